What follows belongs to an exercise in optimizing a design on an open flow for small area; a production flow would make more cautious choices.
RTL that was checked went through simulation tests only; none was proved equivalent to the original.
Runs are listed by start time; runs that overlapped did not see each other's results, and the first one shown may already differ from the original design.
Not every run is shown, and edits may drop behaviour that the tests do not exercise.
No functional check of the RTL was part of run 16.
Power figures rest on the tool's default switching activity, not on a simulated workload. The flow treats the clock pin as an ideal source, which a real chip does not have.

## flow/run.sh

```bash
#!/bin/bash
# synth_recipe.tcl (not shown) runs the flow's synth.tcl, then flattens the netlist and writes it again
# the make line also repeats each setting of config.mk as NAME=value (left out here)
make -C /OpenROAD-flow-scripts/flow DESIGN_CONFIG=/design/flow/config.mk WORK_HOME=/design/flow/orfs CLKGATE_MAP_FILE= SYNTH_SCRIPT=/design/flow/synth_recipe.tcl finish
```

## flow/config.mk

```make
export PLATFORM = sky130hd
export DESIGN_NAME = ofdm_cfg_alloc_regs
export DESIGN_NICKNAME = ofdm_cfg_alloc_regs
export VERILOG_FILES = /design/flow/design.v
export SDC_FILE = /design/flow/constraint.sdc
export NUM_CORES = 4
export LEC_CHECK = 0
export CAP_MARGIN = 20
export CORE_MARGIN = 2
export CORE_UTILIZATION = 30
export SETUP_SLACK_MARGIN = 0.2
export SLEW_MARGIN = 20
```

## flow/constraint.sdc

```tcl
create_clock -name core_clock -period 8.0 [get_ports {CLK_I}]
set_input_delay 1.6000 -clock core_clock [delete_from_list [all_inputs] [get_ports {CLK_I}]]
set_output_delay 1.6000 -clock core_clock [all_outputs]
set_load 0.01 [all_outputs]
```

## flow/design.v

```verilog
module ofdm_cfg_alloc_regs #(
  parameter int AW   = 7,
  parameter int LEN0 = 4,
  parameter int LEN1 = 16,
  parameter int LEN2 = 128
) (
  input  logic        CLK_I,
  input  logic        RST_I,
  input  logic [31:0] CFG_DAT_I,
  input  logic [1:0]  CFG_ADR_I,
  input  logic        CFG_WE_I,
  input  logic        CFG_STB_I,
  output logic        CFG_ACK_O,
  output logic [31:0] CFG_DAT_O,
  output logic        CFG_RDY_O,
  output logic [1:0]  STD_O,
  output logic        AL_BIT_O,
  output logic        AL_VLD_O,
  output logic        AL_LAST_O,
  input  logic        AL_RD_I
);
  localparam int PW = AW + 1;   
  localparam int RW = AW + 5;   
  typedef enum logic [1:0] {
    RD_IDLE,
    RD_FETCH,
    RD_RUN
  } rd_state_e;
  localparam logic [PW-1:0] LEN0_W = LEN0;
  localparam logic [PW-1:0] LEN1_W = LEN1;
  localparam logic [PW-1:0] LEN2_W = LEN2;
  function automatic logic [PW-1:0] std_len(input logic [1:0] s);
    case (s)
      2'd0:    std_len = LEN0_W;
      2'd1:    std_len = LEN1_W;
      2'd2:    std_len = LEN2_W;
      default: std_len = '0;
    endcase
  endfunction
  logic          ack_q;
  logic [1:0]    std_q, std_n;
  logic [PW-1:0] len_q, len_n;
  logic [PW-1:0] wptr_q, wptr_n;
  logic          rdy_q;
  logic wr_std;
  logic wr_word;
  logic word_ok;
  assign wr_std  = CFG_STB_I && CFG_WE_I && (CFG_ADR_I == 2'd0);
  assign wr_word = CFG_STB_I && CFG_WE_I && (CFG_ADR_I == 2'd1);
  assign word_ok = wr_word && (wptr_q < len_q);
  always_comb begin
    std_n  = std_q;
    len_n  = len_q;
    wptr_n = wptr_q;
    if (wr_std) begin
      std_n  = CFG_DAT_I[1:0];
      len_n  = std_len(CFG_DAT_I[1:0]);
      wptr_n = '0;
    end else if (word_ok) begin
      wptr_n = wptr_q + 1'b1;
    end
  end
  always_ff @(posedge CLK_I or posedge RST_I) begin
    if (RST_I) begin
      ack_q  <= 1'b0;
      std_q  <= 2'd0;
      len_q  <= LEN0_W;
      wptr_q <= '0;
      rdy_q  <= 1'b0;
    end else begin
      ack_q  <= CFG_STB_I;
      std_q  <= std_n;
      len_q  <= len_n;
      wptr_q <= wptr_n;
      rdy_q  <= (wptr_n == len_n);
    end
  end
  assign CFG_ACK_O = ack_q;
  assign CFG_RDY_O = rdy_q;
  assign STD_O     = std_q;
  logic [31:0]   mem [2**AW];
  logic [AW-1:0] raddr;
  logic [31:0]   rd_q;
  always_ff @(posedge CLK_I) begin
    if (word_ok) begin
      mem[wptr_q[AW-1:0]] <= CFG_DAT_I;
    end
    rd_q <= mem[raddr];
  end
  rd_state_e      state_q, state_n;
  logic [RW-1:0]  rptr_q;
  logic [31:0]    cur_word_q;
  logic [AW-1:0]  widx;
  logic [PW-1:0]  widx_inc;
  logic [AW-1:0]  next_widx;
  logic [RW:0]    last_idx;
  logic           run;
  logic           pop;
  logic           at_last;
  assign run       = (state_q == RD_RUN);
  assign widx      = rptr_q[RW-1:5];
  assign widx_inc  = {1'b0, widx} + 1'b1;
  assign next_widx = (widx_inc == len_q) ? '0 : widx_inc[AW-1:0];
  assign last_idx  = {len_q, 5'b0} - 1'b1;
  assign at_last   = ({1'b0, rptr_q} == last_idx);
  assign pop       = run && AL_RD_I && !wr_std;
  assign raddr     = run ? next_widx : '0;
  always_ff @(posedge CLK_I or posedge RST_I) begin
    if (RST_I) begin
      state_q <= RD_IDLE;
    end else begin
      state_q <= state_n;
    end
  end
  always_comb begin
    state_n = state_q;
    case (state_q)
      RD_IDLE:  if (rdy_q && (len_q != '0)) state_n = RD_FETCH;
      RD_FETCH: state_n = RD_RUN;
      RD_RUN:   state_n = RD_RUN;
      default:  state_n = RD_IDLE;
    endcase
    if (wr_std) begin
      state_n = RD_IDLE;
    end
  end
  always_ff @(posedge CLK_I or posedge RST_I) begin
    if (RST_I) begin
      rptr_q     <= '0;
      cur_word_q <= '0;
    end else if (wr_std) begin
      rptr_q <= '0;
    end else if (state_q == RD_FETCH) begin
      rptr_q     <= '0;
      cur_word_q <= rd_q;
    end else if (pop) begin
      rptr_q <= at_last ? '0 : rptr_q + 1'b1;
      if (rptr_q[4:0] == 5'd31) begin
        cur_word_q <= rd_q;
      end
    end
  end
  assign AL_VLD_O  = run;
  assign AL_BIT_O  = run && cur_word_q[rptr_q[4:0]];
  assign AL_LAST_O = run && at_last;
  logic        ovf_q;
  logic [31:0] rd_mux;
  logic [31:0] dat_q;
  always_ff @(posedge CLK_I or posedge RST_I) begin
    if (RST_I) begin
      ovf_q <= 1'b0;
    end else if (wr_std) begin
      ovf_q <= 1'b0;
    end else if (wr_word && !word_ok) begin
      ovf_q <= 1'b1;
    end
  end
  always_comb begin
    rd_mux = '0;
    case (CFG_ADR_I)
      2'd0: rd_mux[1:0] = std_q;
      2'd2: begin
        rd_mux[0]      = rdy_q;
        rd_mux[1]      = ovf_q;
        rd_mux[3:2]    = std_q;
        rd_mux[8 +: PW] = wptr_q;
      end
      default: rd_mux = '0;
    endcase
  end
  always_ff @(posedge CLK_I or posedge RST_I) begin
    if (RST_I) begin
      dat_q <= '0;
    end else begin
      dat_q <= (CFG_STB_I && !CFG_WE_I) ? rd_mux : '0;
    end
  end
  assign CFG_DAT_O = dat_q;
endmodule
```

==> out/qor.txt, run 1 <==
PD cells = 268 nW/um2
Drt first pass iters = 7
Unrepaired setup endpoints after global routing = false
Setup_tns = 0 ps
Post-synth top area cell = edfxtp_1
Synth top area share = 74.7%
Die height = 745 um
Commonest cells after routing, fill and taps aside = edfxtp_1 (4096), nand2_1 (1483), mux2i_1 (533)
Yosys warns = 1
Ys flop type = edfxtp_1
Overall die area = 555000 um2
Crit path kind = reg -> reg
Vias/cell = 5.89
Worst skew pair latency = 1060 ps
Total global-route track usage = 23.4%
I/O pins = 78
Pleak = 60.6 nW
Max-Cap Viols = 0
Worst hold path type = reg -> reg
Count of cell types in the netlist = 100
Grt total ovfl = 0
Setup Viol. Count Final = 0
Largest net degree at the start of global routing = 130
Share of layout cells above drive strength 1 = 14.0%
Critical Path Start Type = flop
Mean Syn Cell Area = 15.3 um2
Share of power burned in the clock network = 39.5%
Relative slew slack = 13.5%
Mapped cell area = 165000 um2
Cts-stage hold buffer count = 0
Sw frac = 26.9%
Post-CTS Setup Bufs = 0
Clock buffer depth = 4
Final wirelength = 675 mm
Slew @ Worst Pin = 1280 ps
Buffers added on ports = 57
First-pass GRT wire length = 898 mm
CP endpoint kind = flop
Async set-or-reset flop fraction in the synthesized netlist = 1.88%
Routed WL per cell = 36.0 um
Max VDD drop = 0.339 mV
Die X = 745 um
Post-synth EDFFs = 4096
Overall power = 0.0513 W
Area grow syn2layout = 16.4%
# fillers = 51600
Switching pwr = 0.0138 W
Clk slew on worst S/H paths = 70 ps
P_int = 0.0375 W
Worst path required time = 9010 ps
Vias in the first global route = 101000
Initial antenna violation count = 87
Clock sink count = 4207
CTS resizes = 0
Yosys reg bits = 4207
Nets = 11200
Min Clock Period, post-route = 6750 ps
Commonest non-fill, non-tap cell in the layout = edfxtp_1
Seq/Total Area, Yosys = 76.3%
Pins Over Slew Limit = 0
DR DRC count = 0
Fin. Hold Viols = 0
Root buf cell = clkbuf_16
Run status = finished clean
Logic pwr share = 12.7%
Vias = 111000
H-tree levels = 5
Crit path arrival time = 7750 ps
DRT iter0 DRCs = 20800
Syn Inst Count = 10800
Gp weighted congestion = 1.03
CTS tree = built
Initial Util = 30.1%
DRT antenna net count = 0
Final setup skew = 66.8 ps
Final worst-path cycle share = 84.4%
Synth top area cells = edfxtp_1 (75%), nand2_1 (3.4%), mux2i_1 (3.2%)
Max Fclk = 148 MHz
CTS buffer count = 427
Detailed Place HPWL = 417 mm
Core Footprint = 548000 um2
CP max FO = 16
Seq pwr share = 47.8%
Cell Rows = 272
==> path summary, 6_finish.rpt <==
kind                                 from              to  slack, ps  depth (start not counted)
worst max-delay path            rptr_q[7]         rd_q[3]       1250                         13
worst min-delay path              rd_q[5]   cur_word_q[5]        450                          1
worst max register to register  rptr_q[7]         rd_q[3]       1250                         13
worst min register to register    rd_q[5]   cur_word_q[5]        450                          1
max in group asynchronous           RST_I  cur_word_q[12]       5790                          3
min in group asynchronous           RST_I       wptr_q[6]        960                          2
==> cells by family (layout without fill, tap and decap cells) <==
kind of cell	count (synthesis)	after routing	share of synthesized area, %
DFF	4207	4207	76.3
and+or+nand+nor	2895	2895	7.66
AOI/OAI and AO/OA	2217	2217	9.46
buffers and inverters	767	1436	2.18
muxes	638	638	4.10
xor gates and xnor gates	35	35	0.186
adders and majority gates	16	16	0.122
other	1	72	0.00228
==> sequential cells by signal, indices dropped and copies added (netlist names), 2 cells and up <==
signal / flops
mem: 4096
rd_q: 32
std_q: 2
state_q: 2
len_q: 8
rptr_q: 12
wptr_q: 8
dat_q: 12
cur_word_q: 32
==> synth_stat cells (all sizes together), types with 15 or more instances <==
master and number:
o221a 18, a31oi 188, o22a 30, or3 63, a211o 24, a221oi 123, o221ai 234, mux2i 533
and2 17, o21ai 362, nand4 65, nor4 37, a22o 17, a32oi 34, nor2 424, xor2 21
buf 403, edfxtp 4096, a31o 15, inv 22, a221o 49, dfrtp 78, a211oi 82, clkbuf 340
nand2 1505, o22ai 212, nor3 144, ha 16, o31ai 33, nand3 502, a22oi 93, o211ai 122
a2bb2oi 17, mux2 85, dfxtp 32, a2111oi 18, o2111ai 25, mux4 20, and3 74, a21oi 366
==> power by group through the flow <==
stage          Sequential [W]  Clock, W  Combinational [W]
2_1_floorplan          0.0249         0            0.00319
3_3_place_gp           0.0250         0            0.00614
3_5_place_dp           0.0250         0            0.00618
4_1_cts                0.0245    0.0202            0.00620
5_1_grt                0.0245    0.0211            0.00656
6_report               0.0245    0.0203            0.00652
==> layer usage <==
layer,track usage (%),vias to the layer above,wire length (um)
met2,34.4,9201,288000
met5,0.251,-,470
met4,14.8,42,50500
met3,8.37,1910,99200
li1,-,43100,-
met1,29.4,56300,237000
==> metrics by stage <==
stage	instances	hold WS, ps	util, %	worst slack [ps]	area (um2)
6_report	18800	448	35.0	1250	192000
5_1_grt	18700	465	35.0	1480	192000
4_1_cts	18700	456	34.9	1600	191000
3_5_place_dp	17900	446	32.4	1620	177000
3_3_place_gp	17900	447	32.4	1090	177000
2_1_floorplan	10800	439	-	2930	165000
==> cell type report <==
type	instances	area, um2	area share (%)
tap	7261	9080	4.74
sequential	4207	126000	65.5
multi-input combinational	5821	37100	19.4
antenna	52	130	0.0679
timing repair buffer	630	5670	2.96
inverter	24	98.8	0.0516
clock buffer	542	11300	5.89
clock inverter	240	2640	1.38
==> worst max-delay path, cell delays in order (launching register included) <==
cell      delay, ps
dfrtp_1         840
nand3_1         410
xor2_1          280
nor4b_4         870
a31oi_4         260
buf_4           360
nand2_2         830
nand2_1         720
o221ai_1        670
nor4_2          110
buf_4           200
a311oi_1        670
buf_4           310
o32a_1          150
==> run 2: changes to the inputs <==
--- a/flow/design.v
+++ b/flow/design.v
@@ -21,6 +21,12 @@
 );
   localparam int PW = AW + 1;   
   localparam int RW = AW + 5;   
+  localparam int NW = 2**AW;    
+  localparam int SB = 3;        
+  localparam int S  = 2**SB;
+  localparam int TB = 4;        
+  localparam int NI = NW / S;   
+  localparam int NT = NW / (2**TB);
   typedef enum logic [1:0] {
     RD_IDLE,
     RD_FETCH,
@@ -47,30 +53,28 @@
   logic word_ok;
   assign wr_std  = CFG_STB_I && CFG_WE_I && (CFG_ADR_I == 2'd0);
   assign wr_word = CFG_STB_I && CFG_WE_I && (CFG_ADR_I == 2'd1);
+  assign len_q   = std_len(std_q);
   assign word_ok = wr_word && (wptr_q < len_q);
   always_comb begin
     std_n  = std_q;
-    len_n  = len_q;
     wptr_n = wptr_q;
     if (wr_std) begin
       std_n  = CFG_DAT_I[1:0];
-      len_n  = std_len(CFG_DAT_I[1:0]);
       wptr_n = '0;
     end else if (word_ok) begin
       wptr_n = wptr_q + 1'b1;
     end
+    len_n = std_len(std_n);
   end
   always_ff @(posedge CLK_I or posedge RST_I) begin
     if (RST_I) begin
       ack_q  <= 1'b0;
       std_q  <= 2'd0;
-      len_q  <= LEN0_W;
       wptr_q <= '0;
       rdy_q  <= 1'b0;
     end else begin
       ack_q  <= CFG_STB_I;
       std_q  <= std_n;
-      len_q  <= len_n;
       wptr_q <= wptr_n;
       rdy_q  <= (wptr_n == len_n);
     end
@@ -78,21 +82,70 @@
   assign CFG_ACK_O = ack_q;
   assign CFG_RDY_O = rdy_q;
   assign STD_O     = std_q;
-  logic [31:0]   mem [2**AW];
-  logic [AW-1:0] raddr;
-  logic [31:0]   rd_q;
+  logic [NW-1:0][31:0] ring_q;
+  logic [AW-1:0]       p0_q;     
+  logic [AW-1:0]       iw_q;     
+  logic                wr0;      
+  logic [S-1:1][31:0]  dl_dq;
+  logic [S-1:1]        dl_vq;
+  logic [S-1:1][SB-1:0] dl_cq;
+  logic [S-1:0][31:0]  dl_d;
+  logic [S-1:0]        dl_v;
+  logic [S-1:0][SB-1:0] dl_c;
+  logic [S-1:0]        dl_ins;
+  logic [AW-1:0]       w_pos;    
+  logic [AW-1:0]       k_pos;
+  logic                ins;
+  logic [31:0]         ins_dat;
+  logic [AW-SB-1:0]    ins_pt;
+  assign wr0     = word_ok && (wptr_q == '0);
+  assign k_pos   = wptr_q[AW-1:0] - p0_q - 1'b1;
+  assign dl_d    = {dl_dq, CFG_DAT_I};
+  assign dl_v    = {dl_vq, word_ok && (wptr_q != '0)};
+  assign dl_c    = {dl_cq, k_pos[SB-1:0]};
+  always_comb begin
+    ins_dat = '0;
+    for (int j = 0; j < S; j++) begin
+      dl_ins[j] = dl_v[j] && (dl_c[j] == '0);
+      if (dl_ins[j]) ins_dat = ins_dat | dl_d[j];
+    end
+    if (wr0) ins_dat = CFG_DAT_I;
+  end
+  assign ins    = wr0 || (|dl_ins);
+  assign w_pos  = p0_q + 1'b1 - iw_q;
+  assign ins_pt = wr0 ? '0 : w_pos[AW-1:SB];
+  always_ff @(posedge CLK_I or posedge RST_I) begin
+    if (RST_I) begin
+      dl_vq <= '0;
+    end else begin
+      for (int j = 1; j < S; j++) begin
+        dl_vq[j] <= dl_v[j-1] && (dl_c[j-1] != '0) && !wr_std;
+      end
+    end
+  end
   always_ff @(posedge CLK_I) begin
-    if (word_ok) begin
-      mem[wptr_q[AW-1:0]] <= CFG_DAT_I;
-    end
-    rd_q <= mem[raddr];
+    for (int j = 1; j < S; j++) begin
+      dl_dq[j] <= dl_d[j-1];
+      dl_cq[j] <= dl_c[j-1] - 1'b1;
+    end
+    p0_q <= wr0 ? '0 : p0_q + 1'b1;
+    iw_q <= wr0 ? AW'(1) : iw_q + AW'(|dl_ins);
+    for (int p = 0; p < NW; p++) begin
+      if ((p % S) == 0 && ins && ins_pt == (p / S))
+        ring_q[p] <= ins_dat;
+      else
+        ring_q[p] <= ring_q[(p + NW - 1) % NW];
+    end
   end
   rd_state_e      state_q, state_n;
   logic [RW-1:0]  rptr_q;
   logic [31:0]    cur_word_q;
+  logic [31:0]    nxt_word_q;
   logic [AW-1:0]  widx;
   logic [PW-1:0]  widx_inc;
   logic [AW-1:0]  next_widx;
+  logic [AW-1:0]  hunt;
+  logic [AW-1:0]  hpos;
   logic [RW:0]    last_idx;
   logic           run;
   logic           pop;
@@ -104,7 +157,15 @@
   assign last_idx  = {len_q, 5'b0} - 1'b1;
   assign at_last   = ({1'b0, rptr_q} == last_idx);
   assign pop       = run && AL_RD_I && !wr_std;
-  assign raddr     = run ? next_widx : '0;
+  assign hunt      = run ? next_widx : '0;
+  assign hpos      = p0_q - hunt;
+  always_ff @(posedge CLK_I) begin
+    if (wr0) begin
+      nxt_word_q <= CFG_DAT_I;
+    end else if (hpos[TB-1:0] == '0) begin
+      nxt_word_q <= ring_q[{hpos[AW-1:TB], {TB{1'b0}}}];
+    end
+  end
   always_ff @(posedge CLK_I or posedge RST_I) begin
     if (RST_I) begin
       state_q <= RD_IDLE;
@@ -126,18 +187,18 @@
   end
   always_ff @(posedge CLK_I or posedge RST_I) begin
     if (RST_I) begin
-      rptr_q     <= '0;
-      cur_word_q <= '0;
+      rptr_q <= '0;
     end else if (wr_std) begin
       rptr_q <= '0;
     end else if (state_q == RD_FETCH) begin
-      rptr_q     <= '0;
-      cur_word_q <= rd_q;
+      rptr_q <= '0;
     end else if (pop) begin
       rptr_q <= at_last ? '0 : rptr_q + 1'b1;
-      if (rptr_q[4:0] == 5'd31) begin
-        cur_word_q <= rd_q;
-      end
+    end
+  end
+  always_ff @(posedge CLK_I) begin
+    if (!wr_std && ((state_q == RD_FETCH) || (pop && rptr_q[4:0] == 5'd31))) begin
+      cur_word_q <= nxt_word_q;
     end
   end
   assign AL_VLD_O  = run;
==> out/qor.txt, run 2 <==
Gr busiest metal = met2
Max-Cap Viols = 0
Post-CTS Setup Bufs = 0
Area grow syn2layout = 17.4%
Fin. Hold Viols = 0
Mapped cell area = 104000 um2
I/O pins = 78
Worst skew pair latency = 880 ps
Worst hold path type = reg -> reg
Sw frac = 23.4%
H-tree levels = 5
Logic pwr share = 9.3%
DR DRC count = 0
Post-synth EDFFs = 64
Final setup skew = 91.6 ps
Vias in the first global route = 46500
Slew @ Worst Pin = 1100 ps
DRT iter0 DRCs = 2561
Routed WL per cell = 15.6 um
Cell Rows = 216
Seq pwr share = 51.5%
Mean Syn Cell Area = 15.8 um2
Final worst-path cycle share = 74.6%
Run status = finished clean
Max VDD drop = 0.312 mV
Max Fclk = 167 MHz
CTS tree = built
Yosys warns = 1
CP max FO = 39
Total global-route track usage = 10.3%
Worst hold stages = 0
Pins Over Slew Limit = 0
Unrepaired setup endpoints after global routing = false
Vias/cell = 3.82
Largest net degree at the start of global routing = 65
Switching pwr = 0.0108 W
Seq/Total Area, Yosys = 86.9%
Count of cell types in the netlist = 78
Met3 Use GR = 1.75%
Commonest non-fill, non-tap cell in the layout = dfxtp_1
Synth top area share = 83.9%
Min Clock Period, post-route = 5970 ps
Initial antenna violation count = 6
Pleak = 49.1 nW
P_int = 0.0354 W
DP Area = 110000 um2
Commonest cells after routing, fill and taps aside = dfxtp_1 (4355), nand2_1 (445), clkbuf_16 (385)
Buffers added on ports = 57
Worst path required time = 8550 ps
Clk slew on worst S/H paths = 70 ps
Crit path kind = reg -> reg
Count leader, synth = dfxtp_1
FF-to-FF path depth = 16
Die height = 593 um
Met1 Use GR = 14.3%
Drt first pass iters = 5
Crit path arrival time = 6520 ps
Critical Path Start Type = flop
Clock sink count = 4465
DRT antenna net count = 0
Final Cell Area = 122000 um2
# fillers = 32400
CP endpoint kind = flop
Vias = 44800
Core Footprint = 345000 um2
Overall die area = 351000 um2
Core Util, Final = 35.3%
Ys flop type = dfxtp_1
Share of power burned in the clock network = 39.2%
Cts-stage hold buffer count = 0
First-pass GRT wire length = 281 mm
Gp weighted congestion = 0.753
Detailed Place HPWL = 103 mm
Max reg flops = 4096
Syn Inst Count = 6580
Clock buffer depth = 4
Async set-or-reset flop fraction in the synthesized netlist = 1.03%
Global-route track usage on met2 = 16.4%
Root buf cell = clkbuf_16
CTS buffer count = 370
Final wirelength = 184 mm
PD cells = 378 nW/um2
Top cells by instance count after synthesis = dfxtp_1 (4355), nand2_1 (445), mux2i_1 (359)
Post-synth top area cell = dfxtp_1
CTS resizes = 0
Relative slew slack = 26.5%
Die X = 593 um
Nets = 6939
Setup Viol. Count Final = 0
Yosys reg bits = 4465
Share of layout cells above drive strength 1 = 10.3%
Setup_tns = 0 ps
Initial Util = 30.1%
Grt total ovfl = 0
Synth top area cells = dfxtp_1 (84%), mux2i_1 (3.5%), edfxtp_1 (1.8%)
-- run 2: cell types whose count changed in the layout (fill, tap and decap cells not counted), moves of 174 or more --
cell	previous run	this run
a21oi_1	364	10
buf_4	531	47
dfxtp_1	32	4355
edfxtp_1	4096	64
mux2i_1	533	359
nand2_1	1483	445
nand3_1	499	50
nor2_1	264	38
o21ai_1	19	227
o221ai_1	234	0
o22ai_1	211	2
-- run 2: worst max-delay path: stages, from the launching register on --
cell and delay [ps]:
dfrtp_1 480, ha_1 310, nand3_1 180, o21a_1 240
or4b_2 660, o31a_1 310, nor2b_1 150, ha_1 220
fa_1 440, nand2b_1 160, a21oi_1 390, xor2_4 370
buf_4 710, mux2i_1 300, mux2i_1 90, mux2i_1 370
o21ai_0 140
-- run 2: metal layers --
| metal | part of all wire, % | vias to the layer above | routed length [um] |
|---|---|---|---|
| met2 | 45 | 741 | 81900 |
| met5 | 0 | - | 0 |
| met4 | 2.5 | 0 | 4670 |
| li1 | - | 21900 | - |
| met1 | 49 | 21800 | 90000 |
| met3 | 3.8 | 330 | 6990 |
-- run 2: logic make-up after synthesis --
| family | synth area share, % |
|---|---|
| buffers and inverters | 1.89 |
| other | 0.00361 |
| and+or+nand+nor | 2.85 |
| AOI/OAI and AO/OA | 3.85 |
| DFF | 86.9 |
| xor gates and xnor gates | 0.342 |
| muxes | 3.69 |
| adders and majority gates | 0.532 |
-- run 2: path summary, 6_finish.rpt --
check	start	to	slack, ps
setup reg to reg	rptr_q[5]	nxt_word_q[23]	2030
setup / recovery	rptr_q[5]	nxt_word_q[23]	2030
hold / removal	ring_q[2645]	ring_q[2677]	270
min in group asynchronous	RST_I	wptr_q[3]	1200
hold reg to reg	ring_q[2645]	ring_q[2677]	270
max in group asynchronous	RST_I	rptr_q[4]	6260
-- run 2: final cells by class --
cell class | instances | area [um2] | area share [%]
Timing Repair Buffer | 108 | 993 | 0.814
Sequential cell | 4465 | 90300 | 74.0
Antenna cell | 5 | 12.5 | 0.0103
Clock buffer | 519 | 10800 | 8.83
Multi-Input combinational cell | 1735 | 11900 | 9.75
Tap cell | 4578 | 5730 | 4.69
Clock inverter | 146 | 1710 | 1.40
Inverter | 177 | 666 | 0.545
-- run 2: per-stage QoR --
stage	hold slack, ps	setup WS [ps]	total power (W)	instances
global route	273	1710	0.0479	11700
global placement	310	2070	0.0285	11100
finish	274	2030	0.0462	11700
detailed placement	312	1920	0.0286	11100
CTS	265	1890	0.0467	11700
floorplan	310	2310	0.0270	6599
-- run 2: power by group through the flow --
stage / clock, W / combinational (W) / sequential [W]
detailed placement: 0 / 0.00435 / 0.0243
floorplan: 0 / 0.00291 / 0.0241
global route: 0.0194 / 0.00461 / 0.0239
CTS: 0.0185 / 0.00437 / 0.0238
global placement: 0 / 0.00423 / 0.0242
finish: 0.0181 / 0.00429 / 0.0238
==> run 3: changes to the inputs <==
--- a/flow/config.mk
+++ b/flow/config.mk
@@ -8,5 +8,6 @@
 export CAP_MARGIN = 20
 export CORE_MARGIN = 2
 export CORE_UTILIZATION = 30
+export CTS_BUF_LIST = sky130_fd_sc_hd__clkbuf_4
 export SETUP_SLACK_MARGIN = 0.2
 export SLEW_MARGIN = 20
==> out/qor.txt, run 3 <==
Final Non-Filler Cells = 12600
Final setup skew = 162 ps
Async set-or-reset flop fraction in the synthesized netlist = 1.03%
Setup Viol. Count Final = 0
Fin. Hold Viols = 0
Crit path arrival time = 7130 ps
PD cells = 363 nW/um2
CP max stage delay = 740 ps
Relative slew slack = 29.1%
Dpl cells = 11100
Logic pwr share = 9.8%
Yosys reg bits = 4465
Grt total ovfl = 0
Share of layout cells above drive strength 1 = 19.5%
Worst hold path type = reg -> reg
Max reg flops = 4096
Area grow syn2layout = 16.3%
CTS resizes = 0
Yosys warns = 1
Cell Rows = 216
Worst skew pair latency = 1370 ps
# fillers = 33000
Worst path required time = 9060 ps
Die X = 593 um
Overall die area = 351000 um2
Clk slew on worst S/H paths = 70 ps
Total global-route track usage = 10.7%
Area of the multi-input gates = 11900 um2
Max Fclk = 165 MHz
R2R Path End = nxt_word_q[19]
Buffers added on ports = 57
Sw frac = 24.9%
Die height = 593 um
Critical Path Start Type = flop
Synth top area cells = dfxtp_1 (84%), mux2i_1 (3.5%), edfxtp_1 (1.8%)
Unrepaired setup endpoints after global routing = false
Cts-stage hold buffer count = 0
Seq pwr share = 54.2%
Max VDD drop = 0.275 mV
Pins Over Slew Limit = 0
FF+latch area = 90300 um2
Clock sink count = 4465
Critical Path Most Common Cell = mux2i_1
Setup_tns = 0 ps
Top cells by instance count after synthesis = dfxtp_1 (4355), nand2_1 (445), mux2i_1 (359)
Critical path buffers and inverters = 1
Core Util, Final = 35.0%
Mean Syn Cell Area = 15.8 um2
Dominant delay contributor by cell family on the critical path = simple AND/OR/NAND/NOR gates
First-pass GRT wire length = 291 mm
Gp weighted congestion = 0.753
Largest net degree at the start of global routing = 65
Synth top area share = 83.9%
Detailed Place HPWL = 103 mm
Hold path start = ring_q[3421]
Post-synth top area cell = dfxtp_1
Worst hold stages = 0
CP endpoint kind = flop
Ys flop type = dfxtp_1
Core Footprint = 345000 um2
Slowest CP cell = buf_4
Hold Path End = ring_q[3453]
Vias in the first global route = 51400
Final worst setup slack = 1930 ps
DRT antenna net count = 0
Pleak = 49.7 nW
CTS buffer count = 911
Crit-path cells = ha_1 > nand3_1 > o21a_1 > or4b_2 > o31a_1 > nor2b_1 > ha_1 > fa_1 > nand2b_1 > a21oi_1 > xor2_4 > buf_4 > mux2i_1 > mux2i_1 > mux2i_1 > o21ai_0
R2r startpoint = rptr_q[5]
Drt first pass iters = 6
Routed WL per cell = 14.9 um
FF-to-FF path depth = 16
Crit path kind = reg -> reg
Min Clock Period, post-route = 6070 ps
Mapped cell area = 104000 um2
Pre-CTS setup slack = 1920 ps
P_int = 0.0330 W
Vias = 47900
Switching pwr = 0.0109 W
Seq/Total Area, Yosys = 86.9%
Share of power burned in the clock network = 36.0%
Final wirelength = 188 mm
Overall power = 0.0439 W
H-tree levels = 6
Root buf cell = clkbuf_4
Count leader, synth = dfxtp_1
Vias/cell = 3.80
CTS tree = built
Max-Cap Viols = 0
Post-synth EDFFs = 64
Commonest non-fill, non-tap cell in the layout = dfxtp_1
Count of cell types in the netlist = 78
DR DRC count = 0
Clock buffer depth = 4
Nets = 7481
Commonest cells after routing, fill and taps aside = dfxtp_1 (4355), clkbuf_4 (1358), nand2_1 (445)
Final worst-path cycle share = 75.9%
Syn Inst Count = 6580
Slew @ Worst Pin = 1060 ps
Post-CTS Setup Bufs = 0
I/O pins = 78
Initial antenna violation count = 9
Worst reg-to-reg setup slack = 1930 ps
Run status = finished clean
CP max FO = 39
Initial Util = 30.1%
DRT iter0 DRCs = 2415
run 3: cell counts after synthesis:
No cell type changed its count.
run 3: cell type report:
cell class                 instances  share of cell area (%)
clock buffer                    1358                    8.44
tap                             4578                    4.74
antenna                            9                  0.0186
clock inverter                   181                   0.875
timing repair buffer             109                   0.835
inverter                         177                   0.551
sequential                      4465                    74.7
multi-input combinational       1735                    9.85
run 3: per-stage QoR:
step | area, um2 | hold WS [ps]
finish | 121000 | 239
detailed placement | 110000 | 312
global placement | 109000 | 310
CTS | 121000 | 204
global route | 121000 | 235
floorplan | 104000 | 310
run 3: worst max path at each step:
| stage | endpoint | cells past startpoint | slack [ps] | start |
|---|---|---|---|---|
| CTS | nxt_word_q[19] | 16 | 1870 | rptr_q[5] |
| global route | nxt_word_q[19] | 16 | 1680 | rptr_q[5] |
| floorplan | nxt_word_q[0] | 11 | 2310 | rptr_q[5] |
| global placement | nxt_word_q[19] | 16 | 2070 | rptr_q[5] |
| detailed placement | nxt_word_q[19] | 16 | 1920 | rptr_q[5] |
| finish | nxt_word_q[19] | 16 | 1930 | rptr_q[5] |
run 3: cell families after synthesis:
logic type                 count (synthesis)  share of synthesized area (%)
other                                      1                        0.00361
adders and majority gates                 43                          0.532
DFF                                     4465                           86.9
xor gates and xnor gates                  38                          0.342
and+or+nand+nor                          641                           2.85
AOI/OAI and AO/OA                        623                           3.85
buffers and inverters                    399                           1.89
muxes                                    370                           3.69
run 3: power groups by stage:
stage | combinational, W | sequential, W | clock (W)
2_1_floorplan | 0.00291 | 0.0241 | 0
6_report | 0.00431 | 0.0238 | 0.0158
5_1_grt | 0.00461 | 0.0238 | 0.0175
4_1_cts | 0.00437 | 0.0238 | 0.0163
3_3_place_gp | 0.00423 | 0.0242 | 0
3_5_place_dp | 0.00435 | 0.0243 | 0
run 3: layer usage:
layer | up-vias | GRT usage [%] | wire length, um
li1 | 23500 | - | -
met1 | 23100 | 14.2 | 91000
met2 | 988 | 16.5 | 84300
met3 | 311 | 2.73 | 8200
met4 | 6 | 4.38 | 4200
met5 | - | 0 | 46
==> run 4: changes to the inputs <==
--- a/flow/config.mk
+++ b/flow/config.mk
@@ -7,7 +7,8 @@
 export LEC_CHECK = 0
 export CAP_MARGIN = 20
 export CORE_MARGIN = 2
-export CORE_UTILIZATION = 30
-export CTS_BUF_LIST = sky130_fd_sc_hd__clkbuf_4
+export CORE_UTILIZATION = 60
+export CTS_BUF_LIST = sky130_fd_sc_hd__clkbuf_8
+export CTS_CLUSTER_SIZE = 30
 export SETUP_SLACK_MARGIN = 0.2
 export SLEW_MARGIN = 20
==> out/qor.txt, run 4 <==
Final Non-Filler Cells = 9908
Critical path buffers and inverters = 2
Overall die area = 177000 um2
Final setup skew = 54.4 ps
Commonest non-fill, non-tap cell in the layout = dfxtp_1
Area grow syn2layout = 14.9%
First-pass GRT wire length = 276 mm
CTS tree = built
Max reg flops = 4096
Max VDD drop = 0.699 mV
Dpl cells = 8791
Max-Cap Viols = 0
Commonest cells after routing, fill and taps aside = dfxtp_1 (4355), clkbuf_8 (822), nand2_1 (445)
Die height = 420 um
CTS buffer count = 640
Vias in the first global route = 46900
Min Clock Period, post-route = 5850 ps
Unrepaired setup endpoints after global routing = false
Worst path required time = 6400 ps
Routed WL per cell = 18.3 um
Final wirelength = 181 mm
Worst hold path type = reg -> reg
Core Footprint = 172000 um2
Run status = finished clean
Top cells by instance count after synthesis = dfxtp_1 (4355), nand2_1 (445), mux2i_1 (359)
Yosys reg bits = 4465
Gp weighted congestion = 0.799
DRT antenna net count = 0
Yosys warns = 1
Count of cell types in the netlist = 78
Slowest CP cell = dfrtp_1
CTS resizes = 0
Mapped cell area = 104000 um2
CP max stage delay = 690 ps
Area of the multi-input gates = 11900 um2
Fin. Hold Viols = 0
Root buf cell = clkbuf_8
CP max FO = 8
PD cells = 377 nW/um2
Setup_tns = 0 ps
Crit-path cells = buf_4 > mux4_2 > mux4_2 > mux2i_1 > nor2b_1 > clkdlybuf4s50_1
DRT iter0 DRCs = 2410
Share of layout cells above drive strength 1 = 13.6%
Critical Path Start Type = flop
H-tree levels = 6
CP endpoint kind = output pin
Post-synth EDFFs = 64
Ys flop type = dfxtp_1
Drt first pass iters = 5
Initial antenna violation count = 13
Clk slew on worst S/H paths = 70 ps
Grt total ovfl = 0
Final worst-path cycle share = 73.1%
Crit path kind = reg -> out
Detailed Place HPWL = 104 mm
Critical Path Most Common Cell = mux4_2
Syn Inst Count = 6580
Clock sink count = 4465
DR DRC count = 0
Max Fclk = 171 MHz
Total global-route track usage = 20.9%
Die X = 420 um
Synth top area share = 83.9%
Mean Syn Cell Area = 15.8 um2
Post-CTS Setup Bufs = 0
Vias = 45700
I/O pins = 78
Clock buffer depth = 4
# fillers = 11900
Cell Rows = 152
Setup Viol. Count Final = 0
Slew @ Worst Pin = 1140 ps
Dominant delay contributor by cell family on the critical path = multiplexers
Buffers added on ports = 57
Pins Over Slew Limit = 0
Pleak = 50.3 nW
Synth top area cells = dfxtp_1 (84%), mux2i_1 (3.5%), edfxtp_1 (1.8%)
Nets = 7206
Largest net degree at the start of global routing = 65
Count leader, synth = dfxtp_1
Cts-stage hold buffer count = 0
Post-synth top area cell = dfxtp_1
Initial Util = 60.4%
Seq/Total Area, Yosys = 86.9%
Relative slew slack = 24.0%
FF+latch area = 90300 um2
Async set-or-reset flop fraction in the synthesized netlist = 1.03%
Vias/cell = 4.61
Worst skew pair latency = 1040 ps
Crit path arrival time = 4250 ps
-- run 4: cell counts after synthesis --
No cell type changed its count.
-- run 4: metrics by stage --
stage | setup WS (ps) | power (W) | hold slack [ps] | area [um2] | utilization [%]
3_3_place_gp | 2270 | 0.0282 | 309 | 107000 | 62.0
2_1_floorplan | 2310 | 0.0270 | 310 | 104000 | -
3_5_place_dp | 2170 | 0.0283 | 312 | 107000 | 62.0
4_1_cts | 1950 | 0.0455 | 273 | 119000 | 69.4
5_1_grt | 1960 | 0.0469 | 280 | 119000 | 69.5
6_report | 2150 | 0.0450 | 272 | 119000 | 69.5
-- run 4: report_power, final --
group          internal, W  switching, W  leakage (nW)
combinational      0.00158       0.00241          6.43
clock              0.00944       0.00774          7.38
sequential          0.0234      0.000407          36.5
total               0.0344        0.0106          50.3
-- run 4: logic make-up after synthesis --
kind of cell / Yosys count / synth area share [%]
buffers and inverters: 399 / 1.89
AND/OR/NAND/NOR: 641 / 2.85
other: 1 / 0.00361
XOR/XNOR: 38 / 0.342
flip-flops: 4465 / 86.9
adder cells (fa/ha/maj): 43 / 0.532
multiplexers: 370 / 3.69
AO/OA/AOI/OAI: 623 / 3.85
-- run 4: worst paths after layout --
check	start	to	slack [ps]	cells past startpoint
worst max register to register	rptr_q[5]	nxt_word_q[21]	2390	16
worst min-delay path	ring_q[2488]	ring_q[2520]	270	0
worst max-delay path	rptr_q[0]	AL_BIT_O	2150	6
max in group asynchronous	RST_I	dl_vq[3]	6400	2
worst min register to register	ring_q[2488]	ring_q[2520]	270	0
min in group asynchronous	RST_I	rptr_q[9]	1050	2
-- run 4: area by class of cell --
| type | count | area share (%) |
|---|---|---|
| flip-flops and latches | 4465 | 75.6 |
| multi-input cells | 1735 | 9.97 |
| clock buffers | 822 | 9.47 |
| well taps | 2310 | 2.42 |
| clock inverters | 287 | 1.18 |
| repair buffers | 105 | 0.817 |
| inverters | 177 | 0.557 |
| diodes | 7 | 0.0147 |
-- run 4: metal layers --
metal	share of wire [%]	track usage, %
met5	0	0
met4	2.4	8.07
met3	3.9	4.47
met2	46	32.5
met1	48	28.6
==> run 5: changes to the inputs <==
--- a/flow/design.v
+++ b/flow/design.v
@@ -84,52 +84,49 @@
   assign STD_O     = std_q;
   logic [NW-1:0][31:0] ring_q;
   logic [AW-1:0]       p0_q;     
-  logic [AW-1:0]       iw_q;     
+  logic [AW-1:0]       wn_q;     
   logic                wr0;      
   logic [S-1:1][31:0]  dl_dq;
   logic [S-1:1]        dl_vq;
-  logic [S-1:1][SB-1:0] dl_cq;
   logic [S-1:0][31:0]  dl_d;
   logic [S-1:0]        dl_v;
-  logic [S-1:0][SB-1:0] dl_c;
-  logic [S-1:0]        dl_ins;
-  logic [AW-1:0]       w_pos;    
-  logic [AW-1:0]       k_pos;
+  logic [S-1:0]        dl_sel;
   logic                ins;
+  logic                ins_tok;
   logic [31:0]         ins_dat;
   logic [AW-SB-1:0]    ins_pt;
   assign wr0     = word_ok && (wptr_q == '0);
-  assign k_pos   = wptr_q[AW-1:0] - p0_q - 1'b1;
   assign dl_d    = {dl_dq, CFG_DAT_I};
   assign dl_v    = {dl_vq, word_ok && (wptr_q != '0)};
-  assign dl_c    = {dl_cq, k_pos[SB-1:0]};
-  always_comb begin
+  always_comb begin
+    logic older;
+    older   = 1'b0;
     ins_dat = '0;
-    for (int j = 0; j < S; j++) begin
-      dl_ins[j] = dl_v[j] && (dl_c[j] == '0);
-      if (dl_ins[j]) ins_dat = ins_dat | dl_d[j];
+    for (int j = S - 1; j >= 0; j--) begin
+      dl_sel[j] = dl_v[j] && !older;
+      older     = older || dl_v[j];
+      if (dl_sel[j]) ins_dat = ins_dat | dl_d[j];
     end
     if (wr0) ins_dat = CFG_DAT_I;
   end
-  assign ins    = wr0 || (|dl_ins);
-  assign w_pos  = p0_q + 1'b1 - iw_q;
-  assign ins_pt = wr0 ? '0 : w_pos[AW-1:SB];
+  assign ins_tok = (|dl_v) && (wn_q[SB-1:0] == '0);
+  assign ins     = wr0 || ins_tok;
+  assign ins_pt  = wr0 ? '0 : wn_q[AW-1:SB];
   always_ff @(posedge CLK_I or posedge RST_I) begin
     if (RST_I) begin
       dl_vq <= '0;
     end else begin
       for (int j = 1; j < S; j++) begin
-        dl_vq[j] <= dl_v[j-1] && (dl_c[j-1] != '0) && !wr_std;
+        dl_vq[j] <= dl_v[j-1] && !(ins_tok && dl_sel[j-1]) && !wr_std;
       end
     end
   end
   always_ff @(posedge CLK_I) begin
     for (int j = 1; j < S; j++) begin
       dl_dq[j] <= dl_d[j-1];
-      dl_cq[j] <= dl_c[j-1] - 1'b1;
     end
     p0_q <= wr0 ? '0 : p0_q + 1'b1;
-    iw_q <= wr0 ? AW'(1) : iw_q + AW'(|dl_ins);
+    wn_q <= wr0 ? '0 : wn_q + AW'(!ins_tok);
     for (int p = 0; p < NW; p++) begin
       if ((p % S) == 0 && ins && ins_pt == (p / S))
         ring_q[p] <= ins_dat;
@@ -160,9 +157,7 @@
   assign hunt      = run ? next_widx : '0;
   assign hpos      = p0_q - hunt;
   always_ff @(posedge CLK_I) begin
-    if (wr0) begin
-      nxt_word_q <= CFG_DAT_I;
-    end else if (hpos[TB-1:0] == '0) begin
+    if (hpos[TB-1:0] == '0) begin
       nxt_word_q <= ring_q[{hpos[AW-1:TB], {TB{1'b0}}}];
     end
   end
@@ -185,10 +180,8 @@
       state_n = RD_IDLE;
     end
   end
-  always_ff @(posedge CLK_I or posedge RST_I) begin
-    if (RST_I) begin
-      rptr_q <= '0;
-    end else if (wr_std) begin
+  always_ff @(posedge CLK_I) begin
+    if (wr_std) begin
       rptr_q <= '0;
     end else if (state_q == RD_FETCH) begin
       rptr_q <= '0;
--- a/flow/config.mk
+++ b/flow/config.mk
@@ -7,8 +7,7 @@
 export LEC_CHECK = 0
 export CAP_MARGIN = 20
 export CORE_MARGIN = 2
-export CORE_UTILIZATION = 60
-export CTS_BUF_LIST = sky130_fd_sc_hd__clkbuf_8
-export CTS_CLUSTER_SIZE = 30
+export CORE_UTILIZATION = 30
+export CTS_BUF_LIST = sky130_fd_sc_hd__clkbuf_4
 export SETUP_SLACK_MARGIN = 0.2
 export SLEW_MARGIN = 20
==> out/qor.txt, run 5 <==
DRT iter0 DRCs = 2358
Clk slew on worst S/H paths = 70 ps
P_int = 0.0323 W
Initial antenna violation count = 17
First-pass GRT wire length = 288 mm
Pins Over Slew Limit = 0
Final worst-path cycle share = 75.6%
Max Fclk = 165 MHz
Initial Util = 30.1%
Top cells by instance count after synthesis = dfxtp_1 (4346), a21oi_1 (451), nor2_1 (407)
Share of power burned in the clock network = 39.2%
Grt total ovfl = 0
Buffers added on ports = 57
Seq/Total Area, Yosys = 88.5%
H-tree levels = 6
Max-Cap Viols = 0
Crit path arrival time = 4450 ps
Nets = 7554
Levels on crit path = 5
Clock sink count = 4444
DR DRC count = 0
Count leader, synth = dfxtp_1
Worst skew pair latency = 1400 ps
Routed WL per cell = 14.7 um
Setup_tns = 0 ps
Seq pwr share = 54.6%
Area grow syn2layout = 18.0%
Max reg flops = 4096
CP max FO = 12
Setup Viol. Count Final = 0
Relative slew slack = 26.7%
CTS tree = built
Cell Rows = 213
CTS resizes = 0
Die height = 585 um
Mapped cell area = 101000 um2
Detailed Place HPWL = 97.8 mm
FF-to-FF path depth = 17
Syn Inst Count = 6616
Synth top area cells = dfxtp_1 (86%), a21oi_1 (2.2%), edfxtp_1 (1.9%)
Largest net degree at the start of global routing = 77
Critical Path Start Type = flop
Worst reg-to-reg setup slack = 2340 ps
CP endpoint kind = output pin
Logic pwr share = 6.3%
Worst path required time = 6400 ps
Cts-stage hold buffer count = 0
Gp weighted congestion = 0.759
Worst hold stages = 0
Min Clock Period, post-route = 6050 ps
Post-CTS Setup Bufs = 0
Sw frac = 24.1%
Vias/cell = 3.83
Slew @ Worst Pin = 1100 ps
I/O pins = 78
Critical path buffers and inverters = 1
Commonest non-fill, non-tap cell in the layout = dfxtp_1
Crit path kind = reg -> out
Post-synth EDFFs = 64
Ys flop type = dfxtp_1
Vias in the first global route = 51100
DRT antenna net count = 0
CP max stage delay = 850 ps
PD cells = 355 nW/um2
Synth top area share = 85.8%
Post-synth top area cell = dfxtp_1
Yosys warns = 1
Fin. Hold Viols = 0
Total global-route track usage = 10.9%
Commonest cells after routing, fill and taps aside = dfxtp_1 (4344), clkbuf_4 (1480), a21oi_1 (447)
Vias = 48800
Final Non-Filler Cells = 12700
Critical Path Most Common Cell = mux4_2
Overall die area = 343000 um2
Switching pwr = 0.0102 W
Final wirelength = 188 mm
Async set-or-reset flop fraction in the synthesized netlist = 0.765%
Max VDD drop = 0.552 mV
Dpl cells = 11000
Drt first pass iters = 7
Slowest CP cell = dfxtp_2
Unrepaired setup endpoints after global routing = false
Yosys reg bits = 4444
Clock buffer depth = 4
Dominant delay contributor by cell family on the critical path = multiplexers
Final setup skew = 89.8 ps
Pleak = 48.0 nW
Share of layout cells above drive strength 1 = 20.3%
CTS buffer count = 974
Run status = finished clean
Crit-path cells = mux4_2 > mux4_2 > mux2i_1 > nor2_1 > clkdlybuf4s50_1
Worst hold path type = reg -> reg
Root buf cell = clkbuf_4
Mean Syn Cell Area = 15.3 um2
Core Footprint = 337000 um2
Die X = 585 um
Count of cell types in the netlist = 69
run 5: path summary, 6_finish.rpt:
path	start	to
max in group asynchronous	RST_I	dl_vq[3]
worst max register to register	rptr_q[7]	nxt_word_q[30]
worst min-delay path	ring_q[1800]	ring_q[1832]
worst min register to register	ring_q[1800]	ring_q[1832]
min in group asynchronous	RST_I	wptr_q[4]
worst max-delay path	rptr_q[0]	AL_BIT_O
run 5: power groups by stage:
| stage | sequential [W] | combinational (W) | clock, W |
|---|---|---|---|
| after global placement | 0.0237 | 0.00260 | 0 |
| final | 0.0232 | 0.00266 | 0.0166 |
| after detailed placement | 0.0237 | 0.00266 | 0 |
| after global routing | 0.0233 | 0.00276 | 0.0183 |
| after floorplan | 0.0235 | 0.00146 | 0 |
| after CTS | 0.0232 | 0.00267 | 0.0172 |
run 5: cell type report:
cell class / count / area [um2]
clock buffers: 1480 / 11100
inverters: 14 / 52.6
clock inverters: 220 / 1200
fillers: 32100 / 217000
well taps: 4515 / 5650
flip-flops and latches: 4444 / 89800
diodes: 12 / 30.0
multi-input cells: 1933 / 10600
repair buffers: 126 / 1150
run 5: cell families (layout without fill, tap and decap cells):
group	after synthesis	in the layout	synth area share, %
other	1	32	0.00370
and+or+nand+nor	946	946	4.03
buffers and inverters	258	1840	1.18
AOI/OAI and AO/OA	827	827	4.69
DFF	4444	4444	88.5
muxes	81	81	0.923
adders and majority gates	22	22	0.279
xor gates and xnor gates	37	37	0.348
run 5: per-stage QoR:
stage | power (W) | utilization (%) | instance area, um2 | hold slack (ps) | worst slack, ps
floorplan | 0.0250 | - | 101000 | 310 | 1790
global placement | 0.0263 | 31.9 | 107000 | 310 | 2520
detailed placement | 0.0264 | 31.9 | 107000 | 312 | 2480
CTS | 0.0431 | 35.5 | 120000 | 250 | 1710
global route | 0.0443 | 35.5 | 120000 | 259 | 1730
finish | 0.0425 | 35.5 | 120000 | 262 | 1950
run 5: routing by layer:
layer / vias up / wire length [um] / GRT usage [%]
met3: 304 / 9950 / 2.80
met5: - / 13 / 0
met1: 23500 / 89900 / 14.6
met2: 1164 / 83600 / 16.6
li1: 23900 / - / -
met4: 2 / 4380 / 4.93
==> run 6: changes to the inputs <==
==> flow/flow/run.sh (new file) <==
#!/bin/bash
set -euo pipefail
bash standard.sh CTS_ARGS="-sink_clustering_enable -repair_clock_nets -dont_use_dummy_load -buf_list sky130_fd_sc_hd__clkbuf_16" finish > standard.log 2>&1
==> flow/standard.sh (new file) <==
#!/bin/bash
# synth_recipe.tcl (not shown) runs the flow's synth.tcl, then flattens the netlist and writes it again
# the make line also repeats each setting of config.mk as NAME=value (left out here)
make -C /OpenROAD-flow-scripts/flow DESIGN_CONFIG=/design/flow/config.mk WORK_HOME=/design/flow/orfs CLKGATE_MAP_FILE= SYNTH_SCRIPT=/design/flow/synth_recipe.tcl "${@:-finish}"
--- a/flow/config.mk
+++ b/flow/config.mk
@@ -8,6 +8,5 @@
 export CAP_MARGIN = 20
 export CORE_MARGIN = 2
 export CORE_UTILIZATION = 30
-export CTS_BUF_LIST = sky130_fd_sc_hd__clkbuf_4
 export SETUP_SLACK_MARGIN = 0.2
 export SLEW_MARGIN = 20
removed: flow/run.sh
==> out/qor.txt, run 6 <==
Post-synth top area cell = dfxtp_1
# fillers = 31600
Hold Path End = ring_q[3019]
FF-to-FF path depth = 17
Setup_tns = 0 ps
Run status = finished clean
H-tree levels = 5
Async set-or-reset flop fraction in the synthesized netlist = 0.765%
Share of layout cells above drive strength 1 = 7.87%
Commonest non-fill, non-tap cell in the layout = dfxtp_1
Synth top area cells = dfxtp_1 (86%), a21oi_1 (2.2%), edfxtp_1 (1.9%)
Seq pwr share = 55.5%
Mapped cell area = 101000 um2
Area of the multi-input gates = 10600 um2
Gp weighted congestion = 0.759
Pins Over Slew Limit = 0
Vias in the first global route = 45900
Crit path arrival time = 6310 ps
FF+latch area = 89800 um2
Overall die area = 343000 um2
Total global-route track usage = 10.5%
CTS resizes = 0
Core Util, Final = 34.9%
Routed WL per cell = 15.9 um
Fin. Hold Viols = 0
First-pass GRT wire length = 276 mm
CTS buffer count = 406
Grt total ovfl = 0
Clock sink count = 4444
Buffers added on ports = 57
Cts-stage hold buffer count = 0
Nets = 6986
Max VDD drop = 0.543 mV
Final Non-Filler Cells = 11400
Worst reg-to-reg setup slack = 2340 ps
CTS tree = built
R2R Path End = nxt_word_q[1]
Max-Cap Viols = 0
Initial Util = 30.1%
Largest net degree at the start of global routing = 77
Detailed Place HPWL = 97.8 mm
Min Clock Period, post-route = 5660 ps
Yosys reg bits = 4444
Core Footprint = 337000 um2
Post-CTS Setup Bufs = 0
Final setup skew = 75.5 ps
Max reg flops = 4096
Clk slew on worst S/H paths = 60 ps
DRT antenna net count = 0
Ys flop type = dfxtp_1
Worst path required time = 8650 ps
Final worst-path cycle share = 70.7%
Mean Syn Cell Area = 15.3 um2
Switching pwr = 0.00944 W
Setup Viol. Count Final = 0
P_int = 0.0324 W
Pleak = 45.6 nW
Root buf cell = clkbuf_16
CP endpoint kind = flop
Share of power burned in the clock network = 38.1%
Seq/Total Area, Yosys = 88.5%
Cell Rows = 213
I/O pins = 78
Syn Inst Count = 6616
Worst hold path type = reg -> reg
Commonest cells after routing, fill and taps aside = dfxtp_1 (4344), a21oi_1 (447), clkbuf_16 (406)
Synth top area share = 85.8%
Die X = 585 um
Worst hold stages = 0
Max Fclk = 177 MHz
Slew @ Worst Pin = 1100 ps
Dpl cells = 11000
Initial antenna violation count = 12
Hold path start = ring_q[2987]
Final wirelength = 182 mm
Yosys warns = 1
R2r startpoint = rptr_q[7]
Relative slew slack = 26.5%
Clock buffer depth = 4
CP startpoint = rptr_q[7]
Unrepaired setup endpoints after global routing = false
CP max FO = 19
Count leader, synth = dfxtp_1
Count of cell types in the netlist = 69
Post-synth EDFFs = 64
DRT iter0 DRCs = 2662
Logic pwr share = 6.4%
DR DRC count = 0
Critical Path Start Type = flop
Worst skew pair latency = 960 ps
Area grow syn2layout = 15.8%
Vias/cell = 3.92
Overall power = 0.0418 W
Drt first pass iters = 7
Crit path kind = reg -> reg
Vias = 44900
PD cells = 356 nW/um2
Die height = 585 um
Top cells by instance count after synthesis = dfxtp_1 (4346), a21oi_1 (451), nor2_1 (407)
Sw frac = 22.6%
==> run 6: stage by stage <==
stage	cell area, um2	hold WS (ps)	setup slack, ps
floorplan	101000	310	1790
global placement	107000	310	2520
detailed placement	107000	312	2480
CTS	117000	266	2340
global route	117000	275	2040
finish	117000	270	2340
==> run 6: worst max path at each step <==
stage | slack (ps) | end
floorplan | 1790 | nxt_word_q[0]
global placement | 2520 | nxt_word_q[2]
detailed placement | 2480 | nxt_word_q[29]
CTS | 2340 | AL_BIT_O
global route | 2040 | nxt_word_q[30]
finish | 2340 | nxt_word_q[1]
==> run 6: cells by family after synthesis <==
family,after synthesis,share of synthesized area (%)
AO/OA/AOI/OAI,827,4.69
AND/OR/NAND/NOR,946,4.03
buffers and inverters,258,1.18
flip-flops,4444,88.5
adder cells (fa/ha/maj),22,0.279
XOR/XNOR,37,0.348
other,1,0.00370
multiplexers,81,0.923
==> run 6: power by group through the flow <==
stage | sequential [W] | combinational (W) | clock, W
after floorplan | 0.0235 | 0.00146 | 0
after global placement | 0.0237 | 0.00260 | 0
after detailed placement | 0.0237 | 0.00266 | 0
after CTS | 0.0232 | 0.00267 | 0.0163
after global routing | 0.0233 | 0.00276 | 0.0172
final | 0.0232 | 0.00266 | 0.0159
==> run 6: routing by layer <==
metal	track usage, %	up-vias	routed length (um)
met5	0	-	13
met4	3.75	2	5000
met3	2.20	360	8190
met2	16.2	900	79300
met1	14.6	21900	89800
li1	-	21700	-
==> run 6: layout make-up <==
| type | count | share of cell area (%) |
|---|---|---|
| Sequential cell | 4444 | 76.5 |
| Antenna cell | 3 | 0.00639 |
| Clock buffer | 406 | 8.65 |
| Timing Repair Buffer | 126 | 0.976 |
| Inverter | 14 | 0.0448 |
| Multi-Input combinational cell | 1933 | 9.05 |
| Tap cell | 4515 | 4.81 |
==> run 6: worst max-delay path: stages, from the launching register on <==
cell	delay (ps)
dfxtp_1	520
nand2_1	220
nor2_1	190
nand2_1	140
nor2_1	230
xnor2_1	170
o31a_1	230
nor2b_1	180
ha_1	190
inv_1	60
fa_1	450
a21o_1	180
a21oi_1	180
xor2_1	510
or3_2	980
buf_4	530
o22ai_1	130
a211o_1	260
==> run 7: changes to the inputs <==
==> flow/flow/run.sh (replaced) <==
#!/bin/bash
set -euo pipefail
bash standard.sh CTS_ARGS="-sink_clustering_enable -repair_clock_nets -dont_use_dummy_load -buf_list sky130_fd_sc_hd__clkbuf_8 -sink_clustering_size 20 -sink_clustering_max_diameter 60" finish > standard.log 2>&1
--- a/flow/config.mk
+++ b/flow/config.mk
@@ -7,6 +7,6 @@
 export LEC_CHECK = 0
 export CAP_MARGIN = 20
 export CORE_MARGIN = 2
-export CORE_UTILIZATION = 30
+export CORE_UTILIZATION = 50
 export SETUP_SLACK_MARGIN = 0.2
 export SLEW_MARGIN = 20
==> out/qor.txt, run 7 <==
DRT iter0 DRCs = 2591
Mapped cell area = 101000 um2
Vias = 43800
Worst hold path type = reg -> reg
Run status = finished clean
Drt first pass iters = 5
Nets = 6854
R2r startpoint = rptr_q[7]
Total global-route track usage = 17.1%
Root buf cell = clkbuf_8
Simple-gate share of the synthesized area = 4.03%
Switching pwr = 0.00836 W
Area grow syn2layout = 7.37%
Min Clock Period, post-route = 5420 ps
Commonest cells after routing, fill and taps aside = dfxtp_1 (4345), a21oi_1 (443), nor2_1 (403)
Pins Over Slew Limit = 0
Sw frac = 23.9%
I/O pins = 78
Final wirelength = 176 mm
Clock buffer depth = 4
Crit path arrival time = 3820 ps
Post-synth top area cell = dfxtp_1
CP endpoint kind = output pin
Setup Viol. Count Final = 0
CTS resizes = 0
Max Fclk = 184 MHz
Final setup skew = 118 ps
Async set-or-reset flop fraction in the synthesized netlist = 0.765%
R2R Path End = nxt_word_q[30]
Count leader, synth = dfxtp_1
Post-synth EDFFs = 64
Critical Path Start Type = flop
Fin. Hold Viols = 0
Die X = 454 um
Critical path buffers and inverters = 2
Yosys warns = 1
Vias in the first global route = 42800
Dominant delay contributor by cell family on the critical path = multiplexers
H-tree levels = 5
CTS buffer count = 278
Critical Path Most Common Cell = mux4_2
Max VDD drop = 0.304 mV
Vias/cell = 4.62
Share of power burned in the clock network = 26.3%
XOR/XNOR Fraction of Synth Area = 0.348%
Worst skew pair latency = 1040 ps
Mean Syn Cell Area = 15.3 um2
Gp weighted congestion = 0.776
Overall die area = 206000 um2
Hold Path End = ring_q[2203]
P_int = 0.0267 W
Hold path start = ring_q[2171]
Grt total ovfl = 0
Synth top area share = 85.8%
CP max stage delay = 670 ps
Largest net degree at the start of global routing = 81
Crit-path cells = buf_4 > mux4_2 > mux4_2 > mux2i_1 > nor2_1 > clkdlybuf4s50_1
PD cells = 322 nW/um2
Ys flop type = dfxtp_1
Max-Cap Viols = 0
Pleak = 42.6 nW
Initial Util = 50.2%
Largest family of logic cells by synthesized area = compound AO/OA/AOI/OAI gates
Count of cell types in the netlist = 69
Syn Inst Count = 6616
Clock sink count = 4444
Synth top area cells = dfxtp_1 (86%), a21oi_1 (2.2%), edfxtp_1 (1.9%)
Worst hold stages = 0
CTS tree = built
Compound-Gate Fraction of Synth Area = 4.69%
CP max FO = 12
FF-to-FF path depth = 17
Slowest CP cell = mux4_2
Top cells by instance count after synthesis = dfxtp_1 (4346), a21oi_1 (451), nor2_1 (407)
Detailed Place HPWL = 96.6 mm
Cts-stage hold buffer count = 0
Slew @ Worst Pin = 1160 ps
Post-synthesis adder-cell area fraction = 0.279%
Post-CTS Setup Bufs = 0
Crit path kind = reg -> out
Unrepaired setup endpoints after global routing = false
DRT antenna net count = 0
Final worst-path cycle share = 67.8%
Buffers added on ports = 57
Initial antenna violation count = 14
Max reg flops = 4096
Routed WL per cell = 18.6 um
Cell Rows = 165
Relative slew slack = 22.7%
Share of layout cells above drive strength 1 = 6.13%
Yosys reg bits = 4444
Mux contribution to synthesized area = 0.923%
Die height = 454 um
Tightest hold margin = 250 ps
# fillers = 16300
Worst reg-to-reg setup slack = 2660 ps
Logic pwr share = 7.5%
Clk slew on worst S/H paths = 110 ps
DR DRC count = 0
Commonest non-fill, non-tap cell in the layout = dfxtp_1
Core Footprint = 202000 um2
Worst path required time = 6400 ps
Seq pwr share = 66.2%
Setup_tns = 0 ps
Seq/Total Area, Yosys = 88.5%
First-pass GRT wire length = 263 mm
[run 7: how the worst max path moves through the flow]
stage | startpoint | endpoint | slack [ps] | depth (start not counted)
floorplan | std_q[1] | nxt_word_q[0] | 1790 | 13
global route | std_q[1] | nxt_word_q[4] | 2390 | 17
global placement | CFG_ADR_I[1] | ring_q[2330] | 2720 | 8
finish | rptr_q[0] | AL_BIT_O | 2580 | 6
CTS | rptr_q[0] | AL_BIT_O | 2440 | 6
detailed placement | CFG_ADR_I[1] | ring_q[1294] | 2690 | 8
[run 7: area by class of cell]
cell class	instances	area [um2]	area share [%]
flip-flops and latches	4444	89800	82.5
multi-input cells	1933	10700	9.83
clock buffers	278	3830	3.51
well taps	2672	3340	3.07
repair buffers	122	1150	1.05
inverters	14	52.6	0.0483
diodes	4	10.0	0.00920
[run 7: metal layers]
metal	routed length [um]	up-vias	GRT usage (%)
met3	7000	312	2.89
met4	4770	2	5.62
li1	-	21400	-
met2	75400	753	25.7
met1	88600	21300	25.1
met5	13	-	0
[run 7: power by group through the flow]
stage / sequential [W] / clock, W / combinational (W)
floorplan: 0.0235 / 0 / 0.00146
global placement: 0.0237 / 0 / 0.00261
detailed placement: 0.0237 / 0 / 0.00265
CTS: 0.0232 / 0.00957 / 0.00266
global route: 0.0232 / 0.0104 / 0.00275
finish: 0.0232 / 0.00921 / 0.00263
[run 7: cell families after synthesis]
| kind of cell | after synthesis |
|---|---|
| XOR/XNOR | 37 |
| adder cells (fa/ha/maj) | 22 |
| AND/OR/NAND/NOR | 946 |
| other | 1 |
| buffers and inverters | 258 |
| AO/OA/AOI/OAI | 827 |
| flip-flops | 4444 |
| multiplexers | 81 |
[run 7: stage by stage]
stage	util [%]	power [W]	worst slack [ps]	std cells	instance area (um2)
2_1_floorplan	-	0.0250	1790	6635	101000
3_3_place_gp	52.0	0.0263	2720	9185	105000
3_5_place_dp	52.0	0.0263	2690	9185	105000
4_1_cts	53.9	0.0354	2440	9463	109000
5_1_grt	53.9	0.0364	2390	9465	109000
6_report	53.9	0.0350	2580	9467	109000
[run 7: worst register-to-register path, cell delays in order (launching register included)]
cell and delay, ps:
dfxtp_1 530, nand2_1 210, nor2_1 170, nand2_1 120, nor2_1 200, xnor2_1 140, o31a_1 210, nor2b_1 180
ha_1 190, inv_1 60, fa_1 450, a21o_1 180, a21oi_1 200, xor2_1 590, or3_2 580, buf_4 590
o22ai_1 200, a211o_1 260
==> run 8: changes to the inputs <==
==> flow/flow/run.sh (replaced) <==
#!/bin/bash
set -euo pipefail
bash standard.sh CTS_ARGS="-sink_clustering_enable -repair_clock_nets -dont_use_dummy_load -buf_list sky130_fd_sc_hd__clkbuf_16 -sink_clustering_size 30 -sink_clustering_max_diameter 60" finish > standard.log 2>&1
--- a/flow/config.mk
+++ b/flow/config.mk
@@ -7,6 +7,6 @@
 export LEC_CHECK = 0
 export CAP_MARGIN = 20
 export CORE_MARGIN = 2
-export CORE_UTILIZATION = 50
+export CORE_UTILIZATION = 70
 export SETUP_SLACK_MARGIN = 0.2
 export SLEW_MARGIN = 20
==> out/qor.txt, run 8 <==
PD cells = 330 nW/um2
CP endpoint kind = output pin
Drt first pass iters = 18
Relative slew slack = 27.1%
Clock sink count = 4444
Async set-or-reset flop fraction in the synthesized netlist = 0.765%
Routed WL per cell = 20.1 um
Pleak = 42.8 nW
Max-Cap Viols = 0
Overall die area = 148000 um2
CTS resizes = 0
Crit-path cells = mux4_2 > mux4_2 > mux2i_1 > nor2_1 > clkdlybuf4s50_1
Critical path buffers and inverters = 1
Root buf cell = clkbuf_16
Final Cell Area = 108000 um2
I/O pins = 78
Worst skew pair latency = 830 ps
Slowest CP cell = dfxtp_2
Yosys warns = 1
Count of cell types in the netlist = 69
Final worst setup slack = 2440 ps
Syn Inst Count = 6616
Worst hold path type = reg -> reg
Gp weighted congestion = 0.784
Critical Path Most Common Cell = mux4_2
Final worst-path cycle share = 69.5%
Commonest cells after routing, fill and taps aside = dfxtp_1 (4345), a21oi_1 (445), nor2_1 (403)
Unrepaired setup endpoints after global routing = false
Max VDD drop = 0.395 mV
DR DRC count = 0
Tightest hold margin = 300 ps
Initial antenna violation count = 1
Share of power burned in the clock network = 27.8%
Dominant delay contributor by cell family on the critical path = multiplexers
Max Fclk = 180 MHz
Count leader, synth = dfxtp_1
Synth top area share = 85.8%
Vias/cell = 5.05
Die X = 385 um
Final wirelength = 173 mm
Commonest non-fill, non-tap cell in the layout = dfxtp_1
Crit path kind = reg -> out
Pins Over Slew Limit = 0
Mapped cell area = 101000 um2
Sw frac = 23.2%
Setup_tns = 0 ps
Core Util, Final = 75.5%
Switching pwr = 0.00830 W
Max reg flops = 4096
Seq/Total Area, Yosys = 88.5%
Initial Util = 70.6%
DRT antenna net count = 0
Share of layout cells above drive strength 1 = 4.76%
Cell Rows = 139
Post-CTS Setup Bufs = 0
Critical Path Start Type = flop
H-tree levels = 4
Min Clock Period, post-route = 5560 ps
Final setup skew = 69.5 ps
Slew @ Worst Pin = 1090 ps
Run status = finished clean
DRT iter0 DRCs = 2544
Pre-CTS setup slack = 2570 ps
Crit path arrival time = 3960 ps
CTS tree = built
Vias = 43500
Clk slew on worst S/H paths = 100 ps
Grt total ovfl = 0
CTS buffer count = 177
Detailed Place HPWL = 95.7 mm
Mean Syn Cell Area = 15.3 um2
P_int = 0.0275 W
Die height = 385 um
Setup Viol. Count Final = 0
Total global-route track usage = 23.6%
Area grow syn2layout = 6.98%
Fin. Hold Viols = 0
Cts-stage hold buffer count = 0
Nets = 6759
Core Footprint = 144000 um2
First-pass GRT wire length = 260 mm
Buffers added on ports = 57
Yosys reg bits = 4444
Vias in the first global route = 43000
Antenna cells = 0
Top cells by instance count after synthesis = dfxtp_1 (4346), a21oi_1 (451), nor2_1 (407)
DP Area = 104000 um2
Worst path required time = 6400 ps
Clock buffer depth = 3
Logic pwr share = 7.4%
Synth top area cells = dfxtp_1 (86%), a21oi_1 (2.2%), edfxtp_1 (1.9%)
Post-synth top area cell = dfxtp_1
Largest net degree at the start of global routing = 83
Seq pwr share = 64.8%
CP max stage delay = 880 ps
Ys flop type = dfxtp_1
Post-synth EDFFs = 64
CP max FO = 12
==> run 8: cell types whose count changed in the layout (fill, tap and decap cells not counted), sizes merged <==
cell | before | now
buf | 65 | 71
clkbuf | 278 | 177
diode | 4 | 0
==> run 8: path summary, 6_finish.rpt <==
check	from	to	slack [ps]	cells after the start
hold reg to reg	ring_q[1101]	ring_q[1133]	300	0
min in group asynchronous	RST_I	dl_vq[5]	1220	3
setup reg to reg	rptr_q[7]	nxt_word_q[25]	2610	18
max in group asynchronous	RST_I	dl_vq[3]	6450	3
setup / recovery	rptr_q[0]	AL_BIT_O	2440	5
hold / removal	ring_q[1101]	ring_q[1133]	300	0
==> run 8: through the flow <==
stage,power [W],instances
after detailed placement,0.0263,8422
after floorplan,0.0250,6635
after global routing,0.0369,8599
after global placement,0.0262,8422
final,0.0358,8599
after CTS,0.0359,8599
==> run 8: cells by family after synthesis <==
logic type / count (synthesis) / share of synthesized area [%]
mux: 81 / 0.923
fa+ha+maj: 22 / 0.279
compound gates: 827 / 4.69
xor+xnor: 37 / 0.348
other cells: 1 / 0.00370
buf+inv: 258 / 1.18
flops: 4444 / 88.5
simple gates: 946 / 4.03
==> run 8: final cells by class <==
class	instances	area, um2
Timing Repair Buffer	128	1150
Multi-Input combinational cell	1933	10700
Inverter	14	52.6
Sequential cell	4444	89800
Fill cell	8825	35200
Tap cell	1903	2380
Clock buffer	177	4430
==> run 8: power by group through the flow <==
stage	clock (W)	sequential [W]	combinational [W]
after floorplan	0	0.0235	0.00146
after global placement	0	0.0237	0.00258
after detailed placement	0	0.0237	0.00262
after CTS	0.0101	0.0232	0.00263
after global routing	0.0109	0.0232	0.00274
final	0.00995	0.0232	0.00265
==> run 8: layer usage <==
metal	share of wire [%]	wire length (um)	track usage, %
met4	1.6	2810	4.99
met3	3.7	6440	2.99
met5	0	0	0
met1	49	85400	35.7
met2	45	78300	37.1
==> run 9: changes to the inputs <==
==> flow/run.sh (new file) <==
#!/bin/bash
# synth_recipe.tcl (not shown) runs the flow's synth.tcl, then flattens the netlist and writes it again
# the make line also repeats each setting of config.mk as NAME=value (left out here)
make -C /OpenROAD-flow-scripts/flow DESIGN_CONFIG=/design/flow/config.mk WORK_HOME=/design/flow/orfs CLKGATE_MAP_FILE= SYNTH_SCRIPT=/design/flow/synth_recipe.tcl finish
--- a/flow/config.mk
+++ b/flow/config.mk
@@ -7,6 +7,9 @@
 export LEC_CHECK = 0
 export CAP_MARGIN = 20
 export CORE_MARGIN = 2
-export CORE_UTILIZATION = 70
+export CORE_UTILIZATION = 50
+export CTS_BUF_LIST = sky130_fd_sc_hd__clkbuf_8
+export CTS_CLUSTER_DIAMETER = 60
+export CTS_CLUSTER_SIZE = 20
 export SETUP_SLACK_MARGIN = 0.2
 export SLEW_MARGIN = 20
removed: flow/flow/run.sh
removed: flow/standard.sh
==> out/qor.txt, run 9 <==
Area grow syn2layout = 7.86%
Initial Util = 50.2%
CTS resizes = 0
Die height = 454 um
Buffers added on ports = 57
Worst hold path type = reg -> reg
Pleak = 43.0 nW
Met1 Use GR = 25.1%
Cell Rows = 165
Setup Viol. Count Final = 0
Share of power burned in the clock network = 27.1%
Logic pwr share = 7.5%
Vias = 43800
Yosys reg bits = 4444
Grt total ovfl = 0
Sw frac = 24.2%
Overall die area = 206000 um2
CTS tree = built
CTS buffer count = 278
P_int = 0.0269 W
Min Clock Period, post-route = 5440 ps
Drt first pass iters = 5
Top cells by instance count after synthesis = dfxtp_1 (4346), a21oi_1 (451), nor2_1 (407)
Final Non-Filler Cells = 9538
Switching pwr = 0.00857 W
Share of layout cells above drive strength 1 = 6.47%
Synth top area cells = dfxtp_1 (86%), a21oi_1 (2.2%), edfxtp_1 (1.9%)
Fin. Hold Viols = 0
Total global-route track usage = 17.1%
Post-synth top area cell = dfxtp_1
Core Footprint = 202000 um2
Synth top area share = 85.8%
Gr busiest metal = met2
Initial antenna violation count = 12
PD cells = 324 nW/um2
Ys flop type = dfxtp_1
Critical Path Start Type = flop
Largest net degree at the start of global routing = 81
Max Fclk = 184 MHz
Clock sink count = 4444
First-pass GRT wire length = 264 mm
Unrepaired setup endpoints after global routing = false
Crit path arrival time = 3840 ps
Yosys warns = 1
Max reg flops = 4096
Global-route track usage on met2 = 25.8%
Slew @ Worst Pin = 1120 ps
Count of cell types in the netlist = 69
Setup_tns = 0 ps
FF+latch area = 89800 um2
Syn Inst Count = 6616
Cts-stage hold buffer count = 0
Dpl cells = 9185
Mean Syn Cell Area = 15.3 um2
Commonest non-fill, non-tap cell in the layout = dfxtp_1
DRT antenna net count = 0
Pins Over Slew Limit = 0
Vias in the first global route = 42800
Worst skew pair latency = 1050 ps
Final worst-path cycle share = 68.0%
Clock buffer depth = 4
Relative slew slack = 25.0%
Final setup skew = 73.3 ps
Count leader, synth = dfxtp_1
DR DRC count = 0
Async set-or-reset flop fraction in the synthesized netlist = 0.765%
Post-CTS Setup Bufs = 0
H-tree levels = 5
Final wirelength = 176 mm
Die X = 454 um
Clk slew on worst S/H paths = 110 ps
Area of the multi-input gates = 10700 um2
Seq/Total Area, Yosys = 88.5%
Max-Cap Viols = 0
CP max FO = 12
Detailed Place HPWL = 96.6 mm
Gp weighted congestion = 0.776
CP endpoint kind = output pin
Routed WL per cell = 18.5 um
Run status = finished clean
Mapped cell area = 101000 um2
Root buf cell = clkbuf_8
Worst path required time = 6400 ps
Max VDD drop = 0.304 mV
# fillers = 16300
DRT iter0 DRCs = 2724
Seq pwr share = 65.4%
Nets = 6854
Vias/cell = 4.59
Post-synth EDFFs = 64
Crit path kind = reg -> out
Met3 Use GR = 2.90%
I/O pins = 78
Worst reg-to-reg setup slack = 2680 ps
Commonest cells after routing, fill and taps aside = dfxtp_1 (4345), a21oi_1 (443), nor2_1 (403)
==> run 9: changes by cell type in the layout (fill, tap and decap cells not counted), moves of 2 or more <==
cell / delta
clkbuf_16: -177
buf_4: -9
inv_1: +42
a21oi_1: -2
clkinvlp_4: +6
diode_2: +5
clkbuf_8: +285
clkinv_8: +3
a21oi_4: +2
buf_12: +3
inv_6: +4
inv_12: +2
==> run 9: cell type report <==
cell class	count	area share [%]
flip-flops and latches	4444	82.1
multi-input cells	1933	9.78
clock buffers	285	3.59
well taps	2672	3.06
repair buffers	122	1.05
clock inverters	63	0.366
inverters	14	0.0481
diodes	5	0.0114
==> run 9: worst max-delay path: stages, from the launching register on <==
cell and delay [ps]:
dfxtp_1 330, buf_4 350, mux4_2 670, mux4_2 510, mux2i_1 280, nor2_1 120, clkdlybuf4s50_1 500
==> run 9: worst paths after layout <==
check,start,end,depth (start not counted)
setup / recovery,rptr_q[0],AL_BIT_O,6
hold / removal,ring_q[4017],ring_q[4049],0
setup reg to reg,rptr_q[7],nxt_word_q[30],17
hold reg to reg,ring_q[4017],ring_q[4049],0
max in group asynchronous,RST_I,dat_q[9],3
min in group asynchronous,RST_I,dat_q[10],3
==> run 9: stage by stage <==
| step | hold slack [ps] | total power, W | instance area, um2 | utilization (%) | setup WS (ps) |
|---|---|---|---|---|---|
| after global routing | 302 | 0.0368 | 109000 | 54.2 | 2400 |
| after CTS | 291 | 0.0358 | 109000 | 54.1 | 2430 |
| after floorplan | 310 | 0.0250 | 101000 | - | 1790 |
| after detailed placement | 312 | 0.0263 | 105000 | 52.0 | 2690 |
| final | 293 | 0.0354 | 109000 | 54.2 | 2560 |
| after global placement | 310 | 0.0263 | 105000 | 52.0 | 2720 |
==> run 9: routing by layer <==
layer	vias to the layer above	part of all wire (%)
li1	21500	-
met1	21200	51
met2	759	43
met3	288	3.9
met4	0	2.5
met5	-	0
==> run 9: logic make-up after synthesis <==
group | after synthesis | share of synthesized area (%)
and+or+nand+nor | 946 | 4.03
other | 1 | 0.00370
adders and majority gates | 22 | 0.279
buffers and inverters | 258 | 1.18
DFF | 4444 | 88.5
xor gates and xnor gates | 37 | 0.348
AOI/OAI and AO/OA | 827 | 4.69
muxes | 81 | 0.923
==> run 9: power groups by stage <==
| stage | Sequential, W | Combinational (W) | Clock, W |
|---|---|---|---|
| after floorplan | 0.0235 | 0.00146 | 0 |
| after global placement | 0.0237 | 0.00261 | 0 |
| after detailed placement | 0.0237 | 0.00265 | 0 |
| after CTS | 0.0232 | 0.00266 | 0.00994 |
| after global routing | 0.0232 | 0.00275 | 0.0108 |
| final | 0.0232 | 0.00265 | 0.00960 |
==> run 10: changes to the inputs <==
--- a/flow/config.mk
+++ b/flow/config.mk
@@ -7,9 +7,9 @@
 export LEC_CHECK = 0
 export CAP_MARGIN = 20
 export CORE_MARGIN = 2
-export CORE_UTILIZATION = 50
-export CTS_BUF_LIST = sky130_fd_sc_hd__clkbuf_8
+export CORE_UTILIZATION = 70
+export CTS_BUF_LIST = sky130_fd_sc_hd__clkbuf_16
 export CTS_CLUSTER_DIAMETER = 60
-export CTS_CLUSTER_SIZE = 20
+export CTS_CLUSTER_SIZE = 30
 export SETUP_SLACK_MARGIN = 0.2
 export SLEW_MARGIN = 20
==> out/qor.txt, run 10 <==
Sw frac = 23.6%
Clock buffer depth = 3
Nets = 6759
Fin. Hold Viols = 0
I/O pins = 78
CTS tree = built
DR DRC count = 0
Pleak = 43.4 nW
Grt total ovfl = 0
Antenna cells = 0
Crit-path cells = mux4_2 > mux4_2 > mux2i_1 > nor2_1 > clkdlybuf4s50_1
CP endpoint kind = output pin
CP max FO = 12
Final wirelength = 174 mm
Initial Util = 70.6%
Crit path kind = reg -> out
Run status = finished clean
Vias/cell = 5.01
Area grow syn2layout = 7.91%
Ys flop type = dfxtp_1
Dpl cells = 8422
Pins Over Slew Limit = 0
Core Util, Final = 76.2%
Setup_tns = 0 ps
CTS resizes = 0
Syn Inst Count = 6616
Max reg flops = 4096
Logic pwr share = 7.2%
Crit path arrival time = 4010 ps
Max-Cap Viols = 0
Worst skew pair latency = 830 ps
Top cells by instance count after synthesis = dfxtp_1 (4346), a21oi_1 (451), nor2_1 (407)
Largest net degree at the start of global routing = 83
Buffers added on ports = 57
Setup Viol. Count Final = 0
Clock sink count = 4444
Max VDD drop = 0.395 mV
Cell Rows = 139
Synth top area share = 85.8%
Vias = 43600
Final setup skew = 29.1 ps
Total global-route track usage = 23.7%
Yosys reg bits = 4444
Slew @ Worst Pin = 1080 ps
Initial antenna violation count = 2
Slowest CP cell = dfxtp_2
Commonest non-fill, non-tap cell in the layout = dfxtp_1
Share of layout cells above drive strength 1 = 5.50%
Die height = 385 um
Commonest cells after routing, fill and taps aside = dfxtp_1 (4345), a21oi_1 (445), nor2_1 (403)
Cts-stage hold buffer count = 0
Count leader, synth = dfxtp_1
Count of cell types in the netlist = 69
Seq/Total Area, Yosys = 88.5%
CTS buffer count = 177
Drt first pass iters = 16
Clk slew on worst S/H paths = 100 ps
Max Fclk = 178 MHz
P_int = 0.0280 W
Worst path required time = 6400 ps
Min Clock Period, post-route = 5610 ps
First-pass GRT wire length = 261 mm
Post-CTS Setup Bufs = 0
Detailed Place HPWL = 95.7 mm
Routed WL per cell = 20.0 um
Vias in the first global route = 43200
Async set-or-reset flop fraction in the synthesized netlist = 0.765%
DRT iter0 DRCs = 2535
CP max stage delay = 880 ps
Mapped cell area = 101000 um2
Die X = 385 um
Root buf cell = clkbuf_16
Final worst-path cycle share = 70.1%
Post-synth top area cell = dfxtp_1
Critical Path Most Common Cell = mux4_2
Worst hold path type = reg -> reg
Post-synth EDFFs = 64
Share of power burned in the clock network = 29.4%
H-tree levels = 4
Unrepaired setup endpoints after global routing = false
Core Footprint = 144000 um2
Seq pwr share = 63.3%
Final Non-Filler Cells = 8706
PD cells = 335 nW/um2
Yosys warns = 1
Mean Syn Cell Area = 15.3 um2
Switching pwr = 0.00864 W
Relative slew slack = 27.7%
Overall power = 0.0366 W
DP Area = 104000 um2
DRT antenna net count = 0
Gp weighted congestion = 0.784
Final Cell Area = 109000 um2
Critical Path Start Type = flop
Overall die area = 148000 um2
Synth top area cells = dfxtp_1 (86%), a21oi_1 (2.2%), edfxtp_1 (1.9%)
run 10: cell counts after synthesis:
No cell type changed its count.
run 10: worst max-delay path: cells and delay by family (launching register included):
kind | cells | cell delay [ps]
muxes | 3 | 1650
buffers and inverters | 1 | 500
and+or+nand+nor | 1 | 130
DFF | 1 | 880
run 10: worst paths after layout:
kind | from | to | slack, ps | cells past startpoint
worst min-delay path | ring_q[1101] | ring_q[1133] | 320 | 0
worst min register to register | ring_q[1101] | ring_q[1133] | 320 | 0
max in group asynchronous | RST_I | dl_vq[7] | 6490 | 3
min in group asynchronous | RST_I | dat_q[8] | 1190 | 3
worst max register to register | rptr_q[7] | nxt_word_q[25] | 2570 | 18
worst max-delay path | rptr_q[0] | AL_BIT_O | 2390 | 5
run 10: per-stage QoR:
stage | worst slack (ps) | hold slack (ps)
after global routing | 2250 | 323
after CTS | 2320 | 321
final | 2390 | 320
after detailed placement | 2570 | 312
after floorplan | 1790 | 310
after global placement | 2760 | 310
run 10: power by group through the flow:
stage / Clock, W / Sequential [W] / Combinational (W)
2_1_floorplan: 0 / 0.0235 / 0.00146
3_3_place_gp: 0 / 0.0237 / 0.00258
3_5_place_dp: 0 / 0.0237 / 0.00262
4_1_cts: 0.0110 / 0.0232 / 0.00264
5_1_grt: 0.0117 / 0.0233 / 0.00274
6_report: 0.0108 / 0.0232 / 0.00265
run 10: cell type report:
class	instances	area, um2
timing repair buffer	128	1150
fill	8739	34200
clock buffer	183	4580
sequential	4444	89800
inverter	14	52.6
clock inverter	101	792
multi-input combinational	1933	10700
tap	1903	2380
run 10: logic make-up after synthesis:
group | Yosys count | synth area share, %
other cells | 1 | 0.00370
mux | 81 | 0.923
simple gates | 946 | 4.03
compound gates | 827 | 4.69
xor+xnor | 37 | 0.348
flops | 4444 | 88.5
buf+inv | 258 | 1.18
fa+ha+maj | 22 | 0.279
run 10: metal layers:
| metal | vias up | wire, um | track usage [%] |
|---|---|---|---|
| met5 | - | 0 | 0 |
| met4 | 0 | 2810 | 5.08 |
| met3 | 212 | 6130 | 2.93 |
| met2 | 683 | 78800 | 37.2 |
| met1 | 21400 | 86100 | 35.9 |
| li1 | 21400 | - | - |
==> run 11: changes to the inputs <==
==> flow/flow/run.sh (new file) <==
#!/bin/bash
set -euo pipefail
bash standard.sh \
  CTS_ARGS="-sink_clustering_enable -repair_clock_nets -dont_use_dummy_load -buf_list sky130_fd_sc_hd__clkbuf_8 -sink_clustering_size 16 -sink_clustering_max_diameter 40" \
  BUFFER_PORTS_ARGS="-buffer_cell sky130_fd_sc_hd__buf_1" \
  finish > standard.log 2>&1
==> flow/standard.sh (new file) <==
#!/bin/bash
# synth_recipe.tcl (not shown) runs the flow's synth.tcl, then flattens the netlist and writes it again
# the make line also repeats each setting of config.mk as NAME=value (left out here)
make -C /OpenROAD-flow-scripts/flow DESIGN_CONFIG=/design/flow/config.mk WORK_HOME=/design/flow/orfs CLKGATE_MAP_FILE= SYNTH_SCRIPT=/design/flow/synth_recipe.tcl "${@:-finish}"
--- a/flow/config.mk
+++ b/flow/config.mk
@@ -8,8 +8,5 @@
 export CAP_MARGIN = 20
 export CORE_MARGIN = 2
 export CORE_UTILIZATION = 70
-export CTS_BUF_LIST = sky130_fd_sc_hd__clkbuf_16
-export CTS_CLUSTER_DIAMETER = 60
-export CTS_CLUSTER_SIZE = 30
 export SETUP_SLACK_MARGIN = 0.2
 export SLEW_MARGIN = 20
removed: flow/run.sh
==> out/qor.txt, run 11 <==
Cell Rows = 139
Slew @ Worst Pin = 1070 ps
FF-to-FF path depth = 17
DRT antenna net count = 0
Detailed Place HPWL = 95.6 mm
Commonest cells after routing, fill and taps aside = dfxtp_1 (4345), a21oi_1 (443), nor2_1 (403)
H-tree levels = 5
Seq/Total Area, Yosys = 88.5%
Nets = 6955
Die height = 385 um
Crit path kind = reg -> reg
Root buf cell = clkbuf_8
Critical Path Start Type = flop
DRT iter0 DRCs = 2275
Grt total ovfl = 0
PD cells = 333 nW/um2
P_int = 0.0276 W
First-pass GRT wire length = 259 mm
DR DRC count = 0
Vias in the first global route = 44000
Unrepaired setup endpoints after global routing = false
Run status = finished clean
Min Clock Period, post-route = 5360 ps
Async set-or-reset flop fraction in the synthesized netlist = 0.765%
Pins Over Slew Limit = 0
Critical path buffers and inverters = 2
Share of layout cells above drive strength 1 = 7.50%
Crit-path cells = nand2_1 > nor2_1 > nand2_1 > nor2_1 > xnor2_1 > o31a_1 > nor2b_1 > ha_1 > inv_1 > fa_1 > a21o_1 > a21oi_1 > xor2_1 > or3_2 > buf_4 > o22ai_1 > a211o_1
Setup_tns = 0 ps
Synth top area cells = dfxtp_1 (86%), a21oi_1 (2.2%), edfxtp_1 (1.9%)
Logic pwr share = 7.3%
Routed WL per cell = 19.6 um
I/O pins = 78
Worst path required time = 8700 ps
Drt first pass iters = 16
Relative slew slack = 28.8%
Share of power burned in the clock network = 28.7%
Area grow syn2layout = 7.34%
Max Fclk = 187 MHz
Initial antenna violation count = 3
Max-Cap Viols = 0
Slowest CP cell = or3_2
Initial Util = 70.6%
Switching pwr = 0.00860 W
Worst hold path type = reg -> reg
Worst hold stages = 0
# fillers = 8836
CP max stage delay = 830 ps
Post-synth top area cell = dfxtp_1
Largest net degree at the start of global routing = 77
Commonest non-fill, non-tap cell in the layout = dfxtp_1
Die X = 385 um
Count of cell types in the netlist = 69
Sw frac = 23.7%
Vias/cell = 5.02
Post-CTS Setup Bufs = 0
Max reg flops = 4096
Synth top area share = 85.8%
Seq pwr share = 64.0%
Post-synth EDFFs = 64
Final wirelength = 172 mm
Fin. Hold Viols = 0
Ys flop type = dfxtp_1
Cts-stage hold buffer count = 0
CP max FO = 17
Pleak = 43.2 nW
Yosys reg bits = 4444
Final worst-path cycle share = 67.0%
Core Footprint = 144000 um2
Buffers added on ports = 57
CP endpoint kind = flop
Clk slew on worst S/H paths = 80 ps
Crit path arrival time = 6060 ps
Vias = 44200
Setup Viol. Count Final = 0
Clock buffer depth = 4
Syn Inst Count = 6616
Levels on crit path = 17
Max VDD drop = 0.515 mV
Gp weighted congestion = 0.804
Overall die area = 148000 um2
Yosys warns = 1
Pre-CTS setup slack = 2670 ps
Count leader, synth = dfxtp_1
Worst skew pair latency = 1050 ps
Core Util, Final = 75.8%
Clock sink count = 4444
Final worst setup slack = 2640 ps
Final setup skew = 103 ps
Total global-route track usage = 23.5%
Top cells by instance count after synthesis = dfxtp_1 (4346), a21oi_1 (451), nor2_1 (407)
Dominant delay contributor by cell family on the critical path = simple AND/OR/NAND/NOR gates
CTS buffer count = 372
CTS resizes = 0
Mapped cell area = 101000 um2
CTS tree = built
Mean Syn Cell Area = 15.3 um2
-- run 11: power by group through the flow --
stage | Clock, W | Sequential [W] | Combinational (W)
finish | 0.0104 | 0.0232 | 0.00266
global route | 0.0114 | 0.0232 | 0.00275
CTS | 0.0106 | 0.0232 | 0.00264
detailed placement | 0 | 0.0237 | 0.00264
global placement | 0 | 0.0237 | 0.00260
floorplan | 0 | 0.0235 | 0.00146
-- run 11: kinds of logic after synthesis --
kind of cell               count (synthesis)  share of synthesized area (%)
buffers and inverters                    258                           1.18
other                                      1                        0.00370
DFF                                     4444                           88.5
xor gates and xnor gates                  37                          0.348
muxes                                     81                          0.923
AOI/OAI and AO/OA                        827                           4.69
adders and majority gates                 22                          0.279
and+or+nand+nor                          946                           4.03
-- run 11: metal layers --
layer	vias up	global-route usage, %	wire length (um)
met5	-	0	13
met4	2	6.97	3970
met3	320	3.47	6260
met2	789	36.1	76800
met1	21500	34.9	85300
li1	21600	-	-
-- run 11: path summary, 6_finish.rpt --
check	startpoint	end	slack [ps]
setup / recovery	rptr_q[7]	nxt_word_q[10]	2640
hold / removal	ring_q[852]	ring_q[884]	260
setup reg to reg	rptr_q[7]	nxt_word_q[10]	2640
hold reg to reg	ring_q[852]	ring_q[884]	260
max in group asynchronous	RST_I	dl_vq[6]	6970
min in group asynchronous	RST_I	dat_q[0]	670
-- run 11: layout make-up --
class | count | area [um2] | share of cell area (%)
diodes | 11 | 27.5 | 0.0253
clock buffers | 372 | 5120 | 4.70
inverters | 14 | 52.6 | 0.0483
multi-input cells | 1933 | 10700 | 9.81
flip-flops and latches | 4444 | 89800 | 82.5
well taps | 1903 | 2380 | 2.19
repair buffers | 129 | 792 | 0.728
-- run 11: stage by stage --
stage / power (W) / instances / hold slack (ps) / cell area [um2]
floorplan: 0.0250 / 6635 / 310 / 101000
global placement: 0.0263 / 8423 / 310 / 104000
detailed placement: 0.0263 / 8423 / 312 / 104000
CTS: 0.0365 / 8795 / 252 / 109000
global route: 0.0374 / 8801 / 269 / 109000
finish: 0.0362 / 8806 / 264 / 109000
==> run 12: changes to the inputs <==
==> flow/flow/run.sh (replaced) <==
#!/bin/bash
set -euo pipefail
bash standard.sh \
  CTS_ARGS="-sink_clustering_enable -repair_clock_nets -dont_use_dummy_load -buf_list sky130_fd_sc_hd__clkbuf_8 -sink_clustering_size 20 -sink_clustering_max_diameter 50" \
  BUFFER_PORTS_ARGS="-buffer_cell sky130_fd_sc_hd__buf_1" \
  finish > standard.log 2>&1
==> out/qor.txt, run 12 <==
Run status = finished clean
Critical Path Start Type = flop
CP endpoint kind = flop
Commonest cells after routing, fill and taps aside = dfxtp_1 (4345), a21oi_1 (443), nor2_1 (403)
CTS buffer count = 279
Top cells by instance count after synthesis = dfxtp_1 (4346), a21oi_1 (451), nor2_1 (407)
Ys flop type = dfxtp_1
DR DRC count = 0
Final setup skew = 105 ps
Buffers added on ports = 57
Worst skew pair latency = 1000 ps
Commonest non-fill, non-tap cell in the layout = dfxtp_1
Count leader, synth = dfxtp_1
Initial Util = 70.6%
Global-route track usage on met2 = 35.6%
Min Clock Period, post-route = 5360 ps
Yosys warns = 1
DRT antenna net count = 0
Seq/Total Area, Yosys = 88.5%
Synth top area share = 85.8%
Vias in the first global route = 42800
Post-synth EDFFs = 64
Vias = 43600
Routed WL per cell = 19.6 um
Clock buffer depth = 4
Setup Viol. Count Final = 0
Gr busiest metal = met2
I/O pins = 78
Root buf cell = clkbuf_8
Crit path kind = reg -> reg
Largest net degree at the start of global routing = 77
Relative slew slack = 28.3%
Pleak = 42.5 nW
Overall die area = 148000 um2
Final Cell Area = 108000 um2
Worst hold path type = reg -> reg
Yosys reg bits = 4444
# fillers = 9002
Post-synth top area cell = dfxtp_1
Synth top area cells = dfxtp_1 (86%), a21oi_1 (2.2%), edfxtp_1 (1.9%)
Total global-route track usage = 23.2%
Gp weighted congestion = 0.804
Async set-or-reset flop fraction in the synthesized netlist = 0.765%
Crit path arrival time = 6090 ps
Clk slew on worst S/H paths = 110 ps
Setup_tns = 0 ps
Unrepaired setup endpoints after global routing = false
Mapped cell area = 101000 um2
Die X = 385 um
CTS tree = built
H-tree levels = 5
Core Footprint = 144000 um2
Nets = 6862
Worst path required time = 8730 ps
Syn Inst Count = 6616
Vias/cell = 5.01
Slew @ Worst Pin = 1070 ps
Drt first pass iters = 18
Max VDD drop = 0.510 mV
PD cells = 326 nW/um2
Mean Syn Cell Area = 15.3 um2
Clock sink count = 4444
First-pass GRT wire length = 256 mm
Count of cell types in the netlist = 69
Met1 Use GR = 35.0%
DRT iter0 DRCs = 2291
Cell Rows = 139
Initial antenna violation count = 3
Grt total ovfl = 0
Final wirelength = 171 mm
DP Area = 104000 um2
Pins Over Slew Limit = 0
Max reg flops = 4096
CP max FO = 17
Final worst-path cycle share = 67.0%
Fin. Hold Viols = 0
Die height = 385 um
Detailed Place HPWL = 95.6 mm
Share of layout cells above drive strength 1 = 6.24%
Met3 Use GR = 3.26%
CTS resizes = 0
Area grow syn2layout = 6.06%
Max Fclk = 187 MHz
Max-Cap Viols = 0
Post-CTS Setup Bufs = 0
Cts-stage hold buffer count = 0
## run 12: cell types whose count changed in the layout (fill, tap and decap cells not counted)
cell	change
clkbuf_8	-93
diode_2	-8
## run 12: layout make-up
class	instances	area, um2	share of cell area [%]
well taps	1903	2380	2.21
inverters	14	52.6	0.0489
multi-input cells	1933	10700	9.93
repair buffers	129	792	0.737
flip-flops and latches	4444	89800	83.5
diodes	3	7.51	0.00698
clock buffers	279	3840	3.57
## run 12: power breakdown
part	total (W)	internal (W)	leakage, nW	switching, W
combinational	0.00267	0.000617	4.34	0.00205
clock	0.00917	0.00317	2.01	0.00600
sequential	0.0232	0.0229	36.1	0.000326
## run 12: routing by layer
| layer | vias up | part of all wire, % |
|---|---|---|
| met5 | - | 0.0076 |
| met3 | 282 | 3.4 |
| met1 | 21200 | 50 |
| met2 | 684 | 44 |
| li1 | 21400 | - |
| met4 | 2 | 2.1 |
## run 12: worst max-delay path, cell delays in order, from the launching register on
cell and delay [ps]:
dfrtp_1 570, nand2b_1 290, nor2_1 60, a211oi_1 180, a31oi_1 60, o21ai_0 180, o31a_1 210, nor2b_1 160
ha_1 180, inv_1 60, fa_1 440, a21o_1 180, a21oi_1 160, xor2_1 560, or3_2 860, buf_4 580
o22ai_1 160, a211o_1 260
## run 12: kinds of logic (layout without fill, tap and decap cells)
| logic type | count (synthesis) | in the layout | synth area share, % |
|---|---|---|---|
| other | 1 | 23 | 0.00370 |
| AOI/OAI and AO/OA | 827 | 827 | 4.69 |
| xor gates and xnor gates | 37 | 37 | 0.348 |
| and+or+nand+nor | 946 | 946 | 4.03 |
| adders and majority gates | 22 | 22 | 0.279 |
| DFF | 4444 | 4444 | 88.5 |
| muxes | 81 | 81 | 0.923 |
| buffers and inverters | 258 | 422 | 1.18 |
## run 12: final timing paths
kind | start | end | slack [ps] | cells past startpoint
setup / recovery | std_q[1] | nxt_word_q[12] | 2640 | 17
hold / removal | ring_q[3028] | ring_q[3060] | 290 | 0
setup reg to reg | std_q[1] | nxt_word_q[12] | 2640 | 17
hold reg to reg | ring_q[3028] | ring_q[3060] | 290 | 0
max in group asynchronous | RST_I | dl_vq[7] | 6900 | 3
min in group asynchronous | RST_I | dl_vq[2] | 700 | 3
## run 12: per-stage QoR
stage / utilization, % / total power, W / hold slack [ps] / instances / setup WS (ps)
floorplan: - / 0.0250 / 310 / 6635 / 1790
global placement: 72.2 / 0.0263 / 310 / 8423 / 2740
detailed placement: 72.2 / 0.0263 / 312 / 8423 / 2670
CTS: 74.8 / 0.0352 / 287 / 8702 / 2560
global route: 74.9 / 0.0362 / 287 / 8704 / 2310
finish: 74.9 / 0.0350 / 293 / 8705 / 2640
==> run 13: changes to the inputs <==
==> flow/flow/run.sh (replaced) <==
#!/bin/bash
set -euo pipefail
bash standard.sh \
  CTS_ARGS="-sink_clustering_enable -repair_clock_nets -dont_use_dummy_load -buf_list sky130_fd_sc_hd__clkbuf_8 -root_buf sky130_fd_sc_hd__clkbuf_16 -tree_buf sky130_fd_sc_hd__clkbuf_16 -sink_clustering_size 20 -sink_clustering_max_diameter 50 -distance_between_buffers 80" \
  BUFFER_PORTS_ARGS="-buffer_cell sky130_fd_sc_hd__buf_1" \
  finish > standard.log 2>&1
==> out/qor.txt, run 13 <==
Run status = finished clean
Wire length on met2 = 77.3 mm
Fin. Hold Viols = 0
Final Non-Filler Cells = 8720
Total global-route track usage = 23.4%
Worst path required time = 8780 ps
Initial antenna violation count = 2
Slowest CP cell = or3_2
I/O pins = 78
Nets = 6876
Synth top area share = 85.8%
Yosys reg bits = 4444
Root buf cell = clkbuf_16
Min Clock Period, post-route = 5370 ps
Final setup skew = 88.1 ps
Final worst-path cycle share = 67.1%
Area grow syn2layout = 6.95%
Slew @ Worst Pin = 1070 ps
Initial Util = 70.6%
Commonest cells after routing, fill and taps aside = dfxtp_1 (4345), a21oi_1 (443), nor2_1 (403)
Vias in the first global route = 43400
Count of cell types in the netlist = 69
Max-Cap Viols = 0
Max Fclk = 186 MHz
Pleak = 42.9 nW
Mapped cell area = 101000 um2
Crit-path cells = nand2b_1 > nor2_1 > a211oi_1 > a31oi_1 > o21ai_0 > o31a_1 > nor2b_1 > ha_1 > inv_1 > fa_1 > a21o_1 > a21oi_1 > xor2_1 > or3_2 > buf_4 > o22ai_1 > a211o_1
Top cells by instance count after synthesis = dfxtp_1 (4346), a21oi_1 (451), nor2_1 (407)
CP endpoint kind = flop
M1 WL = 86.2 mm
Worst hold path type = reg -> reg
Mean Syn Cell Area = 15.3 um2
Share of layout cells above drive strength 1 = 6.43%
DRT antenna net count = 0
Commonest non-fill, non-tap cell in the layout = dfxtp_1
Buffers added on ports = 57
Pins Over Slew Limit = 0
Yosys warns = 1
DRT iter0 DRCs = 2324
Cell Rows = 139
Core Footprint = 144000 um2
Relative slew slack = 29.0%
Crit path kind = reg -> reg
Detailed Place HPWL = 95.6 mm
Async set-or-reset flop fraction in the synthesized netlist = 0.765%
Cts-stage hold buffer count = 0
Max reg flops = 4096
Seq/Total Area, Yosys = 88.5%
Post-CTS Setup Bufs = 0
CP max stage delay = 850 ps
Clk slew on worst S/H paths = 110 ps
Drt first pass iters = 16
Die X = 385 um
Unrepaired setup endpoints after global routing = false
Routed WL per cell = 19.9 um
Overall die area = 148000 um2
Met3 routed WL = 5.75 mm
Count leader, synth = dfxtp_1
CTS tree = built
Final wirelength = 173 mm
Vias/cell = 5.03
Tightest hold margin = 291 ps
Crit path arrival time = 6150 ps
DR DRC count = 0
Worst skew pair latency = 1040 ps
CTS resizes = 0
Largest net degree at the start of global routing = 77
Vias = 43900
Die height = 385 um
Setup Viol. Count Final = 0
Synth top area cells = dfxtp_1 (86%), a21oi_1 (2.2%), edfxtp_1 (1.9%)
PD cells = 332 nW/um2
Max VDD drop = 0.510 mV
Setup_tns = 0 ps
Clock buffer depth = 7
H-tree levels = 5
Ys flop type = dfxtp_1
Top Layer Used = met4
Post-synth EDFFs = 64
Gp weighted congestion = 0.804
CTS buffer count = 293
Grt total ovfl = 0
CP max FO = 17
Dpl cells = 8423
Syn Inst Count = 6616
Critical Path Start Type = flop
Post-synth top area cell = dfxtp_1
First-pass GRT wire length = 260 mm
Clock sink count = 4444
[run 13: changes by cell type in the layout (fill, tap and decap cells not counted)]
cell,change
diode_2,+1
clkbuf_8,-49
clkbuf_16,+63
[run 13: worst paths after layout]
kind                                   start              to  slack [ps]  cells after the start
worst min-delay path            ring_q[3028]    ring_q[3060]         290                      0
worst max-delay path                std_q[1]  nxt_word_q[12]        2630                     17
max in group asynchronous              RST_I        dl_vq[7]        6950                      3
worst min register to register  ring_q[3028]    ring_q[3060]         290                      0
worst max register to register      std_q[1]  nxt_word_q[12]        2630                     17
min in group asynchronous              RST_I        dl_vq[2]         650                      3
[run 13: cell families (layout without fill, tap and decap cells)]
group / Yosys count / after routing / share of synthesized area (%)
simple gates: 946 / 946 / 4.03
flops: 4444 / 4444 / 88.5
other cells: 1 / 24 / 0.00370
fa+ha+maj: 22 / 22 / 0.279
mux: 81 / 81 / 0.923
xor+xnor: 37 / 37 / 0.348
compound gates: 827 / 827 / 4.69
buf+inv: 258 / 436 / 1.18
[run 13: power by group]
group / switching (W) / internal (W) / total [W]
Clock: 0.00615 / 0.00403 / 0.0102
Combinational: 0.00205 / 0.000617 / 0.00267
Sequential: 0.000328 / 0.0229 / 0.0232
[run 13: area by class of cell]
| type | instances | area, um2 |
|---|---|---|
| Antenna cell | 4 | 10.0 |
| Clock buffer | 293 | 4740 |
| Fill cell | 8786 | 35200 |
| Inverter | 14 | 52.6 |
| Multi-Input combinational cell | 1933 | 10700 |
| Sequential cell | 4444 | 89800 |
| Tap cell | 1903 | 2380 |
| Timing Repair Buffer | 129 | 792 |
[run 13: worst max-delay path: cells and delay by family (launching register included)]
kind,cells,cell delay [ps]
buffers and inverters,2,630
xor gates and xnor gates,1,560
and+or+nand+nor,4,1360
DFF,1,570
adders and majority gates,2,620
AOI/OAI and AO/OA,8,1400
[run 13: per-stage QoR]
stage          util, %  power [W]  cell area (um2)  setup slack (ps)
6_report          75.5     0.0360           108000              2630
5_1_grt           75.5     0.0372           108000              2300
4_1_cts           75.5     0.0363           108000              2580
3_5_place_dp      72.2     0.0263           104000              2670
3_3_place_gp      72.2     0.0263           104000              2740
2_1_floorplan        -     0.0250           101000              1790
[run 13: metal layers]
metal / GRT usage [%] / up-vias
li1: - / 21500
met1: 35.2 / 21400
met2: 36.4 / 736
met3: 2.94 / 287
met4: 6.47 / 0
met5: 0 / -
==> run 14: changes to the inputs <==
==> flow/flow/run.sh (replaced) <==
#!/bin/bash
set -euo pipefail
bash standard.sh \
  CTS_ARGS="-sink_clustering_enable -repair_clock_nets -dont_use_dummy_load -buf_list sky130_fd_sc_hd__clkbuf_16 -sink_clustering_size 30 -sink_clustering_max_diameter 60" \
  BUFFER_PORTS_ARGS="-buffer_cell sky130_fd_sc_hd__buf_1" \
  finish > standard.log 2>&1
==> out/qor.txt, run 14 <==
Run status = finished clean
Yosys reg bits = 4444
Pre-CTS setup slack = 2670 ps
Met1 Use GR = 35.2%
Initial Util = 70.6%
Vias/cell = 5.04
Cts-stage hold buffer count = 0
Max VDD drop = 0.515 mV
Yosys warns = 1
CTS buffer count = 177
Final wirelength = 174 mm
DRT antenna net count = 0
Clk slew on worst S/H paths = 100 ps
Slowest CP cell = or3_2
Final setup skew = 84.2 ps
Cell Rows = 139
Final worst setup slack = 2660 ps
Root buf cell = clkbuf_16
Mapped cell area = 101000 um2
# fillers = 8804
Buffers added on ports = 57
Vias in the first global route = 42600
DR DRC count = 0
Unrepaired setup endpoints after global routing = false
Max Fclk = 187 MHz
Total global-route track usage = 23.6%
Synth top area cells = dfxtp_1 (86%), a21oi_1 (2.2%), edfxtp_1 (1.9%)
Critical Path Start Type = flop
Initial antenna violation count = 4
Synth top area share = 85.8%
Post-synth top area cell = dfxtp_1
Tightest hold margin = 283 ps
Seq pwr share = 64.7%
Seq/Total Area, Yosys = 88.5%
I/O pins = 78
P_int = 0.0275 W
Crit-path cells = nand2b_1 > nor2_1 > a211oi_1 > a31oi_1 > o21ai_0 > o31a_1 > nor2b_1 > ha_1 > inv_1 > fa_1 > a21o_1 > a21oi_1 > xor2_1 > or3_2 > buf_4 > o22ai_1 > a211o_1
Share of power burned in the clock network = 27.9%
Die height = 385 um
Worst path required time = 8560 ps
Max-Cap Viols = 0
First-pass GRT wire length = 258 mm
Min Clock Period, post-route = 5340 ps
Global-route track usage on met2 = 36.6%
Max reg flops = 4096
Count of cell types in the netlist = 69
Relative slew slack = 28.6%
Drt first pass iters = 18
Switching pwr = 0.00840 W
Slew @ Worst Pin = 1070 ps
CP max stage delay = 850 ps
FF+latch area = 89800 um2
Routed WL per cell = 20.2 um
Area of the multi-input gates = 10700 um2
Logic pwr share = 7.4%
Grt total ovfl = 0
Count leader, synth = dfxtp_1
DRT iter0 DRCs = 2523
PD cells = 332 nW/um2
Nets = 6760
Setup Viol. Count Final = 0
Met3 Use GR = 3.65%
CP endpoint kind = flop
H-tree levels = 4
Vias = 43400
Mean Syn Cell Area = 15.3 um2
Overall die area = 148000 um2
Top cells by instance count after synthesis = dfxtp_1 (4346), a21oi_1 (451), nor2_1 (407)
Final worst-path cycle share = 66.8%
CTS tree = built
CTS resizes = 0
Share of layout cells above drive strength 1 = 4.81%
Post-CTS Setup Bufs = 0
Clock buffer depth = 3
Pleak = 42.7 nW
Post-synth EDFFs = 64
Largest net degree at the start of global routing = 77
Commonest cells after routing, fill and taps aside = dfxtp_1 (4345), a21oi_1 (443), nor2_1 (403)
Overall power = 0.0358 W
Worst skew pair latency = 810 ps
Pins Over Slew Limit = 0
Setup_tns = 0 ps
Crit path kind = reg -> reg
Async set-or-reset flop fraction in the synthesized netlist = 0.765%
Syn Inst Count = 6616
Commonest non-fill, non-tap cell in the layout = dfxtp_1
Crit path arrival time = 5900 ps
Gr busiest metal = met2
Core Footprint = 144000 um2
Gp weighted congestion = 0.804
Detailed Place HPWL = 95.6 mm
Sw frac = 23.4%
Worst hold path type = reg -> reg
Die X = 385 um
Area grow syn2layout = 6.64%
Clock sink count = 4444
Ys flop type = dfxtp_1
CP max FO = 17
Fin. Hold Viols = 0
## run 14: cell counts after synthesis
No cell type changed its count.
## run 14: power by group through the flow
stage	sequential (W)	combinational [W]	clock, W
6_report	0.0232	0.00266	0.00999
5_1_grt	0.0233	0.00276	0.0109
4_1_cts	0.0232	0.00264	0.0102
3_5_place_dp	0.0237	0.00264	0
3_3_place_gp	0.0237	0.00260	0
2_1_floorplan	0.0235	0.00146	0
## run 14: critical path, delay by kind of cell, from the launching register on
family                   cells  cell delay (ps)
AO/OA/AOI/OAI                8             1380
XOR/XNOR                     1              550
adder cells (fa/ha/maj)      2              620
buffers and inverters        2              630
flip-flops                   1              570
AND/OR/NAND/NOR              4             1360
## run 14: path summary, 6_finish.rpt
| path | from | depth (start not counted) | slack (ps) | end |
|---|---|---|---|---|
| max | std_q[1] | 17 | 2660 | nxt_word_q[12] |
| min | ring_q[1106] | 0 | 280 | ring_q[1138] |
| max reg2reg | std_q[1] | 17 | 2660 | nxt_word_q[12] |
| min reg2reg | ring_q[1106] | 0 | 280 | ring_q[1138] |
| max in group asynchronous | RST_I | 3 | 6740 | dl_vq[7] |
| min in group asynchronous | RST_I | 3 | 900 | dl_vq[2] |
## run 14: stage by stage
step	std cells	area (um2)	util, %
final	8602	108000	75.3
after global placement	8423	104000	72.2
after CTS	8600	108000	75.3
after global routing	8600	108000	75.3
after detailed placement	8423	104000	72.2
after floorplan	6635	101000	-
## run 14: cells by family after synthesis
kind of cell | Yosys count | share of synthesized area, %
compound gates | 827 | 4.69
buf+inv | 258 | 1.18
other cells | 1 | 0.00370
xor+xnor | 37 | 0.348
mux | 81 | 0.923
flops | 4444 | 88.5
fa+ha+maj | 22 | 0.279
simple gates | 946 | 4.03
## run 14: area by class of cell
type | instances | share of cell area [%]
antenna | 2 | 0.00463
multi-input combinational | 1933 | 9.88
clock buffer | 177 | 4.10
inverter | 14 | 0.0486
timing repair buffer | 129 | 0.733
tap | 1903 | 2.20
sequential | 4444 | 83.0
## run 14: layer usage
metal	up-vias	wire, um
met3	267	6710
met1	21200	85700
met5	-	14
li1	21300	-
met4	2	3940
met2	673	77400
==> run 15: changes to the inputs <==
--- a/flow/design.v
+++ b/flow/design.v
@@ -125,7 +125,7 @@
     for (int j = 1; j < S; j++) begin
       dl_dq[j] <= dl_d[j-1];
     end
-    p0_q <= wr0 ? '0 : p0_q + 1'b1;
+    p0_q <= p0_n;
     wn_q <= wr0 ? '0 : wn_q + AW'(!ins_tok);
     for (int p = 0; p < NW; p++) begin
       if ((p % S) == 0 && ins && ins_pt == (p / S))
@@ -135,30 +135,54 @@
     end
   end
   rd_state_e      state_q, state_n;
-  logic [RW-1:0]  rptr_q;
+  logic [RW-1:0]  rptr_q, rptr_n;
   logic [31:0]    cur_word_q;
   logic [31:0]    nxt_word_q;
+  logic [31:0]    tap_dat;
   logic [AW-1:0]  widx;
-  logic [PW-1:0]  widx_inc;
-  logic [AW-1:0]  next_widx;
-  logic [AW-1:0]  hunt;
-  logic [AW-1:0]  hpos;
   logic [RW:0]    last_idx;
   logic           run;
   logic           pop;
   logic           at_last;
+  logic [AW-1:0]  p0_n;
+  logic [AW-1:0]  widx_n;
+  logic [PW-1:0]  widx_inc_n;
+  logic [AW-1:0]  hunt_n;
+  logic [AW-1:0]  hpos_n;
+  logic [NT-1:0]  tsel_q;      
   assign run       = (state_q == RD_RUN);
   assign widx      = rptr_q[RW-1:5];
-  assign widx_inc  = {1'b0, widx} + 1'b1;
-  assign next_widx = (widx_inc == len_q) ? '0 : widx_inc[AW-1:0];
   assign last_idx  = {len_q, 5'b0} - 1'b1;
   assign at_last   = ({1'b0, rptr_q} == last_idx);
   assign pop       = run && AL_RD_I && !wr_std;
-  assign hunt      = run ? next_widx : '0;
-  assign hpos      = p0_q - hunt;
-  always_ff @(posedge CLK_I) begin
-    if (hpos[TB-1:0] == '0) begin
-      nxt_word_q <= ring_q[{hpos[AW-1:TB], {TB{1'b0}}}];
+  always_comb begin
+    rptr_n = rptr_q;
+    if (wr_std || state_q == RD_FETCH) begin
+      rptr_n = '0;
+    end else if (pop) begin
+      rptr_n = at_last ? '0 : rptr_q + 1'b1;
+    end
+  end
+  assign p0_n       = wr0 ? '0 : p0_q + 1'b1;
+  assign widx_n     = rptr_n[RW-1:5];
+  assign widx_inc_n = {1'b0, widx_n} + 1'b1;
+  assign hunt_n     = (state_n != RD_RUN) ? '0 :
+                      (widx_inc_n == len_q) ? '0 : widx_inc_n[AW-1:0];
+  assign hpos_n     = p0_n - hunt_n;
+  always_ff @(posedge CLK_I) begin
+    for (int k = 0; k < NT; k++) begin
+      tsel_q[k] <= (hpos_n[TB-1:0] == '0) && (hpos_n[AW-1:TB] == k);
+    end
+  end
+  always_comb begin
+    tap_dat = '0;
+    for (int k = 0; k < NT; k++) begin
+      if (tsel_q[k]) tap_dat = tap_dat | ring_q[k * (2**TB)];
+    end
+  end
+  always_ff @(posedge CLK_I) begin
+    if (|tsel_q) begin
+      nxt_word_q <= tap_dat;
     end
   end
   always_ff @(posedge CLK_I or posedge RST_I) begin
@@ -181,13 +205,7 @@
     end
   end
   always_ff @(posedge CLK_I) begin
-    if (wr_std) begin
-      rptr_q <= '0;
-    end else if (state_q == RD_FETCH) begin
-      rptr_q <= '0;
-    end else if (pop) begin
-      rptr_q <= at_last ? '0 : rptr_q + 1'b1;
-    end
+    rptr_q <= rptr_n;
   end
   always_ff @(posedge CLK_I) begin
     if (!wr_std && ((state_q == RD_FETCH) || (pop && rptr_q[4:0] == 5'd31))) begin
==> out/qor.txt, run 15 <==
Setup_tns = 0 ps
Mean Syn Cell Area = 15.6 um2
Critical Path Start Type = input port
Run status = finished clean
Cell Rows = 139
# fillers = 8599
CP startpoint = CFG_ADR_I[1]
Commonest cells after routing, fill and taps aside = dfxtp_1 (4346), nor2_1 (601), a21oi_1 (530)
Max-Cap Viols = 0
Vias/cell = 5.08
R2R Path End = tsel_q[1]
Initial antenna violation count = 6
Post-CTS Setup Bufs = 0
Routed WL per cell = 21.4 um
Final worst setup slack = 1780 ps
Clk slew on worst S/H paths = 80 ps
I/O pins = 78
Post-synth EDFFs = 64
Vias = 43100
Worst skew pair latency = 810 ps
Largest net degree at the start of global routing = 69
Switching pwr = 0.00768 W
Seq/Total Area, Yosys = 89.0%
DR DRC count = 0
Mapped cell area = 101000 um2
PD cells = 333 nW/um2
Yosys warns = 1
Post-synth top area cell = dfxtp_1
Unrepaired setup endpoints after global routing = false
Crit path arrival time = 6880 ps
DRT iter0 DRCs = 2637
Worst reg-to-reg setup slack = 1910 ps
Grt total ovfl = 0
Hold Path End = dl_dq[181]
Synth top area share = 86.3%
Dpl cells = 8293
Commonest non-fill, non-tap cell in the layout = dfxtp_1
Final setup skew = 95.1 ps
Pleak = 43.0 nW
Pins Over Slew Limit = 0
Final worst-path cycle share = 77.8%
Syn Inst Count = 6482
Top cells by instance count after synthesis = dfxtp_1 (4354), nor2_1 (603), a21oi_1 (533)
Ys flop type = dfxtp_1
Clock buffer depth = 3
Initial Util = 70.4%
Sw frac = 21.4%
Fin. Hold Viols = 0
Async set-or-reset flop fraction in the synthesized netlist = 0.764%
P_int = 0.0282 W
Worst path required time = 8650 ps
Max reg flops = 4096
Logic pwr share = 4.1%
Overall die area = 147000 um2
Slew @ Worst Pin = 1130 ps
H-tree levels = 4
Final wirelength = 181 mm
Area of the multi-input gates = 10100 um2
Detailed Place HPWL = 98.1 mm
Final Non-Filler Cells = 8471
Relative slew slack = 24.7%
CTS tree = built
Clock sink count = 4452
Seq pwr share = 68.0%
Area grow syn2layout = 6.60%
Root buf cell = clkbuf_16
CP max FO = 8
Total global-route track usage = 24.7%
Share of power burned in the clock network = 27.9%
Crit path kind = in -> reg
Gp weighted congestion = 0.809
Vias in the first global route = 42900
FF+latch area = 89900 um2
DRT antenna net count = 0
Nets = 6629
Synth top area cells = dfxtp_1 (86%), a21oi_1 (2.6%), nor2_1 (2.2%)
Max VDD drop = 0.339 mV
CTS resizes = 0
Drt first pass iters = 7
Die X = 384 um
CP endpoint kind = flop
Cts-stage hold buffer count = 0
Worst hold stages = 0
Pre-CTS setup slack = 983 ps
First-pass GRT wire length = 269 mm
Min Clock Period, post-route = 6220 ps
Overall power = 0.0359 W
Die height = 384 um
Hold path start = dl_dq[149]
CTS buffer count = 177
Worst hold path type = reg -> reg
Buffers added on ports = 57
Setup Viol. Count Final = 0
Core Util, Final = 75.1%
Max Fclk = 161 MHz
Count leader, synth = dfxtp_1
R2r startpoint = rptr_q[1]
Count of cell types in the netlist = 73
Yosys reg bits = 4452
Share of layout cells above drive strength 1 = 5.09%
Core Footprint = 143000 um2
FF-to-FF path depth = 22
-- run 15: stage by stage --
step                      cell area [um2]  hold slack [ps]
after floorplan                    101000              310
after global placement             103000              310
after detailed placement           103000              312
after CTS                          108000              284
after global routing               108000              279
final                              108000              281
-- run 15: critical path, cell delays in order --
cell	delay, ps
buf_1	210
and4bb_1	260
or4_1	590
xor2_1	170
nor2_1	220
ha_1	280
inv_1	90
a211o_1	330
and3_1	200
a22o_1	220
a2111oi_0	460
nor2_1	140
o2111ai_1	220
ha_1	270
nor2b_1	140
o21ai_0	190
a21boi_0	150
o21a_1	220
o21a_1	170
nor2_1	120
xnor3_1	430
nor2b_1	180
-- run 15: per-layer routing --
layer	up-vias	GRT usage [%]	routed length [um]
met1	21100	36.6	87900
met4	2	6.96	4750
met5	-	0	13
met2	733	38.7	82000
li1	21000	-	-
met3	268	3.32	6740
-- run 15: worst max-delay path by stage --
stage                      endpoint  slack [ps]  depth (start not counted)
after global routing      tsel_q[2]        1250                         22
after CTS                 tsel_q[2]        1810                         22
after floorplan           tsel_q[0]        1820                         24
final                     tsel_q[1]        1780                         22
after global placement    tsel_q[0]        1040                         22
after detailed placement  tsel_q[1]         980                         22
-- run 15: layout make-up --
class / count / share of cell area [%]
antenna: 1 / 0.00232
clock buffer: 177 / 4.11
inverter: 21 / 0.0732
multi-input combinational: 1787 / 9.35
sequential: 4452 / 83.5
tap: 1903 / 2.21
timing repair buffer: 130 / 0.742
-- run 15: logic make-up after synthesis --
group	Yosys count	synth area share, %
flops	4452	89.0
compound gates	855	5.11
simple gates	840	3.83
buf+inv	262	1.18
xor+xnor	36	0.333
fa+ha+maj	21	0.260
mux	15	0.272
other cells	1	0.00371
-- run 15: power groups by stage --
stage | combinational [W] | sequential, W | clock, W
finish | 0.00146 | 0.0244 | 0.0100
global route | 0.00158 | 0.0246 | 0.0109
global placement | 0.00146 | 0.0249 | 0
detailed placement | 0.00147 | 0.0249 | 0
floorplan | 0.000934 | 0.0246 | 0
CTS | 0.00148 | 0.0244 | 0.0102
==> run 16: changes to the inputs <==
--- a/flow/design.v
+++ b/flow/design.v
@@ -216,7 +216,6 @@
   assign AL_BIT_O  = run && cur_word_q[rptr_q[4:0]];
   assign AL_LAST_O = run && at_last;
   logic        ovf_q;
-  logic [31:0] rd_mux;
   logic [31:0] dat_q;
   always_ff @(posedge CLK_I or posedge RST_I) begin
     if (RST_I) begin
@@ -227,24 +226,27 @@
       ovf_q <= 1'b1;
     end
   end
-  always_comb begin
-    rd_mux = '0;
-    case (CFG_ADR_I)
-      2'd0: rd_mux[1:0] = std_q;
-      2'd2: begin
-        rd_mux[0]      = rdy_q;
-        rd_mux[1]      = ovf_q;
-        rd_mux[3:2]    = std_q;
-        rd_mux[8 +: PW] = wptr_q;
-      end
-      default: rd_mux = '0;
-    endcase
-  end
-  always_ff @(posedge CLK_I or posedge RST_I) begin
-    if (RST_I) begin
-      dat_q <= '0;
-    end else begin
-      dat_q <= (CFG_STB_I && !CFG_WE_I) ? rd_mux : '0;
+  logic rd0_q;
+  logic rd2_q;
+  always_ff @(posedge CLK_I or posedge RST_I) begin
+    if (RST_I) begin
+      rd0_q <= 1'b0;
+      rd2_q <= 1'b0;
+    end else begin
+      rd0_q <= CFG_STB_I && !CFG_WE_I && (CFG_ADR_I == 2'd0);
+      rd2_q <= CFG_STB_I && !CFG_WE_I && (CFG_ADR_I == 2'd2);
+    end
+  end
+  always_comb begin
+    dat_q = '0;
+    if (rd0_q) begin
+      dat_q[1:0] = std_q;
+    end
+    if (rd2_q) begin
+      dat_q[0]       = rdy_q;
+      dat_q[1]       = ovf_q;
+      dat_q[3:2]     = std_q;
+      dat_q[8 +: PW] = wptr_q;
     end
   end
   assign CFG_DAT_O = dat_q;
==> out/qor.txt, run 16 <==
Crit path arrival time = 7030 ps
Core Footprint = 144000 um2
Cell Rows = 139
Synth top area cells = dfxtp_1 (86%), mux2_2 (5.6%), edfxtp_1 (1.9%)
CP max FO = 15
Nets = 6019
Async set-or-reset flop fraction in the synthesized netlist = 0.540%
Post-CTS Setup Bufs = 0
CTS resizes = 0
Area of the multi-input gates = 10900 um2
Share of layout cells above drive strength 1 = 13.0%
Vias in the first global route = 39400
Largest net degree at the start of global routing = 69
Vias = 39800
Core Util, Final = 75.2%
H-tree levels = 4
Pleak = 43.5 nW
Worst skew pair latency = 820 ps
Crit path kind = reg -> reg
Synth top area share = 86.0%
Mapped cell area = 101000 um2
Gp weighted congestion = 0.798
FF+latch area = 89700 um2
Commonest non-fill, non-tap cell in the layout = dfxtp_1
Syn Inst Count = 5856
Worst hold stages = 0
# fillers = 8564
Detailed Place HPWL = 90.3 mm
Count leader, synth = dfxtp_1
Yosys reg bits = 4442
Fin. Hold Viols = 0
Drt first pass iters = 25
Mean Syn Cell Area = 17.3 um2
Cts-stage hold buffer count = 0
Max reg flops = 4096
Commonest cells after routing, fill and taps aside = dfxtp_1 (4346), mux2_2 (501), clkbuf_16 (178)
Slowest CP cell = dfxtp_1
I/O pins = 78
Hold path start = ring_q[1742]
CTS tree = built
Top cells by instance count after synthesis = dfxtp_1 (4354), mux2_2 (501), a22oi_1 (162)
Buffers added on ports = 57
Run status = finished clean
Initial antenna violation count = 6
CP endpoint kind = flop
Post-synth EDFFs = 64
First-pass GRT wire length = 250 mm
Clock sink count = 4442
Initial Util = 70.5%
Grt total ovfl = 0
Max-Cap Viols = 0
Yosys warns = 1
Die X = 384 um
Post-synth top area cell = dfxtp_1
Relative slew slack = 19.8%
Ys flop type = dfxtp_1
Hold Path End = ring_q[1774]
FF-to-FF path depth = 22
DRT antenna net count = 0
CP max stage delay = 840 ps
Die height = 384 um
Clk slew on worst S/H paths = 100 ps
Overall power = 0.0341 W
Seq/Total Area, Yosys = 88.5%
Vias/cell = 5.06
Area grow syn2layout = 6.61%
Final wirelength = 169 mm
Critical path buffers and inverters = 1
Critical Path Most Common Cell = ha_1
Crit-path cells = ha_1 > nand2_1 > or2_0 > or3_1 > o21ai_1 > nor2_1 > ha_1 > inv_1 > a211o_1 > o21ai_1 > or3b_2 > or3b_1 > o211ai_1 > ha_1 > nor2b_1 > o21a_1 > o21ai_0 > nand2b_1 > a21o_1 > a21oi_1 > xnor3_1 > nor2_1
Worst hold path type = reg -> reg
Overall die area = 148000 um2
Final Non-Filler Cells = 7865
Final worst-path cycle share = 78.9%
Dpl cells = 7683
R2R Path End = tsel_q[4]
Clock buffer depth = 3
Final setup skew = 63.7 ps
Unrepaired setup endpoints after global routing = false
Setup_tns = 0 ps
DP Area = 104000 um2
PD cells = 316 nW/um2
Total global-route track usage = 23.0%
R2r startpoint = rptr_q[0]
Pins Over Slew Limit = 0
Slew @ Worst Pin = 1200 ps
Min Clock Period, post-route = 6310 ps
Worst path required time = 8720 ps
Setup Viol. Count Final = 0
Max VDD drop = 0.289 mV
Dominant delay contributor by cell family on the critical path = simple AND/OR/NAND/NOR gates
Count of cell types in the netlist = 76
Root buf cell = clkbuf_16
Routed WL per cell = 21.5 um
Final Cell Area = 108000 um2
CTS buffer count = 178
Critical Path Start Type = flop
DR DRC count = 0
DRT iter0 DRCs = 2507
Max Fclk = 159 MHz
Worst reg-to-reg setup slack = 1690 ps
-- run 16: cell count changes after synthesis, sizes merged, moves of 12 or more --
cell / before / now
buf: 116 / 68
nand2: 67 / 48
a21o: 3 / 33
a31oi: 32 / 3
a22oi: 192 / 162
nor2: 604 / 93
nor4: 25 / 13
a21oi: 561 / 42
a222oi: 0 / 31
mux2: 0 / 514
-- run 16: through the flow --
step / hold WS, ps / setup slack [ps]
finish: 279 / 1690
detailed placement: 312 / 1480
global placement: 310 / 1690
floorplan: 310 / 2370
CTS: 281 / 1680
global route: 291 / 1130
-- run 16: area by class of cell --
cell class / count / share of cell area [%]
clock buffer: 178 / 4.12
sequential: 4442 / 83.0
tap: 1903 / 2.20
timing repair buffer: 91 / 0.434
antenna: 4 / 0.00927
inverter: 20 / 0.0718
multi-input combinational: 1227 / 10.1
-- run 16: report_power, final --
group	total, W	switching [W]	internal (W)	leakage (nW)
Sequential	0.0228	0.000217	0.0226	36.1
Combinational	0.00130	0.000942	0.000356	5.17
Clock	0.00999	0.00599	0.00400	2.19
-- run 16: worst reg2reg max path: stages, from the launching register on --
cell and delay, ps:
dfxtp_1 840, ha_1 310, nand2_1 100, or2_0 350, or3_1 420, o21ai_1 790, nor2_1 220, ha_1 280
inv_1 90, a211o_1 160, o21ai_1 100, or3b_2 220, or3b_1 390, o211ai_1 200, ha_1 260, nor2b_1 140
o21a_1 180, o21ai_0 150, nand2b_1 180, a21o_1 220, a21oi_1 210, xnor3_1 300, nor2_1 150
-- run 16: worst max-delay path by stage --
stage / from / end / slack [ps] / cells past startpoint
after detailed placement: CFG_ADR_I[1] / tsel_q[4] / 1480 / 21
after global placement: CFG_ADR_I[0] / tsel_q[2] / 1690 / 21
after CTS: rptr_q[0] / tsel_q[4] / 1680 / 22
final: rptr_q[0] / tsel_q[4] / 1690 / 22
after floorplan: CFG_ADR_I[0] / tsel_q[0] / 2370 / 21
after global routing: rptr_q[0] / tsel_q[0] / 1130 / 22
-- run 16: kinds of logic (layout without fill, tap and decap cells) --
kind of cell    after synthesis  in the layout  share of synthesized area [%]
xor+xnor                     29             29                          0.279
buf+inv                     206            289                          0.924
flops                      4442           4442                           88.5
mux                         528            528                           5.99
fa+ha+maj                    20             20                          0.247
other cells                   1             24                        0.00370
simple gates                289            289                           1.49
compound gates              341            341                           2.55
-- run 16: routing by layer --
layer / wire length, um / share of wire (%) / vias to the layer above / global-route usage (%)
li1: - / - / 19300 / -
met3: 5730 / 3.4 / 237 / 3.11
met2: 73100 / 43 / 644 / 34.6
met4: 4060 / 2.4 / 0 / 6.19
met1: 86100 / 51 / 19700 / 35.6
met5: 0 / 0 / - / 0
==> run 17: changes to the inputs <==
--- a/flow/design.v
+++ b/flow/design.v
@@ -216,6 +216,7 @@
   assign AL_BIT_O  = run && cur_word_q[rptr_q[4:0]];
   assign AL_LAST_O = run && at_last;
   logic        ovf_q;
+  logic [31:0] rd_mux;
   logic [31:0] dat_q;
   always_ff @(posedge CLK_I or posedge RST_I) begin
     if (RST_I) begin
@@ -226,27 +227,24 @@
       ovf_q <= 1'b1;
     end
   end
-  logic rd0_q;
-  logic rd2_q;
-  always_ff @(posedge CLK_I or posedge RST_I) begin
-    if (RST_I) begin
-      rd0_q <= 1'b0;
-      rd2_q <= 1'b0;
-    end else begin
-      rd0_q <= CFG_STB_I && !CFG_WE_I && (CFG_ADR_I == 2'd0);
-      rd2_q <= CFG_STB_I && !CFG_WE_I && (CFG_ADR_I == 2'd2);
-    end
-  end
-  always_comb begin
-    dat_q = '0;
-    if (rd0_q) begin
-      dat_q[1:0] = std_q;
-    end
-    if (rd2_q) begin
-      dat_q[0]       = rdy_q;
-      dat_q[1]       = ovf_q;
-      dat_q[3:2]     = std_q;
-      dat_q[8 +: PW] = wptr_q;
+  always_comb begin
+    rd_mux = '0;
+    case (CFG_ADR_I)
+      2'd0: rd_mux[1:0] = std_q;
+      2'd2: begin
+        rd_mux[0]      = rdy_q;
+        rd_mux[1]      = ovf_q;
+        rd_mux[3:2]    = std_q;
+        rd_mux[8 +: PW] = wptr_q;
+      end
+      default: rd_mux = '0;
+    endcase
+  end
+  always_ff @(posedge CLK_I or posedge RST_I) begin
+    if (RST_I) begin
+      dat_q <= '0;
+    end else begin
+      dat_q <= (CFG_STB_I && !CFG_WE_I) ? rd_mux : '0;
     end
   end
   assign CFG_DAT_O = dat_q;
==> flow/flow/run.sh (replaced) <==
#!/bin/bash
set -euo pipefail
bash standard.sh \
  CTS_ARGS="-sink_clustering_enable -repair_clock_nets -dont_use_dummy_load -buf_list sky130_fd_sc_hd__clkbuf_16 -sink_clustering_size 32 -sink_clustering_max_diameter 64" \
  BUFFER_PORTS_ARGS="-buffer_cell sky130_fd_sc_hd__buf_1" \
  finish > standard.log 2>&1
--- a/flow/config.mk
+++ b/flow/config.mk
@@ -5,8 +5,8 @@
 export SDC_FILE = /design/flow/constraint.sdc
 export NUM_CORES = 4
 export LEC_CHECK = 0
-export CAP_MARGIN = 20
+export CAP_MARGIN = 5
 export CORE_MARGIN = 2
 export CORE_UTILIZATION = 70
 export SETUP_SLACK_MARGIN = 0.2
-export SLEW_MARGIN = 20
+export SLEW_MARGIN = 5
==> out/qor.txt, run 17 <==
Root buf cell = clkbuf_16
Post-CTS Setup Bufs = 0
CTS tree = built
Critical path buffers and inverters = 2
CP max FO = 8
Worst reg-to-reg setup slack = 1850 ps
Yosys warns = 1
Levels on crit path = 22
Pins Over Slew Limit = 0
Crit path arrival time = 6970 ps
Setup_tns = 0 ps
Mean Syn Cell Area = 15.6 um2
CTS buffer count = 167
Max VDD drop = 0.286 mV
Mapped cell area = 101000 um2
DRT iter0 DRCs = 2787
Final worst-path cycle share = 78.7%
Share of power burned in the clock network = 27.4%
Ys flop type = dfxtp_1
Count of cell types in the netlist = 73
Crit path kind = in -> reg
Seq pwr share = 68.5%
Top cells by instance count after synthesis = dfxtp_1 (4354), nor2_1 (603), a21oi_1 (533)
Post-synth top area cell = dfxtp_1
Final wirelength = 180 mm
Commonest non-fill, non-tap cell in the layout = dfxtp_1
Synth top area share = 86.3%
Slew @ Worst Pin = 1230 ps
Fin. Hold Viols = 0
Vias/cell = 5.09
CTS resizes = 0
Clock buffer depth = 3
CP startpoint = CFG_ADR_I[1]
Total global-route track usage = 24.5%
Max reg flops = 4096
Unrepaired setup endpoints after global routing = false
Yosys reg bits = 4452
DR DRC count = 0
Tightest hold margin = 260 ps
Overall power = 0.0357 W
Final worst setup slack = 1700 ps
Critical Path Most Common Cell = nor2_1
Share of layout cells above drive strength 1 = 4.94%
Clk slew on worst S/H paths = 100 ps
Seq/Total Area, Yosys = 89.0%
CP endpoint kind = flop
Switching pwr = 0.00763 W
Global-route track usage on met2 = 38.4%
Largest net degree at the start of global routing = 69
Critical Path Start Type = input port
Commonest cells after routing, fill and taps aside = dfxtp_1 (4346), nor2_1 (601), a21oi_1 (530)
Nets = 6619
Grt total ovfl = 0
Slowest CP cell = or4_1
DRT antenna net count = 0
Routed WL per cell = 21.2 um
Min Clock Period, post-route = 6300 ps
Clock sink count = 4452
Synth top area cells = dfxtp_1 (86%), a21oi_1 (2.6%), nor2_1 (2.2%)
FF-to-FF path depth = 22
Initial Util = 70.4%
Gr busiest metal = met2
Worst path required time = 8670 ps
R2R Path End = tsel_q[1]
Core Footprint = 143000 um2
CP max stage delay = 590 ps
Worst hold path type = reg -> reg
Async set-or-reset flop fraction in the synthesized netlist = 0.764%
Detailed Place HPWL = 98.1 mm
Vias = 43100
Worst skew pair latency = 820 ps
Cell Rows = 139
R2r startpoint = rptr_q[1]
Relative slew slack = 18.1%
Pre-CTS setup slack = 950 ps
Met3 Use GR = 2.92%
Overall die area = 147000 um2
Count leader, synth = dfxtp_1
Worst setup path endpoint = tsel_q[1]
Initial antenna violation count = 6
Logic pwr share = 4.1%
H-tree levels = 4
Setup Viol. Count Final = 0
PD cells = 332 nW/um2
Area grow syn2layout = 6.33%
Crit-path cells = buf_1 > and4bb_1 > or4_1 > xor2_1 > nor2_1 > ha_1 > inv_1 > a211o_1 > and3_1 > a22o_1 > a2111oi_0 > nor2_1 > o2111ai_1 > ha_1 > nor2b_1 > o21ai_0 > a21boi_0 > o21a_1 > o21a_1 > nor2_1 > xnor3_1 > nor2b_1
Dominant delay contributor by cell family on the critical path = compound AO/OA/AOI/OAI gates
Final setup skew = 95.5 ps
Cts-stage hold buffer count = 0
Die height = 384 um
P_int = 0.0280 W
First-pass GRT wire length = 268 mm
Max-Cap Viols = 0
Vias in the first global route = 42700
Syn Inst Count = 6482
I/O pins = 78
Sw frac = 21.4%
Post-synth EDFFs = 64
Run status = finished clean
Gp weighted congestion = 0.809
Die X = 384 um
Buffers added on ports = 57
Pleak = 42.9 nW
Met1 Use GR = 36.7%
Drt first pass iters = 6
Max Fclk = 159 MHz
## run 17: power groups by stage
stage / Sequential [W] / Clock (W) / Combinational, W
after floorplan: 0.0246 / 0 / 0.000934
after global placement: 0.0249 / 0 / 0.00146
after detailed placement: 0.0249 / 0 / 0.00146
after CTS: 0.0244 / 0.00991 / 0.00148
after global routing: 0.0246 / 0.0106 / 0.00158
final: 0.0244 / 0.00978 / 0.00146
## run 17: worst min path at each step
stage               cells past startpoint    startpoint  slack, ps           end
floorplan                               0   ring_q[968]        310  ring_q[1000]
global placement                        0  ring_q[1153]        310  ring_q[1185]
CTS                                     0  ring_q[3354]        260  ring_q[3386]
global route                            0  ring_q[3354]        250  ring_q[3386]
finish                                  0  ring_q[3354]        260  ring_q[3386]
detailed placement                      0  ring_q[1234]        310  ring_q[1266]
## run 17: routing by layer
| layer | wire length [um] | up-vias |
|---|---|---|
| met5 | 13 | - |
| met4 | 4310 | 2 |
| met3 | 6060 | 259 |
| met2 | 81200 | 653 |
| met1 | 88100 | 21200 |
| li1 | - | 21000 |
## run 17: layout make-up
class | count | area (um2)
diodes | 2 | 5.00
clock buffers | 167 | 4180
fillers | 8702 | 36000
inverters | 21 | 78.8
multi-input cells | 1787 | 10000
flip-flops and latches | 4452 | 89900
well taps | 1903 | 2380
repair buffers | 130 | 800
## run 17: worst reg2reg max path: stages (launching register included)
cell       delay, ps
dfxtp_1          730
buf_4            330
nand3_2          190
or4_1            510
xor2_1           170
nor2_1           230
ha_1             290
inv_1             90
a211o_1          330
and3_1           200
a22o_1           220
a2111oi_0        480
nor2_1           140
o2111ai_1        220
ha_1             270
nor2b_1          140
o21ai_0          200
a21boi_0         150
o21a_1           220
o21a_1           180
nor2_1           150
xnor3_1          440
nor2b_1          180
## run 17: metrics by stage
step                      util (%)  area, um2  std cells
after floorplan                  -     101000       6501
final                         74.9     107000       8462
after global routing          74.9     107000       8460
after detailed placement      72.0     103000       8293
after CTS                     74.9     107000       8460
after global placement        72.0     103000       8293
## run 17: logic make-up after synthesis
group | synth area share, %
flip-flops | 89.0
AO/OA/AOI/OAI | 5.11
AND/OR/NAND/NOR | 3.83
buffers and inverters | 1.18
XOR/XNOR | 0.333
adder cells (fa/ha/maj) | 0.260
multiplexers | 0.272
other | 0.00371
==> run 18: changes to the inputs <==
--- a/flow/config.mk
+++ b/flow/config.mk
@@ -5,8 +5,8 @@
 export SDC_FILE = /design/flow/constraint.sdc
 export NUM_CORES = 4
 export LEC_CHECK = 0
-export CAP_MARGIN = 5
+export CAP_MARGIN = 20
 export CORE_MARGIN = 2
 export CORE_UTILIZATION = 70
 export SETUP_SLACK_MARGIN = 0.2
-export SLEW_MARGIN = 5
+export SLEW_MARGIN = 20
==> out/qor.txt, run 18 <==
Run status = finished clean
Crit path arrival time = 6890 ps
DRT antenna net count = 0
P_int = 0.0280 W
Root buf cell = clkbuf_16
Sw frac = 21.4%
First-pass GRT wire length = 267 mm
Clk slew on worst S/H paths = 110 ps
Overall die area = 147000 um2
Hold Path End = ring_q[3178]
Die height = 384 um
Routed WL per cell = 21.3 um
Mapped cell area = 101000 um2
Vias in the first global route = 42700
CTS buffer count = 165
Post-synth top area cell = dfxtp_1
Final setup skew = 96.5 ps
CTS tree = built
Hold path start = ring_q[3146]
Ys flop type = dfxtp_1
Cts-stage hold buffer count = 0
Crit path kind = in -> reg
Worst reg-to-reg setup slack = 1920 ps
R2R Path End = tsel_q[2]
Final worst-path cycle share = 78.0%
Relative slew slack = 22.3%
Clock buffer depth = 3
Initial antenna violation count = 7
Worst hold stages = 0
Nets = 6617
Worst path required time = 8650 ps
Critical Path Start Type = input port
DRT iter0 DRCs = 2559
Share of power burned in the clock network = 27.2%
Final worst setup slack = 1760 ps
DR DRC count = 0
Synth top area share = 86.3%
FF-to-FF path depth = 22
Share of layout cells above drive strength 1 = 4.91%
Final wirelength = 180 mm
Initial Util = 70.4%
Count leader, synth = dfxtp_1
R2r startpoint = rptr_q[1]
Max VDD drop = 0.342 mV
Logic pwr share = 4.1%
Synth top area cells = dfxtp_1 (86%), a21oi_1 (2.6%), nor2_1 (2.2%)
Yosys warns = 1
CP endpoint kind = flop
Core Footprint = 143000 um2
Unrepaired setup endpoints after global routing = false
Grt total ovfl = 0
Setup_tns = 0 ps
Dpl cells = 8293
Setup Viol. Count Final = 0
Gp weighted congestion = 0.809
CTS resizes = 0
Final Non-Filler Cells = 8459
Max Fclk = 160 MHz
Drt first pass iters = 7
Overall power = 0.0356 W
Min Clock Period, post-route = 6240 ps
Top cells by instance count after synthesis = dfxtp_1 (4354), nor2_1 (603), a21oi_1 (533)
Slew @ Worst Pin = 1170 ps
Worst hold path type = reg -> reg
Commonest non-fill, non-tap cell in the layout = dfxtp_1
Area grow syn2layout = 6.30%
Pleak = 42.9 nW
Total global-route track usage = 24.6%
Max reg flops = 4096
Cell Rows = 139
Max-Cap Viols = 0
H-tree levels = 4
Async set-or-reset flop fraction in the synthesized netlist = 0.764%
Syn Inst Count = 6482
Yosys reg bits = 4452
Post-synth EDFFs = 64
Buffers added on ports = 57
Fin. Hold Viols = 0
Pre-CTS setup slack = 983 ps
Clock sink count = 4452
Vias/cell = 5.07
Detailed Place HPWL = 98.1 mm
Pins Over Slew Limit = 0
I/O pins = 78
Largest net degree at the start of global routing = 69
Worst skew pair latency = 830 ps
Die X = 384 um
Vias = 42900
Core Util, Final = 74.9%
Commonest cells after routing, fill and taps aside = dfxtp_1 (4346), nor2_1 (601), a21oi_1 (530)
Count of cell types in the netlist = 73
Mean Syn Cell Area = 15.6 um2
Seq/Total Area, Yosys = 89.0%
Switching pwr = 0.00760 W
CP max FO = 8
CP startpoint = CFG_ADR_I[1]
Seq pwr share = 68.6%
Post-CTS Setup Bufs = 0
PD cells = 331 nW/um2
[run 18: cell families (layout without fill, tap and decap cells)]
group	Yosys count	count (layout)	share of synthesized area, %
other cells	1	21	0.00371
flops	4452	4452	89.0
fa+ha+maj	21	21	0.260
simple gates	840	840	3.83
mux	15	15	0.272
buf+inv	262	316	1.18
compound gates	855	855	5.11
xor+xnor	36	36	0.333
[run 18: worst max-delay path by stage]
| stage | end | cells past startpoint |
|---|---|---|
| floorplan | tsel_q[0] | 24 |
| global placement | tsel_q[0] | 22 |
| detailed placement | tsel_q[1] | 22 |
| CTS | tsel_q[2] | 22 |
| global route | tsel_q[2] | 22 |
| finish | tsel_q[2] | 22 |
[run 18: worst max-delay path, cell delays in order]
cell and delay (ps):
buf_1 210, and4bb_1 260, or4_1 590, xor2_1 170, nor2_1 230, ha_1 280, inv_1 90, a211o_1 330
and3_1 200, a22o_1 220, a2111oi_0 460, nor2_1 140, o2111ai_1 220, ha_1 270, nor2b_1 140, o21ai_0 190
a21boi_0 150, o21a_1 220, o21a_1 170, nor2_1 120, xnor3_1 440, nor2b_1 180
[run 18: area by class of cell]
cell class / instances / area (um2)
well taps: 1903 / 2380
fillers: 8679 / 36100
flip-flops and latches: 4452 / 89900
diodes: 1 / 2.50
inverters: 21 / 78.8
multi-input cells: 1787 / 10100
repair buffers: 130 / 800
clock buffers: 165 / 4130
[run 18: stage by stage]
step | cell area (um2) | hold WS [ps]
finish | 107000 | 288
global route | 107000 | 291
CTS | 107000 | 292
detailed placement | 103000 | 312
global placement | 103000 | 310
floorplan | 101000 | 310
[run 18: metal layers]
metal | vias to the layer above | global-route usage (%) | routed length [um]
met5 | - | 0 | 27
met3 | 265 | 3.31 | 6660
met2 | 655 | 38.4 | 81500
met4 | 4 | 7.13 | 4720
li1 | 21000 | - | -
met1 | 21000 | 36.3 | 87100
[run 18: power by group through the flow]
stage | Sequential, W | Combinational [W] | Clock [W]
after floorplan | 0.0246 | 0.000934 | 0
after CTS | 0.0244 | 0.00148 | 0.00987
after global routing | 0.0246 | 0.00158 | 0.0106
after detailed placement | 0.0249 | 0.00147 | 0
after global placement | 0.0249 | 0.00146 | 0
final | 0.0244 | 0.00147 | 0.00969
==> run 19: changes to the inputs <==
--- a/flow/design.v
+++ b/flow/design.v
@@ -24,9 +24,9 @@
   localparam int NW = 2**AW;    
   localparam int SB = 3;        
   localparam int S  = 2**SB;
-  localparam int TB = 4;        
+  localparam int TG = 26;       
   localparam int NI = NW / S;   
-  localparam int NT = NW / (2**TB);
+  localparam int NT = (NW + TG - 1) / TG;
   typedef enum logic [1:0] {
     RD_IDLE,
     RD_FETCH,
@@ -171,13 +171,13 @@
   assign hpos_n     = p0_n - hunt_n;
   always_ff @(posedge CLK_I) begin
     for (int k = 0; k < NT; k++) begin
-      tsel_q[k] <= (hpos_n[TB-1:0] == '0) && (hpos_n[AW-1:TB] == k);
+      tsel_q[k] <= (hpos_n == AW'(k * TG));
     end
   end
   always_comb begin
     tap_dat = '0;
     for (int k = 0; k < NT; k++) begin
-      if (tsel_q[k]) tap_dat = tap_dat | ring_q[k * (2**TB)];
+      if (tsel_q[k]) tap_dat = tap_dat | ring_q[k * TG];
     end
   end
   always_ff @(posedge CLK_I) begin
==> out/qor.txt, run 19 <==
Run status = finished clean
Final worst setup slack = 1980 ps
Syn Inst Count = 6385
Total global-route track usage = 22.6%
Crit path kind = reg -> reg
Gp weighted congestion = 0.800
Mean Syn Cell Area = 15.7 um2
Die height = 382 um
Hold path start = ring_q[579]
CTS tree = built
Seq pwr share = 68.3%
Root buf cell = clkbuf_16
Hold Path End = ring_q[611]
Nets = 6503
Yosys reg bits = 4449
Unrepaired setup endpoints after global routing = false
Final worst-path cycle share = 75.2%
CTS resizes = 0
Core Footprint = 142000 um2
Pins Over Slew Limit = 0
Count of cell types in the netlist = 80
Post-synth top area cell = dfxtp_1
Drt first pass iters = 7
Synth top area cells = dfxtp_1 (87%), edfxtp_1 (1.9%), nand2_1 (1.8%)
Count leader, synth = dfxtp_1
Vias in the first global route = 40800
Seq/Total Area, Yosys = 89.7%
First-pass GRT wire length = 247 mm
Max reg flops = 4096
Pre-CTS setup slack = 1590 ps
R2R Path End = tsel_q[0]
DRT iter0 DRCs = 2858
Setup Viol. Count Final = 0
Sw frac = 21.0%
Share of power burned in the clock network = 27.8%
Crit path arrival time = 6600 ps
Final setup skew = 104 ps
Initial Util = 70.7%
Commonest cells after routing, fill and taps aside = dfxtp_1 (4346), nand2_1 (475), o21ai_0 (259)
Max Fclk = 166 MHz
Clock sink count = 4449
H-tree levels = 4
Final wirelength = 164 mm
Share of layout cells above drive strength 1 = 4.53%
Top cells by instance count after synthesis = dfxtp_1 (4351), nand2_1 (476), o21ai_0 (259)
Post-synth EDFFs = 64
Detailed Place HPWL = 90.0 mm
P_int = 0.0274 W
PD cells = 326 nW/um2
Cell Rows = 138
Largest net degree at the start of global routing = 68
Critical Path Start Type = flop
Ys flop type = dfxtp_1
CP endpoint kind = flop
Async set-or-reset flop fraction in the synthesized netlist = 0.764%
Area grow syn2layout = 6.41%
Grt total ovfl = 0
Mapped cell area = 100000 um2
Worst path required time = 8590 ps
Relative slew slack = 26.1%
Buffers added on ports = 57
Min Clock Period, post-route = 6020 ps
Clock buffer depth = 3
Synth top area share = 86.9%
Worst reg-to-reg setup slack = 1980 ps
CTS buffer count = 165
R2r startpoint = rptr_q[1]
Setup_tns = 0 ps
Initial antenna violation count = 11
Vias/cell = 4.97
Logic pwr share = 3.9%
Worst hold path type = reg -> reg
Post-CTS Setup Bufs = 0
Max-Cap Viols = 0
Vias = 41400
Yosys warns = 1
Cts-stage hold buffer count = 0
Clk slew on worst S/H paths = 110 ps
Pleak = 41.7 nW
Die X = 382 um
CP max FO = 11
Switching pwr = 0.00731 W
Fin. Hold Viols = 0
Overall die area = 146000 um2
Max VDD drop = 0.314 mV
Commonest non-fill, non-tap cell in the layout = dfxtp_1
Routed WL per cell = 19.7 um
Worst skew pair latency = 800 ps
Worst hold stages = 0
DR DRC count = 0
I/O pins = 78
Slew @ Worst Pin = 1110 ps
DRT antenna net count = 0
FF-to-FF path depth = 23
run 19: cell types whose count changed after synthesis, sizes merged, moves of 29 or more:
cell     before  now
a22oi       192   96
buf         116   69
a21oi       561  174
o21ai         8  389
clkbuf      125  168
a2bb2oi       0   32
nand2        67  478
a31oi        32    3
nor2        604  207
a222oi        0   32
run 19: final cells by class:
cell class              count  area (um2)
well taps                1890        2360
fillers                  8493       35100
diodes                      2        5.00
inverters                  19        71.3
flip-flops and latches   4449       89900
repair buffers            109         637
multi-input cells        1699        9540
clock buffers             165        4130
run 19: logic make-up (layout without fill, tap and decap cells):
group           after synthesis  count (layout)  synth area share, %
buf+inv                     256             293                 1.10
mux                          16              16                0.286
compound gates              782             782                 4.75
simple gates                818             818                 3.53
fa+ha+maj                    21              21                0.270
xor+xnor                     42              42                0.367
flops                      4449            4449                 89.7
other cells                   1              22              0.00374
run 19: how the worst max path moves through the flow:
stage / from / cells after the start / endpoint
after global placement: CFG_ADR_I[1] / 22 / tsel_q[0]
after global routing: std_q[1] / 24 / tsel_q[0]
after detailed placement: CFG_ADR_I[1] / 22 / tsel_q[0]
after floorplan: AL_RD_I / 17 / tsel_q[0]
after CTS: rptr_q[1] / 23 / tsel_q[0]
final: rptr_q[1] / 23 / tsel_q[0]
run 19: metrics by stage:
step	power (W)	hold WS [ps]	area, um2	instances	util [%]
after floorplan	0.0249	310	100000	6404	-
after global placement	0.0256	310	102000	8165	72.3
after detailed placement	0.0256	312	102000	8165	72.3
after CTS	0.0349	285	107000	8330	75.2
after global routing	0.0359	275	107000	8331	75.2
final	0.0347	283	107000	8333	75.2
run 19: critical path, stage by stage, from the launching register on:
cell and delay (ps):
dfxtp_1 940, ha_1 340, nand2_1 120, a2111oi_0 680, nand4_1 260, nand2_1 390
nor2_1 150, ha_1 270, nand2_1 80, mux2i_1 100, a21oi_1 170, nor3b_1 80
o32a_1 200, o211ai_2 180, nand3_1 150, fa_1 420, a21oi_1 160, nor2_1 60
nor2_1 160, o21bai_1 80, a21oi_1 180, xor2_1 190, xnor2_1 160, nor4b_1 330
run 19: power by group through the flow:
stage          registers, W  logic [W]  clock network, W
3_5_place_dp         0.0242    0.00137                 0
2_1_floorplan        0.0240   0.000892                 0
6_report             0.0237    0.00137           0.00964
4_1_cts              0.0237    0.00138           0.00983
3_3_place_gp         0.0242    0.00136                 0
5_1_grt              0.0238    0.00149            0.0106
run 19: metal layers:
layer  up-vias  part of all wire, %  track usage (%)  routed length [um]
met5         -                0.046                0                  76
met4        10                  2.2             5.45                3580
met3       230                  4.0             3.38                6540
met2       586                   44             34.6               71900
met1     20100                   50             34.4               81900
li1      20500                    -                -                   -
==> run 20: changes to the inputs <==
--- a/flow/design.v
+++ b/flow/design.v
@@ -216,7 +216,6 @@
   assign AL_BIT_O  = run && cur_word_q[rptr_q[4:0]];
   assign AL_LAST_O = run && at_last;
   logic        ovf_q;
-  logic [31:0] rd_mux;
   logic [31:0] dat_q;
   always_ff @(posedge CLK_I or posedge RST_I) begin
     if (RST_I) begin
@@ -227,24 +226,27 @@
       ovf_q <= 1'b1;
     end
   end
-  always_comb begin
-    rd_mux = '0;
-    case (CFG_ADR_I)
-      2'd0: rd_mux[1:0] = std_q;
-      2'd2: begin
-        rd_mux[0]      = rdy_q;
-        rd_mux[1]      = ovf_q;
-        rd_mux[3:2]    = std_q;
-        rd_mux[8 +: PW] = wptr_q;
-      end
-      default: rd_mux = '0;
-    endcase
-  end
-  always_ff @(posedge CLK_I or posedge RST_I) begin
-    if (RST_I) begin
-      dat_q <= '0;
-    end else begin
-      dat_q <= (CFG_STB_I && !CFG_WE_I) ? rd_mux : '0;
+  logic rd0_q;
+  logic rd2_q;
+  always_ff @(posedge CLK_I or posedge RST_I) begin
+    if (RST_I) begin
+      rd0_q <= 1'b0;
+      rd2_q <= 1'b0;
+    end else begin
+      rd0_q <= CFG_STB_I && !CFG_WE_I && (CFG_ADR_I == 2'd0);
+      rd2_q <= CFG_STB_I && !CFG_WE_I && (CFG_ADR_I == 2'd2);
+    end
+  end
+  always_comb begin
+    dat_q = '0;
+    if (rd0_q) begin
+      dat_q[1:0] = std_q;
+    end
+    if (rd2_q) begin
+      dat_q[0]       = rdy_q;
+      dat_q[1]       = ovf_q;
+      dat_q[3:2]     = std_q;
+      dat_q[8 +: PW] = wptr_q;
     end
   end
   assign CFG_DAT_O = dat_q;
==> out/qor.txt, run 20 <==
Max Fclk = 169 MHz
Logic pwr share = 4.1%
Cell Rows = 138
Switching pwr = 0.00728 W
Ys flop type = dfxtp_1
Commonest cells after routing, fill and taps aside = dfxtp_1 (4346), nand2_1 (460), o21ai_0 (343)
CTS tree = built
Synth top area cells = dfxtp_1 (87%), edfxtp_1 (1.9%), nand2_1 (1.7%)
Slew @ Worst Pin = 1100 ps
Pins Over Slew Limit = 0
Share of power burned in the clock network = 28.0%
Yosys warns = 1
Die height = 382 um
Final setup skew = 94.1 ps
Pre-CTS setup slack = 1280 ps
Initial antenna violation count = 14
Async set-or-reset flop fraction in the synthesized netlist = 0.541%
# fillers = 8623
Post-CTS Setup Bufs = 0
Nets = 6516
Gp weighted congestion = 0.796
Yosys reg bits = 4439
DR DRC count = 0
Clock sink count = 4439
Mapped cell area = 100000 um2
CP endpoint kind = flop
Core Footprint = 142000 um2
Setup_tns = 0 ps
Unrepaired setup endpoints after global routing = false
Routed WL per cell = 19.8 um
CP max FO = 14
Clock buffer depth = 3
Count of cell types in the netlist = 77
Worst skew pair latency = 800 ps
CTS buffer count = 164
Final wirelength = 166 mm
Worst path required time = 8710 ps
Synth top area share = 87.0%
Max VDD drop = 0.321 mV
DRT antenna net count = 0
Sw frac = 21.1%
Commonest non-fill, non-tap cell in the layout = dfxtp_1
Syn Inst Count = 6396
Detailed Place HPWL = 90.1 mm
Run status = finished clean
Vias in the first global route = 41000
Top cells by instance count after synthesis = dfxtp_1 (4351), nand2_1 (461), o21ai_0 (343)
Grt total ovfl = 0
First-pass GRT wire length = 249 mm
Critical Path Start Type = input port
Vias/cell = 4.95
Share of layout cells above drive strength 1 = 4.46%
Total global-route track usage = 22.8%
Area grow syn2layout = 6.32%
P_int = 0.0272 W
Buffers added on ports = 57
Max-Cap Viols = 0
Max reg flops = 4096
Fin. Hold Viols = 0
Final worst setup slack = 2090 ps
Vias = 41300
Final worst-path cycle share = 73.8%
H-tree levels = 4
Largest net degree at the start of global routing = 68
Root buf cell = clkbuf_16
Post-synth EDFFs = 64
Area of the multi-input gates = 9550 um2
PD cells = 323 nW/um2
CTS resizes = 0
Cts-stage hold buffer count = 0
Worst hold path type = reg -> reg
Count leader, synth = dfxtp_1
Seq pwr share = 67.9%
Crit path arrival time = 6620 ps
Die X = 382 um
Overall die area = 146000 um2
I/O pins = 78
Post-synth top area cell = dfxtp_1
FF+latch area = 89600 um2
Crit path kind = in -> reg
Min Clock Period, post-route = 5910 ps
Initial Util = 70.7%
Relative slew slack = 26.5%
Seq/Total Area, Yosys = 89.5%
Pleak = 42.6 nW
Drt first pass iters = 5
Clk slew on worst S/H paths = 100 ps
Setup Viol. Count Final = 0
DRT iter0 DRCs = 2669
Mean Syn Cell Area = 15.7 um2
[run 20: cell count changes after synthesis, sizes merged, moves of 5 or more]
cell	delta
dfrtp	-10
buf	+45
mux2i	+28
nand2	-16
nor3	+8
nand4	-8
nor2	-7
o21ai	-30
xnor2	-5
clkbuf	-43
or3	+10
inv	+29
nand3	-12
[run 20: area by class of cell]
type	instances	share of cell area (%)
flip-flops and latches	4439	84.2
multi-input cells	1689	8.97
clock buffers	164	3.85
well taps	1890	2.22
repair buffers	113	0.614
inverters	48	0.169
diodes	2	0.00470
[run 20: worst paths after layout]
check	end	startpoint	depth (start not counted)	slack, ps
setup / recovery	tsel_q[3]	CFG_WE_I	20	2090
hold / removal	ring_q[1859]	ring_q[1827]	0	250
setup reg to reg	tsel_q[3]	rptr_q[0]	19	2360
hold reg to reg	ring_q[1859]	ring_q[1827]	0	250
max in group asynchronous	dl_vq[7]	RST_I	2	6350
min in group asynchronous	dl_vq[6]	RST_I	2	1030
[run 20: per-layer routing]
metal / up-vias / global-route usage (%) / part of all wire (%)
met2: 559 / 36.3 / 46
met3: 232 / 3.72 / 3.9
met5: - / 0 / 0.045
li1: 20500 / - / -
met4: 12 / 5.99 / 2.3
met1: 20000 / 32.8 / 48
[run 20: power by group through the flow]
| stage | sequential [W] | clock (W) | combinational (W) |
|---|---|---|---|
| after floorplan | 0.0237 | 0 | 0.000974 |
| after detailed placement | 0.0239 | 0 | 0.00143 |
| after global routing | 0.0235 | 0.0105 | 0.00155 |
| final | 0.0234 | 0.00963 | 0.00141 |
| after global placement | 0.0239 | 0 | 0.00142 |
| after CTS | 0.0234 | 0.00982 | 0.00143 |
[run 20: critical path, cell delays in order]
cell,delay [ps]
buf_1,170
or4bb_1,780
nand2_1,510
nor3_1,130
xnor2_1,150
nor2_1,170
ha_1,260
o2111ai_1,220
nand4bb_1,240
mux2_2,290
o31ai_1,260
nand2b_1,180
ha_1,240
a21o_1,180
a21o_1,190
a21o_1,180
a21oi_1,160
xor2_1,280
nand4_1,180
nor4b_2,220
[run 20: cell families after synthesis]
logic type,share of synthesized area (%)
flops,89.5
simple gates,3.43
fa+ha+maj,0.282
other cells,0.00374
mux,0.577
buf+inv,1.29
xor+xnor,0.324
compound gates,4.62
[run 20: stage by stage]
stage	cell area (um2)	utilization, %	total power, W	hold slack [ps]	std cells
2_1_floorplan	100000	-	0.0246	310	6415
3_3_place_gp	102000	72.2	0.0253	309	8178
3_5_place_dp	102000	72.2	0.0253	312	8178
4_1_cts	106000	75.1	0.0346	253	8342
5_1_grt	106000	75.1	0.0356	268	8344
6_report	106000	75.1	0.0344	254	8345
==> run 21: changes to the inputs <==
==> flow/flow/run.sh (replaced) <==
#!/bin/bash
set -euo pipefail
bash standard.sh \
  CTS_ARGS="-sink_clustering_enable -repair_clock_nets -dont_use_dummy_load -buf_list {sky130_fd_sc_hd__clkbuf_8 sky130_fd_sc_hd__clkbuf_16} -sink_clustering_size 32 -sink_clustering_max_diameter 64" \
  BUFFER_PORTS_ARGS="-buffer_cell sky130_fd_sc_hd__buf_1" \
  finish > standard.log 2>&1
==> out/qor.txt, run 21 <==
Seq/Total Area, Yosys = 89.5%
# fillers = 8623
CTS buffer count = 164
Min Clock Period, post-route = 5910 ps
Max-Cap Viols = 0
Slew @ Worst Pin = 1100 ps
CP max stage delay = 780 ps
Yosys reg bits = 4439
Worst skew pair latency = 800 ps
CTS resizes = 0
Tightest hold margin = 254 ps
Commonest non-fill, non-tap cell in the layout = dfxtp_1
Initial Util = 70.7%
Top cells by instance count after synthesis = dfxtp_1 (4351), nand2_1 (461), o21ai_0 (343)
Async set-or-reset flop fraction in the synthesized netlist = 0.541%
Max VDD drop = 0.321 mV
DRT iter0 DRCs = 2669
Unrepaired setup endpoints after global routing = false
Cell Rows = 138
Clock sink count = 4439
Initial antenna violation count = 14
Root buf cell = clkbuf_16
CP endpoint kind = flop
Commonest cells after routing, fill and taps aside = dfxtp_1 (4346), nand2_1 (460), o21ai_0 (343)
PD cells = 323 nW/um2
Ys flop type = dfxtp_1
Setup Viol. Count Final = 0
FF+latch area = 89600 um2
Die height = 382 um
Share of power burned in the clock network = 28.0%
Final worst-path cycle share = 73.8%
Clk slew on worst S/H paths = 100 ps
Crit path kind = in -> reg
Mean Syn Cell Area = 15.7 um2
Largest net degree at the start of global routing = 68
Simple-gate share of the synthesized area = 3.43%
DRT antenna net count = 0
Core Footprint = 142000 um2
Synth top area share = 87.0%
Vias = 41300
Worst path required time = 8710 ps
Grt total ovfl = 0
Mux contribution to synthesized area = 0.577%
Logic pwr share = 4.1%
Buffers added on ports = 57
H-tree levels = 4
Share of layout cells above drive strength 1 = 4.46%
Crit path arrival time = 6620 ps
Clock buffer depth = 3
Yosys warns = 1
Slowest CP cell = or4bb_1
Compound-Gate Fraction of Synth Area = 4.62%
Fin. Hold Viols = 0
Worst hold path type = reg -> reg
DP Area = 102000 um2
Mapped cell area = 100000 um2
First-pass GRT wire length = 249 mm
Relative slew slack = 26.5%
Count leader, synth = dfxtp_1
Count of cell types in the netlist = 77
I/O pins = 78
Switching pwr = 0.00728 W
Final worst setup slack = 2090 ps
Setup_tns = 0 ps
Final Cell Area = 106000 um2
Vias/cell = 4.95
Pins Over Slew Limit = 0
CP max FO = 14
Drt first pass iters = 5
Largest family of logic cells by synthesized area = compound AO/OA/AOI/OAI gates
Area of the multi-input gates = 9550 um2
Post-CTS Setup Bufs = 0
Post-synthesis adder-cell area fraction = 0.282%
XOR/XNOR Fraction of Synth Area = 0.324%
Crit-path cells = buf_1 > or4bb_1 > nand2_1 > nor3_1 > xnor2_1 > nor2_1 > ha_1 > o2111ai_1 > nand4bb_1 > mux2_2 > o31ai_1 > nand2b_1 > ha_1 > a21o_1 > a21o_1 > a21o_1 > a21oi_1 > xor2_1 > nand4_1 > nor4b_2
Max Fclk = 169 MHz
P_int = 0.0272 W
Pleak = 42.6 nW
Syn Inst Count = 6396
Sw frac = 21.1%
Nets = 6516
Routed WL per cell = 19.8 um
Critical Path Start Type = input port
Final setup skew = 94.1 ps
Detailed Place HPWL = 90.1 mm
Pre-CTS setup slack = 1280 ps
Area grow syn2layout = 6.32%
Gp weighted congestion = 0.796
Overall die area = 146000 um2
Final wirelength = 166 mm
Seq pwr share = 67.9%
Run status = finished clean
Synth top area cells = dfxtp_1 (87%), edfxtp_1 (1.9%), nand2_1 (1.7%)
Cts-stage hold buffer count = 0
DR DRC count = 0
Post-synth top area cell = dfxtp_1
Critical Path Most Common Cell = a21o_1
Die X = 382 um
Max reg flops = 4096
Core Util, Final = 75.1%
CTS tree = built
Total global-route track usage = 22.8%
Post-synth EDFFs = 64
Vias in the first global route = 41000
[run 21: cell counts in the layout (fill, tap and decap cells not counted)]
No cell type changed its count.
[run 21: final cells by class]
type / count / area share [%]
sequential: 4439 / 84.2
multi-input combinational: 1689 / 8.97
clock buffer: 164 / 3.85
tap: 1890 / 2.22
timing repair buffer: 113 / 0.614
inverter: 48 / 0.169
antenna: 2 / 0.00470
[run 21: per-stage QoR]
step / total power [W] / instances
6_report: 0.0344 / 8345
5_1_grt: 0.0356 / 8344
4_1_cts: 0.0346 / 8342
3_5_place_dp: 0.0253 / 8178
3_3_place_gp: 0.0253 / 8178
2_1_floorplan: 0.0246 / 6415
[run 21: worst max-delay path: cells and delay by family]
family	cells	cell delay, ps
adder cells (fa/ha/maj)	2	500
XOR/XNOR	2	430
AO/OA/AOI/OAI	6	1190
buffers and inverters	1	170
AND/OR/NAND/NOR	8	2410
multiplexers	1	290
[run 21: worst paths after layout]
path                              startpoint      endpoint  slack [ps]  cells past startpoint
worst max-delay path                CFG_WE_I     tsel_q[3]        2090                     20
worst min-delay path            ring_q[1827]  ring_q[1859]         250                      0
worst max register to register     rptr_q[0]     tsel_q[3]        2360                     19
worst min register to register  ring_q[1827]  ring_q[1859]         250                      0
max in group asynchronous              RST_I      dl_vq[7]        6350                      2
min in group asynchronous              RST_I      dl_vq[6]        1030                      2
[run 21: kinds of logic (layout without fill, tap and decap cells)]
group,after synthesis,count (layout)
DFF,4439,4439
and+or+nand+nor,797,797
AOI/OAI and AO/OA,768,768
buffers and inverters,287,325
muxes,45,45
xor gates and xnor gates,37,37
adders and majority gates,22,22
other,1,22
[run 21: power by group through the flow]
| stage | combinational (W) | sequential, W | clock, W |
|---|---|---|---|
| floorplan | 0.000974 | 0.0237 | 0 |
| global placement | 0.00142 | 0.0239 | 0 |
| detailed placement | 0.00143 | 0.0239 | 0 |
| CTS | 0.00143 | 0.0234 | 0.00982 |
| global route | 0.00155 | 0.0235 | 0.0105 |
| finish | 0.00141 | 0.0234 | 0.00963 |
[run 21: layer usage]
metal	routed length (um)	GRT usage [%]
met5	75	0
met4	3880	5.99
met3	6520	3.72
met2	75500	36.3
met1	79500	32.8
==> run 22: changes to the inputs <==
==> flow/flow/run.sh (replaced) <==
#!/bin/bash
set -euo pipefail
bash standard.sh \
  CTS_ARGS="-sink_clustering_enable -repair_clock_nets -dont_use_dummy_load -buf_list sky130_fd_sc_hd__clkbuf_16 -sink_clustering_size 34 -sink_clustering_max_diameter 64" \
  BUFFER_PORTS_ARGS="-buffer_cell sky130_fd_sc_hd__buf_1" \
  finish > standard.log 2>&1
==> out/qor.txt, run 22 <==
Overall die area = 146000 um2
Clk slew on worst S/H paths = 120 ps
Worst hold path type = reg -> reg
Post-synth top area cell = dfxtp_1
Cell Rows = 138
CTS buffer count = 157
Overall power = 0.0343 W
Gp weighted congestion = 0.796
Max reg flops = 4096
Max Fclk = 170 MHz
Initial antenna violation count = 14
Fin. Hold Viols = 0
DRT iter0 DRCs = 2784
Vias in the first global route = 41100
Mean Syn Cell Area = 15.7 um2
Count of cell types in the netlist = 77
PD cells = 322 nW/um2
Setup Viol. Count Final = 0
FF-to-FF path depth = 19
CTS tree = built
DR DRC count = 0
First-pass GRT wire length = 249 mm
Worst hold stages = 0
Root buf cell = clkbuf_16
Synth top area share = 87.0%
Routed WL per cell = 19.9 um
Share of layout cells above drive strength 1 = 4.34%
Final worst-path cycle share = 73.7%
I/O pins = 78
Nets = 6508
H-tree levels = 4
Cts-stage hold buffer count = 0
Largest net degree at the start of global routing = 68
Top cells by instance count after synthesis = dfxtp_1 (4351), nand2_1 (461), o21ai_0 (343)
Final wirelength = 166 mm
Core Footprint = 142000 um2
Yosys warns = 1
Hold Path End = ring_q[1859]
Hold path start = ring_q[1827]
Max VDD drop = 0.292 mV
Mapped cell area = 100000 um2
Grt total ovfl = 0
Worst path required time = 8720 ps
Pleak = 42.5 nW
Final setup skew = 88.2 ps
Critical Path Start Type = input port
Vias = 41300
Pins Over Slew Limit = 0
Run status = finished clean
Final worst setup slack = 2110 ps
R2R Path End = tsel_q[3]
Post-CTS Setup Bufs = 0
Min Clock Period, post-route = 5890 ps
Commonest cells after routing, fill and taps aside = dfxtp_1 (4346), nand2_1 (460), o21ai_0 (343)
Total global-route track usage = 22.8%
Die X = 382 um
Initial Util = 70.7%
Ys flop type = dfxtp_1
DP Area = 102000 um2
Buffers added on ports = 57
Die height = 382 um
Crit path kind = in -> reg
Setup_tns = 0 ps
Slew @ Worst Pin = 1160 ps
Async set-or-reset flop fraction in the synthesized netlist = 0.541%
Worst skew pair latency = 800 ps
DRT antenna net count = 0
Crit path arrival time = 6610 ps
Clock buffer depth = 3
CP endpoint kind = flop
Area grow syn2layout = 6.13%
Max-Cap Viols = 0
Relative slew slack = 22.9%
Drt first pass iters = 5
Clock sink count = 4439
CP startpoint = CFG_WE_I
Final Cell Area = 106000 um2
Count leader, synth = dfxtp_1
CTS resizes = 0
Vias/cell = 4.96
CP max FO = 14
Syn Inst Count = 6396
Post-synth EDFFs = 64
Seq/Total Area, Yosys = 89.5%
R2r startpoint = rptr_q[0]
Yosys reg bits = 4439
Detailed Place HPWL = 90.1 mm
Synth top area cells = dfxtp_1 (87%), edfxtp_1 (1.9%), nand2_1 (1.7%)
Unrepaired setup endpoints after global routing = false
Commonest non-fill, non-tap cell in the layout = dfxtp_1
Worst reg-to-reg setup slack = 2320 ps
Pre-CTS setup slack = 1280 ps
## run 22: cell type report
class,count,area [um2]
Clock buffer,157,3930
Timing Repair Buffer,112,639
Sequential cell,4439,89600
Tap cell,1890,2360
Inverter,48,180
Multi-Input combinational cell,1689,9550
Fill cell,8613,35500
Antenna cell,3,7.51
## run 22: worst max-delay path by stage
stage / to / slack, ps / depth (start not counted)
2_1_floorplan: tsel_q[3] / 2250 / 20
3_5_place_dp: tsel_q[3] / 1280 / 20
6_report: tsel_q[3] / 2110 / 20
3_3_place_gp: tsel_q[3] / 1310 / 20
4_1_cts: tsel_q[3] / 2130 / 20
5_1_grt: tsel_q[3] / 1590 / 20
## run 22: per-layer routing
layer | GRT usage (%) | share of wire [%] | vias up
li1 | - | - | 20500
met1 | 33.1 | 48 | 20000
met2 | 36.2 | 46 | 564
met3 | 3.57 | 3.7 | 230
met4 | 5.88 | 2.3 | 10
met5 | 0 | 0.036 | -
## run 22: metrics by stage
stage,instances,hold WS [ps],utilization (%)
6_report,8338,286,75.0
5_1_grt,8336,283,75.0
4_1_cts,8335,282,75.0
3_5_place_dp,8178,312,72.2
3_3_place_gp,8178,309,72.2
2_1_floorplan,6415,310,-
## run 22: cell families after synthesis
family | count (synthesis) | share of synthesized area, %
flops | 4439 | 89.5
compound gates | 768 | 4.62
other cells | 1 | 0.00374
simple gates | 797 | 3.43
fa+ha+maj | 22 | 0.282
mux | 45 | 0.577
buf+inv | 287 | 1.29
xor+xnor | 37 | 0.324
## run 22: power by group
part	internal [W]	switching (W)	leakage (nW)
Sequential	0.0230	0.000371	36.7
Clock	0.00356	0.00592	1.93
Combinational	0.000434	0.000976	3.92
Total	0.0270	0.00726	42.5
## run 22: critical path: stages
cell and delay (ps):
buf_1 170, or4bb_1 780, nand2_1 510, nor3_1 130, xnor2_1 150, nor2_1 170
ha_1 270, o2111ai_1 220, nand4bb_1 240, mux2_2 290, o31ai_1 260, nand2b_1 180
ha_1 240, a21o_1 180, a21o_1 190, a21o_1 180, a21oi_1 160, xor2_1 280
nand4_1 180, nor4b_2 220

## re-timing with driven ports
In the flow no input, the clock included, has a driving cell. The finished layouts below were timed again as built, in two steps. Step 1 sets driving cells, clkbuf_16 on the clock port and buf_2 on the other inputs (assumed; they add their load-dependent delay and slew). Step 2, shift: input delay + t, output delay - t, t = (earliest + latest rising clock arrival at the registers) / 2. This alone moves slack from input paths to output paths. Slacks: no drivers / after step 1 / after step 2; pairs: no drivers / after step 1.
| run | t, ns | setup WS [ns] | worst data-port slew with drivers (ns) |
|---|---|---|---|
| run 1 | 1.143 | 1.251 / 1.251 / 1.251 | 0.17 |
| run 2 | 0.933 | 2.030 / 2.030 / 2.030 | 0.09 |
| run 3 | 1.392 | 1.931 / 1.931 / 1.931 | 0.09 |
| run 4 | 1.082 | 2.155 / 2.079 / 2.227 | 0.15 |
| run 5 | 1.458 | 1.953 / 1.867 / 2.344 | 0.20 |
| run 6 | 1.008 | 2.344 / 2.344 / 2.344 | 0.19 |
| run 7 | 1.071 | 2.577 / 2.498 / 2.622 | 0.08 |
| run 8 | 0.871 | 2.439 / 2.359 / 2.608 | 0.07 |
| run 9 | 1.095 | 2.557 / 2.478 / 2.608 | 0.09 |
| run 10 | 0.899 | 2.392 / 2.310 / 2.570 | 0.06 |
| run 11 | 1.058 | 2.641 / 2.607 / 2.641 | 0.11 |
| run 12 | 1.014 | 2.641 / 2.590 / 2.641 | 0.11 |
| run 13 | 1.074 | 2.629 / 2.553 / 2.629 | 0.11 |
| run 14 | 0.845 | 2.659 / 2.659 / 2.659 | 0.11 |
| run 15 | 0.846 | 1.778 / 1.820 / 0.974 | 0.14 |
| run 16 | 0.877 | 1.691 / 1.691 / 1.397 | 0.10 |
| run 17 | 0.841 | 1.704 / 1.735 / 0.895 | 0.16 |
| run 18 | 0.865 | 1.762 / 1.809 / 0.944 | 0.15 |
| run 19 | 0.829 | 1.983 / 1.983 / 1.568 | 0.13 |
| run 20 | 0.834 | 2.093 / 2.141 / 1.307 | 0.20 |
| run 21 | 0.834 | 2.093 / 2.141 / 1.307 | 0.20 |
| run 22 | 0.838 | 2.106 / 2.155 / 1.317 | 0.20 |
After both steps setup and hold are still met in every run listed. For run 18, which loses most, drivers alone change the setup slack by +0.047 ns; drivers and shift together by -0.818 ns.
